Context: an optimization exercise on an open-source flow, tuned for a short achievable clock period and few clock cycles. The choices shown serve that exercise and are no tape-out recipe.
At most, simulation tests tie the RTL to the original design; equivalence was not proved.
Runs are listed by start time; runs that overlapped did not see each other's results, and the first one shown may already differ from the original design.
The series may have gaps, and a smaller design here may also do less where the tests do not look.
For runs 3, 4 and 7, only the layout was checked, not whether the RTL still works.
In run 11 the design's own scripts or RTL, not TritonCTS, make the clock network.
The clock input has no modelled driver; a real chip could not lean on it and would need a root buffer or a full tree.
Power is estimated from default activity; no workload was simulated.

## design/flow/design.v

```verilog
package cpu_isa_pkg;
    typedef logic [16-1:0] word_t;
    typedef logic [3:0] reg_addr_t;
    typedef enum logic [3:0] {
        OP_SHIFT = 4'd0,
        OP_NOP1  = 4'd1,   
        OP_NOP2  = 4'd2,   
        OP_JUMP  = 4'd3,
        OP_BEQ   = 4'd4,
        OP_BNE   = 4'd5,
        OP_ORI   = 4'd6,
        OP_NANDI = 4'd7,
        OP_ADD   = 4'd8,
        OP_ADDI  = 4'd9,
        OP_ADDUI = 4'd10,
        OP_NAND  = 4'd11,
        OP_SUB   = 4'd12,
        OP_SUBI  = 4'd13,
        OP_SUBUI = 4'd14,
        OP_OR    = 4'd15
    } opcode_e;
    typedef struct packed {
        opcode_e   opcode;
        reg_addr_t rd;
        reg_addr_t rs;
        reg_addr_t rt;
    } instr_t;
    typedef enum logic [1:0] {
        SH_LSL     = 2'b00,
        SH_LSL_ALT = 2'b01,
        SH_LSR     = 2'b10,
        SH_ASR     = 2'b11
    } shift_fn_e;
endpackage
package cpu_ctrl_pkg;
    typedef enum logic [10:0] {
        FETCH      = 11'b000_0000_0001,
        DECODE_R   = 11'b000_0000_0010,
        DECODE_I   = 11'b000_0000_0100,
        EXEC_R     = 11'b000_0000_1000,
        EXEC_I     = 11'b000_0001_0000,
        EXEC_SHIFT = 11'b000_0010_0000,
        BRANCH     = 11'b000_0100_0000,
        JUMP       = 11'b000_1000_0000,
        WRITEBACK  = 11'b001_0000_0000,
        NOP_RET    = 11'b010_0000_0000
    } state_e;
    typedef enum logic [1:0] {
        ALU_ADD  = 2'b00,
        ALU_SUB  = 2'b01,
        ALU_NAND = 2'b10,
        ALU_OR   = 2'b11
    } alu_op_e;
    typedef enum logic [2:0] {
        SRC_B_STEP   = 3'd0,
        SRC_B_REG    = 3'd1,
        SRC_B_SEXT8  = 3'd2,
        SRC_B_ZEXT8  = 3'd3,
        SRC_B_ZEXT12 = 3'd4
    } src_b_e;
    typedef struct packed {
        logic    pc_wr;       
        logic    branch;
        logic    src_a_reg;   
        src_b_e  src_b;
        alu_op_e alu_op;
        logic    use_shift;
        logic    rs_is_rd;    
        logic    read_c;
        logic    reg_wr;
        logic    ir_load;
    } ctrl_t;
    typedef struct packed {
        logic      valid;
        logic [3:0]  addr;
        logic [16-1:0] data;
    } wb_t;
endpackage
`timescale 1ns/1ps
module control_fsm (
    input  logic    clk,
    input  logic    rst,
    input  cpu_isa_pkg::opcode_e opcode,
    output cpu_ctrl_pkg::ctrl_t   ctrl
);
    cpu_ctrl_pkg::state_e state;
    cpu_ctrl_pkg::state_e state_nxt;
    always_ff @(posedge clk or negedge rst) begin
        if (!rst) begin
            state <= cpu_ctrl_pkg::FETCH;
        end else begin
            state <= state_nxt;
        end
    end
    always_comb begin
        state_nxt = cpu_ctrl_pkg::FETCH;
        case (state)
            cpu_ctrl_pkg::FETCH: begin
                case (opcode)
                    cpu_isa_pkg::OP_NOP1, cpu_isa_pkg::OP_NOP2: state_nxt = cpu_ctrl_pkg::NOP_RET;
                    cpu_isa_pkg::OP_JUMP: state_nxt = cpu_ctrl_pkg::JUMP;
                    cpu_isa_pkg::OP_BEQ, cpu_isa_pkg::OP_BNE, cpu_isa_pkg::OP_ADD, cpu_isa_pkg::OP_NAND, cpu_isa_pkg::OP_SUB, cpu_isa_pkg::OP_OR: state_nxt = cpu_ctrl_pkg::DECODE_R;
                    default: state_nxt = cpu_ctrl_pkg::DECODE_I;   
                endcase
            end
            cpu_ctrl_pkg::DECODE_R: state_nxt = (opcode == cpu_isa_pkg::OP_BEQ || opcode == cpu_isa_pkg::OP_BNE) ? cpu_ctrl_pkg::BRANCH : cpu_ctrl_pkg::EXEC_R;
            cpu_ctrl_pkg::DECODE_I: state_nxt = (opcode == cpu_isa_pkg::OP_SHIFT) ? cpu_ctrl_pkg::EXEC_SHIFT : cpu_ctrl_pkg::EXEC_I;
            cpu_ctrl_pkg::EXEC_R, cpu_ctrl_pkg::EXEC_I, cpu_ctrl_pkg::EXEC_SHIFT: state_nxt = cpu_ctrl_pkg::WRITEBACK;
            default: state_nxt = cpu_ctrl_pkg::FETCH;
        endcase
    end
    always_comb begin
        ctrl = '0;
        case (state)
            cpu_ctrl_pkg::FETCH: begin
                ctrl.pc_wr   = 1'b1;   
                ctrl.ir_load = 1'b1;
            end
            cpu_ctrl_pkg::DECODE_R: ctrl.read_c = 1'b1;   
            cpu_ctrl_pkg::DECODE_I: ctrl.rs_is_rd = 1'b1;
            cpu_ctrl_pkg::EXEC_R: begin
                ctrl.src_a_reg = 1'b1;
                ctrl.src_b     = cpu_ctrl_pkg::SRC_B_REG;
                case (opcode)
                    cpu_isa_pkg::OP_SUB:  ctrl.alu_op = cpu_ctrl_pkg::ALU_SUB;
                    cpu_isa_pkg::OP_NAND: ctrl.alu_op = cpu_ctrl_pkg::ALU_NAND;
                    cpu_isa_pkg::OP_OR:   ctrl.alu_op = cpu_ctrl_pkg::ALU_OR;
                    default: ctrl.alu_op = cpu_ctrl_pkg::ALU_ADD;
                endcase
            end
            cpu_ctrl_pkg::EXEC_I: begin
                ctrl.src_a_reg = 1'b1;
                ctrl.src_b     = (opcode == cpu_isa_pkg::OP_ADDUI || opcode == cpu_isa_pkg::OP_SUBUI) ?
                                 cpu_ctrl_pkg::SRC_B_ZEXT8 : cpu_ctrl_pkg::SRC_B_SEXT8;
                case (opcode)
                    cpu_isa_pkg::OP_SUBI, cpu_isa_pkg::OP_SUBUI: ctrl.alu_op = cpu_ctrl_pkg::ALU_SUB;
                    cpu_isa_pkg::OP_NANDI:          ctrl.alu_op = cpu_ctrl_pkg::ALU_NAND;
                    cpu_isa_pkg::OP_ORI:            ctrl.alu_op = cpu_ctrl_pkg::ALU_OR;
                    default:           ctrl.alu_op = cpu_ctrl_pkg::ALU_ADD;
                endcase
            end
            cpu_ctrl_pkg::EXEC_SHIFT: ctrl.use_shift = 1'b1;
            cpu_ctrl_pkg::BRANCH: begin
                ctrl.branch    = 1'b1;
                ctrl.src_a_reg = 1'b1;
                ctrl.src_b     = cpu_ctrl_pkg::SRC_B_REG;
                ctrl.alu_op    = cpu_ctrl_pkg::ALU_SUB;   
            end
            cpu_ctrl_pkg::JUMP: begin
                ctrl.pc_wr = 1'b1;
                ctrl.src_b = cpu_ctrl_pkg::SRC_B_ZEXT12;
            end
            cpu_ctrl_pkg::WRITEBACK: ctrl.reg_wr = 1'b1;
            default: ;
        endcase
    end
endmodule
`timescale 1ns/1ps
module fetch_unit (
    input  logic   clk,
    input  logic   rst,
    input  cpu_isa_pkg::instr_t instr,
    input  cpu_ctrl_pkg::ctrl_t  ctrl,
    input  logic   pc_load,
    input  cpu_isa_pkg::word_t  pc_next,
    output cpu_isa_pkg::word_t  pc,
    output cpu_isa_pkg::instr_t ir
);
    cpu_isa_pkg::instr_t ir_q;
    always_ff @(posedge clk or negedge rst) begin
        if (!rst) begin
            pc <= cpu_isa_pkg::word_t'(0);
        end else if (pc_load) begin
            pc <= pc_next;
        end
    end
    always_ff @(posedge clk) begin
        if (ctrl.ir_load) begin
            ir_q <= instr;
        end
    end
    assign ir = ctrl.ir_load ? instr : ir_q;
endmodule
`timescale 1ns/1ps
module reg_file (
    input  logic   clk,
    input  cpu_isa_pkg::instr_t ir,
    input  cpu_ctrl_pkg::ctrl_t  ctrl,
    input  cpu_ctrl_pkg::wb_t    wb,
    output cpu_isa_pkg::word_t  a,
    output cpu_isa_pkg::word_t  b,
    output cpu_isa_pkg::word_t  c
);
    cpu_isa_pkg::word_t     regs [16];
    cpu_isa_pkg::reg_addr_t ra;
    function automatic logic [16-1:0] read_reg(input logic [3:0] addr);
        read_reg = (addr == '0) ? '0 : regs[addr];   
    endfunction
    assign ra = ctrl.rs_is_rd ? ir.rd : ir.rs;
    always_ff @(posedge clk) begin
        a <= read_reg(ra);
        b <= read_reg(ir.rt);
        if (ctrl.read_c) begin
            c <= read_reg(ir.rd);
        end
    end
    always_ff @(posedge clk) begin
        if (wb.valid && wb.addr != '0) begin
            regs[wb.addr] <= wb.data;
        end
    end
endmodule
`timescale 1ns/1ps
module barrel_shifter (
    input  cpu_isa_pkg::word_t      value,
    input  logic [3:0] amount,
    input  cpu_isa_pkg::shift_fn_e  fn,
    output cpu_isa_pkg::word_t      result
);
    cpu_isa_pkg::word_t s_in;
    cpu_isa_pkg::word_t s8;
    cpu_isa_pkg::word_t s4;
    cpu_isa_pkg::word_t s2;
    cpu_isa_pkg::word_t s1;
    logic  left;
    logic  fill;
    function automatic logic [16-1:0] reverse(input logic [16-1:0] w);
        logic [16-1:0] r;
        for (int i = 0; i < 16; i++) begin
            r[i] = w[16-1-i];
        end
        reverse = r;
    endfunction
    assign left = !fn[1];   
    assign fill = (fn == cpu_isa_pkg::SH_ASR) ? value[16-1] : 1'b0;
    assign s_in = left ? reverse(value) : value;
    assign s8 = amount[3] ? {{8{fill}}, s_in[16-1:8]} : s_in;
    assign s4 = amount[2] ? {{4{fill}}, s8[16-1:4]} : s8;
    assign s2 = amount[1] ? {{2{fill}}, s4[16-1:2]} : s4;
    assign s1 = amount[0] ? {fill, s2[16-1:1]} : s2;
    assign result = left ? reverse(s1) : s1;
endmodule
`timescale 1ns/1ps
module execute_unit (
    input  logic   clk,
    input  logic   rst,
    input  cpu_ctrl_pkg::ctrl_t  ctrl,
    input  cpu_isa_pkg::instr_t ir,
    input  cpu_isa_pkg::word_t  pc,
    input  cpu_isa_pkg::word_t  a,
    input  cpu_isa_pkg::word_t  b,
    input  cpu_isa_pkg::word_t  c,
    output logic   pc_load,
    output cpu_isa_pkg::word_t  pc_next,
    output cpu_ctrl_pkg::wb_t    wb
);
    cpu_isa_pkg::word_t op_a;
    cpu_isa_pkg::word_t op_b;
    cpu_isa_pkg::word_t alu_res;
    cpu_isa_pkg::word_t shift_res;
    cpu_isa_pkg::word_t alu_out;
    logic  zf;
    assign op_a = ctrl.src_a_reg ? a : pc;
    always_comb begin
        case (ctrl.src_b)
            cpu_ctrl_pkg::SRC_B_STEP:   op_b = cpu_isa_pkg::word_t'(2);
            cpu_ctrl_pkg::SRC_B_REG:    op_b = b;
            cpu_ctrl_pkg::SRC_B_SEXT8:  op_b = {{8{ir.rs[3]}}, ir.rs, ir.rt};
            cpu_ctrl_pkg::SRC_B_ZEXT8:  op_b = {8'h00, ir.rs, ir.rt};
            cpu_ctrl_pkg::SRC_B_ZEXT12: op_b = {4'h0, ir.rd, ir.rs, ir.rt};
            default:      op_b = '0;
        endcase
    end
    always_comb begin
        case (ctrl.alu_op)
            cpu_ctrl_pkg::ALU_ADD:  alu_res = op_a + op_b;
            cpu_ctrl_pkg::ALU_SUB:  alu_res = op_a - op_b;
            cpu_ctrl_pkg::ALU_NAND: alu_res = ~(op_a & op_b);
            default:  alu_res = op_a | op_b;
        endcase
    end
    assign zf = (alu_res == '0);
    barrel_shifter i_barrel_shifter (
        .value  (a),
        .amount (ir.rs),
        .fn     (cpu_isa_pkg::shift_fn_e'(ir.rt[1:0])),
        .result (shift_res)
    );
    assign pc_load = ctrl.pc_wr | (ctrl.branch & (zf ^ ir.opcode[0]));
    assign pc_next = ctrl.branch ? c : alu_res;
    always_ff @(posedge clk or negedge rst) begin
        if (!rst) begin
            alu_out <= '0;
        end else begin
            alu_out <= ctrl.use_shift ? shift_res : alu_res;
        end
    end
    assign wb.valid = ctrl.reg_wr;
    assign wb.addr  = ir.rd;
    assign wb.data  = alu_out;
endmodule
`timescale 1ns/1ps
module cpu_top (
    input  logic   clk,
    input  logic   rst,
    input  cpu_isa_pkg::instr_t instr,
    output cpu_isa_pkg::word_t  pc,
    output cpu_ctrl_pkg::wb_t    wb
);
    cpu_ctrl_pkg::ctrl_t  ctrl;
    cpu_isa_pkg::instr_t ir;
    cpu_isa_pkg::word_t  a;
    cpu_isa_pkg::word_t  b;
    cpu_isa_pkg::word_t  c;
    logic   pc_load;
    cpu_isa_pkg::word_t  pc_next;
    control_fsm i_control_fsm (
        .clk    (clk),
        .rst    (rst),
        .opcode (ir.opcode),
        .ctrl   (ctrl)
    );
    fetch_unit i_fetch_unit (
        .clk     (clk),
        .rst     (rst),
        .instr   (instr),
        .ctrl    (ctrl),
        .pc_load (pc_load),
        .pc_next (pc_next),
        .pc      (pc),
        .ir      (ir)
    );
    reg_file i_reg_file (
        .clk  (clk),
        .ir   (ir),
        .ctrl (ctrl),
        .wb   (wb),
        .a    (a),
        .b    (b),
        .c    (c)
    );
    execute_unit i_execute_unit (
        .clk     (clk),
        .rst     (rst),
        .ctrl    (ctrl),
        .ir      (ir),
        .pc      (pc),
        .a       (a),
        .b       (b),
        .c       (c),
        .pc_load (pc_load),
        .pc_next (pc_next),
        .wb      (wb)
    );
endmodule
`timescale 1ns/1ps
module cpu16 (
    input  logic        clk,
    input  logic        rst_n,
    input  logic [15:0] instr,
    output logic [15:0] pc,
    output logic        wb_valid,
    output logic [3:0]  wb_addr,
    output logic [15:0] wb_data
);
    cpu_isa_pkg::instr_t ins;
    cpu_ctrl_pkg::wb_t   wb;
    assign ins = cpu_isa_pkg::instr_t'(instr);
    cpu_top i_cpu_top (
        .clk   (clk),
        .rst   (rst_n),
        .instr (ins),
        .pc    (pc),
        .wb    (wb)
    );
    assign wb_valid = wb.valid;
    assign wb_addr  = wb.addr;
    assign wb_data  = wb.data;
endmodule
```

## design/flow/run.sh

```bash
#!/bin/bash
# synth_recipe.tcl (not shown) runs the flow's synth.tcl, then flattens the netlist and writes it again
# the make line also repeats each setting of config.mk as NAME=value (left out here)
make -C /OpenROAD-flow-scripts/flow DESIGN_CONFIG=/design/flow/config.mk WORK_HOME=/design/flow/orfs CLKGATE_MAP_FILE= SYNTH_SCRIPT=/design/flow/synth_recipe.tcl finish
```

## design/flow/config.mk

```make
export PLATFORM = sky130hd
export DESIGN_NAME = cpu16
export DESIGN_NICKNAME = cpu16
export VERILOG_FILES = /design/flow/design.v
export SDC_FILE = /design/flow/constraint.sdc
export NUM_CORES = 4
export LEC_CHECK = 0
export CAP_MARGIN = 20
export CORE_MARGIN = 2
export CORE_UTILIZATION = 40
export SLEW_MARGIN = 20
```

## design/flow/constraint.sdc

```tcl
create_clock -name core_clock -period 7.5 [get_ports {clk}]
set_input_delay 1.5000 -clock core_clock [delete_from_list [all_inputs] [get_ports {clk}]]
set_output_delay 1.5000 -clock core_clock [all_outputs]
set_load 0.01 [all_outputs]
```

==> impl_metrics.sql, run 1 <==
INSERT INTO impl_metrics (metric_group, metric, value, unit) VALUES
('sta', 'finalHoldViolCount', '0', ''),
('sta', 'setup_viol', '0', ''),
('routing', 'drt-wirelength-per-cell', '26.5', 'um'),
('grt', 'global_route.peak_usage_layer', 'met2', ''),
('sta', 'fin_setup_tns', '0', 'ps'),
('place', 'hpwl', '58.6', 'mm'),
('job', 'maximum_capacitance_violations', '0', ''),
('routing', 'route.final.wire_length', '89.6', 'mm'),
('worst_setup_path', 'crit_path_end_kind', 'flip-flop', ''),
('worst_setup_path', 'cp_data_arrival_time', '7180', 'ps'),
('sta', 'postLayoutSetupSlackWorst', '785', 'ps'),
('synth', 'synth_instances', '2600', ''),
('hold_path', 'worst_hold_path_type', 'reg -> reg', ''),
('synth', 'synth.ff_latch_count', '362', ''),
('synth', 'synth.area.mux_share', '0.0642', ''),
('synth', 'synth-compound-area-share', '0.160', ''),
('clocking', 'insertion_delay', '600', 'ps'),
('outcome', 'outcome', 'no timing/DRC/antenna violations', ''),
('final_layout', 'area_taken_by_multi_input_logic_gates', '0.0119', 'mm2'),
('worst_setup_path', 'worst-r2r-setup-slack', '790', 'ps'),
('synth', 'synth-xor-area-share', '0.00997', ''),
('floorplanning', 'initial_core_util', '0.405', ''),
('worst_setup_path', 'worstPathMaxFanout', '32', ''),
('synth', 'synth.top_cells.by_area', 'sky130_fd_sc_hd__edfxtp_1 36%, sky130_fd_sc_hd__nand2_1 10%, sky130_fd_sc_hd__mux2i_1 5.8%, sky130_fd_sc_hd__nand3_1 5.4%, sky130_fd_sc_hd__a211oi_1 5.2%', ''),
('worst_setup_path', 'ff2ff_path_depth', '19', ''),
('final_layout', 'area_delta_synth_final', '14.1', '%'),
('routing', 'drtIter0Drc', '3590', ''),
('synth', 'syn_area_per_cell', '8.79', 'um2'),
('floorplanning', 'design.die.area', '0.0590', 'mm2'),
('sta', 'worst_slew_pin_slew', '1260', 'ps'),
('synth', 'synth_top_flop_cell', 'sky130_fd_sc_hd__edfxtp_1', ''),
('worst_setup_path', 'crit_reg_reg_endpoint', 'i_cpu_top.i_fetch_unit.pc[7]$_DFFE_PN0P_', ''),
('worst_setup_path', 'critPathKind', 'reg -> reg', ''),
('routing', 'drt-vias-per-instance', '6.45', ''),
('clocking', 'cts.root.buffer_cell', 'sky130_fd_sc_hd__clkbuf_16', ''),
('synth', 'synth_top_area_frac', '0.358', ''),
('place', 'dp_worst_setup_slack', '538', 'ps'),
('floorplanning', 'fp.dieW', '243', 'um'),
('floorplanning', 'std_cell_rows', '87', ''),
('grt', 'met1_usage', '0.409', ''),
('place', 'gp_congestion', '0.961', ''),
('grt', 'groute.layer.met2.usage', '0.459', ''),
('synth', 'synth_edf_count', '272', ''),
('floorplanning', 'floorplan.die.height', '243', 'um'),
('synth', 'most_frequent_cells_after_synthesis', '613 x sky130_fd_sc_hd__nand2_1, 272 x sky130_fd_sc_hd__edfxtp_1, 245 x sky130_fd_sc_hd__nand3_1', ''),
('place', 'total_of_buffers_placed_on_input_and_output_ports', '54', ''),
('synth', 'synth-adder-area-share', '0.0129', ''),
('routing', 'remaining_drc_errors', '0', ''),
('floorplanning', 'top_level_ports', '55', ''),
('worst_setup_path', 'rr_startpoint', 'i_cpu_top.i_control_fsm.state[9]$_DFF_PN0_', ''),
('final_layout', 'final_cell_count_no_fill', '3376', ''),
('clocking', 'worst_setup_hold_path_clk_slew', '60', 'ps'),
('sta', 'period_minus_slack', '6710', 'ps'),
('sta', 'max-slew-margin-rel', '0.158', ''),
('clocking', 'postCtsSetupRepairBufs', '0', ''),
('clocking', 'cts_repair_resize_count', '0', ''),
('hold_path', 'hold_depth', '2', ''),
('grt', 'grt_usage', '0.296', ''),
('final_layout', 'final_net_count', '2626', ''),
('sta', 'slew_viol_final', '0', ''),
('floorplanning', 'core_area', '0.0564', 'mm2'),
('grt', 'grt_max_degree', '80', ''),
('final_layout', 'regArea', '0.0102', 'mm2'),
('sta', 'max_freq', '149', 'MHz'),
('synth', 'synth.lib_cells_used.distinct', '83', ''),
('final_layout', 'drive_above_1_share', '0.0931', ''),
('hold_path', 'whs_endpoint', 'i_cpu_top.i_fetch_unit.pc[14]$_DFFE_PN0P_', ''),
('grt', 'gr-total-overflow', '0', ''),
('grt', 'grt_util_met3', '0.0485', ''),
('clocking', 'clk_sinks', '362', ''),
('clocking', 'cts_hold_buf', '0', '');
## metal layers
metal,part of all wire,wire (um)
met1,0.40,36300
met2,0.45,40000
met3,0.10,9400
met4,0.044,3920
met5,0.00015,13
## cell type report
class / count / area share
Clock buffer: 55 / 0.0462
Inverter: 36 / 0.00542
Timing Repair Buffer: 150 / 0.0487
Multi-Input combinational cell: 1992 / 0.458
Clock inverter: 25 / 0.0154
Sequential cell: 362 / 0.390
Tap cell: 756 / 0.0363
## critical path, cell delays in order (launching register included)
cell	delay (ps)
sky130_fd_sc_hd__dfrtp_1	460
sky130_fd_sc_hd__or4_1	740
sky130_fd_sc_hd__nor3_4	450
sky130_fd_sc_hd__buf_4	450
sky130_fd_sc_hd__mux2i_4	360
sky130_fd_sc_hd__inv_4	140
sky130_fd_sc_hd__a221o_1	440
sky130_fd_sc_hd__or4_1	470
sky130_fd_sc_hd__o31ai_1	450
sky130_fd_sc_hd__xor2_1	140
sky130_fd_sc_hd__ha_1	250
sky130_fd_sc_hd__or3_1	400
sky130_fd_sc_hd__o2111ai_1	250
sky130_fd_sc_hd__a21oi_1	100
sky130_fd_sc_hd__a211oi_1	400
sky130_fd_sc_hd__and4_2	360
sky130_fd_sc_hd__buf_4	310
sky130_fd_sc_hd__nand4b_1	170
sky130_fd_sc_hd__o2111a_1	190
sky130_fd_sc_hd__nand2_1	50
## per-stage QoR
step | hold WS (ps) | cell area (um2)
final | 632 | 26100
after global routing | 655 | 26100
after floorplan | 501 | 22900
after global placement | 597 | 24500
after detailed placement | 600 | 24500
after CTS | 625 | 26100
## how the worst max path moves through the flow
stage                                                 to                                        from
2_1_floorplan  i_cpu_top.i_fetch_unit.pc[15]$_DFFE_PN0P_  i_cpu_top.i_control_fsm.state[9]$_DFF_PN0_
3_3_place_gp    i_cpu_top.i_fetch_unit.pc[4]$_DFFE_PN0P_                                   instr[12]
3_5_place_dp    i_cpu_top.i_fetch_unit.pc[7]$_DFFE_PN0P_                                   instr[13]
4_1_cts         i_cpu_top.i_fetch_unit.pc[7]$_DFFE_PN0P_  i_cpu_top.i_control_fsm.state[9]$_DFF_PN0_
5_1_grt        i_cpu_top.i_fetch_unit.pc[15]$_DFFE_PN0P_  i_cpu_top.i_control_fsm.state[9]$_DFF_PN0_
6_report        i_cpu_top.i_fetch_unit.pc[7]$_DFFE_PN0P_  i_cpu_top.i_control_fsm.state[9]$_DFF_PN0_
## cells by family after synthesis
group / Yosys count
and+or+nand+nor: 1277
AOI/OAI and AO/OA: 506
DFF: 362
buffers and inverters: 261
muxes: 144
xor gates and xnor gates: 26
adders and majority gates: 23
other: 1
## cell usage in the layout (no fill, tap or decap), drive strengths merged, types with 6 or more instances in the layout
cell	Yosys	routed
inv	34	37
ha	22	22
nor2b	73	73
clkinv	2	12
o21ai	42	42
nor3	53	53
nor2	98	98
buf	56	97
or4	8	8
and2	6	6
a21o	6	6
o31ai	7	7
dfxtp	48	48
mux2i	134	134
and3	71	71
mux2	10	10
a21oi	96	96
o21a	10	10
nor4	11	11
nand4	43	43
a311oi	81	81
clkbuf	169	55
dfrtp	41	41
nand3	245	245
bufinv	0	9
a31oi	32	32
nand2	613	613
nand4b	19	19
o211ai	13	13
or3	11	11
a211oi	158	158
o2111a	16	16
xnor2	18	18
conb	1	16
clkdlybuf4s50	0	53
xor2	8	8
edfxtp	272	272
## flip-flops by register name (all words and copies together) (netlist names)
name / flops
i_cpu_top.i_reg_file.c: 16
i_cpu_top.i_fetch_unit.ir_q: 16
i_cpu_top.i_control_fsm.state: 10
i_cpu_top.i_reg_file.regs: 256
i_cpu_top.i_fetch_unit.pc: 16
i_cpu_top.i_reg_file.a: 16
i_cpu_top.i_reg_file.b: 16
i_cpu_top.i_execute_unit.alu_out: 16
Testbench counts, summed over its fixed seeds: cycles 107,679.
Power of run 1 is not shown: the default activity estimate is doubtful for this run.
==> run 2: changes to the inputs <==
==> design/flow/design.v (replaced) <==
`timescale 1ns/1ps
module cpu16 (
    input  logic        clk,
    input  logic        rst_n,
    input  logic [15:0] instr,
    output logic [15:0] pc,
    output logic        wb_valid,
    output logic [3:0]  wb_addr,
    output logic [15:0] wb_data
);
    logic [3:0] f_op, f_rd, f_rs, f_rt;
    assign f_op = instr[15:12];
    assign f_rd = instr[11:8];
    assign f_rs = instr[7:4];
    assign f_rt = instr[3:0];
    logic f_wr, f_rtype, f_br, f_jmp, f_inv, f_zext, f_imm;
    logic f_sel_add, f_sel_nand, f_sel_or, f_sel_sh;
    always_comb begin
        f_wr       = 1'b0;
        f_rtype    = 1'b0;
        f_br       = 1'b0;
        f_jmp      = 1'b0;
        f_inv      = 1'b0;
        f_zext     = 1'b0;
        f_imm      = 1'b0;
        f_sel_add  = 1'b0;
        f_sel_nand = 1'b0;
        f_sel_or   = 1'b0;
        f_sel_sh   = 1'b0;
        case (f_op)
            4'd0:  begin f_wr = 1'b1; f_sel_sh = 1'b1; end
            4'd3:  f_jmp = 1'b1;
            4'd4, 4'd5: begin f_br = 1'b1; f_rtype = 1'b1; end
            4'd6:  begin f_wr = 1'b1; f_imm = 1'b1; f_sel_or = 1'b1; end
            4'd7:  begin f_wr = 1'b1; f_imm = 1'b1; f_sel_nand = 1'b1; end
            4'd8:  begin f_wr = 1'b1; f_rtype = 1'b1; f_sel_add = 1'b1; end
            4'd9:  begin f_wr = 1'b1; f_imm = 1'b1; f_sel_add = 1'b1; end
            4'd10: begin f_wr = 1'b1; f_imm = 1'b1; f_zext = 1'b1; f_sel_add = 1'b1; end
            4'd11: begin f_wr = 1'b1; f_rtype = 1'b1; f_sel_nand = 1'b1; end
            4'd12: begin f_wr = 1'b1; f_rtype = 1'b1; f_inv = 1'b1; f_sel_add = 1'b1; end
            4'd13: begin f_wr = 1'b1; f_imm = 1'b1; f_inv = 1'b1; f_sel_add = 1'b1; end
            4'd14: begin f_wr = 1'b1; f_imm = 1'b1; f_zext = 1'b1; f_inv = 1'b1; f_sel_add = 1'b1; end
            4'd15: begin f_wr = 1'b1; f_rtype = 1'b1; f_sel_or = 1'b1; end
            default: ;
        endcase
    end
    logic [15:0] regs [1:15];
    logic        e_valid;
    logic        e_wrnz;      
    logic        e_wr;
    logic        e_br, e_bne, e_jmp;
    logic        e_cin;
    logic        e_sel_add, e_sel_nand, e_sel_or, e_sel_sh;
    logic [3:0]  e_rd;
    logic [3:0]  e_sh_amt;
    logic        e_sh_left, e_sh_arith;
    logic [15:0] e_a, e_b, e_d;
    logic [15:0] sum, res_nand, res_or, res_sh, alu_res;
    logic [31:0] sh_r;
    logic        eq, taken, redirect;
    logic [15:0] target;
    assign sum      = e_a + e_b + {15'd0, e_cin};
    assign res_nand = ~(e_a & e_b);
    assign res_or   = e_a | e_b;
    assign sh_r     = {{16{e_sh_arith & e_a[15]}}, e_a} >> e_sh_amt;
    assign res_sh   = e_sh_left ? (e_a << e_sh_amt) : sh_r[15:0];
    assign alu_res  = ({16{e_sel_add}}  & sum)
                    | ({16{e_sel_nand}} & res_nand)
                    | ({16{e_sel_or}}   & res_or)
                    | ({16{e_sel_sh}}   & res_sh);
    assign eq       = (e_a == e_b);
    assign taken    = e_br & (eq ^ e_bne);
    assign redirect = e_valid & (taken | e_jmp);
    assign target   = e_jmp ? (pc + e_b) : e_d;
    function automatic logic [15:0] rd_reg(input logic [3:0] x);
        rd_reg = (x == 4'd0) ? 16'd0 : regs[x];
    endfunction
    logic [15:0] r_rs, r_rt, r_rd;
    always_comb begin
        r_rs = (e_wrnz && e_rd == f_rs) ? alu_res : rd_reg(f_rs);
        r_rt = (e_wrnz && e_rd == f_rt) ? alu_res : rd_reg(f_rt);
        r_rd = (e_wrnz && e_rd == f_rd) ? alu_res : rd_reg(f_rd);
    end
    logic [15:0] imm8;
    assign imm8 = {(f_zext ? 8'd0 : {8{instr[7]}}), instr[7:0]};
    logic [15:0] f_a, f_b;
    always_comb begin
        f_a = f_rtype ? r_rs : r_rd;
        if (f_jmp)       f_b = {4'd0, instr[11:0]};
        else if (f_imm)  f_b = imm8 ^ {16{f_inv}};
        else             f_b = r_rt ^ {16{f_inv}};
    end
    always_ff @(posedge clk or negedge rst_n) begin
        if (!rst_n) begin
            pc       <= 16'd0;
            e_valid  <= 1'b0;
            e_wrnz   <= 1'b0;
            wb_valid <= 1'b0;
        end else begin
            pc       <= redirect ? target : pc + 16'd2;
            e_valid  <= !redirect;
            e_wrnz   <= !redirect && f_wr && (f_rd != 4'd0);
            wb_valid <= e_valid && e_wr;
        end
    end
    always_ff @(posedge clk) begin
        e_wr       <= f_wr;
        e_br       <= f_br;
        e_bne      <= f_op[0];
        e_jmp      <= f_jmp;
        e_cin      <= f_inv;
        e_sel_add  <= f_sel_add;
        e_sel_nand <= f_sel_nand;
        e_sel_or   <= f_sel_or;
        e_sel_sh   <= f_sel_sh;
        e_rd       <= f_rd;
        e_sh_amt   <= f_rs;
        e_sh_left  <= !f_rt[1];
        e_sh_arith <= f_rt[1] & f_rt[0];
        e_a        <= f_a;
        e_b        <= f_b;
        e_d        <= r_rd;
        wb_addr    <= e_rd;
        wb_data    <= alu_res;
        if (e_wrnz) regs[e_rd] <= alu_res;
    end
endmodule
==> run 2 against run 1 <==
  * Still clean
  * Critical path depth decreased by 9
  * Utilization decreased by 0.76 points
  * Flip-flop and latch count decreased by 16
  * Via count decreased by 32%
  * Hold slack got worse by 190 ps
  * Largest cell class unchanged
  * Highest routed layer is now met4
==> impl_metrics.sql, run 2 <==
INSERT INTO impl_metrics (metric_group, metric, value, unit) VALUES
('floorplanning', 'design.die.area', '0.0538', 'mm2'),
('clocking', 'clock_path_buffers', '3', ''),
('power_and_ir_drop', 'vdd.ir_drop.worst', '177', 'uV'),
('routing', 'via_count', '14800', ''),
('final_layout', 'largest_reg_flops', '240', ''),
('grt', 'gr-total-overflow', '0', ''),
('routing', 'final_antenna_net_count', '0', ''),
('clocking', 'postCtsSetupRepairBufs', '0', ''),
('power_and_ir_drop', 'p_clk_frac', '0.308', ''),
('place', 'gp_congestion', '0.921', ''),
('sta', 'setup_viol', '0', ''),
('final_layout', 'drive_above_1_share', '0.222', ''),
('floorplanning', 'fp.dieW', '232', 'um'),
('routing', 'drt-vias-per-instance', '6.31', ''),
('floorplanning', 'floorplan.die.height', '232', 'um'),
('clocking', 'cts_repair_resize_count', '0', ''),
('power_and_ir_drop', 'switchingPower', '2.05', 'mW'),
('power_and_ir_drop', 'seqPwrFrac', '0.406', ''),
('final_layout', 'final_net_count', '1710', ''),
('sta', 'slew_viol_final', '0', ''),
('sta', 'final_skew', '23.1', 'ps'),
('sta', 'whs', '439', 'ps'),
('grt', 'first_global_vias', '14700', ''),
('final_layout', 'area_delta_synth_final', '12.2', '%'),
('grt', 'global_route_wire_length_before_repair', '95.8', 'mm'),
('clocking', 'cts.root.buffer_cell', 'sky130_fd_sc_hd__clkbuf_16', ''),
('synth', 'synth_top_area_frac', '0.347', ''),
('hold_path', 'worst_hold_path_type', 'reg -> reg', ''),
('worst_setup_path', 'cp_data_arrival_time', '4680', 'ps'),
('power_and_ir_drop', 'power.leakage', '8.31', 'nW'),
('final_layout', 'final_cell_mix', '240 x sky130_fd_sc_hd__edfxtp_1, 195 x sky130_fd_sc_hd__mux4_2, 117 x sky130_fd_sc_hd__a21oi_1, 109 x sky130_fd_sc_hd__nor2_1, 86 x sky130_fd_sc_hd__dfxtp_1', ''),
('synth', 'netlist.top_cell.by_area', 'sky130_fd_sc_hd__edfxtp_1', ''),
('final_layout', 'final_cell_count_no_fill', '2351', ''),
('worst_setup_path', 'crit_path_end_kind', 'flip-flop', ''),
('floorplanning', 'top_level_ports', '55', ''),
('synth', 'synth_instances', '1620', ''),
('floorplanning', 'initial_core_util', '0.405', ''),
('synth', 'synth_top_flop_cell', 'sky130_fd_sc_hd__edfxtp_1', ''),
('clocking', 'cts_hold_buf', '0', ''),
('place', 'hpwl', '42.3', 'mm'),
('routing', 'drt-pass1-iter-count', '5', ''),
('grt', 'grt_antenna_before_repair', '0', ''),
('worst_setup_path', 'worstPathMaxFanout', '23', ''),
('power_and_ir_drop', 'share_of_power_burned_in_combinational_logic', '0.285', ''),
('routing', 'remaining_drc_errors', '0', ''),
('routing', 'drt-wirelength-per-cell', '27.1', 'um'),
('clocking', 'cts_tree', 'built', ''),
('routing', 'drtIter0Drc', '1314', ''),
('clocking', 'tritoncts.num_buffers', '41', ''),
('clocking', 'worst_setup_hold_path_clk_slew', '60', 'ps'),
('sta', 'rsz0062_at_grt', 'false', ''),
('power_and_ir_drop', 'power.switching_fraction', '0.325', ''),
('floorplanning', 'std_cell_rows', '83', ''),
('synth', 'syn_area_per_cell', '12.8', 'um2'),
('synth', 'synth.top_cells.by_area', 'sky130_fd_sc_hd__edfxtp_1 35%, sky130_fd_sc_hd__mux4_2 21%, sky130_fd_sc_hd__dfxtp_1 8.4%, sky130_fd_sc_hd__mux2i_1 3.4%, sky130_fd_sc_hd__ha_1 3.1%', ''),
('sta', 'fin_setup_tns', '0', 'ps'),
('place', 'total_of_buffers_placed_on_input_and_output_ports', '54', ''),
('power_and_ir_drop', 'p_total', '6.30', 'mW'),
('grt', 'grt_usage', '0.240', ''),
('power_and_ir_drop', 'p_per_area', '270', 'mW/mm2'),
('synth', 'yosysSeqAreaShare', '0.453', ''),
('sta', 'worst_slew_pin_slew', '1100', 'ps'),
('worst_setup_path', 'worstSetupStartpointType', 'input port', ''),
('clocking', 'insertion_delay', '580', 'ps'),
('sta', 'max_freq', '236', 'MHz'),
('sta', 'postLayoutSetupSlackWorst', '3270', 'ps'),
('power_and_ir_drop', 'intPower', '4.25', 'mW'),
('outcome', 'outcome', 'no timing/DRC/antenna violations', ''),
('sta', 'period_minus_slack', '4230', 'ps'),
('floorplanning', 'core_area', '0.0513', 'mm2'),
('place', 'dp_worst_setup_slack', '2660', 'ps'),
('sta', 'final_min_period_over_clock_period', '0.564', ''),
('worst_setup_path', 'cp_data_required_time', '7950', 'ps'),
('final_layout', 'top_register', 'regs', ''),
('sta', 'finalHoldViolCount', '0', ''),
('final_layout', 'final_common_cell', 'sky130_fd_sc_hd__edfxtp_1', ''),
('synth', 'post-synth-top-count-cell', 'sky130_fd_sc_hd__edfxtp_1', ''),
('routing', 'route.final.wire_length', '63.7', 'mm'),
('synth', 'synth.ff_latch_count', '346', ''),
('synth', 'synth_warnings', '1', ''),
('synth', 'synth.lib_cells_used.distinct', '80', ''),
('place', 'numPlacedInstances', '2274', ''),
('grt', 'grt_max_degree', '75', ''),
('synth', 'synth_edf_count', '240', ''),
('sta', 'max-slew-margin-rel', '0.266', ''),
('synth', 'synthArstFlopShare', '0.0549', ''),
('synth', 'synth_area', '0.0208', 'mm2'),
('job', 'maximum_capacitance_violations', '0', ''),
('synth', 'most_frequent_cells_after_synthesis', '240 x sky130_fd_sc_hd__edfxtp_1, 195 x sky130_fd_sc_hd__mux4_2, 122 x sky130_fd_sc_hd__nor2_1', ''),
('worst_setup_path', 'critPathKind', 'in -> reg', ''),
('clocking', 'clk_sinks', '346', ''),
('clocking', 'cts_htree_levels', '2', '');
[run 2: changes by cell type after synthesis, sizes merged, moves of 39 or more]
cell / previous run / this run
nand4: 43 / 3
mux4: 0 / 201
a211oi: 158 / 30
clkbuf: 169 / 70
dfxtp: 48 / 87
nor2b: 73 / 15
nand3: 245 / 19
and3: 71 / 12
mux2i: 134 / 71
a311oi: 81 / 0
nand2: 613 / 67
[run 2: cell type report]
class	count	area (um2)
Timing Repair Buffer	94	808
Antenna cell	1	2.50
Inverter	70	263
Fill cell	4625	28000
Clock buffer	55	1120
Clock inverter	21	196
Sequential cell	346	9430
Tap cell	680	851
Multi-Input combinational cell	1084	10700
[run 2: worst paths after layout]
path | from | end | slack, ps | cells after the start
hold / removal | e_wr$_DFF_P_ | wb_valid$_DFF_PN0_ | 440 | 1
setup reg to reg | e_sh_amt[0]$_DFF_P_ | e_a[7]$_DFF_P_ | 3470 | 8
hold reg to reg | e_wr$_DFF_P_ | wb_valid$_DFF_PN0_ | 440 | 1
setup / recovery | instr[2] | e_b[14]$_SDFF_PP0_ | 3270 | 10
max in group asynchronous | rst_n | wb_valid$_DFF_PN0_ | 5440 | 1
min in group asynchronous | rst_n | pc[8]$_DFF_PN0_ | 1470 | 1
[run 2: logic make-up after synthesis]
| logic type | after synthesis | synth area share |
|---|---|---|
| flops | 346 | 0.453 |
| compound gates | 368 | 0.116 |
| simple gates | 314 | 0.0707 |
| xor+xnor | 47 | 0.0198 |
| mux | 300 | 0.268 |
| fa+ha+maj | 55 | 0.0342 |
| buf+inv | 190 | 0.0379 |
[run 2: through the flow]
step	instance area, um2	util
after floorplan	20800	-
after global placement	22000	0.429
after detailed placement	22000	0.429
after CTS	23300	0.455
after global routing	23300	0.455
final	23300	0.455
[run 2: power by group through the flow]
stage | clock, mW | sequential (mW) | combinational (mW)
after floorplan | 0 | 2.52 | 1.20
after global placement | 0 | 2.59 | 1.76
after detailed placement | 0 | 2.60 | 1.78
after CTS | 1.99 | 2.56 | 1.80
after global routing | 2.06 | 2.58 | 1.97
final | 1.94 | 2.56 | 1.80
[run 2: per-layer routing]
layer | routed length [um] | GRT usage | vias to the layer above | share of wire
met1 | 25900 | 0.317 | 7577 | 0.41
li1 | - | - | 6466 | -
met5 | 0 | 0 | - | 0
met4 | 2250 | 0.0893 | 0 | 0.035
met2 | 31000 | 0.397 | 646 | 0.49
met3 | 4560 | 0.0417 | 136 | 0.072
[run 2: worst max-delay path, cell delays in order]
cell and delay, ps:
sky130_fd_sc_hd__clkdlybuf4s50_1 450, sky130_fd_sc_hd__buf_4 380, sky130_fd_sc_hd__xor2_1 190, sky130_fd_sc_hd__nor3_1 90, sky130_fd_sc_hd__and3_1 340, sky130_fd_sc_hd__nor2_1 900
sky130_fd_sc_hd__a21o_1 250, sky130_fd_sc_hd__nor3_1 50, sky130_fd_sc_hd__a221o_1 270, sky130_fd_sc_hd__a211o_1 230
Testbench counts for the RTL of run 2, summed over its fixed seeds: cycles 29,555.
==> run 3: changes to the inputs <==
--- a/design/flow/design.v
+++ b/design/flow/design.v
@@ -57,2 +57,22 @@
     logic [15:0] e_a, e_b, e_d;
+    localparam int NB = 2;
+    logic [NB-1:0] btb_v;
+    logic [15:0]   btb_tag [NB];
+    logic [15:0]   btb_tgt [NB];
+    logic [NB-1:0] btb_hit;
+    logic          f_pred;
+    logic [15:0]   f_ptgt;
+    logic [15:0]   pc2;
+    logic          e_pred;
+    logic [15:0]   e_ptgt, e_pc, e_pc2;
+    logic          btb_rr;
+    always_comb begin
+        f_ptgt = 16'd0;
+        for (int i = 0; i < NB; i++) begin
+            btb_hit[i] = btb_v[i] && btb_tag[i] == pc;
+            f_ptgt = f_ptgt | ({16{btb_hit[i]}} & btb_tgt[i]);
+        end
+        f_pred = |btb_hit;
+    end
+    assign pc2 = pc + 16'd2;
     logic [15:0] sum, res_nand, res_or, res_sh, alu_res;
@@ -72,4 +92,4 @@
     assign taken    = e_br & (eq ^ e_bne);
-    assign redirect = e_valid & (taken | e_jmp);
-    assign target   = e_jmp ? (pc + e_b) : e_d;
+    assign redirect = e_valid & (e_jmp | (taken ? !(e_pred && e_ptgt == e_d) : e_pred));
+    assign target   = e_jmp ? (e_pc2 + e_b) : taken ? e_d : e_pc2;
     function automatic logic [15:0] rd_reg(input logic [3:0] x);
@@ -99,3 +119,3 @@
         end else begin
-            pc       <= redirect ? target : pc + 16'd2;
+            pc       <= redirect ? target : f_pred ? f_ptgt : pc2;
             e_valid  <= !redirect;
@@ -123,2 +143,6 @@
         wb_addr    <= e_rd;
+        e_pred     <= f_pred;
+        e_ptgt     <= f_ptgt;
+        e_pc       <= pc;
+        e_pc2      <= pc2;
         wb_data    <= alu_res;
@@ -126,2 +150,28 @@
     end
+    logic [NB-1:0] e_hit;
+    always_ff @(posedge clk) begin
+        e_hit <= btb_hit;
+    end
+    always_ff @(posedge clk or negedge rst_n) begin
+        if (!rst_n) begin
+            btb_v  <= '0;
+            btb_rr <= 1'b0;
+        end else if (e_valid && taken) begin
+            if (e_pred) begin
+            end else begin
+                btb_v[btb_rr] <= 1'b1;
+                btb_rr <= btb_rr + 1'b1;
+            end
+        end
+    end
+    always_ff @(posedge clk) begin
+        if (e_valid && taken) begin
+            for (int i = 0; i < NB; i++) begin
+                if (e_pred ? e_hit[i] : (btb_rr == i)) begin
+                    btb_tag[i] <= e_pc;
+                    btb_tgt[i] <= e_d;
+                end
+            end
+        end
+    end
 endmodule
--- a/design/flow/config.mk
+++ b/design/flow/config.mk
@@ -7,2 +7,3 @@
 export LEC_CHECK = 0
+export ABC_CLOCK_PERIOD_IN_PS = 2500
 export CAP_MARGIN = 20
@@ -10,2 +11,3 @@
 export CORE_UTILIZATION = 40
+export SETUP_SLACK_MARGIN = 5
 export SLEW_MARGIN = 20
==> run 3 against run 2 <==
  * Clock power is 43% higher
  * Cell count is 34% higher
  * Largest cell class unchanged
  * Via count is 37% higher
  * Non-clock buffer count is 283 higher
  * Critical endpoint is now e_b[10]$_DFF_P_
  * Clock skew is 13 ps higher
  * Critical path depth is 1 higher
  * Flip-flop and latch count is 117 higher
  * Sequential share of layout area is 3.8 points lower
  * First-iteration DRC count is 77% higher
  * Global-route usage is 5.1 points higher
  * Critical path type is now reg -> reg
  * Highest routed layer is now met5
==> impl_metrics.sql, run 3 <==
INSERT INTO impl_metrics (metric_group, metric, value, unit) VALUES
('worst_setup_path', 'rr_startpoint', 'e_a[0]$_DFF_P_', ''),
('grt', 'gr-total-overflow', '0', ''),
('sta', 'period_minus_slack', '2930', 'ps'),
('synth', 'synth-xor-area-share', '0.0309', ''),
('clocking', 'insertion_delay', '630', 'ps'),
('synth', 'synth_edf_count', '304', ''),
('routing', 'drtIter0Drc', '2329', ''),
('place', 'hpwl', '51.2', 'mm'),
('grt', 'grt_antenna_before_repair', '1', ''),
('clocking', 'clk_sinks', '463', ''),
('synth', 'most_frequent_cells_after_synthesis', '304 x sky130_fd_sc_hd__edfxtp_1, 188 x sky130_fd_sc_hd__mux4_2, 137 x sky130_fd_sc_hd__dfxtp_1', ''),
('final_layout', 'regArea', '0.0126', 'mm2'),
('sta', 'rsz0062_at_grt', 'true', ''),
('sta', 'final_skew', '36.5', 'ps'),
('final_layout', 'final_common_cell', 'sky130_fd_sc_hd__edfxtp_1', ''),
('grt', 'grt_max_degree', '39', ''),
('place', 'gp_congestion', '0.912', ''),
('worst_setup_path', 'worst-r2r-setup-slack', '4570', 'ps'),
('routing', 'final_antenna_net_count', '0', ''),
('synth', 'synth_warnings', '3', ''),
('final_layout', 'area_delta_synth_final', '36.3', '%'),
('grt', 'global_route_wire_length_before_repair', '138', 'mm'),
('job', 'maximum_capacitance_violations', '0', ''),
('sta', 'slew_viol_final', '0', ''),
('power_and_ir_drop', 'p_per_area', '280', 'mW/mm2'),
('power_and_ir_drop', 'p_total', '9.62', 'mW'),
('synth', 'synth.area.mux_share', '0.228', ''),
('routing', 'via_count', '20400', ''),
('synth', 'synth_simple_gate_area_share', '0.0749', ''),
('clocking', 'cts_tree', 'built', ''),
('sta', 'fin_setup_tns', '0', 'ps'),
('synth', 'synth_instances', '1965', ''),
('worst_setup_path', 'cp_data_required_time', '8010', 'ps'),
('final_layout', 'drive_above_1_share', '0.441', ''),
('sta', 'max-slew-margin-rel', '0.350', ''),
('synth', 'synth.top_cells.by_area', 'sky130_fd_sc_hd__edfxtp_1 36%, sky130_fd_sc_hd__mux4_2 17%, sky130_fd_sc_hd__dfxtp_1 11%, sky130_fd_sc_hd__mux2i_1 4.2%, sky130_fd_sc_hd__ha_1 2.6%', ''),
('synth', 'largest_family_of_logic_cells_by_synthesized_area', 'multiplexers', ''),
('floorplanning', 'fp.dieW', '255', 'um'),
('floorplanning', 'initial_core_util', '0.402', ''),
('hold_path', 'worst_hold_path_type', 'reg -> reg', ''),
('final_layout', 'fillers', '4953', ''),
('synth', 'synth-compound-area-share', '0.110', ''),
('synth', 'netlist.top_cell.by_area', 'sky130_fd_sc_hd__edfxtp_1', ''),
('floorplanning', 'core_area', '0.0627', 'mm2'),
('place', 'numPlacedInstances', '2763', ''),
('floorplanning', 'std_cell_rows', '92', ''),
('worst_setup_path', 'ff2ff_path_depth', '11', ''),
('synth', 'syn_area_per_cell', '12.8', 'um2'),
('clocking', 'worst_setup_hold_path_clk_slew', '60', 'ps'),
('routing', 'drt-vias-per-instance', '6.46', ''),
('synth', 'synth.lib_cells_used.distinct', '79', ''),
('synth', 'synth_area', '0.0252', 'mm2'),
('final_layout', 'biggestRegsByFlops', 'regs (240), btb_tag (32), btb_tgt (32)', ''),
('sta', 'worst_slew_pin_slew', '971', 'ps'),
('synth', 'synth.ff_latch_count', '463', ''),
('synth', 'synth_top_area_frac', '0.362', ''),
('clocking', 'clock_path_buffers', '3', ''),
('outcome', 'outcome', 'no timing/DRC/antenna violations', ''),
('sta', 'final_min_period_over_clock_period', '0.391', ''),
('worst_setup_path', 'cp-endpoint', 'e_b[10]$_DFF_P_', ''),
('place', 'total_of_buffers_placed_on_input_and_output_ports', '54', ''),
('final_layout', 'largest_reg_flops', '240', ''),
('synth', 'synth_top_flop_cell', 'sky130_fd_sc_hd__edfxtp_1', ''),
('grt', 'grt_usage', '0.291', ''),
('clocking', 'cts.root.buffer_cell', 'sky130_fd_sc_hd__clkbuf_16', ''),
('routing', 'route.final.wire_length', '95.8', 'mm'),
('sta', 'whs', '425', 'ps'),
('sta', 'setup_viol', '0', ''),
('routing', 'drt-wirelength-per-cell', '30.4', 'um'),
('worst_setup_path', 'crit_reg_reg_endpoint', 'e_b[10]$_DFF_P_', ''),
('worst_setup_path', 'worstSetupStartpointType', 'flip-flop', ''),
('routing', 'remaining_drc_errors', '0', ''),
('grt', 'first_global_vias', '20100', ''),
('floorplanning', 'design.die.area', '0.0651', 'mm2'),
('floorplanning', 'top_level_ports', '55', ''),
('power_and_ir_drop', 'power.leakage', '12.8', 'nW'),
('worst_setup_path', 'worstPathMaxFanout', '5', ''),
('synth', 'synth-adder-area-share', '0.0282', ''),
('worst_setup_path', 'crit_path_end_kind', 'flip-flop', ''),
('final_layout', 'final_cell_mix', '304 x sky130_fd_sc_hd__edfxtp_1, 191 x sky130_fd_sc_hd__mux4_2, 173 x sky130_fd_sc_hd__buf_4, 112 x sky130_fd_sc_hd__nor2_1, 99 x sky130_fd_sc_hd__mux2i_1', ''),
('final_layout', 'top_register', 'regs', ''),
('final_layout', 'final_net_count', '2337', ''),
('worst_setup_path', 'startpoint', 'e_a[0]$_DFF_P_', ''),
('final_layout', 'final_design_area_no_fill', '0.0344', 'mm2'),
('synth', 'post-synth-top-count-cell', 'sky130_fd_sc_hd__edfxtp_1', ''),
('clocking', 'tritoncts.num_buffers', '52', ''),
('sta', 'finalHoldViolCount', '0', ''),
('clocking', 'cts_hold_buf', '0', ''),
('floorplanning', 'floorplan.die.height', '255', 'um'),
('synth', 'yosysSeqAreaShare', '0.493', ''),
('worst_setup_path', 'cp_data_arrival_time', '3440', 'ps'),
('final_layout', 'area_taken_by_multi_input_logic_gates', '0.0136', 'mm2'),
('place', 'instance_area_after_placement', '0.0270', 'mm2'),
('final_layout', 'insertedDiodeCount', '0', ''),
('routing', 'drt-pass1-iter-count', '6', ''),
('power_and_ir_drop', 'vdd.ir_drop.worst', '220', 'uV'),
('clocking', 'cts_htree_levels', '2', ''),
('sta', 'max_freq', '341', 'MHz'),
('synth', 'synthArstFlopShare', '0.0475', ''),
('final_layout', 'final_cell_count_no_fill', '3154', ''),
('worst_setup_path', 'critPathKind', 'reg -> reg', '');
[run 3: layout make-up]
type | instances | share of cell area
multi-input combinational | 1289 | 0.396
sequential | 463 | 0.366
timing repair buffer | 377 | 0.142
clock buffer | 69 | 0.0421
tap | 846 | 0.0308
clock inverter | 29 | 0.0119
inverter | 79 | 0.0101
timing repair inverter | 2 | 0.000437
[run 3: repair_timing]
action / 4_1_cts / 5_1_grt
cloned: 50 / 4
endpoints found under the setup margin: 464 / 405
pin swaps: 96 / 49
setup buffers: 191 / 48
resized for setup: 629 / 106
[run 3: worst min path at each step]
stage / startpoint / end / slack [ps] / depth (start not counted)
2_1_floorplan: e_rd[0]$_DFF_P_ / wb_addr[0]$_DFF_P_ / 330 / 0
3_3_place_gp: e_pc[2]$_DFF_P_ / btb_tag[0][2]$_DFFE_PP_ / 410 / 0
3_5_place_dp: e_pc[8]$_DFF_P_ / btb_tag[0][8]$_DFFE_PP_ / 410 / 0
4_1_cts: e_pc[10]$_DFF_P_ / btb_tag[0][10]$_DFFE_PP_ / 430 / 0
5_1_grt: e_pc[6]$_DFF_P_ / btb_tag[0][6]$_DFFE_PP_ / 430 / 0
6_report: e_pc[12]$_DFF_P_ / btb_tag[1][12]$_DFFE_PP_ / 430 / 0
[run 3: power by group]
part	leakage [nW]	switching [mW]	total (mW)	internal (mW)
Combinational	7.71	1.80	3.41	1.60
Sequential	4.16	0.264	3.43	3.17
Clock	0.896	1.11	2.78	1.67
Total	12.8	3.18	9.62	6.44
[run 3: critical path: stages, from the launching register on]
cell and delay, ps:
sky130_fd_sc_hd__dfxtp_4 370, sky130_fd_sc_hd__fa_2 410, sky130_fd_sc_hd__inv_2 80, sky130_fd_sc_hd__fa_2 230
sky130_fd_sc_hd__nor2b_4 50, sky130_fd_sc_hd__o2111ai_4 240, sky130_fd_sc_hd__a31o_2 220, sky130_fd_sc_hd__a2111oi_2 70
sky130_fd_sc_hd__or4_4 620, sky130_fd_sc_hd__a22oi_2 180, sky130_fd_sc_hd__nor2_1 70, sky130_fd_sc_hd__a221o_1 270
[run 3: logic make-up (layout without fill, tap and decap cells)]
kind of cell    count (synthesis)  after routing
fa+ha+maj                      55             55
xor+xnor                       89             89
mux                           328            328
compound gates                411            413
simple gates                  399            404
buf+inv                       220            556
flops                         463            463
[run 3: stage by stage]
step / util / setup WS, ps
final: 0.548 / 4570
after detailed placement: 0.430 / 2660
after floorplan: - / 4190
after global routing: 0.548 / 4520
after global placement: 0.430 / 2690
after CTS: 0.534 / 4660
[run 3: metal layers]
| metal | vias to the layer above | part of all wire | track usage |
|---|---|---|---|
| met5 | - | 0.00011 | 0 |
| met2 | 1396 | 0.47 | 0.477 |
| met4 | 2 | 0.060 | 0.150 |
| li1 | 8302 | - | - |
| met1 | 10300 | 0.37 | 0.369 |
| met3 | 376 | 0.099 | 0.0557 |
==> run 4: changes to the inputs <==
==> design/flow/design.v (replaced) <==
`timescale 1ns/1ps
module cpu16 (
    input  logic        clk,
    input  logic        rst_n,
    input  logic [15:0] instr,
    output logic [15:0] pc,
    output logic        wb_valid,
    output logic [3:0]  wb_addr,
    output logic [15:0] wb_data
);
    logic [3:0] f_op, f_rd, f_rs, f_rt;
    assign f_op = instr[15:12];
    assign f_rd = instr[11:8];
    assign f_rs = instr[7:4];
    assign f_rt = instr[3:0];
    logic f_wr, f_rtype, f_br, f_jmp, f_zext, f_imm;
    logic f_sel_add, f_sel_sub, f_sel_nand, f_sel_or, f_sel_sh;
    always_comb begin
        f_wr       = 1'b0;
        f_rtype    = 1'b0;
        f_br       = 1'b0;
        f_jmp      = 1'b0;
        f_zext     = 1'b0;
        f_imm      = 1'b0;
        f_sel_add  = 1'b0;
        f_sel_sub  = 1'b0;
        f_sel_nand = 1'b0;
        f_sel_or   = 1'b0;
        f_sel_sh   = 1'b0;
        case (f_op)
            4'd0:  begin f_wr = 1'b1; f_sel_sh = 1'b1; end
            4'd3:  f_jmp = 1'b1;
            4'd4, 4'd5: begin f_br = 1'b1; f_rtype = 1'b1; end
            4'd6:  begin f_wr = 1'b1; f_imm = 1'b1; f_sel_or = 1'b1; end
            4'd7:  begin f_wr = 1'b1; f_imm = 1'b1; f_sel_nand = 1'b1; end
            4'd8:  begin f_wr = 1'b1; f_rtype = 1'b1; f_sel_add = 1'b1; end
            4'd9:  begin f_wr = 1'b1; f_imm = 1'b1; f_sel_add = 1'b1; end
            4'd10: begin f_wr = 1'b1; f_imm = 1'b1; f_zext = 1'b1; f_sel_add = 1'b1; end
            4'd11: begin f_wr = 1'b1; f_rtype = 1'b1; f_sel_nand = 1'b1; end
            4'd12: begin f_wr = 1'b1; f_rtype = 1'b1; f_sel_sub = 1'b1; end
            4'd13: begin f_wr = 1'b1; f_imm = 1'b1; f_sel_sub = 1'b1; end
            4'd14: begin f_wr = 1'b1; f_imm = 1'b1; f_zext = 1'b1; f_sel_sub = 1'b1; end
            4'd15: begin f_wr = 1'b1; f_rtype = 1'b1; f_sel_or = 1'b1; end
            default: ;
        endcase
    end
    logic [15:0] regs [1:15];
    logic        e_valid;
    logic        e_wrnz;      
    logic        e_wr;
    logic        e_br, e_bne, e_jmp, e_pt;
    logic        e_sel_add, e_sel_sub, e_sel_nand, e_sel_or, e_sel_sh;
    logic [3:0]  e_rd;
    logic [3:0]  e_sh_amt;
    logic        e_sh_left, e_sh_arith;
    logic [15:0] e_a, e_b, e_d;
    logic [15:0] e_pc2;
    logic        w_wrnz;
    logic [15:0] sum, diff, res_nand, res_or, res_sh, alu_res;
    logic [31:0] sh_r;
    logic        eq, taken, redirect;
    logic [15:0] target;
    assign sum      = e_a + e_b;
    assign diff     = e_a - e_b;
    assign res_nand = ~(e_a & e_b);
    assign res_or   = e_a | e_b;
    assign sh_r     = {{16{e_sh_arith & e_a[15]}}, e_a} >> e_sh_amt;
    assign res_sh   = e_sh_left ? (e_a << e_sh_amt) : sh_r[15:0];
    assign alu_res  = ({16{e_sel_add}}  & sum)
                    | ({16{e_sel_sub}}  & diff)
                    | ({16{e_sel_nand}} & res_nand)
                    | ({16{e_sel_or}}   & res_or)
                    | ({16{e_sel_sh}}   & res_sh);
    assign eq       = (e_a == e_b);
    assign taken    = e_br & (eq ^ e_bne);
    assign redirect = e_valid & (e_jmp | (taken ^ e_pt));
    assign target   = e_jmp ? (pc + e_b) : taken ? e_d : e_pc2;
    logic [15:0] vr [16];
    always_comb begin
        vr[0] = 16'd0;
        for (int i = 1; i < 16; i++)
            vr[i] = (w_wrnz && wb_addr == 4'(i)) ? wb_data : regs[i];
    end
    logic fwd_a, fwd_b, fwd_d;
    assign fwd_d = e_wrnz && e_rd == f_rd;
    assign fwd_a = e_wrnz && (f_rtype ? e_rd == f_rs : e_rd == f_rd);
    assign fwd_b = e_wrnz && e_rd == f_rt;
    logic [15:0] f_a, f_b, f_d;
    always_comb begin
        f_d = fwd_d ? alu_res : vr[f_rd];
        f_a = fwd_a ? alu_res : f_rtype ? vr[f_rs] : vr[f_rd];
        if (f_jmp)      f_b = {4'd0, instr[11:0]};
        else if (f_imm) f_b = {(f_zext ? 8'd0 : {8{instr[7]}}), instr[7:0]};
        else            f_b = fwd_b ? alu_res : vr[f_rt];
    end
    logic        f_pt;
    logic [15:0] pc2;
    assign f_pt = f_br & ((f_rs == f_rt) ^ f_op[0]);
    assign pc2  = pc + 16'd2;
    always_ff @(posedge clk or negedge rst_n) begin
        if (!rst_n) begin
            pc       <= 16'd0;
            e_valid  <= 1'b0;
            e_wrnz   <= 1'b0;
            wb_valid <= 1'b0;
            w_wrnz   <= 1'b0;
        end else begin
            pc       <= redirect ? target : f_pt ? f_d : pc2;
            e_valid  <= !redirect;
            e_wrnz   <= !redirect && f_wr && (f_rd != 4'd0);
            wb_valid <= e_valid && e_wr;
            w_wrnz   <= e_wrnz;
        end
    end
    always_ff @(posedge clk) begin
        e_wr       <= f_wr;
        e_br       <= f_br;
        e_bne      <= f_op[0];
        e_jmp      <= f_jmp;
        e_pt       <= f_pt;
        e_sel_add  <= f_sel_add;
        e_sel_sub  <= f_sel_sub;
        e_sel_nand <= f_sel_nand;
        e_sel_or   <= f_sel_or;
        e_sel_sh   <= f_sel_sh;
        e_rd       <= f_rd;
        e_sh_amt   <= f_rs;
        e_sh_left  <= !f_rt[1];
        e_sh_arith <= f_rt[1] & f_rt[0];
        e_a        <= f_a;
        e_b        <= f_b;
        e_d        <= f_d;
        e_pc2      <= pc2;
        wb_addr    <= e_rd;
        wb_data    <= alu_res;
        if (w_wrnz) regs[wb_addr] <= wb_data;
    end
endmodule
==> run 4 against run 3 <==
  * Fmax decreased by 7.9%
  * Clock power decreased by 19%
  * Cell count increased by 17%
  * Global-route usage increased by 14 points
  * Largest cell class unchanged
==> impl_metrics.sql, run 4 <==
INSERT INTO impl_metrics (metric_group, metric, value, unit) VALUES
('sta', 'slew_viol_final', '0', ''),
('final_layout', 'final_common_cell', 'sky130_fd_sc_hd__buf_4', ''),
('clocking', 'cts_hold_buf', '0', ''),
('synth', 'synthArstFlopShare', '0.0549', ''),
('clocking', 'cts.root.buffer_cell', 'sky130_fd_sc_hd__clkbuf_16', ''),
('worst_setup_path', 'worstPathMaxFanout', '7', ''),
('final_layout', 'top_register', 'regs', ''),
('power_and_ir_drop', 'power.leakage', '14.2', 'nW'),
('routing', 'route.final.wire_length', '139', 'mm'),
('place', 'hpwl', '72.0', 'mm'),
('sta', 'worst_slew_pin_slew', '1230', 'ps'),
('grt', 'first_global_vias', '25000', ''),
('power_and_ir_drop', 'p_per_area', '252', 'mW/mm2'),
('clocking', 'clock_path_buffers', '3', ''),
('floorplanning', 'std_cell_rows', '88', ''),
('power_and_ir_drop', 'vdd.ir_drop.worst', '189', 'uV'),
('synth', 'synth_instances', '2305', ''),
('clocking', 'cts_tree', 'built', ''),
('synth', 'synth.ff_latch_count', '364', ''),
('place', 'numPlacedInstances', '3001', ''),
('sta', 'max_freq', '314', 'MHz'),
('synth', 'most_frequent_cells_after_synthesis', '316 x sky130_fd_sc_hd__o22ai_1, 274 x sky130_fd_sc_hd__mux2i_1, 240 x sky130_fd_sc_hd__edfxtp_1', ''),
('grt', 'grt_usage', '0.430', ''),
('floorplanning', 'fp.dieW', '245', 'um'),
('place', 'instance_area_after_placement', '0.0249', 'mm2'),
('worst_setup_path', 'critPathMaxStageDelay', '530', 'ps'),
('sta', 'setup_viol', '0', ''),
('grt', 'grt_max_degree', '35', ''),
('job', 'maximum_capacitance_violations', '0', ''),
('worst_setup_path', 'crit_path_frequent_cell', 'sky130_fd_sc_hd__buf_12', ''),
('sta', 'final_min_period_over_clock_period', '0.424', ''),
('final_layout', 'area_delta_synth_final', '61.9', '%'),
('place', 'dp_worst_setup_slack', '2330', 'ps'),
('routing', 'drt-vias-per-instance', '7.30', ''),
('final_layout', 'final_cell_count_no_fill', '3688', ''),
('clocking', 'tritoncts.num_buffers', '43', ''),
('sta', 'finalHoldViolCount', '0', ''),
('final_layout', 'final_cell_mix', '408 x sky130_fd_sc_hd__buf_4, 285 x sky130_fd_sc_hd__o22ai_1, 240 x sky130_fd_sc_hd__edfxtp_1, 130 x sky130_fd_sc_hd__mux2i_1, 117 x sky130_fd_sc_hd__buf_6', ''),
('worst_setup_path', 'crit_path_end_kind', 'flip-flop', ''),
('sta', 'rsz0062_at_grt', 'true', ''),
('worst_setup_path', 'cp_data_required_time', '7960', 'ps'),
('worst_setup_path', 'timing.critical_path.cells', 'buf_12 -> nand3_4 -> nor2_4 -> buf_12 -> clkbuf_16 -> mux2i_1 -> o22ai_2 -> or4_4 -> nor4_4 -> mux2i_2 -> o311a_1', ''),
('clocking', 'cts_htree_levels', '2', ''),
('sta', 'final_skew', '23.3', 'ps'),
('floorplanning', 'top_level_ports', '55', ''),
('routing', 'remaining_drc_errors', '0', ''),
('synth', 'synth.lib_cells_used.distinct', '86', ''),
('synth', 'synth.top_cells.by_area', 'sky130_fd_sc_hd__edfxtp_1 31%, sky130_fd_sc_hd__mux2i_1 12%, sky130_fd_sc_hd__dfxtp_1 9.0%, sky130_fd_sc_hd__o22ai_1 8.5%, sky130_fd_sc_hd__ha_1 3.6%', ''),
('grt', 'grt_antenna_before_repair', '2', ''),
('final_layout', 'final_net_count', '2974', ''),
('worst_setup_path', 'critPathKind', 'reg -> reg', ''),
('place', 'total_of_buffers_placed_on_input_and_output_ports', '54', ''),
('routing', 'final_antenna_net_count', '0', ''),
('clocking', 'worst_setup_hold_path_clk_slew', '60', 'ps'),
('synth', 'netlist.top_cell.by_area', 'sky130_fd_sc_hd__edfxtp_1', ''),
('hold_path', 'worst_hold_path_type', 'reg -> reg', ''),
('worst_setup_path', 'worstSetupStartpointType', 'flip-flop', ''),
('floorplanning', 'core_area', '0.0576', 'mm2'),
('clocking', 'clk_sinks', '364', ''),
('clocking', 'insertion_delay', '600', 'ps'),
('floorplanning', 'design.die.area', '0.0600', 'mm2'),
('worst_setup_path', 'cp_data_arrival_time', '3650', 'ps'),
('synth', 'synth_warnings', '2', ''),
('worst_setup_path', 'crit_slowest_cell', 'sky130_fd_sc_hd__mux2i_1', ''),
('final_layout', 'final_design_area_no_fill', '0.0376', 'mm2'),
('power_and_ir_drop', 'p_total', '9.48', 'mW'),
('synth', 'syn_area_per_cell', '10.1', 'um2'),
('place', 'gp_congestion', '1.04', ''),
('routing', 'drt-pass1-iter-count', '14', ''),
('final_layout', 'largest_reg_flops', '240', ''),
('sta', 'max-slew-margin-rel', '0.178', ''),
('synth', 'yosysSeqAreaShare', '0.421', ''),
('sta', 'postLayoutSetupSlackWorst', '4320', 'ps'),
('floorplanning', 'initial_core_util', '0.404', ''),
('routing', 'drt-wirelength-per-cell', '37.7', 'um'),
('routing', 'via_count', '26900', ''),
('synth', 'synth_top_flop_cell', 'sky130_fd_sc_hd__edfxtp_1', ''),
('final_layout', 'fillers', '4137', ''),
('grt', 'global_route_wire_length_before_repair', '185', 'mm'),
('grt', 'gr-total-overflow', '0', ''),
('sta', 'period_minus_slack', '3180', 'ps'),
('final_layout', 'drive_above_1_share', '0.483', ''),
('sta', 'fin_setup_tns', '0', 'ps'),
('synth', 'post-synth-top-count-cell', 'sky130_fd_sc_hd__o22ai_1', ''),
('routing', 'drtIter0Drc', '4755', ''),
('synth', 'synth_area', '0.0232', 'mm2'),
('outcome', 'outcome', 'no timing/DRC/antenna violations', ''),
('synth', 'synth_edf_count', '240', ''),
('floorplanning', 'floorplan.die.height', '245', 'um'),
('synth', 'synth_top_area_frac', '0.310', '');
==> run 4: what timing repair did <==
action | 4_1_cts | 5_1_grt
setup buffers | 387 | 177
pin swaps | 152 | 122
gates cloned | 31 | 9
gates resized for setup | 994 | 306
endpoints found under the setup margin | 194 | 117
==> run 4: critical path, delay by kind of cell, from the launching register on <==
kind                   cells  cell delay, ps
AO/OA/AOI/OAI              2             410
buffers and inverters      3             480
flip-flops                 1             460
multiplexers               2             680
AND/OR/NAND/NOR            4            1010
==> run 4: worst paths after layout <==
| path | slack, ps | endpoint | cells after the start | startpoint |
|---|---|---|---|---|
| max in group asynchronous | 5870 | pc[8]$_DFF_PN0_ | 2 | rst_n |
| hold reg to reg | 430 | wb_addr[0]$_DFF_P_ | 0 | e_rd[0]$_DFF_P_ |
| hold / removal | 430 | wb_addr[0]$_DFF_P_ | 0 | e_rd[0]$_DFF_P_ |
| setup / recovery | 4320 | pc[8]$_DFF_PN0_ | 11 | w_wrnz$_DFF_PN0_ |
| min in group asynchronous | 1290 | pc[5]$_DFF_PN0_ | 2 | rst_n |
| setup reg to reg | 4320 | pc[8]$_DFF_PN0_ | 11 | w_wrnz$_DFF_PN0_ |
==> run 4: kinds of logic (layout without fill, tap and decap cells) <==
group	Yosys count	in the layout	share of synthesized area
AO/OA/AOI/OAI	734	734	0.207
AND/OR/NAND/NOR	544	552	0.127
flip-flops	364	364	0.421
multiplexers	304	304	0.144
buffers and inverters	242	849	0.0438
adder cells (fa/ha/maj)	70	70	0.0387
XOR/XNOR	47	47	0.0177
other	0	3	0
==> run 4: metal layers <==
layer  up-vias  global-route usage  routed length (um)
met5         -                   0                   0
met4         0               0.292               15100
met3      1050               0.168               20700
met2      2622               0.632               55900
met1     12900               0.520               47200
li1      10300                   -                   -
==> run 4: metrics by stage <==
stage / util / hold slack, ps
2_1_floorplan: - / 394
3_3_place_gp: 0.433 / 434
3_5_place_dp: 0.433 / 422
4_1_cts: 0.598 / 419
5_1_grt: 0.653 / 433
6_report: 0.653 / 426
==> run 4: where the power goes <==
group / switching (mW) / internal (mW)
logic: 2.47 / 2.00
registers: 0.237 / 2.53
clock network: 0.936 / 1.30
==> run 4: area by class of cell <==
class / count / area, um2 / area share
clock inverter: 27 / 278 / 0.00738
sequential: 364 / 9990 / 0.266
clock buffer: 52 / 1190 / 0.0315
tap: 765 / 957 / 0.0254
timing repair buffer: 689 / 7850 / 0.208
inverter: 81 / 360 / 0.00958
antenna: 3 / 7.51 / 0.000200
multi-input combinational: 1707 / 17000 / 0.452
==> run 5: changes to the inputs <==
==> design/flow/design.v: back to that of run 2 <==
==> run 5 against run 4 <==
  * Critical endpoint is now e_a[15]$_DFF_P_
  * Global-route usage is 14 points lower
  * Sequential share of layout area is 7.0 points higher
  * Critical path type unchanged
  * Wire length is 43% lower
  * Sequential power is 8.7% lower
  * Area after synthesis is 11% lower
  * Via count is 37% lower
  * Non-clock buffer count is 363 lower
  * Final area is 24% lower
==> impl_metrics.sql, run 5 <==
INSERT INTO impl_metrics (metric_group, metric, value, unit) VALUES
('outcome', 'outcome', 'no timing/DRC/antenna violations', ''),
('worst_setup_path', 'crit_slowest_cell', 'sky130_fd_sc_hd__or4_4', ''),
('synth', 'netlist.top_cell.by_area', 'sky130_fd_sc_hd__edfxtp_1', ''),
('sta', 'worst_slew_pin_slew', '984', 'ps'),
('routing', 'drt-vias-per-instance', '6.56', ''),
('final_layout', 'top_register', 'regs', ''),
('worst_setup_path', 'worstPathBufferInverterCount', '1', ''),
('sta', 'whs', '447', 'ps'),
('clocking', 'tritoncts.num_buffers', '41', ''),
('sta', 'setup_viol', '0', ''),
('place', 'dp_worst_setup_slack', '2940', 'ps'),
('power_and_ir_drop', 'share_of_power_burned_in_combinational_logic', '0.379', ''),
('clocking', 'clock_path_buffers', '3', ''),
('worst_setup_path', 'critPathTopFamily', 'compound AO/OA/AOI/OAI gates', ''),
('grt', 'grt_antenna_before_repair', '2', ''),
('hold_path', 'min_from', 'e_wr$_DFF_P_', ''),
('worst_setup_path', 'cp_data_arrival_time', '3490', 'ps'),
('final_layout', 'largest_reg_flops', '240', ''),
('synth', 'synth_edf_count', '240', ''),
('final_layout', 'final_net_count', '1947', ''),
('worst_setup_path', 'ff2ff_path_depth', '10', ''),
('worst_setup_path', 'crit_path_end_kind', 'flip-flop', ''),
('routing', 'route.final.wire_length', '79.8', 'mm'),
('place', 'total_of_buffers_placed_on_input_and_output_ports', '54', ''),
('power_and_ir_drop', 'seqPwrFrac', '0.340', ''),
('sta', 'final_min_period_over_clock_period', '0.405', ''),
('grt', 'grt_max_degree', '34', ''),
('sta', 'max_freq', '329', 'MHz'),
('final_layout', 'drive_above_1_share', '0.478', ''),
('final_layout', 'area_taken_by_multi_input_logic_gates', '0.0120', 'mm2'),
('grt', 'gr-total-overflow', '0', ''),
('final_layout', 'final_cell_count_no_fill', '2587', ''),
('synth', 'synth.lib_cells_used.distinct', '80', ''),
('sta', 'period_minus_slack', '3040', 'ps'),
('synth', 'post-synth-top-count-cell', 'sky130_fd_sc_hd__edfxtp_1', ''),
('synth', 'synth_area', '0.0208', 'mm2'),
('sta', 'postLayoutSetupSlackWorst', '4460', 'ps'),
('sta', 'finalHoldViolCount', '0', ''),
('job', 'maximum_capacitance_violations', '0', ''),
('worst_setup_path', 'worstPathMaxFanout', '10', ''),
('routing', 'final_antenna_net_count', '0', ''),
('routing', 'via_count', '17000', ''),
('synth', 'synth_warnings', '1', ''),
('power_and_ir_drop', 'switchingPower', '2.47', 'mW'),
('sta', 'final_skew', '25.3', 'ps'),
('floorplanning', 'core_area', '0.0513', 'mm2'),
('clocking', 'insertion_delay', '580', 'ps'),
('final_layout', 'fillers', '4024', ''),
('worst_setup_path', 'cp_data_required_time', '7950', 'ps'),
('power_and_ir_drop', 'intPower', '4.96', 'mW'),
('floorplanning', 'floorplan.die.height', '232', 'um'),
('worst_setup_path', 'rr_startpoint', 'e_a[4]$_DFF_P_', ''),
('clocking', 'cts.root.buffer_cell', 'sky130_fd_sc_hd__clkbuf_16', ''),
('worst_setup_path', 'crit_reg_reg_endpoint', 'e_a[15]$_DFF_P_', ''),
('floorplanning', 'top_level_ports', '55', ''),
('place', 'hpwl', '42.8', 'mm'),
('worst_setup_path', 'crit_path_frequent_cell', 'sky130_fd_sc_hd__o21a_1', ''),
('synth', 'most_frequent_cells_after_synthesis', '240 x sky130_fd_sc_hd__edfxtp_1, 195 x sky130_fd_sc_hd__mux4_2, 122 x sky130_fd_sc_hd__nor2_1', ''),
('clocking', 'clk_sinks', '346', ''),
('grt', 'first_global_vias', '16100', ''),
('sta', 'fin_setup_tns', '0', 'ps'),
('place', 'instance_area_after_placement', '0.0222', 'mm2'),
('routing', 'drt-wirelength-per-cell', '30.9', 'um'),
('hold_path', 'hold_depth', '1', ''),
('final_layout', 'regArea', '0.00954', 'mm2'),
('place', 'numPlacedInstances', '2274', ''),
('routing', 'remaining_drc_errors', '0', ''),
('final_layout', 'final_common_cell', 'sky130_fd_sc_hd__edfxtp_1', ''),
('routing', 'drtIter0Drc', '2000', ''),
('floorplanning', 'initial_core_util', '0.405', ''),
('power_and_ir_drop', 'p_per_area', '261', 'mW/mm2'),
('floorplanning', 'design.die.area', '0.0538', 'mm2'),
('clocking', 'cts_htree_levels', '2', ''),
('clocking', 'worst_setup_hold_path_clk_slew', '60', 'ps'),
('synth', 'synthArstFlopShare', '0.0549', ''),
('final_layout', 'final_design_area_no_fill', '0.0284', 'mm2'),
('synth', 'synth_top_flop_cell', 'sky130_fd_sc_hd__edfxtp_1', ''),
('power_and_ir_drop', 'p_clk_frac', '0.281', ''),
('synth', 'yosysSeqAreaShare', '0.453', ''),
('worst_setup_path', 'critPathMaxStageDelay', '540', 'ps'),
('grt', 'grt_usage', '0.287', ''),
('worst_setup_path', 'timing.critical_path.cells', 'inv_1 -> ha_2 -> o211ai_1 -> a21oi_2 -> o21a_1 -> o21a_1 -> or4_4 -> a31o_4 -> a22o_1 -> mux2_4', ''),
('floorplanning', 'fp.dieW', '232', 'um'),
('power_and_ir_drop', 'power.leakage', '10.5', 'nW'),
('synth', 'synth_top_area_frac', '0.347', ''),
('sta', 'slew_viol_final', '0', ''),
('floorplanning', 'std_cell_rows', '83', ''),
('clocking', 'cts_hold_buf', '0', ''),
('synth', 'synth_instances', '1620', ''),
('final_layout', 'final_cell_mix', '240 x sky130_fd_sc_hd__edfxtp_1, 200 x sky130_fd_sc_hd__mux4_2, 138 x sky130_fd_sc_hd__buf_4, 102 x sky130_fd_sc_hd__nor2_1, 83 x sky130_fd_sc_hd__a21oi_1', ''),
('grt', 'global_route_wire_length_before_repair', '112', 'mm'),
('worst_setup_path', 'worstSetupStartpointType', 'flip-flop', ''),
('sta', 'max-slew-margin-rel', '0.342', ''),
('place', 'gp_congestion', '0.925', ''),
('power_and_ir_drop', 'vdd.ir_drop.worst', '154', 'uV'),
('sta', 'rsz0062_at_grt', 'true', ''),
('hold_path', 'whs_endpoint', 'wb_valid$_DFF_PN0_', ''),
('hold_path', 'worst_hold_path_type', 'reg -> reg', ''),
('synth', 'syn_area_per_cell', '12.8', 'um2'),
('worst_setup_path', 'critPathKind', 'reg -> reg', ''),
('synth', 'synth.top_cells.by_area', 'sky130_fd_sc_hd__edfxtp_1 35%, sky130_fd_sc_hd__mux4_2 21%, sky130_fd_sc_hd__dfxtp_1 8.4%, sky130_fd_sc_hd__mux2i_1 3.4%, sky130_fd_sc_hd__ha_1 3.1%', ''),
('clocking', 'cts_tree', 'built', ''),
('final_layout', 'layout.core_utilization', '0.555', ''),
('final_layout', 'area_delta_synth_final', '36.8', '%'),
('worst_setup_path', 'worst-r2r-setup-slack', '4460', 'ps'),
('routing', 'drt-pass1-iter-count', '6', ''),
('power_and_ir_drop', 'p_total', '7.43', 'mW'),
('synth', 'synth.ff_latch_count', '346', ''),
('power_and_ir_drop', 'power.switching_fraction', '0.333', '');
run 5: how the worst max path moves through the flow:
stage                               from            endpoint  slack [ps]  cells after the start
after floorplan                 instr[0]     e_b[10]$_DFF_P_        4090                      8
after global placement          instr[0]  e_b[13]$_SDFF_PP0_        2920                      8
after detailed placement        instr[0]  e_b[13]$_SDFF_PP0_        2940                      8
after CTS                 e_a[0]$_DFF_P_  e_b[14]$_SDFF_PP0_        4490                     11
after global routing      e_a[4]$_DFF_P_     e_a[15]$_DFF_P_        4400                     10
final                     e_a[4]$_DFF_P_     e_a[15]$_DFF_P_        4460                     10
run 5: final cells by class:
cell class,count,share of cell area
multi-input combinational,1089,0.421
antenna,1,0.0000880
clock inverter,28,0.0108
clock buffer,47,0.0384
tap,680,0.0299
inverter,70,0.0111
timing repair buffer,326,0.153
sequential,346,0.335
run 5: timing repair:
item / 4_1_cts / 5_1_grt
gates cloned: 38 / 8
pin swaps: 56 / 82
resized for setup: 507 / 178
endpoints found under the setup margin: 344 / 339
setup buffers: 129 / 62
run 5: metal layers:
metal,vias to the layer above,part of all wire,GRT usage
met5,-,0.00016,0
met3,345,0.10,0.0659
li1,6961,-,-
met1,8479,0.36,0.353
met2,1181,0.47,0.461
met4,2,0.074,0.170
run 5: cells by family (layout without fill, tap and decap cells):
kind of cell / count (synthesis) / count (layout) / synth area share
AO/OA/AOI/OAI: 368 / 373 / 0.116
XOR/XNOR: 47 / 47 / 0.0198
AND/OR/NAND/NOR: 314 / 314 / 0.0707
buffers and inverters: 190 / 471 / 0.0379
adder cells (fa/ha/maj): 55 / 55 / 0.0342
flip-flops: 346 / 346 / 0.453
multiplexers: 300 / 300 / 0.268
other: 0 / 1 / 0
run 5: power by group through the flow:
stage,Sequential [mW],Combinational [mW],Clock (mW)
2_1_floorplan,2.52,1.26,0
3_3_place_gp,2.59,1.80,0
3_5_place_dp,2.60,1.82,0
4_1_cts,2.52,2.46,2.10
5_1_grt,2.54,2.98,2.19
6_report,2.53,2.82,2.08
Testbench counts for the RTL of run 5, summed over its fixed seeds: cycles 29,555.
==> run 6: changes to the inputs <==
--- a/design/flow/design.v
+++ b/design/flow/design.v
@@ -15,4 +15,4 @@
     assign f_rt = instr[3:0];
-    logic f_wr, f_rtype, f_br, f_jmp, f_inv, f_zext, f_imm;
-    logic f_sel_add, f_sel_nand, f_sel_or, f_sel_sh;
+    logic f_wr, f_rtype, f_br, f_jmp, f_zext, f_imm;
+    logic f_sel_add, f_sel_sub, f_sel_nand, f_sel_or, f_sel_sh;
     always_comb begin
@@ -22,3 +22,2 @@
         f_jmp      = 1'b0;
-        f_inv      = 1'b0;
         f_zext     = 1'b0;
@@ -26,2 +25,3 @@
         f_sel_add  = 1'b0;
+        f_sel_sub  = 1'b0;
         f_sel_nand = 1'b0;
@@ -39,5 +39,5 @@
             4'd11: begin f_wr = 1'b1; f_rtype = 1'b1; f_sel_nand = 1'b1; end
-            4'd12: begin f_wr = 1'b1; f_rtype = 1'b1; f_inv = 1'b1; f_sel_add = 1'b1; end
-            4'd13: begin f_wr = 1'b1; f_imm = 1'b1; f_inv = 1'b1; f_sel_add = 1'b1; end
-            4'd14: begin f_wr = 1'b1; f_imm = 1'b1; f_zext = 1'b1; f_inv = 1'b1; f_sel_add = 1'b1; end
+            4'd12: begin f_wr = 1'b1; f_rtype = 1'b1; f_sel_sub = 1'b1; end
+            4'd13: begin f_wr = 1'b1; f_imm = 1'b1; f_sel_sub = 1'b1; end
+            4'd14: begin f_wr = 1'b1; f_imm = 1'b1; f_zext = 1'b1; f_sel_sub = 1'b1; end
             4'd15: begin f_wr = 1'b1; f_rtype = 1'b1; f_sel_or = 1'b1; end
@@ -50,5 +50,4 @@
     logic        e_wr;
-    logic        e_br, e_bne, e_jmp;
-    logic        e_cin;
-    logic        e_sel_add, e_sel_nand, e_sel_or, e_sel_sh;
+    logic        e_br, e_bne, e_jmp, e_pt;
+    logic        e_sel_add, e_sel_sub, e_sel_nand, e_sel_or, e_sel_sh;
     logic [3:0]  e_rd;
@@ -57,3 +56,4 @@
     logic [15:0] e_a, e_b, e_d;
-    logic [15:0] sum, res_nand, res_or, res_sh, alu_res;
+    logic [15:0] e_pc2;
+    logic [15:0] sum, diff, res_nand, res_or, res_sh, alu_res;
     logic [31:0] sh_r;
@@ -61,3 +61,4 @@
     logic [15:0] target;
-    assign sum      = e_a + e_b + {15'd0, e_cin};
+    assign sum      = e_a + e_b;
+    assign diff     = e_a - e_b;
     assign res_nand = ~(e_a & e_b);
@@ -67,2 +68,3 @@
     assign alu_res  = ({16{e_sel_add}}  & sum)
+                    | ({16{e_sel_sub}}  & diff)
                     | ({16{e_sel_nand}} & res_nand)
@@ -72,22 +74,30 @@
     assign taken    = e_br & (eq ^ e_bne);
-    assign redirect = e_valid & (taken | e_jmp);
-    assign target   = e_jmp ? (pc + e_b) : e_d;
-    function automatic logic [15:0] rd_reg(input logic [3:0] x);
-        rd_reg = (x == 4'd0) ? 16'd0 : regs[x];
-    endfunction
-    logic [15:0] r_rs, r_rt, r_rd;
+    assign redirect = e_valid & (e_jmp | (taken ^ e_pt));
+    assign target   = e_jmp ? (pc + e_b) : taken ? e_d : e_pc2;
+    logic [15:0] vr [16];
     always_comb begin
-        r_rs = (e_wrnz && e_rd == f_rs) ? alu_res : rd_reg(f_rs);
-        r_rt = (e_wrnz && e_rd == f_rt) ? alu_res : rd_reg(f_rt);
-        r_rd = (e_wrnz && e_rd == f_rd) ? alu_res : rd_reg(f_rd);
+        vr[0] = 16'd0;
+        for (int i = 1; i < 16; i++) vr[i] = regs[i];
     end
-    logic [15:0] imm8;
-    assign imm8 = {(f_zext ? 8'd0 : {8{instr[7]}}), instr[7:0]};
-    logic [15:0] f_a, f_b;
-    always_comb begin
-        f_a = f_rtype ? r_rs : r_rd;
-        if (f_jmp)       f_b = {4'd0, instr[11:0]};
-        else if (f_imm)  f_b = imm8 ^ {16{f_inv}};
-        else             f_b = r_rt ^ {16{f_inv}};
-    end
+    logic fwd_a, fwd_b, fwd_d;
+    assign fwd_d = e_wrnz && e_rd == f_rd;
+    assign fwd_a = e_wrnz && (f_rtype ? e_rd == f_rs : e_rd == f_rd);
+    assign fwd_b = e_wrnz && e_rd == f_rt;
+    logic        sa_s, sa_d, sb_r, sb_i;
+    logic [15:0] f_a, f_b, f_d, f_imm16, rv_s, rv_t, rv_d;
+    assign rv_s    = vr[f_rs];
+    assign rv_t    = vr[f_rt];
+    assign rv_d    = vr[f_rd];
+    assign f_imm16 = f_jmp ? {4'd0, instr[11:0]} : {(f_zext ? 8'd0 : {8{instr[7]}}), instr[7:0]};
+    assign sa_s    = !fwd_a && f_rtype;
+    assign sa_d    = !fwd_a && !f_rtype;
+    assign sb_i    = f_imm || f_jmp;
+    assign sb_r    = !fwd_b && !sb_i;
+    assign f_d = ({16{fwd_d}} & alu_res) | ({16{!fwd_d}} & rv_d);
+    assign f_a = ({16{fwd_a}} & alu_res) | ({16{sa_s}} & rv_s) | ({16{sa_d}} & rv_d);
+    assign f_b = ({16{fwd_b && !sb_i}} & alu_res) | ({16{sb_r}} & rv_t) | ({16{sb_i}} & f_imm16);
+    logic        f_pt;
+    logic [15:0] pc2;
+    assign f_pt = f_br & ((f_rs == f_rt) ^ f_op[0]);
+    assign pc2  = pc + 16'd2;
     always_ff @(posedge clk or negedge rst_n) begin
@@ -99,3 +109,3 @@
         end else begin
-            pc       <= redirect ? target : pc + 16'd2;
+            pc       <= redirect ? target : f_pt ? f_d : pc2;
             e_valid  <= !redirect;
@@ -110,4 +120,5 @@
         e_jmp      <= f_jmp;
-        e_cin      <= f_inv;
+        e_pt       <= f_pt;
         e_sel_add  <= f_sel_add;
+        e_sel_sub  <= f_sel_sub;
         e_sel_nand <= f_sel_nand;
@@ -121,3 +132,4 @@
         e_b        <= f_b;
-        e_d        <= r_rd;
+        e_d        <= f_d;
+        e_pc2      <= pc2;
         wb_addr    <= e_rd;
==> run 6 against run 5 <==
  * Register-to-register slack lost 90 ps
  * Fmax shrank 7.0%
  * Final area up 13%
  * Die area fell by 0.87%
  * Total power rose by 10%
  * Global-route usage up 11 points
  * Setup slack worse by 230 ps
  * Synthesized cell count grew 19%
  * Critical endpoint is now pc[15]$_DFF_PN0_
==> impl_metrics.sql, run 6 <==
INSERT INTO impl_metrics (metric_group, metric, value, unit) VALUES
('floorplanning', 'top_level_ports', '55', ''),
('synth', 'syn_area_per_cell', '10.7', 'um2'),
('worst_setup_path', 'worstPathMaxFanout', '9', ''),
('synth', 'most_frequent_cells_after_synthesis', '240 x sky130_fd_sc_hd__edfxtp_1, 226 x sky130_fd_sc_hd__a22oi_1, 107 x sky130_fd_sc_hd__clkbuf_1', ''),
('worst_setup_path', 'worstSetupStartpointType', 'input port', ''),
('synth', 'post-synth-top-count-cell', 'sky130_fd_sc_hd__edfxtp_1', ''),
('synth', 'synthArstFlopShare', '0.0523', ''),
('routing', 'remaining_drc_errors', '0', ''),
('floorplanning', 'core_area', '0.0511', 'mm2'),
('sta', 'slew_viol_final', '0', ''),
('grt', 'grt_usage', '0.402', ''),
('final_layout', 'final_cell_mix', '274 x sky130_fd_sc_hd__buf_4, 240 x sky130_fd_sc_hd__edfxtp_1, 192 x sky130_fd_sc_hd__a22oi_1, 156 x sky130_fd_sc_hd__buf_6, 80 x sky130_fd_sc_hd__buf_12', ''),
('synth', 'synth_edf_count', '240', ''),
('place', 'numPlacedInstances', '2584', ''),
('worst_setup_path', 'worst-r2r-setup-slack', '4370', 'ps'),
('synth', 'synth_top_area_frac', '0.350', ''),
('final_layout', 'regArea', '0.00991', 'mm2'),
('sta', 'final_min_period_over_clock_period', '0.436', ''),
('sta', 'rsz0062_at_grt', 'true', ''),
('sta', 'finalHoldViolCount', '0', ''),
('power_and_ir_drop', 'power.leakage', '12.0', 'nW'),
('power_and_ir_drop', 'p_total', '8.18', 'mW'),
('floorplanning', 'floorplan.die.height', '231', 'um'),
('final_layout', 'layout.core_utilization', '0.629', ''),
('place', 'hpwl', '61.3', 'mm'),
('routing', 'final_antenna_net_count', '0', ''),
('sta', 'max-slew-margin-rel', '0.278', ''),
('sta', 'whs', '458', 'ps'),
('sta', 'worst_slew_pin_slew', '1080', 'ps'),
('floorplanning', 'initial_core_util', '0.403', ''),
('worst_setup_path', 'critPathKind', 'in -> reg', ''),
('place', 'dp_worst_setup_slack', '2510', 'ps'),
('synth', 'netlist.top_cell.by_area', 'sky130_fd_sc_hd__edfxtp_1', ''),
('synth', 'synth-xor-area-share', '0.0217', ''),
('clocking', 'cts_tree', 'built', ''),
('synth', 'largest_family_of_logic_cells_by_synthesized_area', 'compound AO/OA/AOI/OAI gates', ''),
('final_layout', 'final_common_cell', 'sky130_fd_sc_hd__buf_4', ''),
('final_layout', 'fillers', '3719', ''),
('synth', 'synth_warnings', '2', ''),
('sta', 'fin_setup_tns', '0', 'ps'),
('job', 'maximum_capacitance_violations', '0', ''),
('place', 'gp_congestion', '1.08', ''),
('worst_setup_path', 'crit_reg_reg_endpoint', 'pc[15]$_DFF_PN0_', ''),
('grt', 'grt_antenna_before_repair', '5', ''),
('place', 'total_of_buffers_placed_on_input_and_output_ports', '54', ''),
('synth', 'synth_area', '0.0206', 'mm2'),
('synth', 'synth.lib_cells_used.distinct', '82', ''),
('place', 'instance_area_after_placement', '0.0228', 'mm2'),
('clocking', 'cts_htree_levels', '2', ''),
('hold_path', 'whs_endpoint', 'wb_valid$_DFF_PN0_', ''),
('synth', 'synth-compound-area-share', '0.243', ''),
('clocking', 'insertion_delay', '580', 'ps'),
('routing', 'route.final.wire_length', '116', 'mm'),
('grt', 'gr-total-overflow', '0', ''),
('grt', 'grt_max_degree', '30', ''),
('routing', 'via_count', '23100', ''),
('final_layout', 'drive_above_1_share', '0.479', ''),
('clocking', 'tritoncts.num_buffers', '39', ''),
('routing', 'drt-wirelength-per-cell', '36.9', 'um'),
('hold_path', 'worst_hold_path_type', 'reg -> reg', ''),
('synth', 'synth.top_cells.by_area', 'sky130_fd_sc_hd__edfxtp_1 35%, sky130_fd_sc_hd__dfxtp_1 10%, sky130_fd_sc_hd__a22oi_1 8.2%, sky130_fd_sc_hd__ha_1 4.1%, sky130_fd_sc_hd__mux4_2 3.3%', ''),
('worst_setup_path', 'cp_data_required_time', '7940', 'ps'),
('worst_setup_path', 'rr_startpoint', 'e_a[10]$_DFF_P_', ''),
('floorplanning', 'std_cell_rows', '83', ''),
('worst_setup_path', 'crit_path_end_kind', 'flip-flop', ''),
('grt', 'first_global_vias', '21800', ''),
('floorplanning', 'design.die.area', '0.0533', 'mm2'),
('routing', 'drtIter0Drc', '4861', ''),
('outcome', 'outcome', 'no timing/DRC/antenna violations', ''),
('final_layout', 'area_taken_by_multi_input_logic_gates', '0.0128', 'mm2'),
('sta', 'setup_viol', '0', ''),
('grt', 'global_route_wire_length_before_repair', '155', 'mm'),
('clocking', 'cts.root.buffer_cell', 'sky130_fd_sc_hd__clkbuf_16', ''),
('synth', 'synth.ff_latch_count', '363', ''),
('final_layout', 'top_register', 'regs', ''),
('sta', 'period_minus_slack', '3270', 'ps'),
('final_layout', 'final_net_count', '2507', ''),
('synth', 'synth-adder-area-share', '0.0436', ''),
('synth', 'synth_simple_gate_area_share', '0.114', ''),
('synth', 'yosysSeqAreaShare', '0.474', ''),
('synth', 'synth_top_flop_cell', 'sky130_fd_sc_hd__edfxtp_1', ''),
('synth', 'synth_instances', '1929', ''),
('final_layout', 'final_cell_count_no_fill', '3132', ''),
('clocking', 'clock_path_buffers', '3', ''),
('hold_path', 'min_from', 'e_wr$_DFF_P_', ''),
('sta', 'final_skew', '37.8', 'ps'),
('routing', 'drt-vias-per-instance', '7.37', ''),
('final_layout', 'area_delta_synth_final', '56.0', '%'),
('synth', 'synth.area.mux_share', '0.0591', ''),
('sta', 'postLayoutSetupSlackWorst', '4230', 'ps'),
('hold_path', 'hold_depth', '1', ''),
('power_and_ir_drop', 'vdd.ir_drop.worst', '204', 'uV'),
('clocking', 'worst_setup_hold_path_clk_slew', '60', 'ps'),
('final_layout', 'final_design_area_no_fill', '0.0322', 'mm2'),
('floorplanning', 'fp.dieW', '231', 'um'),
('routing', 'drt-pass1-iter-count', '16', ''),
('sta', 'max_freq', '306', 'MHz'),
('final_layout', 'largest_reg_flops', '240', ''),
('power_and_ir_drop', 'p_per_area', '254', 'mW/mm2'),
('worst_setup_path', 'cp_data_arrival_time', '3710', 'ps'),
('clocking', 'clk_sinks', '363', ''),
('worst_setup_path', 'ff2ff_path_depth', '11', '');
==> run 6: cell count changes after synthesis, moves of 37 or more <==
| cell | previous run | this run |
|---|---|---|
| sky130_fd_sc_hd__a22oi_1 | 15 | 226 |
| sky130_fd_sc_hd__a222oi_1 | 1 | 42 |
| sky130_fd_sc_hd__a21oi_1 | 118 | 64 |
| sky130_fd_sc_hd__mux4_2 | 195 | 30 |
| sky130_fd_sc_hd__a221oi_1 | 6 | 43 |
| sky130_fd_sc_hd__nand3_1 | 19 | 60 |
| sky130_fd_sc_hd__clkbuf_1 | 70 | 107 |
==> run 6: cells by family (layout without fill, tap and decap cells) <==
kind of cell    count (synthesis)  count (layout)
simple gates                  456             458
other cells                     0               2
mux                            83              83
fa+ha+maj                      70              70
flops                         363             363
xor+xnor                       51              51
buf+inv                       225             744
compound gates                681             681
==> run 6: routing by layer <==
metal	global-route usage	share of wire	vias to the layer above	routed length, um
li1	-	-	8733	-
met1	0.467	0.32	10900	37500
met2	0.590	0.41	2444	47800
met3	0.168	0.15	985	17900
met4	0.299	0.11	10	12300
met5	0.00276	0.0014	-	163
==> run 6: worst max-delay path by stage <==
stage / startpoint / end / cells after the start
final: instr[8] / pc[15]$_DFF_PN0_ / 10
after global routing: instr[8] / pc[15]$_DFF_PN0_ / 10
after detailed placement: instr[8] / pc[8]$_DFF_PN0_ / 9
after CTS: instr[8] / pc[15]$_DFF_PN0_ / 10
after global placement: instr[8] / pc[8]$_DFF_PN0_ / 7
after floorplan: instr[8] / pc[15]$_DFF_PN0_ / 9
==> run 6: worst max-delay path: stages <==
cell and delay [ps]:
sky130_fd_sc_hd__buf_12 120, sky130_fd_sc_hd__buf_12 130, sky130_fd_sc_hd__nor4bb_4 180, sky130_fd_sc_hd__buf_4 210
sky130_fd_sc_hd__a221oi_2 340, sky130_fd_sc_hd__nand3_2 180, sky130_fd_sc_hd__a2111oi_4 360, sky130_fd_sc_hd__nand2_1 120
sky130_fd_sc_hd__o31a_1 200, sky130_fd_sc_hd__a311o_1 350
==> run 6: timing repair <==
action,4_1_cts,5_1_grt
hold buffers,0,0
resized for setup,836,235
cloned,35,5
pin swaps,197,166
setup buffers,329,105
endpoints found under the setup margin,367,435
==> run 6: layout make-up <==
| type | count | share of cell area |
|---|---|---|
| multi-input combinational | 1343 | 0.400 |
| sequential | 363 | 0.308 |
| timing repair buffer | 577 | 0.207 |
| clock buffer | 52 | 0.0358 |
| tap | 680 | 0.0265 |
| inverter | 88 | 0.0147 |
| clock inverter | 20 | 0.00576 |
| timing repair inverter | 7 | 0.00245 |
| antenna | 2 | 0.000156 |
==> run 6: where the power goes <==
group	internal (mW)	switching, mW
combinational	1.55	1.89
clock	1.14	0.868
sequential	2.50	0.233
total	5.19	2.99
Testbench counts for the RTL of run 6, summed over its fixed seeds: cycles 28,391.
==> run 7: changes to the inputs <==
==> design/flow/design.v (replaced) <==
`timescale 1ns/1ps
module cpu16 (
    input  logic        clk,
    input  logic        rst_n,
    input  logic [15:0] instr,
    output logic [15:0] pc,
    output logic        wb_valid,
    output logic [3:0]  wb_addr,
    output logic [15:0] wb_data
);
    localparam int NB = 2;   
    function automatic logic [15:0] onehot(input logic [3:0] x);
        onehot = 16'd1 << x;
    endfunction
    function automatic logic [8:0] add8(input logic [7:0] x, input logic [7:0] y,
                                        input logic cin);
        logic [7:0] g, p;
        g = x & y;
        p = x | y;
        g[0] = g[0] | (p[0] & cin);
        for (int k = 1; k < 8; k = k * 2)
            for (int i = 7; i >= k; i--) begin
                g[i] = g[i] | (p[i] & g[i-k]);
                p[i] = p[i] & p[i-k];
            end
        add8 = {g[7], (x ^ {g[6:0], cin}) ^ y};
    endfunction
    function automatic logic is_rtype(input logic [3:0] op);
        is_rtype = (op == 4'd4) || (op == 4'd5) || (op == 4'd8) || (op == 4'd11) ||
                   (op == 4'd12) || (op == 4'd15);
    endfunction
    logic [15:0] regs [1:15];
    logic [15:0] pc_i;
    logic        d_valid;
    logic [15:0] d_ir;
    logic [15:0] d_pc2;
    logic        d_bp;         
    logic [15:0] d_btgt;
    logic [15:0] d_a_oh, d_b_oh, d_d_oh;
    logic [3:0]  d_asrc;
    logic        e1_valid, e1_wrnz, e1_wr;
    logic [3:0]  e1_rd;
    logic        e1_br, e1_bne, e1_pt, e1_red, e1_exact;
    logic        e1_sub, e1_add, e1_nand, e1_or, e1_shl, e1_shr, e1_arith;
    logic [3:0]  e1_amt;
    logic [7:0]  e1_alo, e1_ahi, e1_blo, e1_bhi;    
    logic [15:0] e1_d, e1_pc2, e1_ptgt;
    logic        e1_fa1, e1_fb1, e1_fd1;    
    logic        e1_fa2, e1_fb2, e1_fd2;    
    logic        e2_valid, e2_wrnz, e2_wr;
    logic [3:0]  e2_rd;
    logic        e2_br, e2_bne, e2_red, e2_exact;
    logic        e2_sub, e2_add, e2_nand, e2_or, e2_shl, e2_shr;
    logic [3:0]  e2_amt;
    logic        e2_c8, e2_eqlo, e2_eqhi;
    logic [7:0]  e2_alo, e2_ahi, e2_bhi, e2_shr_hi;
    logic [15:0] e2_d, e2_pc2, e2_ptgt;
    logic        e2_fa1, e2_fb1, e2_fd1;
    logic        e2_tgt_eq;    
    logic [7:0]  lq;           
    logic [15:0] rq;           
    logic        w_wrnz;
    logic [15:1] w_we;
    logic [NB-1:0] btb_v;
    logic [15:0]   btb_tag [NB];
    logic [15:0]   btb_tgt [NB];
    logic [$clog2(NB)-1:0] btb_rr;
    logic [7:0]  a_hi, b_hi, add_hi, nand_hi, or_hi, shl_hi, res_hi;
    logic [15:0] a_full, shl_full, e2_target, e2_tgt_full;
    logic        eq, taken, e2_redir;
    assign a_hi = e2_fa1 ? rq[15:8] : e2_ahi;
    assign b_hi = e2_fb1 ? (rq[15:8] ^ {8{e2_sub}}) : e2_bhi;
    assign a_full   = {a_hi, e2_alo};
    logic [8:0] add_hi9;
    assign add_hi9  = add8(a_hi, b_hi, e2_c8);
    assign add_hi   = add_hi9[7:0];
    assign nand_hi  = ~(a_hi & b_hi);
    assign or_hi    = a_hi | b_hi;
    assign shl_full = a_full << e2_amt;
    assign shl_hi   = shl_full[15:8];
    assign res_hi   = ({8{e2_add}}  & add_hi)
                    | ({8{e2_nand}} & nand_hi)
                    | ({8{e2_or}}   & or_hi)
                    | ({8{e2_shl}}  & shl_hi)
                    | ({8{e2_shr}}  & e2_shr_hi);
    logic eq_hi;
    always_comb begin
        case ({e2_fa1, e2_fb1})
            2'b00:   eq_hi = e2_eqhi;
            2'b10:   eq_hi = (rq[15:8] == e2_bhi);
            2'b01:   eq_hi = (e2_ahi == rq[15:8]);
            default: eq_hi = 1'b1;
        endcase
    end
    assign eq          = e2_eqlo & eq_hi;
    assign taken       = e2_br & (eq ^ e2_bne);
    assign e2_tgt_full = e2_fd1 ? rq : e2_d;
    assign e2_redir    = e2_valid &
                         (taken ? !(e2_red && (e2_exact || (e2_fd1 ? e2_ptgt == rq : e2_tgt_eq))) : e2_red);
    assign e2_target   = taken ? e2_tgt_full : e2_pc2;
    logic [7:0]  a_lo, b_lo, add_lo, nand_lo, or_lo, shl_lo, res_lo, a_hi1;
    logic        c8;
    logic [15:0] shr_full;
    logic [31:0] shr_ext;
    logic        e1_redir;
    assign a_lo  = e1_fa1 ? lq : e1_alo;
    assign b_lo  = e1_fb1 ? (lq ^ {8{e1_sub}}) : e1_blo;
    assign a_hi1 = e1_fa2 ? rq[15:8] : e1_ahi;    
    logic [7:0] a_hi2, b_hi2;
    assign a_hi2 = a_hi1;
    assign b_hi2 = e1_fb2 ? (rq[15:8] ^ {8{e1_sub}}) : e1_bhi;
    assign {c8, add_lo} = add8(a_lo, b_lo, e1_sub);
    assign nand_lo  = ~(a_lo & b_lo);
    assign or_lo    = a_lo | b_lo;
    assign shl_lo   = a_lo << e1_amt;
    assign shr_ext  = {{16{e1_arith & a_hi1[7]}}, a_hi1, a_lo} >> e1_amt;
    assign shr_full = shr_ext[15:0];
    assign res_lo   = ({8{e1_add | e1_sub}} & add_lo)
                    | ({8{e1_nand}} & nand_lo)
                    | ({8{e1_or}}   & or_lo)
                    | ({8{e1_shl}}  & shl_lo)
                    | ({8{e1_shr}}  & shr_full[7:0]);
    assign e1_redir  = e1_valid & e1_pt & !e1_red;
    logic [3:0] d_op, d_rd, d_rs, d_rt;
    assign d_op = d_ir[15:12];
    assign d_rd = d_ir[11:8];
    assign d_rs = d_ir[7:4];
    assign d_rt = d_ir[3:0];
    logic d_wr, d_br, d_jmp, d_zext, d_imm;
    logic d_add, d_sub, d_nand, d_or, d_sh;
    always_comb begin
        d_wr   = 1'b0;
        d_br   = 1'b0;
        d_jmp  = 1'b0;
        d_zext = 1'b0;
        d_imm  = 1'b0;
        d_add  = 1'b0;
        d_sub  = 1'b0;
        d_nand = 1'b0;
        d_or   = 1'b0;
        d_sh   = 1'b0;
        case (d_op)
            4'd0:  begin d_wr = 1'b1; d_sh = 1'b1; end
            4'd3:  d_jmp = 1'b1;
            4'd4, 4'd5: d_br = 1'b1;
            4'd6:  begin d_wr = 1'b1; d_imm = 1'b1; d_or = 1'b1; end
            4'd7:  begin d_wr = 1'b1; d_imm = 1'b1; d_nand = 1'b1; end
            4'd8:  begin d_wr = 1'b1; d_add = 1'b1; end
            4'd9:  begin d_wr = 1'b1; d_imm = 1'b1; d_add = 1'b1; end
            4'd10: begin d_wr = 1'b1; d_imm = 1'b1; d_zext = 1'b1; d_add = 1'b1; end
            4'd11: begin d_wr = 1'b1; d_nand = 1'b1; end
            4'd12: begin d_wr = 1'b1; d_sub = 1'b1; end
            4'd13: begin d_wr = 1'b1; d_imm = 1'b1; d_sub = 1'b1; end
            4'd14: begin d_wr = 1'b1; d_imm = 1'b1; d_zext = 1'b1; d_sub = 1'b1; end
            4'd15: begin d_wr = 1'b1; d_or = 1'b1; end
            default: ;
        endcase
    end
    logic d_shr, d_pt;
    assign d_shr = d_sh & d_rt[1];
    assign d_pt  = d_br & ((d_rs == d_rt) ^ d_op[0]);
    logic [15:0] vr [16];
    always_comb begin
        vr[0] = 16'd0;
        for (int i = 1; i < 16; i++) vr[i] = w_we[i] ? rq : regs[i];
    end
    logic [15:0] rd_a, rd_b, rd_d;
    always_comb begin
        rd_a = 16'd0;
        rd_b = 16'd0;
        rd_d = 16'd0;
        for (int i = 1; i < 16; i++) begin
            rd_a = rd_a | ({16{d_a_oh[i]}} & vr[i]);
            rd_b = rd_b | ({16{d_b_oh[i]}} & vr[i]);
            rd_d = rd_d | ({16{d_d_oh[i]}} & vr[i]);
        end
    end
    logic fa1, fb1, fd1, fa2, fb2, fd2;
    assign fa1 = e1_valid && e1_wrnz && e1_rd == d_asrc;
    assign fb1 = e1_valid && e1_wrnz && e1_rd == d_rt && !d_imm;
    assign fd1 = e1_valid && e1_wrnz && e1_rd == d_rd;
    assign fa2 = e2_valid && e2_wrnz && e2_rd == d_asrc;
    assign fb2 = e2_valid && e2_wrnz && e2_rd == d_rt && !d_imm;
    assign fd2 = e2_valid && e2_wrnz && e2_rd == d_rd;
    logic [15:0] d_imm16, d_bv;
    assign d_imm16 = {(d_zext ? 8'd0 : {8{d_ir[7]}}), d_ir[7:0]};
    assign d_bv    = (d_imm ? d_imm16 : rd_b) ^ {16{d_sub}};
    logic d_stall;
    assign d_stall = d_valid & d_shr & fa1;
    logic        d_redir;
    logic [15:0] d_target;
    assign d_redir  = d_valid & d_jmp;
    assign d_target = d_pc2 + {4'd0, d_ir[11:0]};
    logic [3:0] f_op, f_rd, f_rs, f_rt, f_asrc;
    assign f_op   = instr[15:12];
    assign f_rd   = instr[11:8];
    assign f_rs   = instr[7:4];
    assign f_rt   = instr[3:0];
    assign f_asrc = is_rtype(f_op) ? f_rs : f_rd;
    logic [15:0]   pc2;
    logic [NB-1:0] btb_hit;
    logic [15:0]   f_btgt;
    assign pc2 = pc_i + 16'd2;
    always_comb begin
        f_btgt = 16'd0;
        for (int i = 0; i < NB; i++) begin
            btb_hit[i] = btb_v[i] && btb_tag[i] == pc_i;
            f_btgt = f_btgt | ({16{btb_hit[i]}} & btb_tgt[i]);
        end
    end
    logic f_bp;
    assign f_bp = |btb_hit;
    logic kill_d, kill_e1, take_f;
    assign kill_e1 = e2_redir;                  
    assign kill_d  = e2_redir | e1_redir;       
    assign take_f  = !kill_d && !d_redir && !d_stall;
    logic        s_e1d, s_e1q, s_e1r, s_d, s_h, s_b, s_s;
    logic [15:0] pc_rest;
    assign s_e1d = e1_redir & !e1_fd1 & !e1_fd2;
    assign s_e1q = e1_redir & !e1_fd1 &  e1_fd2;
    assign s_e1r = e1_redir &  e1_fd1;
    assign s_d   = !e1_redir & d_redir;
    assign s_h   = !e1_redir & !d_redir & d_stall;
    assign s_b   = !e1_redir & !d_redir & !d_stall & f_bp;
    assign s_s   = !e1_redir & !d_redir & !d_stall & !f_bp;
    assign pc_rest = ({16{s_e1d}} & e1_d)
                   | ({16{s_e1q}} & rq)
                   | ({16{s_e1r}} & {res_hi, lq})
                   | ({16{s_d}}   & d_target)
                   | ({16{s_h}}   & pc_i)
                   | ({16{s_b}}   & f_btgt)
                   | ({16{s_s}}   & pc2);
    logic        started;
    logic [15:0] pc_next;
    assign pc_next = !started ? 16'd0 : e2_redir ? e2_target : pc_rest;
    always_ff @(posedge clk) begin
        pc <= pc_next;
    end
    always_ff @(posedge clk or negedge rst_n) begin
        if (!rst_n) begin
            started  <= 1'b0;
            pc_i     <= 16'd0;
            d_valid  <= 1'b0;
            e1_valid <= 1'b0;
            e2_valid <= 1'b0;
            w_wrnz   <= 1'b0;
            w_we     <= '0;
            wb_valid <= 1'b0;
        end else begin
            started  <= 1'b1;
            pc_i     <= pc_next;
            d_valid  <= started & (take_f | (d_stall & !kill_d));
            e1_valid <= d_valid && !kill_d && !d_stall;
            e2_valid <= e1_valid && !kill_e1;
            w_wrnz   <= e2_valid && e2_wrnz;
            for (int i = 1; i < 16; i++) w_we[i] <= e2_valid && e2_wrnz && (e2_rd == 4'(i));
            wb_valid <= e2_valid && e2_wr;
        end
    end
    always_ff @(posedge clk) begin
        if (!d_stall) begin
            d_ir   <= instr;
            d_pc2  <= pc2;
            d_bp   <= f_bp;
            d_btgt <= f_btgt;
            d_a_oh <= onehot(f_asrc);
            d_b_oh <= onehot(f_rt);
            d_d_oh <= onehot(f_rd);
            d_asrc <= f_asrc;
        end
    end
    always_ff @(posedge clk) begin
        e1_wrnz  <= d_wr && (d_rd != 4'd0);
        e1_wr    <= d_wr;
        e1_rd    <= d_rd;
        e1_br    <= d_br;
        e1_bne   <= d_op[0];
        e1_pt    <= d_pt;
        e1_red   <= d_bp;
        e1_exact <= !d_bp;
        e1_ptgt  <= d_btgt;
        e1_pc2   <= d_pc2;
        e1_add   <= d_add;
        e1_sub   <= d_sub;
        e1_nand  <= d_nand;
        e1_or    <= d_or;
        e1_shl   <= d_sh & !d_rt[1];
        e1_shr   <= d_shr;
        e1_arith <= d_rt[1] & d_rt[0];
        e1_amt   <= d_rs;
        e1_fa1   <= fa1;
        e1_fb1   <= fb1;
        e1_fd1   <= fd1;
        e1_fa2   <= fa2 & !fa1;
        e1_fb2   <= fb2 & !fb1;
        e1_fd2   <= fd2 & !fd1;
        e1_alo   <= fa2 ? lq : rd_a[7:0];
        e1_ahi   <= rd_a[15:8];
        e1_blo   <= fb2 ? (lq ^ {8{d_sub}}) : d_bv[7:0];
        e1_bhi   <= d_bv[15:8];
        e1_d     <= rd_d;
    end
    always_ff @(posedge clk) begin
        e2_wrnz   <= e1_wrnz;
        e2_wr     <= e1_wr;
        e2_rd     <= e1_rd;
        e2_br     <= e1_br;
        e2_bne    <= e1_bne;
        e2_red    <= e1_red | e1_redir;
        e2_exact  <= e1_red ? e1_exact : 1'b1;
        e2_ptgt   <= e1_ptgt;
        e2_pc2    <= e1_pc2;
        e2_add    <= e1_add | e1_sub;
        e2_sub    <= e1_sub;
        e2_nand   <= e1_nand;
        e2_or     <= e1_or;
        e2_shl    <= e1_shl;
        e2_shr    <= e1_shr;
        e2_amt    <= e1_amt;
        e2_c8     <= c8;
        e2_eqlo   <= (a_lo == b_lo);
        e2_alo    <= a_lo;
        e2_ahi    <= a_hi2;
        e2_bhi    <= b_hi2;
        e2_eqhi   <= (a_hi2 == b_hi2);
        e2_shr_hi <= shr_full[15:8];
        e2_d      <= e1_fd2 ? rq : e1_d;
        e2_tgt_eq <= e1_ptgt == (e1_fd2 ? rq : e1_d);
        e2_fa1    <= e1_fa1;
        e2_fb1    <= e1_fb1;
        e2_fd1    <= e1_fd1;
        lq        <= res_lo;
    end
    always_ff @(posedge clk) begin
        rq      <= {res_hi, lq};
        wb_addr <= e2_rd;
        wb_data <= {res_hi, lq} & {16{e2_valid & e2_wr}};    
        for (int i = 1; i < 16; i++) begin
            if (w_we[i]) regs[i] <= rq;
        end
    end
    logic          u_v;
    logic [15:0]   u_tgt, u_pc;
    logic [NB-1:0] u_hit;
    always_comb begin
        for (int i = 0; i < NB; i++) u_hit[i] = btb_v[i] && btb_tag[i] == u_pc;
    end
    always_ff @(posedge clk or negedge rst_n) begin
        if (!rst_n) begin
            u_v    <= 1'b0;
            btb_v  <= '0;
            btb_rr <= '0;
        end else begin
            u_v <= e2_valid && taken;
            if (u_v && !(|u_hit)) begin
                btb_v[btb_rr] <= 1'b1;
                btb_rr        <= btb_rr + 1'b1;
            end
        end
    end
    always_ff @(posedge clk) begin
        u_pc  <= e2_pc2 - 16'd2;
        u_tgt <= e2_tgt_full;
        for (int i = 0; i < NB; i++) begin
            if (u_v && ((|u_hit) ? u_hit[i] : (btb_rr == i))) begin
                btb_tag[i] <= u_pc;
                btb_tgt[i] <= u_tgt;
            end
        end
    end
endmodule
==> run 7 against run 6 <==
  * Register-to-register slack gained 250 ps
  * Highest routed layer unchanged
  * Hold slack lost 130 ps
  * Critical path type is now reg -> reg
  * Non-clock buffer count shrank 363
  * Clock power grew 110%
  * Total power grew 59%
  * Utilization shrank 15 points
  * Global-route usage shrank 11 points
  * Still clean on timing, DRC and antenna
  * Synthesized cell count grew 55%
  * Wire length grew 10%
  * Via count grew 15%
  * Cell count grew 34%
==> impl_metrics.sql, run 7 <==
INSERT INTO impl_metrics (metric_group, metric, value, unit) VALUES
('outcome', 'outcome', 'no timing/DRC/antenna violations', ''),
('routing', 'drt-vias-per-instance', '6.32', ''),
('synth', 'synth_warnings', '5', ''),
('power_and_ir_drop', 'p_per_area', '331', 'mW/mm2'),
('grt', 'global_route_wire_length_before_repair', '183', 'mm'),
('final_layout', 'top_register', 'regs', ''),
('power_and_ir_drop', 'power.leakage', '15.0', 'nW'),
('floorplanning', 'floorplan.die.height', '292', 'um'),
('place', 'dp_worst_setup_slack', '3330', 'ps'),
('grt', 'grt_antenna_before_repair', '2', ''),
('final_layout', 'final_common_cell', 'sky130_fd_sc_hd__dfxtp_1', ''),
('floorplanning', 'std_cell_rows', '105', ''),
('routing', 'remaining_drc_errors', '0', ''),
('worst_setup_path', 'worstPathMaxFanout', '8', ''),
('clocking', 'cts_htree_levels', '3', ''),
('worst_setup_path', 'crit_path_frequent_cell', 'sky130_fd_sc_hd__buf_4', ''),
('floorplanning', 'fp.dieW', '292', 'um'),
('clocking', 'insertion_delay', '660', 'ps'),
('final_layout', 'insertedDiodeCount', '0', ''),
('clocking', 'cts_tree', 'built', ''),
('final_layout', 'fillers', '7401', ''),
('place', 'total_of_buffers_placed_on_input_and_output_ports', '54', ''),
('sta', 'postLayoutSetupSlackWorst', '4620', 'ps'),
('worst_setup_path', 'timing.critical_path.cells', 'clkinv_4 -> buf_4 -> ha_1 -> nand2_1 -> nor2_2 -> o2111ai_2 -> or3_4 -> nand3_4 -> buf_4 -> buf_16 -> mux2_2 -> nor2_1 -> a311oi_2', ''),
('synth', 'most_frequent_cells_after_synthesis', '557 x sky130_fd_sc_hd__dfxtp_1, 302 x sky130_fd_sc_hd__mux2_2, 221 x sky130_fd_sc_hd__a22oi_1', ''),
('clocking', 'tritoncts.num_buffers', '82', ''),
('sta', 'max-slew-margin-rel', '0.0905', ''),
('routing', 'final_antenna_net_count', '0', ''),
('worst_setup_path', 'cp_data_arrival_time', '3380', 'ps'),
('sta', 'rsz0062_at_grt', 'true', ''),
('place', 'hpwl', '81.6', 'mm'),
('clocking', 'cts_hold_buf', '0', ''),
('final_layout', 'final_net_count', '3127', ''),
('worst_setup_path', 'crit_slowest_cell', 'sky130_fd_sc_hd__dfxtp_4', ''),
('worst_setup_path', 'crit_path_end_kind', 'flip-flop', ''),
('sta', 'fin_setup_tns', '0', 'ps'),
('floorplanning', 'design.die.area', '0.0850', 'mm2'),
('job', 'maximum_capacitance_violations', '0', ''),
('sta', 'worst_slew_pin_slew', '1360', 'ps'),
('grt', 'gr-total-overflow', '0', ''),
('worst_setup_path', 'worstSetupStartpointType', 'flip-flop', ''),
('clocking', 'clk_sinks', '759', ''),
('final_layout', 'drive_above_1_share', '0.265', ''),
('hold_path', 'worst_hold_path_type', 'reg -> reg', ''),
('place', 'gp_congestion', '0.982', ''),
('synth', 'post-synth-top-count-cell', 'sky130_fd_sc_hd__dfxtp_1', ''),
('clocking', 'cts.root.buffer_cell', 'sky130_fd_sc_hd__clkbuf_16', ''),
('routing', 'drt-wirelength-per-cell', '30.4', 'um'),
('synth', 'synthArstFlopShare', '0.0527', ''),
('worst_setup_path', 'cp_data_required_time', '8000', 'ps'),
('synth', 'synth_top_area_frac', '0.337', ''),
('sta', 'max_freq', '348', 'MHz'),
('synth', 'synth_edf_count', '162', ''),
('final_layout', 'biggestRegsByFlops', 'regs (240), btb_tag (32), btb_tgt (32)', ''),
('synth', 'synth_area', '0.0331', 'mm2'),
('synth', 'synth.top_cells.by_area', 'sky130_fd_sc_hd__dfxtp_1 34%, sky130_fd_sc_hd__edfxtp_1 15%, sky130_fd_sc_hd__mux2_2 10%, sky130_fd_sc_hd__xnor2_1 5.1%, sky130_fd_sc_hd__a22oi_1 5.0%', ''),
('routing', 'via_count', '26600', ''),
('grt', 'first_global_vias', '26200', ''),
('power_and_ir_drop', 'vdd.ir_drop.worst', '198', 'uV'),
('synth', 'yosysSeqAreaShare', '0.514', ''),
('sta', 'final_skew', '50.5', 'ps'),
('floorplanning', 'top_level_ports', '55', ''),
('final_layout', 'largest_reg_flops', '240', ''),
('synth', 'netlist.top_cell.by_area', 'sky130_fd_sc_hd__dfxtp_1', ''),
('floorplanning', 'initial_core_util', '0.404', ''),
('synth', 'syn_area_per_cell', '11.0', 'um2'),
('routing', 'drtIter0Drc', '4019', ''),
('power_and_ir_drop', 'p_total', '13.0', 'mW'),
('synth', 'synth.lib_cells_used.distinct', '80', ''),
('clocking', 'worst_setup_hold_path_clk_slew', '60', 'ps'),
('sta', 'final_min_period_over_clock_period', '0.383', ''),
('sta', 'slew_viol_final', '0', ''),
('grt', 'grt_max_degree', '74', ''),
('final_layout', 'area_delta_synth_final', '18.9', '%'),
('synth', 'synth.ff_latch_count', '759', ''),
('final_layout', 'final_cell_mix', '515 x sky130_fd_sc_hd__dfxtp_1, 295 x sky130_fd_sc_hd__mux2_2, 221 x sky130_fd_sc_hd__a22oi_1, 186 x sky130_fd_sc_hd__xnor2_1, 162 x sky130_fd_sc_hd__edfxtp_1', ''),
('worst_setup_path', 'critPathMaxStageDelay', '400', 'ps'),
('sta', 'finalHoldViolCount', '0', ''),
('worst_setup_path', 'critPathKind', 'reg -> reg', ''),
('synth', 'synth_instances', '2997', ''),
('synth', 'synth_top_flop_cell', 'sky130_fd_sc_hd__dfxtp_1', ''),
('routing', 'route.final.wire_length', '128', 'mm'),
('sta', 'period_minus_slack', '2880', 'ps'),
('grt', 'grt_usage', '0.292', ''),
('clocking', 'clock_path_buffers', '3', ''),
('sta', 'setup_viol', '0', ''),
('routing', 'drt-pass1-iter-count', '12', ''),
('floorplanning', 'core_area', '0.0820', 'mm2');
==> run 7: changes by cell type after synthesis, sizes merged, moves of 28 or more <==
cell and delta:
a21oi +36, clkbuf +67, dfxtp +453, edfxtp -78, ha -31, mux2 +292, mux2i +42, nand2 +28
nand4 +39, nor2 +45, xnor2 +165
==> run 7: worst paths after layout <==
kind / endpoint / start / cells after the start / slack (ps)
max in group asynchronous: pc_i[5]$_DFF_PN0_ / rst_n / 1 / 6130
hold / removal: e2_pc2[2]$_DFF_P_ / e1_pc2[2]$_DFF_P_ / 0 / 330
hold reg to reg: e2_pc2[2]$_DFF_P_ / e1_pc2[2]$_DFF_P_ / 0 / 330
min in group asynchronous: btb_v[1]$_DFFE_PN0P_ / rst_n / 1 / 840
setup reg to reg: pc_i[7]$_DFF_PN0_ / e2_fa1$_DFF_P_ / 13 / 4620
setup / recovery: pc_i[7]$_DFF_PN0_ / e2_fa1$_DFF_P_ / 13 / 4620
==> run 7: per-stage QoR <==
stage                     cell area, um2   util  cells  hold WS, ps
after floorplan                    33300      -   2997          310
after global placement             34800  0.424   3960          310
after detailed placement           34800  0.424   3961          314
after CTS                          38800  0.473   4187          328
after global routing               39300  0.480   4207          330
final                              39300  0.480   4207          327
==> run 7: cell type report <==
cell class / count / area [um2] / area share
Multi-Input combinational cell: 1936 / 15800 / 0.402
Clock buffer: 121 / 2380 / 0.0605
Inverter: 75 / 287 / 0.00728
Tap cell: 1070 / 1340 / 0.0340
Clock inverter: 32 / 408 / 0.0104
Timing Repair Buffer: 214 / 2020 / 0.0514
Sequential cell: 759 / 17100 / 0.435
==> run 7: metal layers <==
metal | vias to the layer above | GRT usage | part of all wire | wire length, um
li1 | 11300 | - | - | -
met1 | 13000 | 0.379 | 0.40 | 50900
met2 | 1799 | 0.449 | 0.43 | 55400
met3 | 557 | 0.0814 | 0.11 | 13900
met4 | 4 | 0.144 | 0.059 | 7580
met5 | - | 0.00227 | 0.00019 | 24
==> run 7: what timing repair did <==
action | CTS | global route
pin swaps | 40 | 19
setup endpoints to repair | 277 | 207
resized for setup | 346 | 96
setup buffers | 68 | 18
cloned | 5 | 0
==> run 7: critical path: cells and delay by family (launching register included) <==
family                   cells  cell delay, ps
AO/OA/AOI/OAI                2             270
multiplexers                 1             330
AND/OR/NAND/NOR              5             910
buffers and inverters        4             540
adder cells (fa/ha/maj)      1             300
flip-flops                   1             400
==> run 7: report_power, final <==
part | total (mW) | internal, mW | switching, mW
clock | 4.13 | 2.40 | 1.73
sequential | 5.60 | 5.01 | 0.597
combinational | 3.30 | 1.32 | 1.98
total | 13.0 | 8.73 | 4.30
==> run 7: cell families after synthesis <==
| family | share of synthesized area |
|---|---|
| compound gates | 0.150 |
| xor+xnor | 0.0625 |
| fa+ha+maj | 0.0173 |
| buf+inv | 0.0359 |
| flops | 0.514 |
| mux | 0.135 |
| other cells | 0.000113 |
| simple gates | 0.0843 |
==> run 8: changes to the inputs <==
--- a/design/flow/design.v
+++ b/design/flow/design.v
@@ -33,2 +33,5 @@
     logic [15:0] pc_i;
+    logic        r_redir;
+    logic [15:0] r_tgt, r_pc2;
+    logic        r_taken;
     logic        d_valid;
@@ -42,3 +45,4 @@
     logic [3:0]  e1_rd;
-    logic        e1_br, e1_bne, e1_pt, e1_red, e1_exact;
+    logic        e1_br, e1_bne, e1_pt, e1_red, e1_exact, e1_jmp;
+    logic        e1_known, e1_deq;    
     logic        e1_sub, e1_add, e1_nand, e1_or, e1_shl, e1_shr, e1_arith;
@@ -52,2 +56,3 @@
     logic        e2_br, e2_bne, e2_red, e2_exact;
+    logic        e2_pend;      
     logic        e2_sub, e2_add, e2_nand, e2_or, e2_shl, e2_shr;
@@ -66,5 +71,5 @@
     logic [15:0]   btb_tgt [NB];
-    logic [$clog2(NB)-1:0] btb_rr;
+    logic          btb_rr;    
     logic [7:0]  a_hi, b_hi, add_hi, nand_hi, or_hi, shl_hi, res_hi;
-    logic [15:0] a_full, shl_full, e2_target, e2_tgt_full;
+    logic [15:0] a_full, shl_full, e2_tgt_full;
     logic        eq, taken, e2_redir;
@@ -97,5 +102,7 @@
     assign e2_tgt_full = e2_fd1 ? rq : e2_d;
-    assign e2_redir    = e2_valid &
-                         (taken ? !(e2_red && (e2_exact || (e2_fd1 ? e2_ptgt == rq : e2_tgt_eq))) : e2_red);
-    assign e2_target   = taken ? e2_tgt_full : e2_pc2;
+    logic e2_early;
+    assign e2_early    = e2_valid & !r_redir & e2_pend;
+    assign e2_redir    = e2_valid & !r_redir &
+                         (taken ? !(e2_pend || (e2_red && (e2_exact || (e2_fd1 ? e2_ptgt == rq : e2_tgt_eq))))
+                                : (e2_red || e2_pend));
     logic [7:0]  a_lo, b_lo, add_lo, nand_lo, or_lo, shl_lo, res_lo, a_hi1;
@@ -122,3 +129,7 @@
                     | ({8{e1_shr}}  & shr_full[7:0]);
-    assign e1_redir  = e1_valid & e1_pt & !e1_red;
+    logic e1_take, e1_go, e1_undo;
+    assign e1_take   = e1_br & (e1_known ? (e1_deq ^ e1_bne) : e1_pt);
+    assign e1_go     = e1_take & !e1_red & !e1_fd1;
+    assign e1_undo   = e1_br & !e1_take & e1_red;
+    assign e1_redir  = e1_valid & (e1_jmp | e1_go | e1_undo);
     logic [3:0] d_op, d_rd, d_rs, d_rt;
@@ -189,6 +200,2 @@
     assign d_stall = d_valid & d_shr & fa1;
-    logic        d_redir;
-    logic [15:0] d_target;
-    assign d_redir  = d_valid & d_jmp;
-    assign d_target = d_pc2 + {4'd0, d_ir[11:0]};
     logic [3:0] f_op, f_rd, f_rs, f_rt, f_asrc;
@@ -213,19 +220,21 @@
     logic kill_d, kill_e1, take_f;
-    assign kill_e1 = e2_redir;                  
-    assign kill_d  = e2_redir | e1_redir;       
-    assign take_f  = !kill_d && !d_redir && !d_stall;
-    logic        s_e1d, s_e1q, s_e1r, s_d, s_h, s_b, s_s;
+    assign kill_e1 = r_redir | e2_early;
+    assign kill_d  = r_redir | e2_early | e1_redir;
+    assign take_f  = !kill_d && !d_stall;
+    logic [15:0] d_pc;
+    assign d_pc = d_pc2 - 16'd2;
+    logic        s_e2q, s_e1d, s_e1q, s_e1u, s_h, s_b, s_s;
     logic [15:0] pc_rest;
-    assign s_e1d = e1_redir & !e1_fd1 & !e1_fd2;
-    assign s_e1q = e1_redir & !e1_fd1 &  e1_fd2;
-    assign s_e1r = e1_redir &  e1_fd1;
-    assign s_d   = !e1_redir & d_redir;
-    assign s_h   = !e1_redir & !d_redir & d_stall;
-    assign s_b   = !e1_redir & !d_redir & !d_stall & f_bp;
-    assign s_s   = !e1_redir & !d_redir & !d_stall & !f_bp;
-    assign pc_rest = ({16{s_e1d}} & e1_d)
+    assign s_e2q = e2_early;
+    assign s_e1d = !e2_early & e1_redir & !e1_undo & !e1_fd2;
+    assign s_e1q = !e2_early & e1_redir & !e1_undo &  e1_fd2;
+    assign s_e1u = !e2_early & e1_redir &  e1_undo;
+    assign s_h   = !e2_early & !e1_redir & d_stall;
+    assign s_b   = !e2_early & !e1_redir & !d_stall & f_bp;
+    assign s_s   = !e2_early & !e1_redir & !d_stall & !f_bp;
+    assign pc_rest = ({16{s_e2q}} & rq)
+                   | ({16{s_e1d}} & e1_d)
                    | ({16{s_e1q}} & rq)
-                   | ({16{s_e1r}} & {res_hi, lq})
-                   | ({16{s_d}}   & d_target)
-                   | ({16{s_h}}   & pc_i)
+                   | ({16{s_e1u}} & e1_pc2)
+                   | ({16{s_h}}   & d_pc)
                    | ({16{s_b}}   & f_btgt)
@@ -233,4 +242,6 @@
     logic        started;
+    logic        e2_ok;        
+    assign e2_ok = e2_valid & !r_redir;
     logic [15:0] pc_next;
-    assign pc_next = !started ? 16'd0 : e2_redir ? e2_target : pc_rest;
+    assign pc_next = !started ? 16'd0 : r_redir ? (r_taken ? r_tgt : r_pc2) : pc_rest;
     always_ff @(posedge clk) begin
@@ -241,2 +252,3 @@
             started  <= 1'b0;
+            r_redir  <= 1'b0;
             pc_i     <= 16'd0;
@@ -250,9 +262,10 @@
             started  <= 1'b1;
+            r_redir  <= e2_redir;
             pc_i     <= pc_next;
-            d_valid  <= started & (take_f | (d_stall & !kill_d));
+            d_valid  <= started & take_f;
             e1_valid <= d_valid && !kill_d && !d_stall;
             e2_valid <= e1_valid && !kill_e1;
-            w_wrnz   <= e2_valid && e2_wrnz;
-            for (int i = 1; i < 16; i++) w_we[i] <= e2_valid && e2_wrnz && (e2_rd == 4'(i));
-            wb_valid <= e2_valid && e2_wr;
+            w_wrnz   <= e2_ok && e2_wrnz;
+            for (int i = 1; i < 16; i++) w_we[i] <= e2_ok && e2_wrnz && (e2_rd == 4'(i));
+            wb_valid <= e2_ok && e2_wr;
         end
@@ -260,3 +273,3 @@
     always_ff @(posedge clk) begin
-        if (!d_stall) begin
+        begin
             d_ir   <= instr;
@@ -278,2 +291,4 @@
         e1_pt    <= d_pt;
+        e1_known <= !(fa1 | fa2 | fb1 | fb2);
+        e1_deq   <= (rd_a == rd_b);
         e1_red   <= d_bp;
@@ -292,6 +307,7 @@
         e1_fb1   <= fb1;
-        e1_fd1   <= fd1;
+        e1_fd1   <= fd1 & !d_jmp;
+        e1_jmp   <= d_jmp;
         e1_fa2   <= fa2 & !fa1;
         e1_fb2   <= fb2 & !fb1;
-        e1_fd2   <= fd2 & !fd1;
+        e1_fd2   <= fd2 & !fd1 & !d_jmp;
         e1_alo   <= fa2 ? lq : rd_a[7:0];
@@ -300,3 +316,3 @@
         e1_bhi   <= d_bv[15:8];
-        e1_d     <= rd_d;
+        e1_d     <= d_jmp ? d_pc2 + {4'd0, d_ir[11:0]} : rd_d;
     end
@@ -308,3 +324,4 @@
         e2_bne    <= e1_bne;
-        e2_red    <= e1_red | e1_redir;
+        e2_red    <= (e1_red & !e1_undo) | e1_go;
+        e2_pend   <= e1_take & !e1_red & e1_fd1;
         e2_exact  <= e1_red ? e1_exact : 1'b1;
@@ -336,3 +353,6 @@
         wb_addr <= e2_rd;
-        wb_data <= {res_hi, lq} & {16{e2_valid & e2_wr}};    
+        wb_data <= {res_hi, lq} & {16{e2_ok & e2_wr}};    
+        r_tgt    <= e2_tgt_full;
+        r_pc2    <= e2_pc2;
+        r_taken  <= taken;
         for (int i = 1; i < 16; i++) begin
@@ -353,3 +373,3 @@
         end else begin
-            u_v <= e2_valid && taken;
+            u_v <= e2_ok && taken;
             if (u_v && !(|u_hit)) begin
==> run 8 against run 7 <==
  * Non-clock buffer count grew 63
  * Setup slack improved by 250 ps
  * Sequential share of layout area shrank 2.1 points
  * Total power is 1.6% higher
  * First-iteration DRC count up 2.9%
  * Combinational power grew 2%
  * Highest routed layer unchanged
  * Wire length down 5.6%
  * Area after synthesis down 0.11%
  * Final area is 1.4% higher
  * Via count fell by 0.81%
  * Critical path depth is 12 lower
==> impl_metrics.sql, run 8 <==
INSERT INTO impl_metrics (metric_group, metric, value, unit) VALUES
('final_layout', 'final_design_area_no_fill', '0.0399', 'mm2'),
('place', 'numPlacedInstances', '4050', ''),
('clocking', 'worst_setup_hold_path_clk_slew', '60', 'ps'),
('clocking', 'insertion_delay', '650', 'ps'),
('synth', 'synth_edf_count', '64', ''),
('synth', 'synth_instances', '3097', ''),
('grt', 'first_global_vias', '24700', ''),
('final_layout', 'fillers', '7427', ''),
('floorplanning', 'design.die.area', '0.0849', 'mm2'),
('floorplanning', 'fp.dieW', '291', 'um'),
('sta', 'fin_setup_tns', '0', 'ps'),
('synth', 'synth_simple_gate_area_share', '0.0935', ''),
('worst_setup_path', 'critPathTopFamily', 'flip-flops', ''),
('final_layout', 'area_delta_synth_final', '20.8', '%'),
('floorplanning', 'core_area', '0.0820', 'mm2'),
('place', 'hpwl', '75.7', 'mm'),
('routing', 'via_count', '26400', ''),
('routing', 'route.final.wire_length', '121', 'mm'),
('floorplanning', 'floorplan.die.height', '291', 'um'),
('final_layout', 'layout.core_utilization', '0.487', ''),
('final_layout', 'biggestRegsByFlops', 'regs (240), btb_tag (32), btb_tgt (32)', ''),
('final_layout', 'final_net_count', '3290', ''),
('worst_setup_path', 'worstSetupStartpointType', 'flip-flop', ''),
('routing', 'remaining_drc_errors', '0', ''),
('synth', 'synthArstFlopShare', '0.0528', ''),
('clocking', 'clk_sinks', '777', ''),
('routing', 'drtIter0Drc', '4136', ''),
('floorplanning', 'std_cell_rows', '105', ''),
('place', 'dp_worst_setup_slack', '3880', 'ps'),
('synth', 'synth-xor-area-share', '0.0713', ''),
('sta', 'postLayoutSetupSlackWorst', '4870', 'ps'),
('final_layout', 'final_cell_count_no_fill', '4365', ''),
('floorplanning', 'initial_core_util', '0.403', ''),
('final_layout', 'largest_reg_flops', '240', ''),
('hold_path', 'worst_hold_path_type', 'reg -> reg', ''),
('synth', 'synth-adder-area-share', '0.0181', ''),
('outcome', 'outcome', 'no timing/DRC/antenna violations', ''),
('worst_setup_path', 'critPathMaxStageDelay', '360', 'ps'),
('synth', 'largest_family_of_logic_cells_by_synthesized_area', 'compound AO/OA/AOI/OAI gates', ''),
('clocking', 'cts_hold_buf', '0', ''),
('routing', 'drt-wirelength-per-cell', '27.7', 'um'),
('synth', 'yosysSeqAreaShare', '0.496', ''),
('synth', 'synth_warnings', '5', ''),
('sta', 'worst_slew_pin_slew', '1410', 'ps'),
('sta', 'final_min_period_over_clock_period', '0.350', ''),
('grt', 'gr-total-overflow', '0', ''),
('synth', 'synth_area', '0.0330', 'mm2'),
('synth', 'synth-compound-area-share', '0.152', ''),
('place', 'total_of_buffers_placed_on_input_and_output_ports', '54', ''),
('worst_setup_path', 'worstPathBufferInverterCount', '1', ''),
('final_layout', 'drive_above_1_share', '0.284', ''),
('clocking', 'cts.root.buffer_cell', 'sky130_fd_sc_hd__clkbuf_16', ''),
('final_layout', 'final_cell_mix', '613 x sky130_fd_sc_hd__dfxtp_1, 268 x sky130_fd_sc_hd__mux2_2, 240 x sky130_fd_sc_hd__a22oi_1, 187 x sky130_fd_sc_hd__xnor2_1, 182 x sky130_fd_sc_hd__buf_4', ''),
('routing', 'final_antenna_net_count', '0', ''),
('sta', 'finalHoldViolCount', '0', ''),
('synth', 'netlist.top_cell.by_area', 'sky130_fd_sc_hd__dfxtp_1', ''),
('power_and_ir_drop', 'vdd.ir_drop.worst', '208', 'uV'),
('sta', 'setup_viol', '0', ''),
('worst_setup_path', 'cp_data_arrival_time', '1130', 'ps'),
('synth', 'synth_top_flop_cell', 'sky130_fd_sc_hd__dfxtp_1', ''),
('worst_setup_path', 'cp_data_required_time', '6000', 'ps'),
('sta', 'period_minus_slack', '2630', 'ps'),
('job', 'maximum_capacitance_violations', '0', ''),
('synth', 'syn_area_per_cell', '10.7', 'um2'),
('sta', 'rsz0062_at_grt', 'true', ''),
('floorplanning', 'top_level_ports', '55', ''),
('power_and_ir_drop', 'p_per_area', '332', 'mW/mm2'),
('worst_setup_path', 'crit_path_end_kind', 'output pin', ''),
('power_and_ir_drop', 'p_total', '13.2', 'mW'),
('grt', 'grt_usage', '0.272', ''),
('grt', 'grt_antenna_before_repair', '5', ''),
('worst_setup_path', 'crit_slowest_cell', 'sky130_fd_sc_hd__dfxtp_4', ''),
('sta', 'slew_viol_final', '0', ''),
('clocking', 'cts_tree', 'built', ''),
('synth', 'synth_top_area_frac', '0.407', ''),
('place', 'instance_area_after_placement', '0.0345', 'mm2'),
('routing', 'drt-vias-per-instance', '6.05', ''),
('worst_setup_path', 'timing.critical_path.cells', 'buf_6', ''),
('worst_setup_path', 'worstPathMaxFanout', '1', ''),
('sta', 'max-slew-margin-rel', '0.0589', ''),
('final_layout', 'top_register', 'regs', ''),
('synth', 'synth.ff_latch_count', '777', ''),
('clocking', 'cts_htree_levels', '3', ''),
('grt', 'global_route_wire_length_before_repair', '171', 'mm'),
('sta', 'final_skew', '20.9', 'ps'),
('place', 'gp_congestion', '0.970', ''),
('synth', 'synth.area.mux_share', '0.129', ''),
('clocking', 'clock_path_buffers', '3', ''),
('final_layout', 'final_common_cell', 'sky130_fd_sc_hd__dfxtp_1', ''),
('grt', 'grt_max_degree', '42', ''),
('sta', 'whs', '324', 'ps'),
('sta', 'max_freq', '380', 'MHz'),
('worst_setup_path', 'critPathKind', 'reg -> out', ''),
('power_and_ir_drop', 'power.leakage', '15.7', 'nW'),
('synth', 'synth.lib_cells_used.distinct', '86', ''),
('clocking', 'tritoncts.num_buffers', '83', ''),
('synth', 'synth.top_cells.by_area', 'sky130_fd_sc_hd__dfxtp_1 41%, sky130_fd_sc_hd__mux2_2 9.2%, sky130_fd_sc_hd__edfxtp_1 5.8%, sky130_fd_sc_hd__a22oi_1 5.5%, sky130_fd_sc_hd__xnor2_1 5.3%', ''),
('routing', 'drt-pass1-iter-count', '10', ''),
('synth', 'post-synth-top-count-cell', 'sky130_fd_sc_hd__dfxtp_1', ''),
('synth', 'most_frequent_cells_after_synthesis', '672 x sky130_fd_sc_hd__dfxtp_1, 270 x sky130_fd_sc_hd__mux2_2, 242 x sky130_fd_sc_hd__a22oi_1', '');
[run 8: cell types whose count changed in the layout (fill, tap and decap cells not counted), sizes merged, moves of 28 or more]
cell | previous run | this run
buf | 198 | 263
dfxtp | 557 | 672
edfxtp | 162 | 64
mux2 | 302 | 274
nor2 | 150 | 195
o21ai | 90 | 59
[run 8: layer usage]
layer  part of all wire  GRT usage
met1               0.41      0.368
met4              0.048      0.114
met3               0.11     0.0856
met2               0.42      0.399
met5           0.000099          0
[run 8: timing repair]
item                                    in CTS  in global routing
gates resized for setup                    333                177
cloned                                       0                  1
endpoints found under the setup margin     203                151
pin swaps                                   32                 77
setup buffers                               48                114
[run 8: layout make-up]
class	instances	area, um2	area share
tap	1070	1340	0.0335
multi-input combinational	2016	16300	0.409
timing repair buffer	277	2560	0.0642
inverter	73	305	0.00765
sequential	777	16500	0.414
antenna	1	2.50	0.0000627
clock inverter	42	524	0.0131
clock buffer	109	2320	0.0581
[run 8: final timing paths]
kind	start	end	slack (ps)	cells past startpoint
worst min-delay path	d_btgt[2]$_DFF_P_	e1_ptgt[2]$_DFF_P_	320	0
max in group asynchronous	rst_n	w_we[6]$_DFF_PN0_	6060	2
worst max-delay path	pc[6]$_DFF_P_	pc[6]	4870	1
worst max register to register	d_b_oh[4]$_SDFF_PP0_	e1_deq$_DFF_P_	4870	6
min in group asynchronous	rst_n	pc_i[9]$_DFF_PN0_	950	2
worst min register to register	d_btgt[2]$_DFF_P_	e1_ptgt[2]$_DFF_P_	320	0
[run 8: cells by family after synthesis]
logic type	count (synthesis)
adders and majority gates	45
DFF	777
buffers and inverters	305
xor gates and xnor gates	269
other	1
muxes	376
AOI/OAI and AO/OA	687
and+or+nand+nor	637
[run 8: power breakdown]
part	switching [mW]	total (mW)	internal [mW]	leakage [nW]
combinational	1.99	3.36	1.37	7.65
clock	1.79	4.27	2.48	1.38
sequential	0.607	5.61	5.00	6.67
total	4.38	13.2	8.86	15.7
Testbench counts for the RTL of run 8, summed over its fixed seeds: cycles 30,994.
==> run 9: changes to the inputs <==
--- a/design/flow/design.v
+++ b/design/flow/design.v
@@ -16,6 +16,5 @@
                                         input logic cin);
-        logic [7:0] g, p;
+        logic [7:0] g, p, c;
         g = x & y;
         p = x | y;
-        g[0] = g[0] | (p[0] & cin);
         for (int k = 1; k < 8; k = k * 2)
@@ -25,3 +24,4 @@
             end
-        add8 = {g[7], (x ^ {g[6:0], cin}) ^ y};
+        c = g | (p & {8{cin}});
+        add8 = {c[7], (x ^ {c[6:0], cin}) ^ y};
     endfunction
@@ -46,3 +46,3 @@
     logic        e1_br, e1_bne, e1_pt, e1_red, e1_exact, e1_jmp;
-    logic        e1_known, e1_deq;    
+    logic        e1_known;            
     logic        e1_sub, e1_add, e1_nand, e1_or, e1_shl, e1_shr, e1_arith;
@@ -56,3 +56,5 @@
     logic        e2_br, e2_bne, e2_red, e2_exact;
-    logic        e2_pend;      
+    logic        e2_s_ee, e2_s_re, e2_s_era, e2_s_ers, e2_s_rra, e2_s_rrs;   
+    logic [7:0]  e2_s0, e2_s1;    
+    logic [7:0]  e2_shl_x;
     logic        e2_sub, e2_add, e2_nand, e2_or, e2_shl, e2_shr;
@@ -73,19 +75,32 @@
     logic [7:0]  a_hi, b_hi, add_hi, nand_hi, or_hi, shl_hi, res_hi;
-    logic [15:0] a_full, shl_full, e2_tgt_full;
+    logic [15:0] e2_tgt_full;
     logic        eq, taken, e2_redir;
     assign a_hi = e2_fa1 ? rq[15:8] : e2_ahi;
-    assign b_hi = e2_fb1 ? (rq[15:8] ^ {8{e2_sub}}) : e2_bhi;
-    assign a_full   = {a_hi, e2_alo};
-    logic [8:0] add_hi9;
-    assign add_hi9  = add8(a_hi, b_hi, e2_c8);
-    assign add_hi   = add_hi9[7:0];
+    assign b_hi = e2_fb1 ? rq[15:8] : e2_bhi;    
+    logic [8:0] add_re, add_er, sub_er;
+    logic [7:0] add_ee, add_rr, sub_rr;
+    assign add_ee = e2_c8 ? e2_s1 : e2_s0;
+    assign add_re = add8(rq[15:8], e2_bhi, e2_c8);
+    assign add_er = add8(e2_ahi, rq[15:8], e2_c8);
+    assign sub_er = add8(~e2_ahi, rq[15:8], ~e2_c8);
+    assign add_rr = {rq[14:8], e2_c8};
+    assign sub_rr = {8{~e2_c8}};
     assign nand_hi  = ~(a_hi & b_hi);
     assign or_hi    = a_hi | b_hi;
-    assign shl_full = a_full << e2_amt;
-    assign shl_hi   = shl_full[15:8];
-    assign res_hi   = ({8{e2_add}}  & add_hi)
-                    | ({8{e2_nand}} & nand_hi)
-                    | ({8{e2_or}}   & or_hi)
-                    | ({8{e2_shl}}  & shl_hi)
-                    | ({8{e2_shr}}  & e2_shr_hi);
+    assign shl_hi   = (a_hi << e2_amt) | e2_shl_x;    
+    function automatic logic [7:0] pick_hi(input logic m);
+        pick_hi = ({8{m & e2_s_ee}}   & add_ee)
+                | ({8{m & e2_s_re}}   & add_re[7:0])
+                | ({8{m & e2_s_era}}  & add_er[7:0])
+                | ({8{m & e2_s_ers}}  & ~sub_er[7:0])
+                | ({8{m & e2_s_rra}}  & add_rr)
+                | ({8{m & e2_s_rrs}}  & sub_rr)
+                | ({8{m & e2_nand}}   & nand_hi)
+                | ({8{m & e2_or}}     & or_hi)
+                | ({8{m & e2_shl}}    & shl_hi)
+                | ({8{m & e2_shr}}    & e2_shr_hi);
+    endfunction
+    logic [7:0] wb_hi;
+    assign res_hi = pick_hi(1'b1);
+    assign wb_hi  = pick_hi(e2_ok & e2_wr);
     logic eq_hi;
@@ -102,7 +117,5 @@
     assign e2_tgt_full = e2_fd1 ? rq : e2_d;
-    logic e2_early;
-    assign e2_early    = e2_valid & !r_redir & e2_pend;
     assign e2_redir    = e2_valid & !r_redir &
-                         (taken ? !(e2_pend || (e2_red && (e2_exact || (e2_fd1 ? e2_ptgt == rq : e2_tgt_eq))))
-                                : (e2_red || e2_pend));
+                         (taken ? !(e2_red && (e2_exact || (e2_fd1 ? e2_ptgt == rq : e2_tgt_eq)))
+                                : e2_red);
     logic [7:0]  a_lo, b_lo, add_lo, nand_lo, or_lo, shl_lo, res_lo, a_hi1;
@@ -118,2 +131,5 @@
     assign b_hi2 = e1_fb2 ? (rq[15:8] ^ {8{e1_sub}}) : e1_bhi;
+    logic [8:0] s0_hi, s1_hi;
+    assign s0_hi = add8(a_hi2, b_hi2, 1'b0);
+    assign s1_hi = add8(a_hi2, b_hi2, 1'b1);
     assign {c8, add_lo} = add8(a_lo, b_lo, e1_sub);
@@ -130,4 +146,6 @@
     logic e1_take, e1_go, e1_undo;
+    logic e1_deq;
+    assign e1_deq    = ({e1_ahi, e1_alo} == {e1_bhi, e1_blo});
     assign e1_take   = e1_br & (e1_known ? (e1_deq ^ e1_bne) : e1_pt);
-    assign e1_go     = e1_take & !e1_red & !e1_fd1;
+    assign e1_go     = e1_take & !e1_red;
     assign e1_undo   = e1_br & !e1_take & e1_red;
@@ -220,4 +238,4 @@
     logic kill_d, kill_e1, take_f;
-    assign kill_e1 = r_redir | e2_early;
-    assign kill_d  = r_redir | e2_early | e1_redir;
+    assign kill_e1 = r_redir;
+    assign kill_d  = r_redir | e1_redir;
     assign take_f  = !kill_d && !d_stall;
@@ -225,13 +243,12 @@
     assign d_pc = d_pc2 - 16'd2;
-    logic        s_e2q, s_e1d, s_e1q, s_e1u, s_h, s_b, s_s;
+    logic        s_fast, s_e1d, s_e1q, s_e1u, s_h, s_b, s_s;
     logic [15:0] pc_rest;
-    assign s_e2q = e2_early;
-    assign s_e1d = !e2_early & e1_redir & !e1_undo & !e1_fd2;
-    assign s_e1q = !e2_early & e1_redir & !e1_undo &  e1_fd2;
-    assign s_e1u = !e2_early & e1_redir &  e1_undo;
-    assign s_h   = !e2_early & !e1_redir & d_stall;
-    assign s_b   = !e2_early & !e1_redir & !d_stall & f_bp;
-    assign s_s   = !e2_early & !e1_redir & !d_stall & !f_bp;
-    assign pc_rest = ({16{s_e2q}} & rq)
-                   | ({16{s_e1d}} & e1_d)
+    assign s_fast = e1_valid & e1_go & e1_fd1;    
+    assign s_e1d = e1_redir & !e1_undo & !e1_fd1 & !e1_fd2;
+    assign s_e1q = e1_redir & !e1_undo & !e1_fd1 &  e1_fd2;
+    assign s_e1u = e1_redir &  e1_undo;
+    assign s_h   = !e1_redir & d_stall;
+    assign s_b   = !e1_redir & !d_stall & f_bp;
+    assign s_s   = !e1_redir & !d_stall & !f_bp;
+    assign pc_rest = ({16{s_e1d}} & e1_d)
                    | ({16{s_e1q}} & rq)
@@ -245,3 +262,4 @@
     logic [15:0] pc_next;
-    assign pc_next = !started ? 16'd0 : r_redir ? (r_taken ? r_tgt : r_pc2) : pc_rest;
+    assign pc_next = !started ? 16'd0 : r_redir ? (r_taken ? r_tgt : r_pc2) :
+                     s_fast ? {res_hi, lq} : pc_rest;
     always_ff @(posedge clk) begin
@@ -292,3 +310,2 @@
         e1_known <= !(fa1 | fa2 | fb1 | fb2);
-        e1_deq   <= (rd_a == rd_b);
         e1_red   <= d_bp;
@@ -325,3 +342,11 @@
         e2_red    <= (e1_red & !e1_undo) | e1_go;
-        e2_pend   <= e1_take & !e1_red & e1_fd1;
+        e2_s_ee   <= (e1_add | e1_sub) & !e1_fa1 & !e1_fb1;
+        e2_s_re   <= (e1_add | e1_sub) &  e1_fa1 & !e1_fb1;
+        e2_s_era  <=  e1_add & !e1_fa1 &  e1_fb1;
+        e2_s_ers  <=  e1_sub & !e1_fa1 &  e1_fb1;
+        e2_s_rra  <=  e1_add &  e1_fa1 &  e1_fb1;
+        e2_s_rrs  <=  e1_sub &  e1_fa1 &  e1_fb1;
+        e2_s0     <= s0_hi[7:0];
+        e2_s1     <= s1_hi[7:0];
+        e2_shl_x  <= 8'(({8'd0, a_lo} << e1_amt) >> 8);
         e2_exact  <= e1_red ? e1_exact : 1'b1;
@@ -353,3 +378,3 @@
         wb_addr <= e2_rd;
-        wb_data <= {res_hi, lq} & {16{e2_ok & e2_wr}};    
+        wb_data <= {wb_hi, lq & {8{e2_ok & e2_wr}}};    
         r_tgt    <= e2_tgt_full;
==> run 9 against run 8 <==
  * Setup slack lost 9.8 ps
  * Highest routed layer unchanged
  * Hold slack better by 1.9 ps
  * Area after synthesis grew 4.7%
  * Critical path type is now reg -> reg
  * Still clean on timing, DRC and antenna
  * Total power up 5.7%
==> impl_metrics.sql, run 9 <==
INSERT INTO impl_metrics (metric_group, metric, value, unit) VALUES
('place', 'dp_worst_setup_slack', '3720', 'ps'),
('final_layout', 'final_cell_count_no_fill', '4614', ''),
('sta', 'postLayoutSetupSlackWorst', '4860', 'ps'),
('worst_setup_path', 'worstPathMaxFanout', '7', ''),
('clocking', 'worst_setup_hold_path_clk_slew', '60', 'ps'),
('sta', 'final_skew', '26.9', 'ps'),
('synth', 'synth_top_flop_cell', 'sky130_fd_sc_hd__dfxtp_1', ''),
('synth', 'synth_warnings', '5', ''),
('place', 'total_of_buffers_placed_on_input_and_output_ports', '54', ''),
('clocking', 'cts_tree', 'built', ''),
('worst_setup_path', 'crit_path_end_kind', 'flip-flop', ''),
('power_and_ir_drop', 'p_per_area', '338', 'mW/mm2'),
('floorplanning', 'core_area', '0.0854', 'mm2'),
('final_layout', 'top_register', 'regs', ''),
('job', 'maximum_capacitance_violations', '0', ''),
('synth', 'synth.top_cells.by_area', 'sky130_fd_sc_hd__dfxtp_1 40%, sky130_fd_sc_hd__mux2_2 9.4%, sky130_fd_sc_hd__edfxtp_1 5.6%, sky130_fd_sc_hd__xnor2_1 5.5%, sky130_fd_sc_hd__a22oi_1 5.2%', ''),
('synth', 'most_frequent_cells_after_synthesis', '690 x sky130_fd_sc_hd__dfxtp_1, 288 x sky130_fd_sc_hd__mux2_2, 240 x sky130_fd_sc_hd__a22oi_1', ''),
('sta', 'whs', '326', 'ps'),
('power_and_ir_drop', 'p_total', '14.0', 'mW'),
('floorplanning', 'initial_core_util', '0.405', ''),
('grt', 'grt_usage', '0.278', ''),
('routing', 'via_count', '28100', ''),
('place', 'gp_congestion', '0.919', ''),
('clocking', 'clock_path_buffers', '3', ''),
('worst_setup_path', 'critPathKind', 'reg -> reg', ''),
('synth', 'synth.lib_cells_used.distinct', '84', ''),
('grt', 'first_global_vias', '26500', ''),
('sta', 'max_freq', '379', 'MHz'),
('outcome', 'outcome', 'no timing/DRC/antenna violations', ''),
('clocking', 'cts_htree_levels', '3', ''),
('sta', 'rsz0062_at_grt', 'true', ''),
('worst_setup_path', 'crit_slowest_cell', 'sky130_fd_sc_hd__mux4_2', ''),
('routing', 'drt-pass1-iter-count', '9', ''),
('worst_setup_path', 'critPathMaxStageDelay', '470', 'ps'),
('floorplanning', 'std_cell_rows', '107', ''),
('synth', 'syn_area_per_cell', '10.4', 'um2'),
('worst_setup_path', 'cp_data_required_time', '8030', 'ps'),
('clocking', 'insertion_delay', '650', 'ps'),
('place', 'instance_area_after_placement', '0.0363', 'mm2'),
('floorplanning', 'design.die.area', '0.0889', 'mm2'),
('synth', 'post-synth-top-count-cell', 'sky130_fd_sc_hd__dfxtp_1', ''),
('final_layout', 'final_design_area_no_fill', '0.0414', 'mm2'),
('floorplanning', 'fp.dieW', '298', 'um'),
('sta', 'final_min_period_over_clock_period', '0.352', ''),
('sta', 'max-slew-margin-rel', '0.138', ''),
('synth', 'netlist.top_cell.by_area', 'sky130_fd_sc_hd__dfxtp_1', ''),
('floorplanning', 'floorplan.die.height', '298', 'um'),
('worst_setup_path', 'cp_data_arrival_time', '3170', 'ps'),
('routing', 'remaining_drc_errors', '0', ''),
('final_layout', 'largest_reg_flops', '240', ''),
('grt', 'grt_max_degree', '43', ''),
('floorplanning', 'top_level_ports', '55', ''),
('synth', 'largest_family_of_logic_cells_by_synthesized_area', 'compound AO/OA/AOI/OAI gates', ''),
('sta', 'worst_slew_pin_slew', '1290', 'ps'),
('grt', 'gr-total-overflow', '0', ''),
('synth', 'synthArstFlopShare', '0.0516', ''),
('synth', 'synth_area', '0.0346', 'mm2'),
('routing', 'final_antenna_net_count', '0', ''),
('synth', 'synth-adder-area-share', '0.0238', ''),
('clocking', 'tritoncts.num_buffers', '82', ''),
('final_layout', 'biggestRegsByFlops', 'regs (240), btb_tag (32), btb_tgt (32)', ''),
('power_and_ir_drop', 'power.leakage', '16.0', 'nW'),
('synth', 'synth-compound-area-share', '0.160', ''),
('sta', 'fin_setup_tns', '0', 'ps'),
('synth', 'synth_edf_count', '64', ''),
('synth', 'synth_top_area_frac', '0.399', ''),
('clocking', 'cts.root.buffer_cell', 'sky130_fd_sc_hd__clkbuf_16', ''),
('sta', 'finalHoldViolCount', '0', ''),
('grt', 'grt_antenna_before_repair', '4', ''),
('final_layout', 'final_common_cell', 'sky130_fd_sc_hd__dfxtp_1', ''),
('routing', 'drt-wirelength-per-cell', '27.8', 'um'),
('hold_path', 'min_from', 'd_btgt[6]$_DFF_P_', ''),
('routing', 'drtIter0Drc', '4189', ''),
('sta', 'period_minus_slack', '2640', 'ps'),
('clocking', 'cts_hold_buf', '0', ''),
('routing', 'drt-vias-per-instance', '6.09', ''),
('power_and_ir_drop', 'vdd.ir_drop.worst', '224', 'uV'),
('synth', 'synth_instances', '3331', ''),
('worst_setup_path', 'rr_startpoint', 'rq[8]$_DFF_P_', ''),
('place', 'hpwl', '80.8', 'mm'),
('synth', 'synth_simple_gate_area_share', '0.0953', ''),
('synth', 'synth.ff_latch_count', '795', ''),
('worst_setup_path', 'worstSetupStartpointType', 'flip-flop', ''),
('routing', 'route.final.wire_length', '128', 'mm'),
('hold_path', 'worst_hold_path_type', 'reg -> reg', ''),
('worst_setup_path', 'timing.critical_path.cells', 'buf_8 -> mux4_2 -> a22o_1 -> a21oi_2 -> nor2b_2 -> a2111oi_4 -> inv_2 -> a221o_1 -> o31a_1', ''),
('final_layout', 'area_delta_synth_final', '19.7', '%'),
('sta', 'setup_viol', '0', ''),
('final_layout', 'drive_above_1_share', '0.261', ''),
('place', 'numPlacedInstances', '4354', ''),
('grt', 'global_route_wire_length_before_repair', '184', 'mm'),
('synth', 'synth.area.mux_share', '0.124', ''),
('final_layout', 'final_cell_mix', '612 x sky130_fd_sc_hd__dfxtp_1, 286 x sky130_fd_sc_hd__mux2_2, 239 x sky130_fd_sc_hd__a22oi_1, 207 x sky130_fd_sc_hd__xnor2_1, 163 x sky130_fd_sc_hd__nor2_1', ''),
('synth', 'yosysSeqAreaShare', '0.484', ''),
('worst_setup_path', 'startpoint', 'rq[8]$_DFF_P_', ''),
('clocking', 'clk_sinks', '795', ''),
('synth', 'synth-xor-area-share', '0.0721', ''),
('final_layout', 'final_net_count', '3475', ''),
('sta', 'slew_viol_final', '0', ''),
('final_layout', 'layout.core_utilization', '0.485', '');
[run 9: cell count changes after synthesis, sizes merged, moves of 19 or more]
cell / change
clkbuf: +78
o21ai: +35
o22ai: +19
nor2: -22
a222oi: -19
buf: -59
inv: +43
[run 9: cells by family (layout without fill, tap and decap cells)]
| group | Yosys count | in the layout |
|---|---|---|
| fa+ha+maj | 63 | 63 |
| simple gates | 666 | 667 |
| buf+inv | 365 | 498 |
| flops | 795 | 795 |
| compound gates | 774 | 774 |
| xor+xnor | 285 | 285 |
| mux | 382 | 382 |
| other cells | 1 | 6 |
[run 9: layout make-up]
cell class | instances | area (um2)
timing repair buffer | 233 | 2270
multi-input combinational | 2172 | 17400
fill | 7793 | 44000
antenna | 5 | 12.5
clock buffer | 110 | 2360
inverter | 114 | 449
sequential | 795 | 16900
clock inverter | 41 | 573
tap | 1144 | 1430
[run 9: repair_timing]
action / CTS / global route
pin swaps: 58 / 59
setup endpoints to repair: 153 / 186
cloned: 4 / 1
setup buffers: 56 / 43
gates resized for setup: 364 / 136
[run 9: path summary, 6_finish.rpt]
path                                      end  slack (ps)  depth (start not counted)
min in group asynchronous   d_valid$_DFF_PN0_         940                          2
hold reg to reg            e1_ptgt[6]$_DFF_P_         330                          0
max in group asynchronous   pc_i[1]$_DFF_PN0_        6050                          2
setup / recovery           pc_i[10]$_DFF_PN0_        4860                          9
setup reg to reg           pc_i[10]$_DFF_PN0_        4860                          9
hold / removal             e1_ptgt[6]$_DFF_P_         330                          0
[run 9: layer usage]
layer  vias to the layer above  GRT usage  routed length, um
met4                         4      0.117               6660
met3                       492     0.0858              14700
met1                     13600      0.374              53200
met2                      1786      0.412              53700
met5                         -          0                 27
li1                      12300          -                  -
[run 9: power by group]
part	internal [mW]	total, mW	leakage, nW	switching [mW]
Combinational	1.62	3.80	7.73	2.18
Clock	2.65	4.42	1.44	1.78
Sequential	5.11	5.76	6.83	0.657
Total	9.37	14.0	16.0	4.62
[run 9: critical path, delay by kind of cell, from the launching register on]
family,cells,cell delay [ps]
buffers and inverters,2,240
multiplexers,1,470
AND/OR/NAND/NOR,1,60
AO/OA/AOI/OAI,5,1360
flip-flops,1,380
Testbench counts for the RTL of run 9, summed over its fixed seeds: cycles 30,368.
==> run 10: changes to the inputs <==
--- a/design/flow/design.v
+++ b/design/flow/design.v
@@ -38,3 +38,3 @@
     logic [15:0] d_ir;
-    logic [15:0] d_pc2;
+    logic [15:0] d_pc, d_pc2;
     logic        d_bp;         
@@ -216,2 +216,15 @@
     assign d_bv    = (d_imm ? d_imm16 : rd_b) ^ {16{d_sub}};
+    logic [15:1] zf;
+    logic        rq_zero, d_zero, d_fa3, d_knz, d_undo;
+    assign rq_zero = (rq == 16'd0);
+    always_comb begin
+        d_zero = d_a_oh[0];
+        d_fa3  = 1'b0;
+        for (int i = 1; i < 16; i++) begin
+            d_zero = d_zero | (d_a_oh[i] & zf[i]);
+            d_fa3  = d_fa3  | (d_a_oh[i] & w_we[i]);
+        end
+    end
+    assign d_knz  = (d_rt == 4'd0) & !fa1 & !fa2 & !d_fa3;
+    assign d_undo = d_valid & d_br & d_bp & d_knz & !(d_zero ^ d_op[0]);
     logic d_stall;
@@ -240,6 +253,4 @@
     assign kill_d  = r_redir | e1_redir;
-    assign take_f  = !kill_d && !d_stall;
-    logic [15:0] d_pc;
-    assign d_pc = d_pc2 - 16'd2;
-    logic        s_fast, s_e1d, s_e1q, s_e1u, s_h, s_b, s_s;
+    assign take_f  = !kill_d && !d_stall && !d_undo;
+    logic        s_fast, s_e1d, s_e1q, s_e1u, s_du, s_h, s_b, s_s;
     logic [15:0] pc_rest;
@@ -249,11 +260,10 @@
     assign s_e1u = e1_redir &  e1_undo;
-    assign s_h   = !e1_redir & d_stall;
-    assign s_b   = !e1_redir & !d_stall & f_bp;
-    assign s_s   = !e1_redir & !d_stall & !f_bp;
-    assign pc_rest = ({16{s_e1d}} & e1_d)
-                   | ({16{s_e1q}} & rq)
-                   | ({16{s_e1u}} & e1_pc2)
-                   | ({16{s_h}}   & d_pc)
-                   | ({16{s_b}}   & f_btgt)
-                   | ({16{s_s}}   & pc2);
+    logic [15:0] pc_f;
+    assign s_du  = !e1_redir & d_undo;
+    assign s_h   = d_stall;
+    assign s_b   = !d_stall & f_bp;
+    assign s_s   = !d_stall & !f_bp;
+    assign pc_f  = ({16{s_h}} & d_pc) | ({16{s_b}} & f_btgt) | ({16{s_s}} & pc2);
+    assign pc_rest = e1_redir ? (({16{s_e1d}} & e1_d) | ({16{s_e1q}} & rq) | ({16{s_e1u}} & e1_pc2))
+                   : d_undo   ? d_pc2 : pc_f;
     logic        started;
@@ -262,4 +272,21 @@
     logic [15:0] pc_next;
+    function automatic logic [16:0] e1_choice(input logic deq);
+        logic take, go, undo, fast;
+        logic [15:0] p;
+        take = e1_br & (e1_known ? (deq ^ e1_bne) : e1_pt);
+        go   = e1_valid & (e1_jmp | (take & !e1_red));
+        undo = e1_valid & e1_br & !take & e1_red;
+        fast = go & e1_fd1;
+        if (go & !e1_fd1) p = e1_fd2 ? rq : e1_d;
+        else if (undo)    p = e1_pc2;
+        else if (d_undo)  p = d_pc2;
+        else              p = pc_f;
+        e1_choice = {fast, p};
+    endfunction
+    logic [16:0] ch0, ch1, ch;
+    assign ch0 = e1_choice(1'b0);
+    assign ch1 = e1_choice(1'b1);
+    assign ch  = e1_deq ? ch1 : ch0;
     assign pc_next = !started ? 16'd0 : r_redir ? (r_taken ? r_tgt : r_pc2) :
-                     s_fast ? {res_hi, lq} : pc_rest;
+                     ch[16] ? {res_hi, lq} : ch[15:0];
     always_ff @(posedge clk) begin
@@ -293,2 +320,3 @@
             d_ir   <= instr;
+            d_pc   <= pc_i;
             d_pc2  <= pc2;
@@ -310,3 +338,3 @@
         e1_known <= !(fa1 | fa2 | fb1 | fb2);
-        e1_red   <= d_bp;
+        e1_red   <= d_bp & !d_undo;
         e1_exact <= !d_bp;
@@ -384,2 +412,3 @@
             if (w_we[i]) regs[i] <= rq;
+            if (w_we[i]) zf[i]   <= rq_zero;
         end
==> run 10 against run 9 <==
  * Utilization rose by 0.93 points
  * Hold slack better by 2.2 ps
  * Via count grew 6.7%
  * Flip-flop and latch count up 31
  * Die area increased by 3.1%
  * Still clean on timing, DRC and antenna
  * Largest cell class unchanged
  * Largest power group unchanged
  * Global-route usage up 0.90 points
  * Combinational power increased by 5.8%
==> impl_metrics.sql, run 10 <==
INSERT INTO impl_metrics (metric_group, metric, value, unit) VALUES
('synth', 'synth_warnings', '5', ''),
('clocking', 'cts.root.buffer_cell', 'sky130_fd_sc_hd__clkbuf_16', ''),
('final_layout', 'largest_reg_flops', '240', ''),
('synth', 'synth_top_flop_cell', 'sky130_fd_sc_hd__dfxtp_1', ''),
('power_and_ir_drop', 'power.switching_fraction', '0.336', ''),
('grt', 'first_global_vias', '28100', ''),
('floorplanning', 'std_cell_rows', '109', ''),
('synth', 'synthArstFlopShare', '0.0496', ''),
('sta', 'worst_slew_pin_slew', '1380', 'ps'),
('synth', 'synth.lib_cells_used.distinct', '78', ''),
('final_layout', 'final_common_cell', 'sky130_fd_sc_hd__dfxtp_1', ''),
('hold_path', 'hold_depth', '0', ''),
('grt', 'grt_usage', '0.287', ''),
('clocking', 'tritoncts.num_buffers', '84', ''),
('sta', 'period_minus_slack', '2680', 'ps'),
('synth', 'synth_edf_count', '79', ''),
('floorplanning', 'fp.dieW', '303', 'um'),
('sta', 'rsz0062_at_grt', 'true', ''),
('sta', 'max-slew-margin-rel', '0.0789', ''),
('clocking', 'worst_setup_hold_path_clk_slew', '60', 'ps'),
('place', 'total_of_buffers_placed_on_input_and_output_ports', '54', ''),
('routing', 'drtIter0Drc', '4796', ''),
('routing', 'drt-pass1-iter-count', '11', ''),
('floorplanning', 'core_area', '0.0884', 'mm2'),
('power_and_ir_drop', 'p_clk_frac', '0.304', ''),
('sta', 'whs', '328', 'ps'),
('grt', 'global_route.peak_usage_layer', 'met2', ''),
('routing', 'via_count', '30000', ''),
('routing', 'final_antenna_net_count', '0', ''),
('routing', 'drt-vias-per-instance', '6.22', ''),
('worst_setup_path', 'worstPathMaxFanout', '5', ''),
('grt', 'global_route_wire_length_before_repair', '193', 'mm'),
('place', 'numPlacedInstances', '4509', ''),
('worst_setup_path', 'crit_path_end_kind', 'flip-flop', ''),
('synth', 'most_frequent_cells_after_synthesis', '706 x sky130_fd_sc_hd__dfxtp_1, 300 x sky130_fd_sc_hd__mux2_2, 256 x sky130_fd_sc_hd__a22oi_1', ''),
('place', 'gp_congestion', '0.938', ''),
('worst_setup_path', 'worstSetupStartpointType', 'flip-flop', ''),
('power_and_ir_drop', 'share_of_power_burned_in_combinational_logic', '0.280', ''),
('power_and_ir_drop', 'p_per_area', '329', 'mW/mm2'),
('clocking', 'clk_sinks', '826', ''),
('power_and_ir_drop', 'intPower', '9.53', 'mW'),
('sta', 'finalHoldViolCount', '0', ''),
('floorplanning', 'floorplan.die.height', '303', 'um'),
('sta', 'final_min_period_over_clock_period', '0.357', ''),
('routing', 'drt-wirelength-per-cell', '28.4', 'um'),
('worst_setup_path', 'ff2ff_path_depth', '11', ''),
('hold_path', 'whs_endpoint', 'e1_ptgt[1]$_DFF_P_', ''),
('final_layout', 'final_net_count', '3666', ''),
('grt', 'groute.layer.met2.usage', '0.429', ''),
('synth', 'synth.top_cells.by_area', 'sky130_fd_sc_hd__dfxtp_1 40%, sky130_fd_sc_hd__mux2_2 9.5%, sky130_fd_sc_hd__edfxtp_1 6.6%, sky130_fd_sc_hd__a22oi_1 5.4%, sky130_fd_sc_hd__xnor2_1 5.0%', ''),
('hold_path', 'worst_hold_path_type', 'reg -> reg', ''),
('power_and_ir_drop', 'switchingPower', '4.83', 'mW'),
('grt', 'grt_util_met3', '0.0803', ''),
('place', 'hpwl', '86.5', 'mm'),
('synth', 'post-synth-top-count-cell', 'sky130_fd_sc_hd__dfxtp_1', ''),
('final_layout', 'fillers', '7911', ''),
('final_layout', 'area_taken_by_multi_input_logic_gates', '0.0181', 'mm2'),
('final_layout', 'final_cell_mix', '628 x sky130_fd_sc_hd__dfxtp_1, 298 x sky130_fd_sc_hd__mux2_2, 250 x sky130_fd_sc_hd__a22oi_1, 210 x sky130_fd_sc_hd__nor2_1, 190 x sky130_fd_sc_hd__xnor2_1', ''),
('clocking', 'clock_path_buffers', '3', ''),
('worst_setup_path', 'critPathKind', 'reg -> reg', ''),
('worst_setup_path', 'crit_reg_reg_endpoint', 'pc_i[9]$_DFF_PN0_', ''),
('final_layout', 'regArea', '0.0177', 'mm2'),
('grt', 'grt_antenna_before_repair', '8', ''),
('power_and_ir_drop', 'seqPwrFrac', '0.417', ''),
('floorplanning', 'top_level_ports', '55', ''),
('power_and_ir_drop', 'power.leakage', '16.9', 'nW'),
('final_layout', 'drive_above_1_share', '0.286', ''),
('worst_setup_path', 'cp_data_arrival_time', '3230', 'ps'),
('grt', 'grt_max_degree', '45', ''),
('sta', 'final_skew', '28.3', 'ps'),
('routing', 'route.final.wire_length', '137', 'mm'),
('routing', 'remaining_drc_errors', '0', ''),
('floorplanning', 'design.die.area', '0.0916', 'mm2'),
('final_layout', 'biggestRegsByFlops', 'regs (240), btb_tag (32), btb_tgt (32)', ''),
('synth', 'yosysSeqAreaShare', '0.491', ''),
('clocking', 'cts_htree_levels', '3', ''),
('sta', 'slew_viol_final', '0', ''),
('power_and_ir_drop', 'vdd.ir_drop.worst', '225', 'uV'),
('outcome', 'outcome', 'no timing/DRC/antenna violations', ''),
('floorplanning', 'initial_core_util', '0.404', ''),
('clocking', 'insertion_delay', '670', 'ps'),
('hold_path', 'min_from', 'd_btgt[1]$_DFF_P_', ''),
('worst_setup_path', 'rr_startpoint', 'd_a_oh[5]$_SDFF_PP0_', ''),
('final_layout', 'final_cell_count_no_fill', '4825', ''),
('final_layout', 'top_register', 'regs', ''),
('grt', 'met1_usage', '0.388', ''),
('power_and_ir_drop', 'p_total', '14.4', 'mW'),
('grt', 'gr-total-overflow', '0', ''),
('synth', 'syn_area_per_cell', '10.3', 'um2'),
('synth', 'synth_instances', '3467', ''),
('sta', 'fin_setup_tns', '0', 'ps'),
('worst_setup_path', 'worst-r2r-setup-slack', '4820', 'ps'),
('worst_setup_path', 'cp_data_required_time', '8050', 'ps'),
('final_layout', 'area_delta_synth_final', '22.3', '%'),
('sta', 'max_freq', '373', 'MHz'),
('job', 'maximum_capacitance_violations', '0', ''),
('synth', 'netlist.top_cell.by_area', 'sky130_fd_sc_hd__dfxtp_1', ''),
('synth', 'synth.ff_latch_count', '826', ''),
('sta', 'setup_viol', '0', ''),
('synth', 'synth_top_area_frac', '0.396', ''),
('clocking', 'cts_tree', 'built', ''),
('synth', 'synth_area', '0.0357', 'mm2');
run 10: per-layer routing:
metal	part of all wire	vias to the layer above
met2	0.43	2036
met3	0.11	559
li1	-	12900
met5	0.00020	-
met4	0.050	4
met1	0.41	14500
run 10: timing repair:
| item | 4_1_cts | 5_1_grt |
|---|---|---|
| gates resized for setup | 494 | 222 |
| setup buffers | 103 | 50 |
| cloned | 2 | 5 |
| hold buffers | 0 | 0 |
| pin swaps | 66 | 67 |
| endpoints found under the setup margin | 223 | 153 |
run 10: per-stage QoR:
stage	utilization	instance area (um2)	setup slack [ps]
6_report	0.494	43700	4820
2_1_floorplan	-	35900	4850
3_3_place_gp	0.423	37400	3510
3_5_place_dp	0.424	37400	3490
5_1_grt	0.494	43700	4740
4_1_cts	0.479	42300	4800
run 10: kinds of logic (layout without fill, tap and decap cells):
kind of cell / after synthesis / in the layout / synth area share
flops: 826 / 826 / 0.491
compound gates: 819 / 819 / 0.160
simple gates: 742 / 743 / 0.101
mux: 377 / 377 / 0.117
buf+inv: 362 / 552 / 0.0394
xor+xnor: 275 / 275 / 0.0675
fa+ha+maj: 65 / 65 / 0.0236
other cells: 1 / 3 / 0.000105
run 10: power groups by stage:
stage	Combinational, mW	Sequential (mW)	Clock, mW
after detailed placement	3.28	6.04	0
final	4.02	5.99	4.36
after global placement	3.25	6.02	0
after CTS	3.66	5.95	4.39
after floorplan	2.41	5.63	0
after global routing	4.24	6.05	4.58
run 10: layout make-up:
cell class                 instances  area share
clock buffer                     118      0.0551
timing repair buffer             295      0.0702
inverter                         103     0.00934
tap                             1165      0.0334
antenna                            2    0.000115
clock inverter                    36      0.0103
multi-input combinational       2280       0.416
sequential                       826       0.406
run 10: worst max path at each step:
stage,from,to,slack (ps),cells after the start
6_report,d_a_oh[5]$_SDFF_PP0_,pc_i[9]$_DFF_PN0_,4820,11
5_1_grt,d_a_oh[5]$_SDFF_PP0_,pc_i[13]$_DFF_PN0_,4740,12
4_1_cts,wb_valid$_DFF_PN0_,wb_valid,4800,1
3_5_place_dp,instr[13],d_a_oh[14]$_SDFF_PN0_,3490,9
3_3_place_gp,instr[13],d_a_oh[14]$_SDFF_PN0_,3510,9
2_1_floorplan,instr[13],d_a_oh[10]$_SDFF_PN0_,4850,8
run 10: critical path, cell delays in order (launching register included):
cell and delay [ps]:
sky130_fd_sc_hd__dfxtp_4 360, sky130_fd_sc_hd__buf_12 130, sky130_fd_sc_hd__a22oi_2 150, sky130_fd_sc_hd__nand4_1 230, sky130_fd_sc_hd__o31a_1 390, sky130_fd_sc_hd__o2111ai_2 210, sky130_fd_sc_hd__buf_6 190, sky130_fd_sc_hd__o21a_1 160
sky130_fd_sc_hd__o31ai_2 80, sky130_fd_sc_hd__a311o_1 320, sky130_fd_sc_hd__and3_1 180, sky130_fd_sc_hd__a211oi_2 200
Testbench counts for the RTL of run 10, summed over its fixed seeds: cycles 29,981.
==> run 11: changes to the inputs <==
==> design/flow/flow/run.sh (new file) <==
#!/bin/bash
# The standard layout (standard.sh), except that the clock tree is a
# balanced two-level tree built by flow/pre_cts.tcl instead of TritonCTS's.
# make's full output goes to standard_flow.log; each ORFS step keeps its own
# log under orfs/logs/.
set -euo pipefail
work=$(pwd)
export PRE_CTS_TCL="$work/flow/pre_cts.tcl"
bash standard.sh > "$work/standard_flow.log" 2>&1
==> design/flow/flow/pre_cts.tcl (new file) <==
# Sourced by ORFS's cts.tcl (PRE_CTS_TCL) in place of TritonCTS: builds a
# balanced two-level clock tree (flow/tree.tcl) and turns the
# clock_tree_synthesis call that follows into a no-op. The rest of the CTS
# step (legalisation, setup and hold repair) runs as usual.
source [file join [file dirname [info script]] tree.tcl]
build_tree 4 8 4 sky130_fd_sc_hd__clkbuf_16
set_propagated_clock [all_clocks]
rename clock_tree_synthesis ""
proc clock_tree_synthesis {args} {
  puts "clock tree built by flow/pre_cts.tcl; clock_tree_synthesis $args not run"
}
==> design/flow/flow/tree.tcl (new file) <==
# Two-level clock tree: the clock port feeds NR root buffers, each root a
# group of leaf buffers, each leaf an equal share of the flip-flops. The
# flip-flops are split into NX columns of equal count by x, each column into
# NY cells of equal count by y; a root takes NX*NY/NR neighbouring cells.
proc split_even {items key n} {
  set s [lsort -real -index $key $items]
  set len [llength $s]
  set out {}
  for {set i 0} {$i < $n} {incr i} {
    lappend out [lrange $s [expr {($i * $len) / $n}] [expr {(($i + 1) * $len) / $n - 1}]]
  }
  return $out
}

proc centroid {items} {
  set sx 0.0; set sy 0.0
  foreach it $items { set sx [expr {$sx + [lindex $it 1]}]; set sy [expr {$sy + [lindex $it 2]}] }
  set n [llength $items]
  return [list [expr {int($sx / $n)}] [expr {int($sy / $n)}]]
}

proc build_tree {nx ny nr bufname} {
  set block [ord::get_db_block]
  set master [[ord::get_db] findMaster $bufname]
  set clknet [$block findNet clk]
  set items {}
  foreach it [$clknet getITerms] {
    lassign [[$it getInst] getLocation] x y
    lappend items [list $it $x $y]
  }
  puts "clock sinks: [llength $items]"
  # leaf groups, column-major so neighbouring groups share a root
  set groups {}
  foreach col [split_even $items 1 $nx] {
    foreach cell [split_even $col 2 $ny] { lappend groups $cell }
  }
  set nleaf [llength $groups]
  set per [expr {$nleaf / $nr}]
  set leaves {}
  set l 0
  foreach g $groups {
    lassign [centroid $g] x y
    set inst [odb::dbInst_create $block $master "ctsleaf_$l"]
    $inst setLocation $x $y
    $inst setPlacementStatus PLACED
    set net [odb::dbNet_create $block "ctsleaf_net_$l"]
    $net setSigType CLOCK
    [$inst findITerm X] connect $net
    foreach it $g {
      set iterm [lindex $it 0]
      $iterm disconnect
      $iterm connect $net
    }
    lappend leaves [list $inst $x $y]
    incr l
  }
  for {set r 0} {$r < $nr} {incr r} {
    set mine [lrange $leaves [expr {$r * $per}] [expr {($r + 1) * $per - 1}]]
    lassign [centroid $mine] x y
    set inst [odb::dbInst_create $block $master "ctsroot_$r"]
    $inst setLocation $x $y
    $inst setPlacementStatus PLACED
    set net [odb::dbNet_create $block "ctsroot_net_$r"]
    $net setSigType CLOCK
    [$inst findITerm A] connect $clknet
    [$inst findITerm X] connect $net
    foreach lf $mine { [[lindex $lf 0] findITerm A] connect $net }
  }
  puts "clock tree: $nr roots, $nleaf leaves"
}
==> design/flow/standard.sh (new file) <==
#!/bin/bash
# synth_recipe.tcl (not shown) runs the flow's synth.tcl, then flattens the netlist and writes it again
# the make line also repeats each setting of config.mk as NAME=value (left out here)
make -C /OpenROAD-flow-scripts/flow DESIGN_CONFIG=/design/flow/config.mk WORK_HOME=/design/flow/orfs CLKGATE_MAP_FILE= SYNTH_SCRIPT=/design/flow/synth_recipe.tcl "${@:-finish}"
removed: design/flow/run.sh
==> run 11 against run 10 <==
  * Utilization fell by 2.2 points
  * Synthesized cell count did not move
  * Setup slack got worse by 79 ps
  * Register-to-register slack got worse by 80 ps
  * Flip-flop and latch count did not move
  * Area after synthesis did not move
  * Largest cell class unchanged
==> impl_metrics.sql, run 11 <==
INSERT INTO impl_metrics (metric_group, metric, value, unit) VALUES
('worst_setup_path', 'cp-endpoint', 'pc_i[9]$_DFF_PN0_', ''),
('final_layout', 'largest_reg_flops', '240', ''),
('final_layout', 'top_register', 'regs', ''),
('power_and_ir_drop', 'power.leakage', '15.9', 'nW'),
('final_layout', 'final_net_count', '3613', ''),
('sta', 'finalHoldViolCount', '0', ''),
('grt', 'grt_antenna_before_repair', '7', ''),
('floorplanning', 'core_area', '0.0884', 'mm2'),
('sta', 'max-slew-margin-rel', '0.0948', ''),
('worst_setup_path', 'ff2ff_path_depth', '12', ''),
('place', 'gp_congestion', '0.938', ''),
('place', 'numPlacedInstances', '4509', ''),
('worst_setup_path', 'startpoint', 'd_a_oh[5]$_SDFF_PP0_', ''),
('synth', 'synth_top_area_frac', '0.396', ''),
('place', 'dp_worst_setup_slack', '3490', 'ps'),
('sta', 'max_freq', '363', 'MHz'),
('final_layout', 'drive_above_1_share', '0.264', ''),
('routing', 'via_count', '29500', ''),
('synth', 'synth.ff_latch_count', '826', ''),
('worst_setup_path', 'crit_reg_reg_endpoint', 'pc_i[9]$_DFF_PN0_', ''),
('routing', 'drt-vias-per-instance', '6.28', ''),
('grt', 'first_global_vias', '27500', ''),
('worst_setup_path', 'critPathKind', 'reg -> reg', ''),
('final_layout', 'final_design_area_no_fill', '0.0417', 'mm2'),
('synth', 'post-synth-top-count-cell', 'sky130_fd_sc_hd__dfxtp_1', ''),
('synth', 'most_frequent_cells_after_synthesis', '706 x sky130_fd_sc_hd__dfxtp_1, 300 x sky130_fd_sc_hd__mux2_2, 256 x sky130_fd_sc_hd__a22oi_1', ''),
('sta', 'rsz0062_at_grt', 'true', ''),
('grt', 'gr-total-overflow', '0', ''),
('worst_setup_path', 'crit_slowest_cell', 'sky130_fd_sc_hd__dfxtp_4', ''),
('place', 'instance_area_after_placement', '0.0374', 'mm2'),
('floorplanning', 'initial_core_util', '0.404', ''),
('sta', 'final_min_period_over_clock_period', '0.368', ''),
('routing', 'drt-wirelength-per-cell', '28.9', 'um'),
('place', 'hpwl', '86.5', 'mm'),
('floorplanning', 'std_cell_rows', '109', ''),
('synth', 'synth_edf_count', '79', ''),
('routing', 'remaining_drc_errors', '0', ''),
('floorplanning', 'design.die.area', '0.0916', 'mm2'),
('final_layout', 'fillers', '8121', ''),
('sta', 'setup_viol', '0', ''),
('final_layout', 'area_delta_synth_final', '16.9', '%'),
('final_layout', 'area_taken_by_multi_input_logic_gates', '0.0184', 'mm2'),
('synth', 'yosysSeqAreaShare', '0.491', ''),
('sta', 'slew_viol_final', '0', ''),
('outcome', 'outcome', 'no timing/DRC/antenna violations', ''),
('worst_setup_path', 'critPathMaxStageDelay', '380', 'ps'),
('synth', 'synth.top_cells.by_area', 'sky130_fd_sc_hd__dfxtp_1 40%, sky130_fd_sc_hd__mux2_2 9.5%, sky130_fd_sc_hd__edfxtp_1 6.6%, sky130_fd_sc_hd__a22oi_1 5.4%, sky130_fd_sc_hd__xnor2_1 5.0%', ''),
('clocking', 'insertion_delay', '400', 'ps'),
('sta', 'final_skew', '31.6', 'ps'),
('synth', 'netlist.top_cell.by_area', 'sky130_fd_sc_hd__dfxtp_1', ''),
('synth', 'synthArstFlopShare', '0.0496', ''),
('worst_setup_path', 'worstPathMaxFanout', '6', ''),
('synth', 'syn_area_per_cell', '10.3', 'um2'),
('place', 'total_of_buffers_placed_on_input_and_output_ports', '54', ''),
('floorplanning', 'top_level_ports', '55', ''),
('sta', 'fin_setup_tns', '0', 'ps'),
('worst_setup_path', 'worst-path-stages', '12', ''),
('synth', 'synth_instances', '3467', ''),
('sta', 'period_minus_slack', '2760', 'ps'),
('worst_setup_path', 'worst-r2r-setup-slack', '4740', 'ps'),
('floorplanning', 'floorplan.die.height', '303', 'um'),
('worst_setup_path', 'timing.critical_path.cells', 'buf_12 -> a22oi_2 -> nand4_1 -> buf_4 -> nor4_4 -> nor2_2 -> nor3b_2 -> buf_6 -> nand2_1 -> a311o_1 -> and3_4 -> a211oi_2', ''),
('final_layout', 'final_common_cell', 'sky130_fd_sc_hd__dfxtp_1', ''),
('sta', 'worst_slew_pin_slew', '1360', 'ps'),
('hold_path', 'worst_hold_path_type', 'reg -> reg', ''),
('worst_setup_path', 'critPathTopFamily', 'simple AND/OR/NAND/NOR gates', ''),
('worst_setup_path', 'rr_startpoint', 'd_a_oh[5]$_SDFF_PP0_', ''),
('final_layout', 'final_cell_mix', '641 x sky130_fd_sc_hd__dfxtp_1, 297 x sky130_fd_sc_hd__mux2_2, 246 x sky130_fd_sc_hd__a22oi_1, 197 x sky130_fd_sc_hd__nor2_1, 189 x sky130_fd_sc_hd__xnor2_1', ''),
('power_and_ir_drop', 'p_per_area', '294', 'mW/mm2'),
('grt', 'grt_usage', '0.280', ''),
('worst_setup_path', 'cp_data_required_time', '7770', 'ps'),
('synth', 'synth.lib_cells_used.distinct', '78', ''),
('routing', 'drt-pass1-iter-count', '13', ''),
('power_and_ir_drop', 'vdd.ir_drop.worst', '162', 'uV'),
('routing', 'drtIter0Drc', '4804', ''),
('grt', 'grt_max_degree', '45', ''),
('floorplanning', 'fp.dieW', '303', 'um'),
('worst_setup_path', 'worstPathBufferInverterCount', '3', ''),
('worst_setup_path', 'cp_data_arrival_time', '3030', 'ps'),
('final_layout', 'final_cell_count_no_fill', '4701', ''),
('worst_setup_path', 'worstSetupStartpointType', 'flip-flop', ''),
('clocking', 'worst_setup_hold_path_clk_slew', '110', 'ps'),
('synth', 'synth_warnings', '5', ''),
('routing', 'final_antenna_net_count', '0', ''),
('final_layout', 'biggestRegsByFlops', 'regs (240), btb_tag (32), btb_tgt (32)', ''),
('clocking', 'cts_hold_buf', '0', ''),
('synth', 'synth_area', '0.0357', 'mm2'),
('job', 'maximum_capacitance_violations', '0', ''),
('routing', 'route.final.wire_length', '136', 'mm'),
('sta', 'postLayoutSetupSlackWorst', '4740', 'ps'),
('final_layout', 'regArea', '0.0177', 'mm2'),
('worst_setup_path', 'crit_path_end_kind', 'flip-flop', ''),
('synth', 'synth_top_flop_cell', 'sky130_fd_sc_hd__dfxtp_1', ''),
('grt', 'global_route_wire_length_before_repair', '190', 'mm');
run 11: cell counts after synthesis:
Identical to the previous run, type by type.
run 11: cells by family after synthesis:
logic type / after synthesis / synth area share
flops: 826 / 0.491
compound gates: 819 / 0.160
simple gates: 742 / 0.101
mux: 377 / 0.117
buf+inv: 362 / 0.0394
xor+xnor: 275 / 0.0675
fa+ha+maj: 65 / 0.0236
other cells: 1 / 0.000105
run 11: layout make-up:
class / count / area share
Antenna cell: 1 / 0.0000600
Multi-Input combinational cell: 2281 / 0.440
Tap cell: 1165 / 0.0349
Buffer: 36 / 0.0216
Timing Repair Buffer: 289 / 0.0694
Sequential cell: 826 / 0.424
Inverter: 103 / 0.00996
run 11: layer usage:
layer  GRT usage  up-vias  routed length (um)
met1       0.384    14300               56100
met4      0.0986        6                6070
met3      0.0637      509               14800
met2       0.433     1972               58800
li1            -    12700                   -
met5           0        -                  47
run 11: timing repair:
item,in CTS,in global routing
resized for setup,398,248
setup buffers,90,55
hold endpoints to repair,0,0
gates cloned,4,6
pin swaps,70,80
endpoints found under the setup margin,212,132
run 11: worst register-to-register path, delay by kind of cell (launching register included):
kind,cells,cell delay (ps)
flops,1,380
simple gates,6,990
buf+inv,3,540
compound gates,3,740
run 11: report_power, final:
| group | internal (mW) | switching [mW] | total, mW |
|---|---|---|---|
| combinational | 1.70 | 2.37 | 4.07 |
| clock | 0.871 | 1.33 | 2.20 |
| sequential | 5.30 | 0.684 | 5.98 |
| total | 7.87 | 4.39 | 12.3 |
run 11: per-stage QoR:
stage / power [mW] / util / hold WS, ps
6_report: 12.3 / 0.472 / 325
5_1_grt: 12.7 / 0.472 / 332
4_1_cts: 11.8 / 0.457 / 334
3_5_place_dp: 9.32 / 0.424 / 312
3_3_place_gp: 9.27 / 0.423 / 310
2_1_floorplan: 8.05 / - / 310
run 11: worst min-delay path by stage:
| stage | from | endpoint | slack (ps) | cells past startpoint |
|---|---|---|---|---|
| 2_1_floorplan | d_add$_SDFF_PN0_ | e1_add$_DFF_P_ | 310 | 0 |
| 3_3_place_gp | e1_wr$_DFF_P_ | e2_wr$_DFF_P_ | 310 | 0 |
| 3_5_place_dp | d_btgt[15]$_DFF_P_ | e1_ptgt[15]$_DFF_P_ | 310 | 0 |
| 4_1_cts | d_btgt[0]$_DFF_P_ | e1_ptgt[0]$_DFF_P_ | 330 | 0 |
| 5_1_grt | d_or$_DFF_P_ | e1_or$_DFF_P_ | 330 | 0 |
| 6_report | d_nand$_DFF_P_ | e1_nand$_DFF_P_ | 330 | 0 |
==> run 12: changes to the inputs <==
--- a/design/flow/design.v
+++ b/design/flow/design.v
@@ -217,14 +217,13 @@
     logic [15:1] zf;
-    logic        rq_zero, d_zero, d_fa3, d_knz, d_undo;
+    logic [15:0] zf16, we16;      
+    logic        rq_zero, d_zf, d_zfw, d_fa3, d_knz, d_undo;
+    assign zf16    = {zf, 1'b1};
+    assign we16    = {w_we, 1'b0};
     assign rq_zero = (rq == 16'd0);
     always_comb begin
-        d_zero = d_a_oh[0];
-        d_fa3  = 1'b0;
-        for (int i = 1; i < 16; i++) begin
-            d_zero = d_zero | (d_a_oh[i] & zf[i]);
-            d_fa3  = d_fa3  | (d_a_oh[i] & w_we[i]);
-        end
+        d_fa3 = 1'b0;
+        for (int i = 1; i < 16; i++) d_fa3 = d_fa3 | (d_a_oh[i] & w_we[i]);
     end
-    assign d_knz  = (d_rt == 4'd0) & !fa1 & !fa2 & !d_fa3;
-    assign d_undo = d_valid & d_br & d_bp & d_knz & !(d_zero ^ d_op[0]);
+    assign d_knz  = (d_rt == 4'd0) & !fa1 & !fa2 & !d_fa3 & !d_zfw;
+    assign d_undo = d_valid & d_br & d_bp & d_knz & !(d_zf ^ d_op[0]);
     logic d_stall;
@@ -325,2 +324,4 @@
             d_a_oh <= onehot(f_asrc);
+            d_zf   <= zf16[f_rs];
+            d_zfw  <= we16[f_rs];
             d_b_oh <= onehot(f_rt);
==> design/flow/run.sh (new file) <==
#!/bin/bash
# synth_recipe.tcl (not shown) runs the flow's synth.tcl, then flattens the netlist and writes it again
# the make line also repeats each setting of config.mk as NAME=value (left out here)
make -C /OpenROAD-flow-scripts/flow DESIGN_CONFIG=/design/flow/config.mk WORK_HOME=/design/flow/orfs CLKGATE_MAP_FILE= SYNTH_SCRIPT=/design/flow/synth_recipe.tcl finish
removed: design/flow/flow/run.sh
removed: design/flow/flow/pre_cts.tcl
removed: design/flow/flow/tree.tcl
removed: design/flow/standard.sh
==> run 12 against run 11 <==
  * Clock skew decreased by 2.6 ps
  * Critical path type unchanged
  * Sequential share of layout area decreased by 1.8 points
  * Fmax decreased by 2.7%
  * Flip-flop and latch count increased by 1
==> impl_metrics.sql, run 12 <==
INSERT INTO impl_metrics (metric_group, metric, value, unit) VALUES
('floorplanning', 'fp.dieW', '304', 'um'),
('sta', 'fin_setup_tns', '0', 'ps'),
('floorplanning', 'std_cell_rows', '110', ''),
('grt', 'gr-total-overflow', '0', ''),
('final_layout', 'drive_above_1_share', '0.278', ''),
('sta', 'period_minus_slack', '2840', 'ps'),
('power_and_ir_drop', 'p_per_area', '332', 'mW/mm2'),
('clocking', 'cts_htree_levels', '3', ''),
('synth', 'synthArstFlopShare', '0.0496', ''),
('hold_path', 'min_from', 'd_add$_SDFF_PN0_', ''),
('routing', 'via_count', '30400', ''),
('place', 'hpwl', '90.4', 'mm'),
('synth', 'synth_edf_count', '79', ''),
('synth', 'synth_area', '0.0361', 'mm2'),
('place', 'total_of_buffers_placed_on_input_and_output_ports', '54', ''),
('final_layout', 'final_cell_mix', '637 x sky130_fd_sc_hd__dfxtp_1, 293 x sky130_fd_sc_hd__mux2_2, 246 x sky130_fd_sc_hd__a22oi_1, 197 x sky130_fd_sc_hd__nor2_1, 172 x sky130_fd_sc_hd__xnor2_1', ''),
('sta', 'max_freq', '353', 'MHz'),
('synth', 'synth.lib_cells_used.distinct', '84', ''),
('clocking', 'worst_setup_hold_path_clk_slew', '60', 'ps'),
('final_layout', 'biggestRegsByFlops', 'regs (240), btb_tag (32), btb_tgt (32)', ''),
('clocking', 'tritoncts.num_buffers', '83', ''),
('grt', 'grt_usage', '0.295', ''),
('worst_setup_path', 'worstPathMaxFanout', '8', ''),
('grt', 'grt_max_degree', '46', ''),
('synth', 'synth_top_area_frac', '0.392', ''),
('worst_setup_path', 'rr_startpoint', 'pc_i[15]$_DFF_PN0_', ''),
('place', 'numPlacedInstances', '4533', ''),
('sta', 'final_skew', '29.0', 'ps'),
('final_layout', 'final_common_cell', 'sky130_fd_sc_hd__dfxtp_1', ''),
('final_layout', 'final_net_count', '3662', ''),
('worst_setup_path', 'cp_data_arrival_time', '3420', 'ps'),
('power_and_ir_drop', 'vdd.ir_drop.worst', '188', 'uV'),
('routing', 'final_antenna_net_count', '0', ''),
('synth', 'synth.ff_latch_count', '827', ''),
('grt', 'global_route_wire_length_before_repair', '201', 'mm'),
('sta', 'finalHoldViolCount', '0', ''),
('floorplanning', 'core_area', '0.0897', 'mm2'),
('routing', 'remaining_drc_errors', '0', ''),
('worst_setup_path', 'cp_data_required_time', '8080', 'ps'),
('sta', 'rsz0062_at_grt', 'true', ''),
('power_and_ir_drop', 'power.leakage', '16.8', 'nW'),
('job', 'maximum_capacitance_violations', '0', ''),
('synth', 'syn_area_per_cell', '10.3', 'um2'),
('clocking', 'cts_tree', 'built', ''),
('synth', 'synth_warnings', '5', ''),
('worst_setup_path', 'critPathKind', 'reg -> reg', ''),
('sta', 'setup_viol', '0', ''),
('sta', 'slew_viol_final', '0', ''),
('synth', 'netlist.top_cell.by_area', 'sky130_fd_sc_hd__dfxtp_1', ''),
('routing', 'drt-pass1-iter-count', '11', ''),
('worst_setup_path', 'startpoint', 'pc_i[15]$_DFF_PN0_', ''),
('clocking', 'insertion_delay', '660', 'ps'),
('routing', 'drt-wirelength-per-cell', '29.8', 'um'),
('final_layout', 'final_cell_count_no_fill', '4830', ''),
('clocking', 'cts_hold_buf', '0', ''),
('synth', 'most_frequent_cells_after_synthesis', '707 x sky130_fd_sc_hd__dfxtp_1, 293 x sky130_fd_sc_hd__mux2_2, 247 x sky130_fd_sc_hd__a22oi_1', ''),
('routing', 'drtIter0Drc', '4989', ''),
('routing', 'route.final.wire_length', '144', 'mm'),
('final_layout', 'area_delta_synth_final', '20.8', '%'),
('sta', 'max-slew-margin-rel', '0.119', ''),
('synth', 'synth_instances', '3492', ''),
('worst_setup_path', 'worstSetupStartpointType', 'flip-flop', ''),
('final_layout', 'largest_reg_flops', '240', ''),
('floorplanning', 'initial_core_util', '0.402', ''),
('floorplanning', 'top_level_ports', '55', ''),
('place', 'gp_congestion', '0.944', ''),
('clocking', 'clock_path_buffers', '3', ''),
('grt', 'grt_antenna_before_repair', '9', ''),
('synth', 'post-synth-top-count-cell', 'sky130_fd_sc_hd__dfxtp_1', ''),
('synth', 'synth_top_flop_cell', 'sky130_fd_sc_hd__dfxtp_1', ''),
('floorplanning', 'floorplan.die.height', '304', 'um'),
('synth', 'synth.top_cells.by_area', 'sky130_fd_sc_hd__dfxtp_1 39%, sky130_fd_sc_hd__mux2_2 9.1%, sky130_fd_sc_hd__edfxtp_1 6.6%, sky130_fd_sc_hd__a22oi_1 5.1%, sky130_fd_sc_hd__xnor2_1 4.4%', ''),
('sta', 'final_min_period_over_clock_period', '0.378', ''),
('sta', 'worst_slew_pin_slew', '1320', 'ps'),
('floorplanning', 'design.die.area', '0.0927', 'mm2'),
('worst_setup_path', 'crit_path_end_kind', 'flip-flop', ''),
('final_layout', 'top_register', 'regs', ''),
('clocking', 'clk_sinks', '827', ''),
('grt', 'first_global_vias', '28400', ''),
('hold_path', 'worst_hold_path_type', 'reg -> reg', ''),
('clocking', 'cts.root.buffer_cell', 'sky130_fd_sc_hd__clkbuf_16', ''),
('outcome', 'outcome', 'no timing/DRC/antenna violations', ''),
('synth', 'yosysSeqAreaShare', '0.486', ''),
('routing', 'drt-vias-per-instance', '6.30', '');
-- run 12: stage by stage --
| step | setup WS (ps) | area (um2) | hold WS (ps) | power (mW) | util |
|---|---|---|---|---|---|
| 6_report | 4660 | 43600 | 324 | 14.5 | 0.486 |
| 5_1_grt | 4560 | 43600 | 329 | 14.9 | 0.486 |
| 4_1_cts | 4710 | 42200 | 325 | 14.0 | 0.470 |
| 3_5_place_dp | 3720 | 37800 | 312 | 9.37 | 0.421 |
| 3_3_place_gp | 3720 | 37800 | 310 | 9.35 | 0.421 |
| 2_1_floorplan | 4830 | 36400 | 310 | 8.09 | - |
-- run 12: report_power, final --
part	total [mW]	switching, mW	internal, mW
clock	4.25	1.79	2.46
sequential	6.06	0.737	5.32
combinational	4.15	2.42	1.73
-- run 12: cells by family after synthesis --
logic type      after synthesis  synth area share
compound gates              842             0.164
flops                       827             0.486
simple gates                727            0.0987
mux                         384             0.122
buf+inv                     374            0.0399
xor+xnor                    272            0.0660
fa+ha+maj                    65            0.0234
other cells                   1          0.000104
-- run 12: final timing paths --
path | endpoint | slack (ps) | cells after the start
max in group asynchronous | w_we[10]$_DFF_PN0_ | 5980 | 2
max | pc_i[5]$_DFF_PN0_ | 4660 | 13
min reg2reg | e1_add$_DFF_P_ | 320 | 0
max reg2reg | pc_i[5]$_DFF_PN0_ | 4660 | 13
min in group asynchronous | pc_i[12]$_DFF_PN0_ | 990 | 2
min | e1_add$_DFF_P_ | 320 | 0
-- run 12: layout make-up --
| class | count | area, um2 |
|---|---|---|
| fill | 8087 | 46100 |
| clock inverter | 31 | 309 |
| inverter | 107 | 407 |
| multi-input combinational | 2293 | 18500 |
| antenna | 4 | 10.0 |
| clock buffer | 118 | 2460 |
| tap | 1176 | 1470 |
| timing repair buffer | 274 | 2700 |
| sequential | 827 | 17700 |
-- run 12: critical path, stage by stage, from the launching register on --
cell,delay (ps)
sky130_fd_sc_hd__dfrtp_2,460
sky130_fd_sc_hd__xor2_2,170
sky130_fd_sc_hd__nor4_2,270
sky130_fd_sc_hd__nand4_1,260
sky130_fd_sc_hd__nor4_4,240
sky130_fd_sc_hd__buf_6,180
sky130_fd_sc_hd__buf_12,160
sky130_fd_sc_hd__buf_4,120
sky130_fd_sc_hd__buf_6,80
sky130_fd_sc_hd__a22o_4,140
sky130_fd_sc_hd__a211oi_1,40
sky130_fd_sc_hd__or2_4,260
sky130_fd_sc_hd__a21oi_2,130
sky130_fd_sc_hd__o221a_2,240
-- run 12: metal layers --
metal / wire (um) / up-vias / share of wire / track usage
met4: 8360 / 6 / 0.058 / 0.142
li1: - / 13000 / - / -
met1: 58200 / 14600 / 0.40 / 0.393
met3: 16400 / 607 / 0.11 / 0.0876
met5: 28 / - / 0.00019 / 0
met2: 61000 / 2208 / 0.42 / 0.436
-- run 12: what timing repair did --
item,in CTS,in global routing
setup buffers,64,68
pin swaps,67,64
gates resized for setup,463,193
cloned,9,3
endpoints found under the setup margin,210,185
Testbench counts for the RTL of run 12, summed over its fixed seeds: cycles 29,981.
==> run 13: changes to the inputs <==
--- a/design/flow/design.v
+++ b/design/flow/design.v
@@ -238,13 +238,14 @@
     logic [NB-1:0] btb_hit;
-    logic [15:0]   f_btgt;
+    logic [15:0]   btgt_next, f_btgt;
+    logic          bp_next, seq_q, bp_q, f_bp;
     assign pc2 = pc_i + 16'd2;
     always_comb begin
-        f_btgt = 16'd0;
+        btgt_next = 16'd0;
         for (int i = 0; i < NB; i++) begin
-            btb_hit[i] = btb_v[i] && btb_tag[i] == pc_i;
-            f_btgt = f_btgt | ({16{btb_hit[i]}} & btb_tgt[i]);
+            btb_hit[i] = btb_v[i] && btb_tag[i] == pc2;
+            btgt_next = btgt_next | ({16{btb_hit[i]}} & btb_tgt[i]);
         end
     end
-    logic f_bp;
-    assign f_bp = |btb_hit;
+    assign bp_next = |btb_hit;
+    assign f_bp    = seq_q & bp_q;
     logic kill_d, kill_e1, take_f;
@@ -290,2 +291,18 @@
                      ch[16] ? {res_hi, lq} : ch[15:0];
+    logic e1r0, e1r1, seq_next;
+    assign e1r0 = e1_valid & (e1_jmp | (e1_br & ((e1_known ? e1_bne : e1_pt) ? !e1_red : e1_red)));
+    assign e1r1 = e1_valid & (e1_jmp | (e1_br & ((e1_known ? !e1_bne : e1_pt) ? !e1_red : e1_red)));
+    assign seq_next = started & !r_redir & !(e1_deq ? e1r1 : e1r0) & !d_undo & !d_stall & !f_bp;
+    always_ff @(posedge clk or negedge rst_n) begin
+        if (!rst_n) begin
+            seq_q <= 1'b0;
+            bp_q  <= 1'b0;
+        end else begin
+            seq_q <= seq_next;
+            bp_q  <= bp_next;
+        end
+    end
+    always_ff @(posedge clk) begin
+        f_btgt <= btgt_next;
+    end
     always_ff @(posedge clk) begin
==> run 13 against run 12 <==
  * Still clean
  * Final area up 2.3%
  * Register-to-register slack about the same
  * Area after synthesis up 1.1%
  * Synthesized cell count up 0.11%
  * Global-route usage down 0.35 points
  * Critical path depth down 1
  * Non-clock buffer count up 25
  * Largest power group unchanged
  * Highest routed layer unchanged
==> impl_metrics.sql, run 13 <==
INSERT INTO impl_metrics (metric_group, metric, value, unit) VALUES
('power_and_ir_drop', 'power.leakage', '17.4', 'nW'),
('routing', 'route.final.wire_length', '142', 'mm'),
('final_layout', 'drive_above_1_share', '0.286', ''),
('synth', 'synth_instances', '3496', ''),
('clocking', 'insertion_delay', '670', 'ps'),
('place', 'dp_worst_setup_slack', '3690', 'ps'),
('worst_setup_path', 'timing.critical_path.cells', 'buf_12 -> a222oi_1 -> o2111ai_2 -> nor4_4 -> buf_4 -> nand3_4 -> buf_4 -> buf_4 -> o21ai_1 -> o2bb2ai_1 -> mux2_4 -> a21oi_2', ''),
('worst_setup_path', 'crit_slowest_cell', 'sky130_fd_sc_hd__a222oi_1', ''),
('sta', 'final_skew', '45.5', 'ps'),
('final_layout', 'biggestRegsByFlops', 'regs (240), btb_tag (32), btb_tgt (32)', ''),
('worst_setup_path', 'critPathKind', 'reg -> reg', ''),
('worst_setup_path', 'crit_path_end_kind', 'flip-flop', ''),
('sta', 'postLayoutSetupSlackWorst', '4660', 'ps'),
('clocking', 'cts_htree_levels', '3', ''),
('worst_setup_path', 'critPathTopFamily', 'compound AO/OA/AOI/OAI gates', ''),
('final_layout', 'area_delta_synth_final', '22.3', '%'),
('sta', 'period_minus_slack', '2840', 'ps'),
('floorplanning', 'std_cell_rows', '110', ''),
('routing', 'drt-wirelength-per-cell', '29.2', 'um'),
('clocking', 'cts_tree', 'built', ''),
('grt', 'grt_antenna_before_repair', '9', ''),
('sta', 'slew_viol_final', '0', ''),
('final_layout', 'final_cell_mix', '651 x sky130_fd_sc_hd__dfxtp_1, 291 x sky130_fd_sc_hd__mux2_2, 245 x sky130_fd_sc_hd__a22oi_1, 190 x sky130_fd_sc_hd__nor2_1, 171 x sky130_fd_sc_hd__buf_4', ''),
('outcome', 'outcome', 'no timing/DRC/antenna violations', ''),
('sta', 'max_freq', '352', 'MHz'),
('routing', 'final_antenna_net_count', '0', ''),
('synth', 'synth.lib_cells_used.distinct', '91', ''),
('worst_setup_path', 'crit_path_frequent_cell', 'sky130_fd_sc_hd__buf_4', ''),
('worst_setup_path', 'critPathMaxStageDelay', '420', 'ps'),
('sta', 'fin_setup_tns', '0', 'ps'),
('worst_setup_path', 'cp_data_arrival_time', '3370', 'ps'),
('sta', 'rsz0062_at_grt', 'true', ''),
('grt', 'global_route_wire_length_before_repair', '201', 'mm'),
('synth', 'post-synth-top-count-cell', 'sky130_fd_sc_hd__dfxtp_1', ''),
('synth', 'synth_area', '0.0365', 'mm2'),
('worst_setup_path', 'worstPathMaxFanout', '17', ''),
('clocking', 'cts_hold_buf', '0', ''),
('grt', 'first_global_vias', '28800', ''),
('clocking', 'cts.root.buffer_cell', 'sky130_fd_sc_hd__clkbuf_16', ''),
('worst_setup_path', 'worstPathBufferInverterCount', '4', ''),
('synth', 'syn_area_per_cell', '10.4', 'um2'),
('synth', 'yosysSeqAreaShare', '0.491', ''),
('routing', 'drtIter0Drc', '4927', ''),
('floorplanning', 'design.die.area', '0.0937', 'mm2'),
('sta', 'setup_viol', '0', ''),
('routing', 'drt-vias-per-instance', '6.25', ''),
('synth', 'most_frequent_cells_after_synthesis', '723 x sky130_fd_sc_hd__dfxtp_1, 293 x sky130_fd_sc_hd__mux2_2, 247 x sky130_fd_sc_hd__a22oi_1', ''),
('final_layout', 'top_register', 'regs', ''),
('worst_setup_path', 'worstSetupStartpointType', 'flip-flop', ''),
('floorplanning', 'fp.dieW', '306', 'um'),
('place', 'gp_congestion', '0.940', ''),
('final_layout', 'final_net_count', '3697', ''),
('sta', 'whs', '325', 'ps'),
('clocking', 'tritoncts.num_buffers', '89', ''),
('synth', 'synth_top_flop_cell', 'sky130_fd_sc_hd__dfxtp_1', ''),
('hold_path', 'worst_hold_path_type', 'reg -> reg', ''),
('routing', 'remaining_drc_errors', '0', ''),
('place', 'hpwl', '87.0', 'mm'),
('routing', 'drt-pass1-iter-count', '14', ''),
('sta', 'finalHoldViolCount', '0', ''),
('final_layout', 'largest_reg_flops', '240', ''),
('synth', 'synth.ff_latch_count', '845', ''),
('synth', 'synth_edf_count', '79', ''),
('worst_setup_path', 'cp_data_required_time', '8040', 'ps'),
('floorplanning', 'floorplan.die.height', '306', 'um'),
('floorplanning', 'core_area', '0.0903', 'mm2'),
('synth', 'netlist.top_cell.by_area', 'sky130_fd_sc_hd__dfxtp_1', ''),
('synth', 'synthArstFlopShare', '0.0509', ''),
('clocking', 'worst_setup_hold_path_clk_slew', '60', 'ps'),
('synth', 'synth_warnings', '5', ''),
('power_and_ir_drop', 'p_per_area', '330', 'mW/mm2'),
('clocking', 'clock_path_buffers', '3', ''),
('job', 'maximum_capacitance_violations', '0', ''),
('grt', 'grt_max_degree', '46', ''),
('final_layout', 'final_common_cell', 'sky130_fd_sc_hd__dfxtp_1', ''),
('clocking', 'clk_sinks', '845', ''),
('sta', 'max-slew-margin-rel', '0.0941', ''),
('floorplanning', 'initial_core_util', '0.404', ''),
('synth', 'synth_top_area_frac', '0.397', ''),
('sta', 'worst_slew_pin_slew', '1360', 'ps'),
('grt', 'grt_usage', '0.291', ''),
('floorplanning', 'top_level_ports', '55', ''),
('grt', 'gr-total-overflow', '0', ''),
('power_and_ir_drop', 'vdd.ir_drop.worst', '171', 'uV'),
('routing', 'via_count', '30500', ''),
('sta', 'final_min_period_over_clock_period', '0.378', ''),
('synth', 'synth.top_cells.by_area', 'sky130_fd_sc_hd__dfxtp_1 40%, sky130_fd_sc_hd__mux2_2 9.0%, sky130_fd_sc_hd__edfxtp_1 6.5%, sky130_fd_sc_hd__a22oi_1 5.1%, sky130_fd_sc_hd__xnor2_1 4.4%', ''),
('place', 'total_of_buffers_placed_on_input_and_output_ports', '54', '');
run 13: cell types whose count changed in the layout (fill, tap and decap cells not counted), moves of 8 or more:
cell                        before  now
sky130_fd_sc_hd__a211oi_1       12   23
sky130_fd_sc_hd__a22o_1         50   61
sky130_fd_sc_hd__a22o_4          9    0
sky130_fd_sc_hd__buf_12         17   32
sky130_fd_sc_hd__clkbuf_16      89   97
sky130_fd_sc_hd__dfxtp_1       637  651
sky130_fd_sc_hd__mux2i_1        55   73
sky130_fd_sc_hd__nor2_2          7   15
sky130_fd_sc_hd__o211ai_1        5   30
sky130_fd_sc_hd__o21ai_0        89   61
sky130_fd_sc_hd__o22ai_1        29   20
sky130_fd_sc_hd__xnor2_1       172  160
sky130_fd_sc_hd__xnor2_2         7   16
run 13: worst paths after layout:
kind	startpoint	endpoint	slack [ps]	depth (start not counted)
worst min register to register	d_btgt[4]$_DFF_P_	e1_ptgt[4]$_DFF_P_	320	0
min in group asynchronous	rst_n	w_we[13]$_DFF_PN0_	960	2
max in group asynchronous	rst_n	pc_i[10]$_DFF_PN0_	6030	2
worst max-delay path	d_a_oh[3]$_SDFF_PP0_	pc_i[14]$_DFF_PN0_	4660	12
worst max register to register	d_a_oh[3]$_SDFF_PP0_	pc_i[14]$_DFF_PN0_	4660	12
worst min-delay path	d_btgt[4]$_DFF_P_	e1_ptgt[4]$_DFF_P_	320	0
run 13: worst register-to-register path, delay by kind of cell, from the launching register on:
kind / cells / cell delay, ps
AOI/OAI and AO/OA: 5 / 1100
buffers and inverters: 4 / 690
DFF: 1 / 330
muxes: 1 / 210
and+or+nand+nor: 2 / 390
run 13: logic make-up (layout without fill, tap and decap cells):
logic type	count (synthesis)	after routing	synth area share
AO/OA/AOI/OAI	812	812	0.158
XOR/XNOR	267	267	0.0643
adder cells (fa/ha/maj)	65	65	0.0230
buffers and inverters	379	579	0.0400
flip-flops	845	845	0.491
multiplexers	407	407	0.127
other	1	3	0.000103
AND/OR/NAND/NOR	720	721	0.0960
run 13: report_power, final:
group          internal, mW  switching (mW)
Combinational          1.70            2.27
Sequential             5.38           0.691
Clock                  2.75            1.91
run 13: metal layers:
layer,GRT usage,up-vias,part of all wire
met1,0.390,14600,0.40
met2,0.410,2198,0.40
met4,0.152,4,0.065
li1,-,13000,-
met5,0.00155,-,0.00015
met3,0.103,653,0.13
run 13: area by class of cell:
| type | instances | area, um2 |
|---|---|---|
| clock inverters | 43 | 467 |
| diodes | 2 | 5.00 |
| flip-flops and latches | 845 | 18100 |
| fillers | 8064 | 45700 |
| inverters | 113 | 437 |
| well taps | 1176 | 1470 |
| multi-input cells | 2273 | 18500 |
| clock buffers | 124 | 2650 |
| repair buffers | 299 | 3030 |
run 13: timing repair:
action | CTS | global route
cloned | 6 | 2
pin swaps | 57 | 76
endpoints found under the setup margin | 244 | 203
setup buffers | 91 | 70
gates resized for setup | 415 | 228
run 13: metrics by stage:
| stage | instance area, um2 | cells | power [mW] | util |
|---|---|---|---|---|
| CTS | 43100 | 4801 | 14.2 | 0.477 |
| finish | 44600 | 4875 | 14.7 | 0.494 |
| global placement | 38300 | 4536 | 9.17 | 0.424 |
| detailed placement | 38300 | 4537 | 9.21 | 0.424 |
| floorplan | 36800 | 3496 | 8.01 | - |
| global route | 44600 | 4873 | 15.2 | 0.494 |
Testbench counts for the RTL of run 13, summed over its fixed seeds: cycles 29,981.
==> run 14: changes to the inputs <==
==> design/flow/design.v: back to that of run 9 <==
--- a/design/flow/config.mk
+++ b/design/flow/config.mk
@@ -10,3 +10,3 @@
 export CORE_MARGIN = 2
-export CORE_UTILIZATION = 40
+export CORE_UTILIZATION = 55
 export SETUP_SLACK_MARGIN = 5
==> run 14 against run 13 <==
  * Fmax increased by 3.6%
  * Setup slack better by 100 ps
  * Largest cell class unchanged
  * Cell count shrank 12%
==> impl_metrics.sql, run 14 <==
INSERT INTO impl_metrics (metric_group, metric, value, unit) VALUES
('outcome', 'outcome', 'no timing/DRC/antenna violations', ''),
('sta', 'setup_viol', '0', ''),
('floorplanning', 'design.die.area', '0.0649', 'mm2'),
('synth', 'post-synth-top-count-cell', 'sky130_fd_sc_hd__dfxtp_1', ''),
('sta', 'worst_slew_pin_slew', '1350', 'ps'),
('job', 'maximum_capacitance_violations', '0', ''),
('worst_setup_path', 'worstSetupStartpointType', 'flip-flop', ''),
('place', 'hpwl', '80.6', 'mm'),
('sta', 'max_freq', '365', 'MHz'),
('synth', 'synthArstFlopShare', '0.0516', ''),
('routing', 'via_count', '28600', ''),
('synth', 'synth_area', '0.0346', 'mm2'),
('final_layout', 'largest_reg_flops', '240', ''),
('synth', 'synth.top_cells.by_area', 'sky130_fd_sc_hd__dfxtp_1 40%, sky130_fd_sc_hd__mux2_2 9.4%, sky130_fd_sc_hd__edfxtp_1 5.6%, sky130_fd_sc_hd__xnor2_1 5.5%, sky130_fd_sc_hd__a22oi_1 5.2%', ''),
('floorplanning', 'top_level_ports', '55', ''),
('sta', 'slew_viol_final', '0', ''),
('place', 'total_of_buffers_placed_on_input_and_output_ports', '54', ''),
('worst_setup_path', 'critPathKind', 'reg -> reg', ''),
('floorplanning', 'floorplan.die.height', '255', 'um'),
('sta', 'rsz0062_at_grt', 'true', ''),
('synth', 'synth_instances', '3331', ''),
('place', 'numPlacedInstances', '4039', ''),
('floorplanning', 'fp.dieW', '255', 'um'),
('routing', 'final_antenna_net_count', '0', ''),
('final_layout', 'final_net_count', '3468', ''),
('synth', 'synth_edf_count', '64', ''),
('worst_setup_path', 'timing.critical_path.cells', 'xnor2_2 -> nand4_1 -> nor4_4 -> buf_6 -> buf_12 -> mux2i_4 -> a2111o_2 -> o21ba_1 -> o31ai_2 -> a311oi_2', ''),
('worst_setup_path', 'rr_startpoint', 'e1_bhi[4]$_DFF_P_', ''),
('synth', 'synth_top_area_frac', '0.399', ''),
('synth', 'synth_top_flop_cell', 'sky130_fd_sc_hd__dfxtp_1', ''),
('worst_setup_path', 'cp_data_arrival_time', '3220', 'ps'),
('final_layout', 'final_cell_mix', '615 x sky130_fd_sc_hd__dfxtp_1, 285 x sky130_fd_sc_hd__mux2_2, 240 x sky130_fd_sc_hd__a22oi_1, 211 x sky130_fd_sc_hd__xnor2_1, 163 x sky130_fd_sc_hd__nor2_1', ''),
('worst_setup_path', 'startpoint', 'e1_bhi[4]$_DFF_P_', ''),
('synth', 'synth_warnings', '5', ''),
('grt', 'grt_usage', '0.389', ''),
('routing', 'drt-pass1-iter-count', '13', ''),
('final_layout', 'final_cell_count_no_fill', '4298', ''),
('hold_path', 'worst_hold_path_type', 'reg -> reg', ''),
('hold_path', 'min_from', 'd_btgt[3]$_DFF_P_', ''),
('synth', 'yosysSeqAreaShare', '0.484', ''),
('clocking', 'clk_sinks', '795', ''),
('final_layout', 'final_common_cell', 'sky130_fd_sc_hd__dfxtp_1', ''),
('sta', 'final_skew', '41.8', 'ps'),
('power_and_ir_drop', 'p_per_area', '338', 'mW/mm2'),
('grt', 'grt_antenna_before_repair', '8', ''),
('worst_setup_path', 'crit_slowest_cell', 'sky130_fd_sc_hd__mux2i_4', ''),
('final_layout', 'biggestRegsByFlops', 'regs (240), btb_tag (32), btb_tgt (32)', ''),
('sta', 'period_minus_slack', '2740', 'ps'),
('routing', 'drtIter0Drc', '4105', ''),
('final_layout', 'top_register', 'regs', ''),
('final_layout', 'area_delta_synth_final', '18.1', '%'),
('grt', 'gr-total-overflow', '0', ''),
('clocking', 'tritoncts.num_buffers', '84', ''),
('clocking', 'cts_tree', 'built', ''),
('worst_setup_path', 'worstPathBufferInverterCount', '2', ''),
('floorplanning', 'initial_core_util', '0.559', ''),
('worst_setup_path', 'worstPathMaxFanout', '7', ''),
('sta', 'whs', '326', 'ps'),
('worst_setup_path', 'crit_path_end_kind', 'flip-flop', ''),
('synth', 'syn_area_per_cell', '10.4', 'um2'),
('final_layout', 'layout.core_utilization', '0.660', ''),
('synth', 'most_frequent_cells_after_synthesis', '690 x sky130_fd_sc_hd__dfxtp_1, 288 x sky130_fd_sc_hd__mux2_2, 240 x sky130_fd_sc_hd__a22oi_1', ''),
('sta', 'fin_setup_tns', '0', 'ps'),
('worst_setup_path', 'critPathTopFamily', 'compound AO/OA/AOI/OAI gates', ''),
('sta', 'final_min_period_over_clock_period', '0.365', ''),
('final_layout', 'drive_above_1_share', '0.257', ''),
('clocking', 'worst_setup_hold_path_clk_slew', '60', 'ps'),
('worst_setup_path', 'cp_data_required_time', '7980', 'ps'),
('power_and_ir_drop', 'vdd.ir_drop.worst', '202', 'uV'),
('power_and_ir_drop', 'power.leakage', '15.9', 'nW'),
('routing', 'route.final.wire_length', '130', 'mm'),
('floorplanning', 'std_cell_rows', '91', ''),
('synth', 'synth.lib_cells_used.distinct', '84', ''),
('routing', 'drt-vias-per-instance', '6.66', ''),
('worst_setup_path', 'critPathMaxStageDelay', '390', 'ps'),
('synth', 'synth.ff_latch_count', '795', ''),
('routing', 'remaining_drc_errors', '0', ''),
('clocking', 'insertion_delay', '650', 'ps'),
('final_layout', 'fillers', '4885', ''),
('clocking', 'cts.root.buffer_cell', 'sky130_fd_sc_hd__clkbuf_16', ''),
('clocking', 'cts_htree_levels', '3', ''),
('sta', 'max-slew-margin-rel', '0.0990', ''),
('place', 'gp_congestion', '0.948', ''),
('grt', 'first_global_vias', '27500', ''),
('floorplanning', 'core_area', '0.0619', 'mm2'),
('power_and_ir_drop', 'p_total', '13.8', 'mW'),
('grt', 'global_route_wire_length_before_repair', '184', 'mm'),
('sta', 'finalHoldViolCount', '0', ''),
('synth', 'netlist.top_cell.by_area', 'sky130_fd_sc_hd__dfxtp_1', ''),
('routing', 'drt-wirelength-per-cell', '30.1', 'um'),
('clocking', 'clock_path_buffers', '3', ''),
('grt', 'grt_max_degree', '43', '');
-- run 14: routing by layer --
metal  up-vias  part of all wire  track usage
met4        10             0.064        0.202
met1     13700              0.39        0.494
met2      1965              0.43        0.595
met3       665              0.11        0.124
met5         -           0.00056            0
li1      12200                 -            -
-- run 14: through the flow --
stage                     cell area (um2)  setup WS (ps)
after floorplan                     34800           4870
after detailed placement            35900           3700
after global routing                40900           4680
after global placement              35900           3740
after CTS                           40000           4830
final                               40900           4760
-- run 14: report_power, final --
| group | switching, mW | internal, mW | total (mW) |
|---|---|---|---|
| combinational | 2.17 | 1.60 | 3.78 |
| sequential | 0.667 | 5.10 | 5.77 |
| clock | 1.77 | 2.49 | 4.26 |
| total | 4.61 | 9.20 | 13.8 |
-- run 14: worst paths after layout --
path	to	slack [ps]	cells past startpoint
worst max-delay path	pc_i[14]$_DFF_PN0_	4760	10
worst min-delay path	e1_ptgt[3]$_DFF_P_	330	0
worst max register to register	pc_i[14]$_DFF_PN0_	4760	10
worst min register to register	e1_ptgt[3]$_DFF_P_	330	0
max in group asynchronous	w_we[6]$_DFF_PN0_	6070	1
min in group asynchronous	r_redir$_DFF_PN0_	900	1
-- run 14: logic make-up (layout without fill, tap and decap cells) --
kind of cell | after synthesis | in the layout | synth area share
other cells | 1 | 2 | 0.000108
xor+xnor | 285 | 285 | 0.0721
simple gates | 666 | 667 | 0.0953
compound gates | 774 | 774 | 0.160
mux | 382 | 382 | 0.124
flops | 795 | 795 | 0.484
buf+inv | 365 | 493 | 0.0399
fa+ha+maj | 63 | 63 | 0.0238
-- run 14: repair_timing --
| action | CTS | global route |
|---|---|---|
| cloned | 7 | 1 |
| endpoints found under the hold margin | 0 | 0 |
| setup buffers | 65 | 30 |
| pin swaps | 45 | 64 |
| hold buffers | 0 | 0 |
| gates resized for setup | 336 | 167 |
| setup endpoints to repair | 143 | 187 |
-- run 14: area by class of cell --
class                      count  area, um2  share of cell area
multi-input combinational   2172      17400               0.425
sequential                   795      16900               0.414
clock buffer                 122       2520              0.0617
timing repair buffer         224       2240              0.0549
tap                          837       1050              0.0256
inverter                     114        449              0.0110
clock inverter                33        319             0.00781
antenna                        1       2.50           0.0000612
Testbench counts for the RTL of run 14, summed over its fixed seeds: cycles 30,368.

==> port drivers added, routing unchanged <==
How much do the figures lean on ideal ports? The routed layouts below were timed once more, with nothing changed but the port constraints. Step 1 sets driving cells, clkbuf_16 on the clock port and buf_2 on the other inputs (assumed; they add their load-dependent delay and slew). Step 2, shift: input delay + t, output delay - t, t = (earliest + latest rising clock arrival at the registers) / 2. This alone moves slack from input paths to output paths. Three values: no drivers, after step 1, after step 2; two values: the first two.
run | t (ns) | setup slack, ns | worst slew at a driven data input, ns | pins driven straight from the clock port
run 1 | 0.644 | 0.785 / 0.785 / 0.460 | 0.05 | 1
run 2 | 0.623 | 3.270 / 3.300 / 2.677 | 0.04 | 1
run 3 | 0.683 | 4.569 / 4.150 / 3.467 | 0.63 | 1
run 4 | 0.651 | 4.319 / 4.275 / 3.624 | 0.20 | 1
run 5 | 0.629 | 4.461 / 4.044 / 3.416 | 0.60 | 1
run 6 | 0.623 | 4.233 / 4.246 / 3.623 | 0.24 | 1
run 7 | 0.703 | 4.625 / 4.625 / 4.328 | 0.08 | 1
run 8 | 0.702 | 4.872 / 4.808 / 4.410 | 0.04 | 1
run 9 | 0.706 | 4.862 / 4.811 / 4.364 | 0.06 | 1
run 10 | 0.722 | 4.821 / 4.773 / 4.406 | 0.03 | 1
run 11 | 0.504 | 4.742 / 4.741 / 4.423 | 0.07 | 4
run 12 | 0.712 | 4.664 / 4.664 / 4.367 | 0.07 | 1
run 13 | 0.724 | 4.663 / 4.663 / 4.366 | 0.06 | 1
run 14 | 0.701 | 4.762 / 4.762 / 4.439 | 0.06 | 1
After both steps every run listed still meets setup and hold. For run 3, which loses most, drivers alone change the setup slack by -0.419 ns; drivers and shift together by -1.102 ns.
